Source: an optimization exercise on an open RTL-to-GDS flow (aim: small area). Production flows keep margins and buffers that such runs may drop. RTL that was checked went through simulation tests only; none was proved equivalent to the original. Runs are listed by start time; runs that overlapped did not see each other's results, and the first one shown may already differ from the original design. Not every run is shown, and edits may drop behaviour that the tests do not exercise. Only the layout flow was run in runs 7, 8, 11, 14, 20 and 30; the RTL was not checked for function there. The clock port is modelled as an ideal driver; clocking choices that lean on that would not hold on a real chip.

===== flow/run.sh =====
#!/bin/bash
# synth_recipe.tcl (not shown) runs the flow's synth.tcl, then flattens the netlist and writes it again
# the make line also repeats each setting of config.mk as NAME=value (left out here)
make -C /OpenROAD-flow-scripts/flow DESIGN_CONFIG=/design/flow/config.mk WORK_HOME=/design/flow/orfs CLKGATE_MAP_FILE= SYNTH_SCRIPT=/design/flow/synth_recipe.tcl finish

===== flow/config.mk =====
export PLATFORM = sky130hd
export DESIGN_NAME = bmem_line_adapter
export DESIGN_NICKNAME = bmem_line_adapter
export VERILOG_FILES = /design/flow/design.v
export SDC_FILE = /design/flow/constraint.sdc
export NUM_CORES = 4
export LEC_CHECK = 0
export CAP_MARGIN = 20
export CORE_AREA = 10 10 390 390
export DIE_AREA = 0 0 400 400
export SLEW_MARGIN = 20

===== flow/constraint.sdc =====
create_clock -name core_clock -period 5.0 [get_ports {clk}]
set_input_delay 1.0000 -clock core_clock [delete_from_list [all_inputs] [get_ports {clk}]]
set_output_delay 1.0000 -clock core_clock [all_outputs]
set_load 0.01 [all_outputs]

===== flow/design.v =====
package bmem_pkg;
    localparam int BEAT_W      = 64;
    localparam int BEATS       = 4;
    localparam int LINE_W      = BEAT_W * BEATS;
    localparam int OFFSET_BITS = 5;
    typedef enum logic [2:0] {
        IDLE,
        WR_BURST,
        RD_ISSUE,
        RD_WAIT,
        RESP
    } bmem_state_t;
    typedef enum logic {
        GNT_I,
        GNT_D
    } bmem_gnt_t;
endpackage
module rr_arbiter2 (
    input  logic clk,
    input  logic rst,
    input  logic req_i,
    input  logic req_d,
    input  logic update,
    output logic gnt_d,
    output logic any_req
);
    bmem_pkg::bmem_gnt_t last_grant;
    bmem_pkg::bmem_gnt_t winner;
    always_comb begin
        winner = bmem_pkg::GNT_I;
        if (req_d && (!req_i || last_grant == bmem_pkg::GNT_I))
            winner = bmem_pkg::GNT_D;
    end
    always_ff @(posedge clk or posedge rst) begin
        if (rst)
            last_grant <= bmem_pkg::GNT_I;
        else if (update && (req_i || req_d))
            last_grant <= winner;
    end
    assign gnt_d   = (winner == bmem_pkg::GNT_D);
    assign any_req = req_i | req_d;
endmodule
module bmem_line_adapter #(
    parameter int ADDR_W = 32,
    parameter int BEAT_W = 64,
    parameter int BEATS  = 4
) (
    input  logic                      clk,
    input  logic                      rst,
    input  logic [ADDR_W-1:0]         i_addr,
    input  logic                      i_read,
    output logic [BEAT_W*BEATS-1:0]   i_rdata,
    output logic                      i_resp,
    input  logic [ADDR_W-1:0]         d_addr,
    input  logic                      d_read,
    input  logic                      d_write,
    input  logic [BEAT_W*BEATS-1:0]   d_wdata,
    output logic [BEAT_W*BEATS-1:0]   d_rdata,
    output logic                      d_resp,
    output logic [ADDR_W-1:0]         bmem_addr,
    output logic                      bmem_read,
    output logic                      bmem_write,
    output logic [BEAT_W-1:0]         bmem_wdata,
    input  logic                      bmem_ready,
    input  logic [ADDR_W-1:0]         bmem_raddr,
    input  logic [BEAT_W-1:0]         bmem_rdata,
    input  logic                      bmem_rvalid
);
    localparam int LINE_W = BEAT_W * BEATS;
    localparam int CNT_W  = $clog2(BEATS);
    localparam logic [CNT_W-1:0]  LAST_BEAT = CNT_W'(BEATS - 1);
    localparam logic [ADDR_W-1:0] LINE_MASK = {{(ADDR_W-bmem_pkg::OFFSET_BITS){1'b1}}, {bmem_pkg::OFFSET_BITS{1'b0}}};
    bmem_pkg::bmem_state_t        state_q, state_d;
    bmem_pkg::bmem_gnt_t          gnt_q;
    logic [CNT_W-1:0]   cnt_q;
    logic [ADDR_W-1:0]  addr_q;
    logic [LINE_W-1:0]  wbuf_q;
    logic [LINE_W-1:0]  asm_q;
    logic [LINE_W-1:0]  line_fill;
    logic [LINE_W-1:0]  i_rdata_q;
    logic [LINE_W-1:0]  d_rdata_q;
    logic [ADDR_W-1:0]  sel_addr;
    logic               gnt_d;
    logic               any_req;
    logic               arb_update;
    logic               beat_hit;
    rr_arbiter2 u_arb (
        .clk     (clk),
        .rst     (rst),
        .req_i   (i_read),
        .req_d   (d_read | d_write),
        .update  (arb_update),
        .gnt_d   (gnt_d),
        .any_req (any_req)
    );
    assign sel_addr = gnt_d ? d_addr : i_addr;
    assign beat_hit = (state_q == bmem_pkg::RD_WAIT) && bmem_rvalid && (bmem_raddr == addr_q);
    always_comb begin
        line_fill = asm_q;
        line_fill[cnt_q*BEAT_W +: BEAT_W] = bmem_rdata;
    end
    always_comb begin
        state_d    = state_q;
        arb_update = 1'b0;
        bmem_read  = 1'b0;
        bmem_write = 1'b0;
        bmem_wdata = '0;
        i_resp     = 1'b0;
        d_resp     = 1'b0;
        case (state_q)
            bmem_pkg::IDLE: begin
                arb_update = 1'b1;
                if (any_req)
                    state_d = (gnt_d && d_write) ? bmem_pkg::WR_BURST : bmem_pkg::RD_ISSUE;
            end
            bmem_pkg::WR_BURST: begin
                bmem_write = 1'b1;
                bmem_wdata = wbuf_q[cnt_q*BEAT_W +: BEAT_W];
                if (bmem_ready && cnt_q == LAST_BEAT)
                    state_d = bmem_pkg::RESP;
            end
            bmem_pkg::RD_ISSUE: begin
                bmem_read = 1'b1;
                if (bmem_ready)
                    state_d = bmem_pkg::RD_WAIT;
            end
            bmem_pkg::RD_WAIT: begin
                if (beat_hit && cnt_q == LAST_BEAT)
                    state_d = bmem_pkg::RESP;
            end
            bmem_pkg::RESP: begin
                i_resp  = (gnt_q == bmem_pkg::GNT_I);
                d_resp  = (gnt_q == bmem_pkg::GNT_D);
                state_d = bmem_pkg::IDLE;
            end
            default: state_d = bmem_pkg::IDLE;
        endcase
    end
    always_ff @(posedge clk or posedge rst) begin
        if (rst) begin
            state_q   <= bmem_pkg::IDLE;
            gnt_q     <= bmem_pkg::GNT_I;
            cnt_q     <= '0;
            addr_q    <= '0;
            wbuf_q    <= '0;
            asm_q     <= '0;
            i_rdata_q <= '0;
            d_rdata_q <= '0;
        end else begin
            state_q <= state_d;
            case (state_q)
                bmem_pkg::IDLE: begin
                    if (any_req) begin
                        gnt_q  <= gnt_d ? bmem_pkg::GNT_D : bmem_pkg::GNT_I;
                        addr_q <= sel_addr & LINE_MASK;
                        cnt_q  <= '0;
                        if (gnt_d && d_write)
                            wbuf_q <= d_wdata;
                    end
                end
                bmem_pkg::WR_BURST: begin
                    if (bmem_ready)
                        cnt_q <= cnt_q + 1'b1;
                end
                bmem_pkg::RD_WAIT: begin
                    if (beat_hit) begin
                        asm_q <= line_fill;
                        cnt_q <= cnt_q + 1'b1;
                        if (cnt_q == LAST_BEAT) begin
                            if (gnt_q == bmem_pkg::GNT_D)
                                d_rdata_q <= line_fill;
                            else
                                i_rdata_q <= line_fill;
                        end
                    end
                end
                bmem_pkg::RESP: cnt_q <= '0;
                default: ;
            endcase
        end
    end
    assign bmem_addr = addr_q;
    assign i_rdata   = i_rdata_q;
    assign d_rdata   = d_rdata_q;
endmodule

==> out/results.ini, run 1 <==
[outcome]
status = no timing/DRC/antenna violations

[min_path]
worstHoldPathType = reg2reg
min_to = asm_q[119]$_DFFE_PP0P_
hold-path-cell-count = 2
hold_start = asm_q[119]$_DFFE_PP0P_

[setup_path]
reg2reg_to = asm_q[255]$_DFFE_PP0P_
arrival_ps = 3370
worst-r2r-cell-count = 8
setup.worst_path.start_class = register
setup.reg_to_reg.worst_slack_ps = 1410
setup.worst_path.class = reg2out
crit_required_ps = 4000
crit_path_max_fanout = 21
worstReg2RegStart = cnt_q[0]$_DFFE_PP0P_
cp-end-kind = primary output

[die]
pin_count = 1035
fp-row-count = 139
fp.dieW_um = 400
initial_utilization = 0.317
coreArea_um2 = 143000
dieHeight_um = 400
fp.dieArea_um2 = 160000

[layout]
final_net_count = 5611
final_layout_size_suffix_gt1_frac = 0.155
area_delta_synth_final_pct = 35.3
layout_commonest_cell = nand2_1
mostFrequentLayoutCells = nand2_1 (1,311), dfrtp_1 (1,055), clkdlybuf4s50_1 (1,019)

[global_route]
initial_antenna_violation_count = 55
global_route_wire_length_before_repair_mm = 258
grt_pass1_vias = 35900
globalRouteTotalUtil = 0.218
grt_start_max_net_pins = 145
gr-total-overflow = 0

[logic_synthesis]
synth.distinct_cells = 44
synth.avg_cell_area_um2 = 10.5
synth_enable_flop_cells = 0
ys_ff_latch = 1057
synth_async_sr_flop_share = 1.00
ys_seq_area_frac = 0.582
ys_warn_count = 2
synthDominantAreaCellType = dfrtp_1
largest_cells_by_area_after_synthesis = dfrtp_1 (58%), nand2_1 (11%), mux2_2 (6.4%)
yosys.area.top_type_share = 0.582
synth_cells = 4317
mappedNetlistArea_um2 = 45400
ys_dominant_reg_cell = dfrtp_1

[cts]
ctsHoldBuffers = 0
clock-root-buffer = clkbuf_16
clkSlewWorstSetupHoldPaths_ps = 60
tritoncts.num_buffers = 117
cts-root-to-sink-buffers = 3
htreeDepth = 3
cts.repair.resized = 0
cts_tree = built
clkSinkCount = 1057
worst_skew_pair.late_latency_ps = 750
post-cts-setup-buffer-count = 0

[detailed_routing]
routed-via-count = 35100
avgViaCountPerCell = 4.87
detail-route-antenna-nets = 0
drt_iter0_drc = 2389
routedWlPerCell_um = 25.0
first_pass_iters = 5
route.final.wire_length_mm = 180
drc = 0

[timing]
period_share = 0.873
finalWorstPathRequiredPeriod_ps = 4370
rsz0062_at_grt = false
tightest_slew_ps = 1210
setup-tns-final_ps = 0
setup-violations-final = 0
final.setup_skew_ps = 36.9
finalHoldViolations = 0
max-slew-margin-rel = 0.194
final-max-slew-violation-count = 0
clock.fmax_mhz = 229

[place]
port_buffers = 1019
dpl.hpwl_mm = 129
gpl.final_weighted_congestion = 0.839

[flow_run]
drv_cap = 0

layer usage:
| metal | global-route usage | vias up | part of all wire |
|---|---|---|---|
| met5 | 0 | - | 0.0017 |
| met4 | 0.0794 | 44 | 0.037 |
| met3 | 0.0763 | 312 | 0.088 |
| met2 | 0.352 | 1136 | 0.47 |
| met1 | 0.268 | 17500 | 0.40 |
| li1 | - | 16100 | - |
cell type report:
cell class,count,area [µm²]
Antenna cell,26,65.1
Fill cell,13700,82000
Sequential cell,1057,26500
Clock buffer,175,3480
Timing Repair Buffer,1103,11300
Multi-Input combinational cell,2897,17200
Inverter,7,30.0
Clock inverter,40,552
Tap cell,1903,2380
sequential cells by signal (all words and copies together), names as in the netlist:
signal and count:
wbuf_q 256, i_rdata_q 256, d_rdata_q 256, u_arb.last_grant 1
asm_q 256, state_q 3, addr_q 27, cnt_q 2
through the flow:
| step | instance area, µm² | setup WS [ps] | hold slack, ps | std cells | util |
|---|---|---|---|---|---|
| 4_1_cts | 61400 | 526 | 460 | 7180 | 0.428 |
| 2_1_floorplan | 45400 | -10580 | 431 | 4321 | - |
| 3_3_place_gp | 57300 | 761 | 442 | 6965 | 0.400 |
| 6_report | 61500 | 633 | 455 | 7208 | 0.428 |
| 3_5_place_dp | 57300 | 708 | 447 | 6965 | 0.400 |
| 5_1_grt | 61400 | 383 | 470 | 7198 | 0.428 |
worst max path at each step:
stage | from | endpoint | cells past startpoint
finish | state_q[1]$_DFFE_PP0P_ | bmem_wdata[21] | 4
global route | state_q[1]$_DFFE_PP0P_ | bmem_wdata[21] | 4
detailed placement | bmem_raddr[1] | i_rdata_q[255]$_DFFE_PP0P_ | 8
CTS | state_q[1]$_DFFE_PP0P_ | bmem_wdata[21] | 4
floorplan | rst | addr_q[10]$_DFFE_PP0P_ | 1
global placement | bmem_raddr[29] | i_rdata_q[255]$_DFFE_PP0P_ | 8
cell usage after synthesis, drive strengths merged (4+ instances only):
library cell,n
nor2b,260
mux2,259
nand2,1312
clkbuf,244
nor2,9
inv,7
nand2b,4
and3,70
ha,5
nand4,12
buf,116
and4,4
xnor2,14
mux2i,29
nor4,7
nor3,8
o21ai,544
dfrtp,1057
xor2,12
mux4,64
a21oi,258
cell families after synthesis:
logic type / share of synthesized area
AO/OA/AOI/OAI: 0.106
XOR/XNOR: 0.00501
adder cells (fa/ha/maj): 0.00138
buffers and inverters: 0.0407
flip-flops: 0.582
multiplexers: 0.102
other: 0.0000826
AND/OR/NAND/NOR: 0.162
critical path, stage by stage, from the launching register on:
cell and delay [ps]:
dfrtp_1 590, clkinv_1 810, buf_4 500, and3_1 170, clkdlybuf4s50_1 540
Power of run 1 is not shown: the default activity estimate is doubtful for this run.
==> run 2: changes to the inputs <==
==> flow/design.v (replaced) <==
package bmem_pkg;
    localparam int BEAT_W      = 64;
    localparam int BEATS       = 4;
    localparam int LINE_W      = BEAT_W * BEATS;
    localparam int OFFSET_BITS = 5;
endpackage
module rr_arbiter2 (
    input  logic req_i,
    input  logic req_d,
    input  logic last_d,
    output logic gnt_d,
    output logic any_req
);
    assign gnt_d   = req_d & (~req_i | ~last_d);
    assign any_req = req_i | req_d;
endmodule
module bmem_line_adapter #(
    parameter int ADDR_W = 32,
    parameter int BEAT_W = 64,
    parameter int BEATS  = 4
) (
    input  logic                      clk,
    input  logic                      rst,
    input  logic [ADDR_W-1:0]         i_addr,
    input  logic                      i_read,
    output logic [BEAT_W*BEATS-1:0]   i_rdata,
    output logic                      i_resp,
    input  logic [ADDR_W-1:0]         d_addr,
    input  logic                      d_read,
    input  logic                      d_write,
    input  logic [BEAT_W*BEATS-1:0]   d_wdata,
    output logic [BEAT_W*BEATS-1:0]   d_rdata,
    output logic                      d_resp,
    output logic [ADDR_W-1:0]         bmem_addr,
    output logic                      bmem_read,
    output logic                      bmem_write,
    output logic [BEAT_W-1:0]         bmem_wdata,
    input  logic                      bmem_ready,
    input  logic [ADDR_W-1:0]         bmem_raddr,
    input  logic [BEAT_W-1:0]         bmem_rdata,
    input  logic                      bmem_rvalid
);
    localparam int LINE_W = BEAT_W * BEATS;
    localparam int CNT_W  = $clog2(BEATS);
    localparam int OFF    = bmem_pkg::OFFSET_BITS;
    localparam logic [CNT_W-1:0] LAST_BEAT = CNT_W'(BEATS - 1);
    logic              wr_q;     
    logic              rdi_q;    
    logic              rdw_q;    
    logic              resp_q;   
    logic              gnt_q;    
    logic [CNT_W-1:0]  cnt_q;
    logic              idle;
    logic              gnt_d;
    logic              any_req;
    logic              beat_hit;
    logic              last;
    logic [ADDR_W-1:0] line_addr;
    logic [BEAT_W-1:0] beat_q [BEATS];
    rr_arbiter2 u_arb (
        .req_i   (i_read),
        .req_d   (d_read | d_write),
        .last_d  (gnt_q),
        .gnt_d   (gnt_d),
        .any_req (any_req)
    );
    assign idle      = ~(wr_q | rdi_q | rdw_q | resp_q);
    assign line_addr = {(gnt_q ? d_addr[ADDR_W-1:OFF] : i_addr[ADDR_W-1:OFF]), {OFF{1'b0}}};
    assign beat_hit  = rdw_q & bmem_rvalid & (bmem_raddr == line_addr);
    assign last      = (cnt_q == LAST_BEAT);
    always_ff @(posedge clk or posedge rst) begin
        if (rst) begin
            wr_q   <= 1'b0;
            rdi_q  <= 1'b0;
            rdw_q  <= 1'b0;
            resp_q <= 1'b0;
            gnt_q  <= 1'b0;
            cnt_q  <= '0;
        end else begin
            if (idle && any_req) begin
                gnt_q <= gnt_d;
                wr_q  <= gnt_d & d_write;
                rdi_q <= ~(gnt_d & d_write);
            end
            if (wr_q && bmem_ready) begin
                cnt_q <= cnt_q + 1'b1;
                if (last) begin
                    wr_q   <= 1'b0;
                    resp_q <= 1'b1;
                end
            end
            if (rdi_q && bmem_ready) begin
                rdi_q <= 1'b0;
                rdw_q <= 1'b1;
            end
            if (beat_hit) begin
                cnt_q <= cnt_q + 1'b1;
                if (last) begin
                    rdw_q  <= 1'b0;
                    resp_q <= 1'b1;
                end
            end
            if (resp_q)
                resp_q <= 1'b0;
        end
    end
    always_ff @(posedge clk) begin
        for (int k = 0; k < BEATS - 1; k++)
            if (beat_hit && cnt_q == CNT_W'(k))
                beat_q[k] <= bmem_rdata;
        beat_q[BEATS-1] <= bmem_rdata;
    end
    always_comb
        for (int k = 0; k < BEATS; k++)
            i_rdata[k*BEAT_W +: BEAT_W] = beat_q[k];
    assign d_rdata    = i_rdata;
    assign i_resp     = resp_q & ~gnt_q;
    assign d_resp     = resp_q & gnt_q;
    assign bmem_read  = rdi_q;
    assign bmem_write = wr_q;
    assign bmem_addr  = line_addr;
    assign bmem_wdata = d_wdata[cnt_q*BEAT_W +: BEAT_W];
endmodule
==> out/results.ini, run 2 <==
[place]
port_buffers = 1019
gpl.final_weighted_congestion = 0.908
placed_cell_area_um2 = 22300
dpl.hpwl_mm = 122

[setup_path]
crit_required_ps = 4000
timing.critical_path.cells = buf_4 -> mux4_2 -> clkdlybuf4s50_1
setup.worst_path.class = reg2out
cp-end-kind = primary output
cell_with_the_biggest_individual_delay_on_the_critical_path = dfrtp_4
arrival_ps = 3270
setup.worst_path.start_class = register
setup.reg_to_reg.worst_slack_ps = 1110
worstReg2RegStart = gnt_q$_DFFE_PP0N_
reg2reg_to = beat_q[2][63]$_DFFE_PP_
crit_path_max_fanout = 45
worst_path_dominant_cell_family = buffers and inverters
critical_path_buf_inv_count = 2
worst-r2r-cell-count = 9
timing.critical_path.slowest_cell_delay_ps = 990

[global_route]
gr-total-overflow = 0
global_route_wire_length_before_repair_mm = 154
grt_pass1_vias = 10200
grt_start_max_net_pins = 55
globalRouteTotalUtil = 0.158
initial_antenna_violation_count = 71

[layout]
final_net_count = 1928
layout_commonest_cell = clkdlybuf4s50_1
final_area_um2 = 23600
area_delta_synth_final_pct = 103
final_layout_size_suffix_gt1_frac = 0.114
reg.largest.list = beat_q x256, cnt_q x2
multi_input_comb_area_um2 = 2330
top_register = beat_q
largest_register_ff_count = 256
seq_area_um2 = 7230
fillCellCount = 15900
mostFrequentLayoutCells = clkdlybuf4s50_1 (1,019), edfxtp_1 (192), mux4_2 (64), dfxtp_1 (64), clkbuf_16 (34)

[logic_synthesis]
synth_async_sr_flop_share = 0.0266
synth.distinct_cells = 34
yosys.area.top_type_share = 0.497
ys_ff_latch = 263
mappedNetlistArea_um2 = 11600
ys_warn_count = 2
ys_seq_area_frac = 0.622
synth_top_cells_by_count = buf_4 (261), edfxtp_1 (192), dfxtp_1 (64), mux4_2 (64), xor2_1 (27)
largest_cells_by_area_after_synthesis = edfxtp_1 (50%), buf_4 (17%), mux4_2 (12%)
ys_dominant_reg_cell = edfxtp_1
synth_cells = 705
synthDominantAreaCellType = edfxtp_1
post-synth-top-count-cell = buf_4
synth.avg_cell_area_um2 = 16.5
synth_enable_flop_cells = 192

[min_path]
hold-path-cell-count = 1
hold_start = wr_q$_DFF_PP0_
min_to = wr_q$_DFF_PP0_
worstHoldPathType = reg2reg

[cts]
htreeDepth = 2
cts.repair.resized = 0
tritoncts.num_buffers = 34
cts_tree = built
post-cts-setup-buffer-count = 0
clock-root-buffer = clkbuf_16
worst_skew_pair.late_latency_ps = 600
clkSinkCount = 263
clkSlewWorstSetupHoldPaths_ps = 60
cts-root-to-sink-buffers = 3
ctsHoldBuffers = 0

[flow_run]
drv_cap = 0

[detailed_routing]
route.final.wire_length_mm = 134
drt_iter0_drc = 921
routed-via-count = 10200
drc = 0
detail-route-antenna-nets = 0
routedWlPerCell_um = 38.9
first_pass_iters = 5
avgViaCountPerCell = 2.95

[timing]
finalWorstPathRequiredPeriod_ps = 4270
setup-violations-final = 0
final.setup_skew_ps = 38.5
max-slew-margin-rel = 0.361
rsz0062_at_grt = false
finalHoldViolations = 0
period_share = 0.854
clock.fmax_mhz = 234
tightest_slew_ps = 958
setup-tns-final_ps = 0
final-max-slew-violation-count = 0

[die]
fp-row-count = 139
coreArea_um2 = 143000
initial_utilization = 0.0809
dieHeight_um = 400
pin_count = 1035
fp.dieArea_um2 = 160000
fp.dieW_um = 400

[outcome]
status = no timing/DRC/antenna violations

-- run 2: cell count changes after synthesis, sizes merged, moves of 154 or more --
| cell | before | now |
|---|---|---|
| buf | 116 | 270 |
| nand2 | 1312 | 4 |
| nor2b | 260 | 1 |
| a21oi | 258 | 3 |
| clkbuf | 244 | 8 |
| dfrtp | 1057 | 7 |
| mux2 | 259 | 28 |
| o21ai | 544 | 1 |
| edfxtp | 0 | 192 |
-- run 2: kinds of logic after synthesis --
logic type      Yosys count  synth area share
xor+xnor                 28            0.0211
flops                   263             0.622
buf+inv                 282             0.179
fa+ha+maj                 4           0.00431
compound gates            9           0.00625
mux                      92             0.154
simple gates             26            0.0132
other cells               1          0.000323
-- run 2: layout make-up --
type	instances	area share
antenna	13	0.00138
tap	1903	0.101
multi-input combinational	164	0.0991
clock buffer	42	0.0387
timing repair buffer	1034	0.440
inverter	4	0.000637
sequential	263	0.307
clock inverter	20	0.0122
-- run 2: metal layers --
metal / vias up / global-route usage / wire, µm
met2: 850 / 0.274 / 66300
met1: 5191 / 0.171 / 47500
met4: 22 / 0.0207 / 2000
li1: 3942 / - / -
met3: 167 / 0.0874 / 18100
met5: - / 0 / 135
-- run 2: worst max path at each step --
| stage | startpoint | end | slack (ps) | cells past startpoint |
|---|---|---|---|---|
| after floorplan | d_addr[8] | beat_q[0][0]$_DFFE_PP_ | 740 | 5 |
| after global placement | i_addr[22] | beat_q[2][13]$_DFFE_PP_ | 720 | 10 |
| after detailed placement | i_addr[22] | beat_q[2][13]$_DFFE_PP_ | 710 | 10 |
| after CTS | cnt_q[0]$_DFFE_PP0P_ | bmem_wdata[63] | 580 | 3 |
| after global routing | cnt_q[0]$_DFFE_PP0P_ | bmem_wdata[63] | 480 | 3 |
| final | cnt_q[0]$_DFFE_PP0P_ | bmem_wdata[1] | 730 | 3 |
-- run 2: metrics by stage --
step	std cells	worst slack [ps]	hold WS [ps]	utilization
4_1_cts	3430	577	558	0.164
6_report	3443	732	552	0.164
3_5_place_dp	3368	712	546	0.156
5_1_grt	3431	482	578	0.164
2_1_floorplan	709	738	513	-
3_3_place_gp	3368	717	545	0.156
Power of run 2 is not shown: the default activity estimate is doubtful for this run.
==> run 3: changes to the inputs <==
==> flow/flow/run.sh (new file) <==
#!/bin/bash
# Own layout flow: the standard ORFS flow, with the port buffers that
# global placement inserts taken from the smallest buffer cell.
set -euo pipefail
export BUFFER_PORTS_ARGS="-buffer_cell sky130_fd_sc_hd__buf_1"
bash standard.sh > standard_flow.log 2>&1
==> flow/standard.sh (new file) <==
#!/bin/bash
# synth_recipe.tcl (not shown) runs the flow's synth.tcl, then flattens the netlist and writes it again
# the make line also repeats each setting of config.mk as NAME=value (left out here)
make -C /OpenROAD-flow-scripts/flow DESIGN_CONFIG=/design/flow/config.mk WORK_HOME=/design/flow/orfs CLKGATE_MAP_FILE= SYNTH_SCRIPT=/design/flow/synth_recipe.tcl "${@:-finish}"
--- a/flow/config.mk
+++ b/flow/config.mk
@@ -9,2 +9,3 @@
 export CORE_AREA = 10 10 390 390
+export CTS_BUF_LIST = sky130_fd_sc_hd__clkbuf_4
 export DIE_AREA = 0 0 400 400
removed: flow/run.sh
==> out/results.ini, run 3 <==
[cts]
cts.repair.resized = 0
clkSlewWorstSetupHoldPaths_ps = 80
worst_skew_pair.late_latency_ps = 940
cts_tree = built
clock-root-buffer = clkbuf_4
clkSinkCount = 263
htreeDepth = 3
tritoncts.num_buffers = 74
post-cts-setup-buffer-count = 0
cts-root-to-sink-buffers = 3

[logic_synthesis]
ys_ff_latch = 263
mappedNetlistArea_um2 = 11600
synth_cells = 705
synth_enable_flop_cells = 192
ys_seq_area_frac = 0.622
post-synth-top-count-cell = buf_4
largest_cells_by_area_after_synthesis = edfxtp_1 (50%), buf_4 (17%), mux4_2 (12%)
synth_async_sr_flop_share = 0.0266
synth.distinct_cells = 34
synth.avg_cell_area_um2 = 16.5
yosys.area.top_type_share = 0.497
ys_dominant_reg_cell = edfxtp_1
ys_warn_count = 2
synth_top_cells_by_count = buf_4 (261), edfxtp_1 (192), dfxtp_1 (64), mux4_2 (64), xor2_1 (27)
synthDominantAreaCellType = edfxtp_1

[timing]
setup-violations-final = 0
clock.fmax_mhz = 244
period_share = 0.821
smallest_hold_slack_ps = 231
finalWorstPathRequiredPeriod_ps = 4110
finalHoldViolations = 0
final.setup_skew_ps = 98.2
rsz0062_at_grt = false
setup-tns-final_ps = 0
final-max-slew-violation-count = 0
max-slew-margin-rel = 0.321
tightest_slew_ps = 1020

[global_route]
grt_start_max_net_pins = 62
initial_antenna_violation_count = 83
globalRouteTotalUtil = 0.155
gr-total-overflow = 0
global_route_wire_length_before_repair_mm = 152
grt_pass1_vias = 10600

[die]
fp.dieArea_um2 = 160000
fp.dieW_um = 400
dieHeight_um = 400
coreArea_um2 = 143000
pin_count = 1035
initial_utilization = 0.0809
fp-row-count = 139

[setup_path]
worstSetupStartpoint = gnt_q$_DFFE_PP0N_
setup.reg_to_reg.worst_slack_ps = 890
arrival_ps = 4660
worstReg2RegStart = gnt_q$_DFFE_PP0N_
setup.worst_path.end = beat_q[0][22]$_DFFE_PP_
reg2reg_to = beat_q[0][22]$_DFFE_PP_
crit_required_ps = 5550
setup.worst_path.class = reg2reg
setup.worst_path.start_class = register
crit_path_max_fanout = 33
cp-end-kind = register
worst-r2r-cell-count = 10

[layout]
final_net_count = 1968
final_layout_size_suffix_gt1_frac = 0.147
top_register = beat_q
area_delta_synth_final_pct = 46.3
fillCellCount = 16500
layout_commonest_cell = buf_1
reg.largest.list = beat_q x256, cnt_q x2
mostFrequentLayoutCells = buf_1 (1,017), edfxtp_1 (192), clkbuf_4 (93)
finish.utilization = 0.118
largest_register_ff_count = 256
final_area_um2 = 17000

[detailed_routing]
avgViaCountPerCell = 3.03
routed-via-count = 10600
drt_iter0_drc = 1046
wl_met1_mm = 47.5
first_pass_iters = 5
routedWlPerCell_um = 37.4
route.met3.wl_mm = 17.3
met2_length_mm = 64.3
detail-route-antenna-nets = 0
highest-signal-layer = met5
route.final.wire_length_mm = 132
drc = 0

[flow_run]
drv_cap = 0

[place]
dpl.hpwl_mm = 121
gpl.final_weighted_congestion = 0.960
placed_cell_area_um2 = 16000
port_buffers = 1019

[min_path]
hold_start = bmem_rdata[55]
worstHoldPathType = in2reg

[outcome]
status = no timing/DRC/antenna violations

run 3: cell counts after synthesis:
No cell type changed its count.
run 3: logic make-up after synthesis:
logic type,after synthesis,synth area share
compound gates,9,0.00625
xor+xnor,28,0.0211
fa+ha+maj,4,0.00431
buf+inv,282,0.179
flops,263,0.622
mux,92,0.154
other cells,1,0.000323
simple gates,26,0.0132
run 3: worst min path at each step:
| stage | to | depth (start not counted) | slack (ps) |
|---|---|---|---|
| floorplan | rdw_q$_DFF_PP0_ | 2 | 510 |
| global placement | wr_q$_DFF_PP0_ | 1 | 540 |
| detailed placement | wr_q$_DFF_PP0_ | 1 | 560 |
| CTS | beat_q[3][8]$_DFF_P_ | 1 | 30 |
| global route | beat_q[3][8]$_DFF_P_ | 1 | 70 |
| finish | beat_q[3][55]$_DFF_P_ | 1 | 230 |
run 3: metal layers:
metal	GRT usage	vias to the layer above
met5	0	-
met4	0.0270	34
met3	0.0836	227
met2	0.265	1015
met1	0.171	5303
li1	-	4070
run 3: timing repair:
action | CTS | global route
endpoints found under the setup margin | 0 | 0
hold buffers | 1 | 0
endpoints found under the hold margin | 7 | 0
run 3: area by class of cell:
class	count	area, µm²	share of cell area
Antenna cell	14	35.0	0.00206
Clock buffer	93	698	0.0411
Clock inverter	44	260	0.0153
Inverter	4	15.0	0.000884
Multi-Input combinational cell	164	2330	0.137
Sequential cell	263	7230	0.426
Tap cell	1903	2380	0.140
Timing Repair Buffer	1034	4020	0.237
run 3: worst max-delay path: stages (launching register included):
cell and delay [ps]:
dfrtp_2 770, buf_4 330, mux2_2 380, xor2_1 150
nor4_1 500, buf_4 240, nand4_1 210, nor3_1 210
buf_4 180, and2_4 350, buf_12 260
run 3: per-stage QoR:
stage	setup WS [ps]	cells
after global routing	536	3510
after floorplan	738	709
final	895	3519
after detailed placement	704	3367
after global placement	705	3367
after CTS	542	3505
Power of run 3 is not shown: the default activity estimate is doubtful for this run.
==> run 4: changes to the inputs <==
--- a/flow/config.mk
+++ b/flow/config.mk
@@ -9,3 +9,2 @@
 export CORE_AREA = 10 10 390 390
-export CTS_BUF_LIST = sky130_fd_sc_hd__clkbuf_4
 export DIE_AREA = 0 0 400 400
==> out/results.ini, run 4 <==
[setup_path]
timing.critical_path.cells = buf_4 -> mux2_2 -> xor2_1 -> nor4_1 -> buf_4 -> nand4_1 -> nor3_1 -> buf_4 -> and2_4 -> buf_12
cp_common_cell = buf_4
crit_path_max_fanout = 33
setup.worst_path.start_class = register
cell_with_the_biggest_individual_delay_on_the_critical_path = dfrtp_2
timing.critical_path.slowest_cell_delay_ps = 770
arrival_ps = 4300
crit_required_ps = 5260
setup.worst_path.class = reg2reg
cp-end-kind = register

[layout]
top_register = beat_q
final_net_count = 1927
mostFrequentLayoutCells = buf_1 (1,017), edfxtp_1 (192), mux4_2 (64), dfxtp_1 (64), clkbuf_16 (34)
layout_commonest_cell = buf_1
final_layout_size_suffix_gt1_frac = 0.114
reg.largest.list = beat_q x256, cnt_q x2
largest_register_ff_count = 256
area_delta_synth_final_pct = 48.5

[cts]
clock-root-buffer = clkbuf_16
cts.repair.resized = 0
cts-root-to-sink-buffers = 3
cts_tree = built
post-cts-setup-buffer-count = 0
clkSinkCount = 263
htreeDepth = 2
tritoncts.num_buffers = 34
clkSlewWorstSetupHoldPaths_ps = 60
ctsHoldBuffers = 0
worst_skew_pair.late_latency_ps = 600

[logic_synthesis]
synthDominantAreaCellType = edfxtp_1
synth_enable_flop_cells = 192
yosys.area.top_type_share = 0.497
ys_seq_area_frac = 0.622
ys_ff_latch = 263
synth_cells = 705
synth_top_cells_by_count = buf_4 (261), edfxtp_1 (192), dfxtp_1 (64), mux4_2 (64), xor2_1 (27)
post-synth-top-count-cell = buf_4
synth_async_sr_flop_share = 0.0266
synth.distinct_cells = 34
largest_cells_by_area_after_synthesis = edfxtp_1 (50%), buf_4 (17%), mux4_2 (12%)
mappedNetlistArea_um2 = 11600
ys_warn_count = 2
ys_dominant_reg_cell = edfxtp_1
synth.avg_cell_area_um2 = 16.5

[global_route]
grt_start_max_net_pins = 62
grtUsageMet3 = 0.0844
global_route.peak_usage_layer = met2
grt_pass1_vias = 10200
grt_use_met1 = 0.171
globalRouteTotalUtil = 0.154
groute.layer.met2.usage = 0.263
gr-total-overflow = 0
initial_antenna_violation_count = 82
global_route_wire_length_before_repair_mm = 151

[outcome]
status = no timing/DRC/antenna violations

[die]
coreArea_um2 = 143000
dieHeight_um = 400
fp-row-count = 139
fp.dieW_um = 400
pin_count = 1035
fp.dieArea_um2 = 160000
initial_utilization = 0.0809

[place]
dpl.hpwl_mm = 121
gpl.final_weighted_congestion = 0.960
port_buffers = 1019

[detailed_routing]
routedWlPerCell_um = 38.3
avgViaCountPerCell = 3.02
drt_iter0_drc = 966
detail-route-antenna-nets = 0
routed-via-count = 10400
route.final.wire_length_mm = 132
drc = 0
first_pass_iters = 5

[timing]
final-max-slew-violation-count = 0
max-slew-margin-rel = 0.362
clock.fmax_mhz = 247
finalWorstPathRequiredPeriod_ps = 4040
tightest_slew_ps = 960
rsz0062_at_grt = false
final.setup_skew_ps = 26.2
setup-tns-final_ps = 0
setup-violations-final = 0
finalHoldViolations = 0
period_share = 0.808

[min_path]
worstHoldPathType = in2async

[flow_run]
drv_cap = 0

==> run 4: cell counts after synthesis <==
Identical to the previous run, type by type.
==> run 4: per-stage QoR <==
stage	std cells	util	cell area, µm²	worst slack (ps)	hold slack, ps
after floorplan	709	-	11600	738	513
after global placement	3367	0.111	16000	705	543
after detailed placement	3367	0.111	16000	704	562
after CTS	3429	0.120	17200	640	294
after global routing	3430	0.120	17200	596	347
final	3436	0.120	17200	959	370
==> run 4: cell type report <==
class	instances	area [µm²]
fillers	16500	126000
flip-flops and latches	263	7230
repair buffers	1033	4010
well taps	1903	2380
multi-input cells	164	2330
clock buffers	43	915
clock inverters	19	334
diodes	7	17.5
inverters	4	15.0
==> run 4: worst paths after layout <==
path	from	end	slack [ps]	cells after the start
min in group core_clock	bmem_rdata[39]	beat_q[3][39]$_DFF_P_	560	1
max in group asynchronous	rst	cnt_q[1]$_DFFE_PP0P_	4300	2
hold / removal	rst	cnt_q[0]$_DFFE_PP0P_	370	2
setup / recovery	gnt_q$_DFFE_PP0N_	beat_q[0][47]$_DFFE_PP_	960	10
setup reg to reg	gnt_q$_DFFE_PP0N_	beat_q[0][47]$_DFFE_PP_	960	10
hold reg to reg	wr_q$_DFF_PP0_	wr_q$_DFF_PP0_	580	1
==> run 4: logic make-up after synthesis <==
family	count (synthesis)	share of synthesized area
AO/OA/AOI/OAI	9	0.00625
XOR/XNOR	28	0.0211
adder cells (fa/ha/maj)	4	0.00431
buffers and inverters	282	0.179
flip-flops	263	0.622
multiplexers	92	0.154
other	1	0.000323
AND/OR/NAND/NOR	26	0.0132
==> run 4: layer usage <==
metal / up-vias / wire [µm]
li1: 3932 / -
met1: 5212 / 47000
met2: 996 / 64100
met3: 194 / 18000
met4: 28 / 2250
met5: - / 168
==> run 4: worst max-delay path, delay by kind of cell, from the launching register on <==
family	cells	cell delay (ps)
simple gates	4	1260
buf+inv	4	1000
flops	1	770
mux	1	370
xor+xnor	1	150
Power of run 4 is not shown: the default activity estimate is doubtful for this run.
==> run 5: changes to the inputs <==
--- a/flow/config.mk
+++ b/flow/config.mk
@@ -8,4 +8,5 @@
 export CAP_MARGIN = 20
-export CORE_AREA = 10 10 390 390
-export DIE_AREA = 0 0 400 400
+export CORE_AREA = 2 2 158 158
+export CTS_BUF_LIST = sky130_fd_sc_hd__clkbuf_4
+export DIE_AREA = 0 0 160 160
 export SLEW_MARGIN = 20
==> out/results.ini, run 5 <==
[outcome]
status = did not finish
stop_stage = I/O pin placement
error = [ERROR PPL-0024] Number of IO pins (1035) exceeds maximum number of available positions (572). Increase the die perimeter from 640.00um to 1407.60um.

[logic_synthesis]
mux_cell_area_share_after_synthesis = 0.154
synthDominantAreaCellType = edfxtp_1
largest_family_of_logic_cells_by_synthesized_area = buffers and inverters
mappedNetlistArea_um2 = 11600
synth.distinct_cells = 34
synth_enable_flop_cells = 192
synth_adder_area_share = 0.00431
largest_cells_by_area_after_synthesis = edfxtp_1 (50%), buf_4 (17%), mux4_2 (12%)
synth_top_cells_by_count = buf_4 (261), edfxtp_1 (192), dfxtp_1 (64), mux4_2 (64), xor2_1 (27)
ys_ff_latch = 263
ys_warn_count = 2
post-synth-top-count-cell = buf_4
synth_cells = 705
synth_simple_gate_area_share = 0.0132
synth-compound-area-share = 0.00625
synth.avg_cell_area_um2 = 16.5
yosys.area.top_type_share = 0.497
synth_async_sr_flop_share = 0.0266
ys_seq_area_frac = 0.622
ys_dominant_reg_cell = edfxtp_1
synth_xor_area_frac = 0.0211

[die]
fp-row-count = 57
dieHeight_um = 160
fp.dieW_um = 160
initial_utilization = 0.481

[run 5: cell families after synthesis]
family / count (synthesis)
flops: 263
other cells: 1
compound gates: 9
buf+inv: 282
simple gates: 26
fa+ha+maj: 4
xor+xnor: 28
mux: 92
==> run 6: changes to the inputs <==
--- a/flow/config.mk
+++ b/flow/config.mk
@@ -8,5 +8,5 @@
 export CAP_MARGIN = 20
-export CORE_AREA = 2 2 158 158
+export CORE_AREA = 2 2 198 198
 export CTS_BUF_LIST = sky130_fd_sc_hd__clkbuf_4
-export DIE_AREA = 0 0 160 160
+export DIE_AREA = 0 0 200 200
 export SLEW_MARGIN = 20
==> out/results.ini, run 6 <==
[logic_synthesis]
largest_cells_by_area_after_synthesis = edfxtp_1 (50%), buf_4 (17%), mux4_2 (12%)
ys_warn_count = 2
synth.avg_cell_area_um2 = 16.5
synth_async_sr_flop_share = 0.0266
mappedNetlistArea_um2 = 11600
synth_enable_flop_cells = 192
ys_seq_area_frac = 0.622
yosys.area.top_type_share = 0.497
synth.distinct_cells = 34
post-synth-top-count-cell = buf_4
synthDominantAreaCellType = edfxtp_1
ys_dominant_reg_cell = edfxtp_1
synth_cells = 705
ys_ff_latch = 263
synth_top_cells_by_count = buf_4 (261), edfxtp_1 (192), dfxtp_1 (64), mux4_2 (64), xor2_1 (27)

[die]
fp-row-count = 71
fp.dieW_um = 200
initial_utilization = 0.307
dieHeight_um = 200

[outcome]
error = [ERROR PPL-0024] Number of IO pins (1035) exceeds maximum number of available positions (718). Increase the die perimeter from 800.00um to 1407.60um.
status = did not finish
stop_stage = I/O pin placement

## run 6: cell counts after synthesis
No cell type changed its count.
## run 6: cells by family after synthesis
| kind of cell | Yosys count | share of synthesized area |
|---|---|---|
| multiplexers | 92 | 0.154 |
| other | 1 | 0.000323 |
| flip-flops | 263 | 0.622 |
| AND/OR/NAND/NOR | 26 | 0.0132 |
| XOR/XNOR | 28 | 0.0211 |
| buffers and inverters | 282 | 0.179 |
| AO/OA/AOI/OAI | 9 | 0.00625 |
| adder cells (fa/ha/maj) | 4 | 0.00431 |
==> run 7: changes to the inputs <==
--- a/flow/design.v
+++ b/flow/design.v
@@ -43,5 +43,3 @@
     localparam int LINE_W = BEAT_W * BEATS;
-    localparam int CNT_W  = $clog2(BEATS);
     localparam int OFF    = bmem_pkg::OFFSET_BITS;
-    localparam logic [CNT_W-1:0] LAST_BEAT = CNT_W'(BEATS - 1);
     logic              wr_q;     
@@ -51,3 +49,3 @@
     logic              gnt_q;    
-    logic [CNT_W-1:0]  cnt_q;
+    logic [BEATS-1:0]  beat_n;    
     logic              idle;
@@ -69,3 +67,3 @@
     assign beat_hit  = rdw_q & bmem_rvalid & (bmem_raddr == line_addr);
-    assign last      = (cnt_q == LAST_BEAT);
+    assign last      = ~beat_n[BEATS-1];
     always_ff @(posedge clk or posedge rst) begin
@@ -77,3 +75,3 @@
             gnt_q  <= 1'b0;
-            cnt_q  <= '0;
+            beat_n  <= ~BEATS'(1);
         end else begin
@@ -85,3 +83,3 @@
             if (wr_q && bmem_ready) begin
-                cnt_q <= cnt_q + 1'b1;
+                beat_n <= {beat_n[BEATS-2:0], beat_n[BEATS-1]};
                 if (last) begin
@@ -96,3 +94,3 @@
             if (beat_hit) begin
-                cnt_q <= cnt_q + 1'b1;
+                beat_n <= {beat_n[BEATS-2:0], beat_n[BEATS-1]};
                 if (last) begin
@@ -108,3 +106,3 @@
         for (int k = 0; k < BEATS - 1; k++)
-            if (beat_hit && cnt_q == CNT_W'(k))
+            if (beat_hit && !beat_n[k])
                 beat_q[k] <= bmem_rdata;
@@ -121,3 +119,7 @@
     assign bmem_addr  = line_addr;
-    assign bmem_wdata = d_wdata[cnt_q*BEAT_W +: BEAT_W];
+    always_comb begin
+        bmem_wdata = '1;
+        for (int k = 0; k < BEATS; k++)
+            bmem_wdata &= d_wdata[k*BEAT_W +: BEAT_W] | {BEAT_W{beat_n[k]}};
+    end
 endmodule
==> flow/flow/run.sh (replaced) <==
#!/bin/bash
# Own layout flow: the standard ORFS flow (standard.sh), with
#  - the port buffers that global placement inserts taken from the smallest
#    buffer cell, and
#  - clock tree synthesis clustering more sinks per leaf buffer and adding
#    no dummy loads.
set -euo pipefail
export BUFFER_PORTS_ARGS="-buffer_cell sky130_fd_sc_hd__buf_1"
export CTS_ARGS="-sink_clustering_enable -repair_clock_nets -sink_clustering_size 20 -sink_clustering_max_diameter 60 -buf_list sky130_fd_sc_hd__clkbuf_8 -dont_use_dummy_load"
bash standard.sh > standard_flow.log 2>&1
--- a/flow/config.mk
+++ b/flow/config.mk
@@ -8,5 +8,4 @@
 export CAP_MARGIN = 20
-export CORE_AREA = 2 2 198 198
-export CTS_BUF_LIST = sky130_fd_sc_hd__clkbuf_4
-export DIE_AREA = 0 0 200 200
+export CORE_AREA = 10 10 390 390
+export DIE_AREA = 0 0 400 400
 export SLEW_MARGIN = 20
==> out/results.ini, run 7 <==
[cts]
clkSlewWorstSetupHoldPaths_ps = 60
post-cts-setup-buffer-count = 0
cts-root-to-sink-buffers = 3
htreeDepth = 1
ctsHoldBuffers = 0
worst_skew_pair.late_latency_ps = 740
clock-root-buffer = clkbuf_8
clkSinkCount = 265
tritoncts.num_buffers = 30
cts_tree = built
cts.repair.resized = 0

[detailed_routing]
avgViaCountPerCell = 3.08
drc = 0
routedWlPerCell_um = 35.9
route.final.wire_length_mm = 127
detail-route-antenna-nets = 0
routed-via-count = 10900
drt_iter0_drc = 1251
first_pass_iters = 5

[die]
dieHeight_um = 400
pin_count = 1035
fp-row-count = 139
fp.dieArea_um2 = 160000
coreArea_um2 = 143000
initial_utilization = 0.0783
fp.dieW_um = 400

[setup_path]
worst-r2r-cell-count = 8
cp_common_cell = buf_4
setup.worst_path.class = reg2reg
crit_required_ps = 5270
setup.reg_to_reg.worst_slack_ps = 1010
worstSetupStartpoint = gnt_q$_DFFE_PP0N_
crit_path_max_fanout = 64
timing.critical_path.cells = buf_4 -> mux2_4 -> xor2_1 -> nor4_2 -> buf_4 -> nand4_1 -> nor4_4 -> buf_12
worstReg2RegStart = gnt_q$_DFFE_PP0N_
setup.worst_path.start_class = register
setup.worst_path.end = beat_q[0][28]$_DFFE_PP_
cell_with_the_biggest_individual_delay_on_the_critical_path = dfrtp_2
cp-end-kind = register
timing.critical_path.slowest_cell_delay_ps = 610
arrival_ps = 4260
reg2reg_to = beat_q[0][28]$_DFFE_PP_

[place]
placed_cell_area_um2 = 15500
port_buffers = 1019
numPlacedInstances = 3490
dpl.hpwl_mm = 116
gpl.final_weighted_congestion = 0.973

[global_route]
grt_start_max_net_pins = 65
globalRouteTotalUtil = 0.147
gr-total-overflow = 0
global_route_wire_length_before_repair_mm = 146
grt_pass1_vias = 10400
initial_antenna_violation_count = 88

[logic_synthesis]
synth_top_cells_by_count = buf_4 (262), edfxtp_1 (192), o22ai_1 (128), nor2_1 (65), dfxtp_1 (64)
ys_seq_area_frac = 0.648
synth_simple_gate_area_share = 0.0343
mappedNetlistArea_um2 = 11200
synth.distinct_cells = 29
synth_async_sr_flop_share = 0.0340
synth_cells = 845
synth_enable_flop_cells = 192
synth_xor_area_frac = 0.0211
synth_adder_area_share = 0
ys_dominant_reg_cell = edfxtp_1
largest_family_of_logic_cells_by_synthesized_area = buffers and inverters
synth.avg_cell_area_um2 = 13.3
ys_ff_latch = 265
synth-compound-area-share = 0.0771
synthDominantAreaCellType = edfxtp_1
largest_cells_by_area_after_synthesis = edfxtp_1 (51%), buf_4 (18%), dfxtp_1 (11%)
post-synth-top-count-cell = buf_4
ys_warn_count = 2
mux_cell_area_share_after_synthesis = 0.0321
yosys.area.top_type_share = 0.513

[layout]
final_layout_size_suffix_gt1_frac = 0.0513
layout_commonest_cell = buf_1
reg.largest.list = beat_q x256, beat_n x4
mostFrequentLayoutCells = buf_1 (1,019), edfxtp_1 (192), o22ai_1 (128)
final_area_um2 = 16000
largest_register_ff_count = 256
top_register = beat_q
final_net_count = 2042
final_cell_count_no_fill = 3535
finish.utilization = 0.112
area_delta_synth_final_pct = 42.5

[timing]
rsz0062_at_grt = false
clock.fmax_mhz = 250
max-slew-margin-rel = 0.299
setup-tns-final_ps = 0
period_share = 0.799
finalHoldViolations = 0
finalWorstPathRequiredPeriod_ps = 3990
final.setup_skew_ps = 134
final-max-slew-violation-count = 0
tightest_slew_ps = 1050
setup-violations-final = 0

[flow_run]
drv_cap = 0

[min_path]
worstHoldPathType = in2async

[outcome]
status = no timing/DRC/antenna violations

-- run 7: how the worst min path moves through the flow --
stage	start	cells after the start	to	slack, ps
after CTS	rst	2	resp_q$_DFF_PP0_	310
after detailed placement	resp_q$_DFF_PP0_	1	resp_q$_DFF_PP0_	540
after floorplan	resp_q$_DFF_PP0_	1	resp_q$_DFF_PP0_	440
final	rst	2	resp_q$_DFF_PP0_	370
after global routing	rst	2	resp_q$_DFF_PP0_	340
after global placement	resp_q$_DFF_PP0_	1	resp_q$_DFF_PP0_	540
-- run 7: critical path: cells and delay by family, from the launching register on --
family / cells / cell delay (ps)
XOR/XNOR: 1 / 290
multiplexers: 1 / 350
flip-flops: 1 / 610
buffers and inverters: 3 / 1030
AND/OR/NAND/NOR: 3 / 1150
-- run 7: per-stage QoR --
stage | hold slack, ps | setup WS (ps)
finish | 375 | 1010
global route | 337 | 850
CTS | 305 | 997
detailed placement | 538 | 899
global placement | 535 | 945
floorplan | 438 | -1200
-- run 7: logic make-up after synthesis --
family                    after synthesis
xor gates and xnor gates               27
DFF                                   265
muxes                                  31
buffers and inverters                 295
other                                   1
AOI/OAI and AO/OA                     136
and+or+nand+nor                        90
-- run 7: per-layer routing --
layer	vias up	global-route usage	part of all wire
li1	4339	-	-
met1	5281	0.179	0.39
met2	1007	0.243	0.47
met3	208	0.0632	0.12
met4	38	0.0213	0.023
met5	-	0.00756	0.0020
-- run 7: area by class of cell --
type,instances,area [µm²]
fillers,16600,127000
flip-flops and latches,265,7290
repair buffers,1031,3950
well taps,1903,2380
multi-input cells,289,1920
clock buffers,30,413
diodes,15,37.5
inverters,2,7.51
Power of run 7 is not shown: the default activity estimate is doubtful for this run.
==> run 8: changes to the inputs <==
--- a/flow/flow/run.sh
+++ b/flow/flow/run.sh
@@ -8,3 +8,3 @@
 export BUFFER_PORTS_ARGS="-buffer_cell sky130_fd_sc_hd__buf_1"
-export CTS_ARGS="-sink_clustering_enable -repair_clock_nets -sink_clustering_size 20 -sink_clustering_max_diameter 60 -buf_list sky130_fd_sc_hd__clkbuf_8 -dont_use_dummy_load"
+export CTS_ARGS="-sink_clustering_enable -repair_clock_nets -sink_clustering_size 20 -sink_clustering_max_diameter 60 -buf_list \"sky130_fd_sc_hd__clkbuf_4 sky130_fd_sc_hd__clkbuf_8\" -dont_use_dummy_load"
 bash standard.sh > standard_flow.log 2>&1
==> out/results.ini, run 8 <==
[global_route]
gr-total-overflow = 0
globalRouteTotalUtil = 0.147
grt_pass1_vias = 10400
grt_start_max_net_pins = 65
global_route_wire_length_before_repair_mm = 146
initial_antenna_violation_count = 88

[logic_synthesis]
synth_async_sr_flop_share = 0.0340
synth_top_cells_by_count = buf_4 (262), edfxtp_1 (192), o22ai_1 (128), nor2_1 (65), dfxtp_1 (64)
synth_cells = 845
ys_dominant_reg_cell = edfxtp_1
mappedNetlistArea_um2 = 11200
largest_cells_by_area_after_synthesis = edfxtp_1 (51%), buf_4 (18%), dfxtp_1 (11%)
post-synth-top-count-cell = buf_4
ys_ff_latch = 265
ys_warn_count = 2
synth.avg_cell_area_um2 = 13.3
ys_seq_area_frac = 0.648
synth_enable_flop_cells = 192
yosys.area.top_type_share = 0.513
synth.distinct_cells = 29
synthDominantAreaCellType = edfxtp_1

[timing]
finalHoldViolations = 0
final.setup_skew_ps = 134
period_share = 0.799
rsz0062_at_grt = false
finalWorstPathRequiredPeriod_ps = 3990
smallest_hold_slack_ps = 375
setup-violations-final = 0
max-slew-margin-rel = 0.299
clock.fmax_mhz = 250
tightest_slew_ps = 1050
final-max-slew-violation-count = 0

[setup_path]
cp-end-kind = register
arrival_ps = 4260
timing.critical_path.cells = buf_4 -> mux2_4 -> xor2_1 -> nor4_2 -> buf_4 -> nand4_1 -> nor4_4 -> buf_12
worst-r2r-cell-count = 8
timing.critical_path.slowest_cell_delay_ps = 610
critical_path_buf_inv_count = 3
setup.worst_path.start_class = register
crit_required_ps = 5270
worstReg2RegStart = gnt_q$_DFFE_PP0N_
cell_with_the_biggest_individual_delay_on_the_critical_path = dfrtp_2
setup.worst_path.class = reg2reg
reg2reg_to = beat_q[0][28]$_DFFE_PP_
worst_path_dominant_cell_family = simple AND/OR/NAND/NOR gates
worstSetupStartpoint = gnt_q$_DFFE_PP0N_
setup.reg_to_reg.worst_slack_ps = 1010
crit_path_max_fanout = 64
setup.worst_path.end = beat_q[0][28]$_DFFE_PP_
crit_cells = 8
cp_common_cell = buf_4

[min_path]
worstHoldPathType = in2async

[layout]
mostFrequentLayoutCells = buf_1 (1,019), edfxtp_1 (192), o22ai_1 (128)
final_layout_size_suffix_gt1_frac = 0.0513
final_net_count = 2042
reg.largest.list = beat_q x256, beat_n x4
top_register = beat_q
fillCellCount = 16600
area_delta_synth_final_pct = 42.5
largest_register_ff_count = 256
layout_commonest_cell = buf_1
finish.utilization = 0.112
final_area_um2 = 16000

[detailed_routing]
drt_iter0_drc = 1251
route.met3.wl_mm = 15.4
routed-via-count = 10900
wl_met1_mm = 49.0
avgViaCountPerCell = 3.08
highest-signal-layer = met5
first_pass_iters = 5
met2_length_mm = 59.4
route.final.wire_length_mm = 127
drc = 0
routedWlPerCell_um = 35.9
detail-route-antenna-nets = 0

[place]
placed_cell_area_um2 = 15500
port_buffers = 1019
dpl.hpwl_mm = 116
gpl.final_weighted_congestion = 0.973

[cts]
post-cts-setup-buffer-count = 0
clkSlewWorstSetupHoldPaths_ps = 60
tritoncts.num_buffers = 30
cts-root-to-sink-buffers = 3
ctsHoldBuffers = 0
htreeDepth = 1
cts_tree = built
clock-root-buffer = clkbuf_8
cts.repair.resized = 0
clkSinkCount = 265
worst_skew_pair.late_latency_ps = 740

[die]
dieHeight_um = 400
pin_count = 1035
fp-row-count = 139
initial_utilization = 0.0783
fp.dieArea_um2 = 160000
coreArea_um2 = 143000
fp.dieW_um = 400

[outcome]
status = no timing/DRC/antenna violations

[flow_run]
drv_cap = 0

run 8: cell counts after synthesis:
Identical to the previous run, type by type.
run 8: worst min path at each step:
stage                          start               end  slack (ps)  cells after the start
finish                           rst  resp_q$_DFF_PP0_         370                      2
global route                     rst  resp_q$_DFF_PP0_         340                      2
CTS                              rst  resp_q$_DFF_PP0_         310                      2
detailed placement  resp_q$_DFF_PP0_  resp_q$_DFF_PP0_         540                      1
global placement    resp_q$_DFF_PP0_  resp_q$_DFF_PP0_         540                      1
floorplan           resp_q$_DFF_PP0_  resp_q$_DFF_PP0_         440                      1
run 8: cell families after synthesis:
family | Yosys count | share of synthesized area
AND/OR/NAND/NOR | 90 | 0.0343
AO/OA/AOI/OAI | 136 | 0.0771
buffers and inverters | 295 | 0.188
other | 1 | 0.000334
flip-flops | 265 | 0.648
multiplexers | 31 | 0.0321
XOR/XNOR | 27 | 0.0211
run 8: cell type report:
| cell class | count | area (µm²) | area share |
|---|---|---|---|
| multi-input combinational | 289 | 1920 | 0.120 |
| antenna | 15 | 37.5 | 0.00235 |
| sequential | 265 | 7290 | 0.456 |
| tap | 1903 | 2380 | 0.149 |
| inverter | 2 | 7.51 | 0.000469 |
| clock buffer | 30 | 413 | 0.0258 |
| timing repair buffer | 1031 | 3950 | 0.247 |
run 8: per-layer routing:
metal / GRT usage / vias up
met4: 0.0213 / 38
met2: 0.243 / 1007
met5: 0.00756 / -
met1: 0.179 / 5281
li1: - / 4339
met3: 0.0632 / 208
run 8: metrics by stage:
stage	cells	TNS [ps]	worst slack, ps
finish	3535	0	1010
floorplan	849	-230180	-1200
detailed placement	3490	0	899
global placement	3490	0	945
global route	3523	0	850
CTS	3520	0	997
Power of run 8 is not shown: the default activity estimate is doubtful for this run.
==> run 9: changes to the inputs <==
--- a/flow/design.v
+++ b/flow/design.v
@@ -75,3 +75,3 @@
             gnt_q  <= 1'b0;
-            beat_n  <= ~BEATS'(1);
+            beat_n  <= {{(BEATS-1){1'b1}}, 1'b0};
         end else begin
--- a/flow/flow/run.sh
+++ b/flow/flow/run.sh
@@ -8,3 +8,3 @@
 export BUFFER_PORTS_ARGS="-buffer_cell sky130_fd_sc_hd__buf_1"
-export CTS_ARGS="-sink_clustering_enable -repair_clock_nets -sink_clustering_size 20 -sink_clustering_max_diameter 60 -buf_list \"sky130_fd_sc_hd__clkbuf_4 sky130_fd_sc_hd__clkbuf_8\" -dont_use_dummy_load"
+export CTS_ARGS="-sink_clustering_enable -repair_clock_nets -sink_clustering_size 20 -sink_clustering_max_diameter 60 -buf_list sky130_fd_sc_hd__clkbuf_8 -dont_use_dummy_load"
 bash standard.sh > standard_flow.log 2>&1
==> out/results.ini, run 9 <==
[place]
gpl.final_weighted_congestion = 0.961
port_buffers = 1019
place_ws_ps = 977
placed_cell_area_um2 = 15500
dpl.hpwl_mm = 104

[logic_synthesis]
synth_cells = 845
ys_warn_count = 2
synthDominantAreaCellType = edfxtp_1
synth.avg_cell_area_um2 = 13.3
synth.distinct_cells = 29
mappedNetlistArea_um2 = 11200
ys_dominant_reg_cell = edfxtp_1
ys_seq_area_frac = 0.648
ys_ff_latch = 265
post-synth-top-count-cell = buf_4
synth_top_cells_by_count = buf_4 (262), edfxtp_1 (192), o22ai_1 (128), nor2_1 (65), dfxtp_1 (64)
yosys.area.top_type_share = 0.513
synth_enable_flop_cells = 192
synth_async_sr_flop_share = 0.0340
largest_cells_by_area_after_synthesis = edfxtp_1 (51%), buf_4 (18%), dfxtp_1 (11%)

[flow_run]
drv_cap = 0

[layout]
seq_area_um2 = 7290
final_area_um2 = 15900
largest_register_ff_count = 256
multi_input_comb_area_um2 = 1910
area_delta_synth_final_pct = 41.7
layout_commonest_cell = buf_1
fillCellCount = 16600
final_layout_size_suffix_gt1_frac = 0.0454
reg.largest.list = beat_q x256, beat_n x4
final_net_count = 2034
mostFrequentLayoutCells = buf_1 (1,019), edfxtp_1 (192), o22ai_1 (128)
top_register = beat_q

[die]
pin_count = 1035
initial_utilization = 0.0783
fp.dieW_um = 400
fp.dieArea_um2 = 160000
fp-row-count = 139
coreArea_um2 = 143000
dieHeight_um = 400

[cts]
tritoncts.num_buffers = 26
clock-root-buffer = clkbuf_8
clkSlewWorstSetupHoldPaths_ps = 50
cts-root-to-sink-buffers = 3
post-cts-setup-buffer-count = 0
htreeDepth = 1
cts.repair.resized = 0
clkSinkCount = 265
ctsHoldBuffers = 0
worst_skew_pair.late_latency_ps = 690
cts_tree = built

[setup_path]
crit_required_ps = 4000
crit_path_max_fanout = 60
critical_path_buf_inv_count = 1
worst-r2r-cell-count = 7
timing.critical_path.cells = o22ai_1 -> nor2_1 -> buf_1
worstReg2RegStart = gnt_q$_DFFE_PP0N_
setup.worst_path.end = bmem_wdata[39]
arrival_ps = 2830
worstSetupStartpoint = beat_n[2]$_DFFE_PP1P_
setup.reg_to_reg.worst_slack_ps = 1190
setup.worst_path.class = reg2out
crit_cells = 3
setup.worst_path.start_class = register
cell_with_the_biggest_individual_delay_on_the_critical_path = dfstp_4
worst_path_dominant_cell_family = flip-flops
timing.critical_path.slowest_cell_delay_ps = 1060
cp-end-kind = primary output
reg2reg_to = beat_q[1][16]$_DFFE_PP_

[timing]
finalHoldViolations = 0
setup-violations-final = 0
finalWorstPathRequiredPeriod_ps = 3830
smallest_hold_slack_ps = 389
final.setup.worst_slack_ps = 1170
clock.fmax_mhz = 261
max-slew-margin-rel = 0.365
rsz0062_at_grt = false
final.setup_skew_ps = 104
period_share = 0.767
final-max-slew-violation-count = 0
tightest_slew_ps = 952

[global_route]
gr-total-overflow = 0
grt_pass1_vias = 10500
globalRouteTotalUtil = 0.132
global_route_wire_length_before_repair_mm = 134
initial_antenna_violation_count = 88
grt_start_max_net_pins = 68

[detailed_routing]
drc = 0
route.final.wire_length_mm = 115
drt_iter0_drc = 1056
first_pass_iters = 5
routed-via-count = 10600
detail-route-antenna-nets = 0
routedWlPerCell_um = 32.5
avgViaCountPerCell = 3.01

[outcome]
status = no timing/DRC/antenna violations

[min_path]
worstHoldPathType = in2async

[run 9: final cells by class]
class,count,area share
Sequential cell,265,0.458
Multi-Input combinational cell,289,0.120
Clock buffer,26,0.0225
Inverter,2,0.000472
Tap cell,1903,0.150
Antenna cell,18,0.00283
Timing Repair Buffer,1027,0.246
[run 9: stage by stage]
step	instances	utilization	TNS, ps
6_report	3530	0.111	0
3_3_place_gp	3486	0.108	0
5_1_grt	3518	0.111	0
3_5_place_dp	3486	0.108	0
2_1_floorplan	849	-	-230180
4_1_cts	3512	0.111	0
[run 9: how the worst min path moves through the flow]
stage	slack, ps	depth (start not counted)	endpoint
after detailed placement	530	1	resp_q$_DFF_PP0_
after floorplan	440	1	resp_q$_DFF_PP0_
final	390	2	resp_q$_DFF_PP0_
after global placement	530	1	resp_q$_DFF_PP0_
after CTS	310	2	resp_q$_DFF_PP0_
after global routing	360	2	resp_q$_DFF_PP0_
[run 9: cell families after synthesis]
group	synth area share
muxes	0.0321
buffers and inverters	0.187
other	0.000334
and+or+nand+nor	0.0343
xor gates and xnor gates	0.0211
AOI/OAI and AO/OA	0.0771
DFF	0.648
[run 9: metal layers]
| layer | vias up | global-route usage | part of all wire |
|---|---|---|---|
| li1 | 4332 | - | - |
| met1 | 5100 | 0.156 | 0.39 |
| met2 | 917 | 0.219 | 0.47 |
| met3 | 210 | 0.0606 | 0.11 |
| met4 | 52 | 0.0268 | 0.024 |
| met5 | - | 0.00514 | 0.0041 |
Power of run 9 is not shown: the default activity estimate is doubtful for this run.
==> run 10: changes to the inputs <==
==> flow/flow/run.sh (replaced) <==
#!/bin/bash
# Own layout flow: the standard ORFS flow (standard.sh), with
#  - the port buffers that global placement inserts taken from the smallest
#    buffer cell,
#  - clock tree synthesis clustering more sinks per leaf buffer and adding
#    no dummy loads, and
#  - after CTS, clock buffers upsized only where the flip-flop clock-pin
#    slew needs it (flow/post_cts.tcl).
set -euo pipefail
here=$(cd "$(dirname "${BASH_SOURCE[0]}")" && pwd)
export BUFFER_PORTS_ARGS="-buffer_cell sky130_fd_sc_hd__buf_1"
export CTS_ARGS="-sink_clustering_enable -repair_clock_nets -sink_clustering_size 25 -sink_clustering_max_diameter 80 -buf_list sky130_fd_sc_hd__clkbuf_4 -dont_use_dummy_load"
export POST_CTS_TCL="$here/post_cts.tcl"
bash standard.sh > standard_flow.log 2>&1
==> flow/flow/post_cts.tcl (new file) <==
# Runs at the end of ORFS's CTS step (POST_CTS_TCL). Upsizes each clock buffer
# whose flip-flop clock pins see a slew above the target, one drive step at a
# time, then legalises the placement again.
set clk_slew_target [expr {[info exists ::env(CLK_SLEW_TARGET)] ? $::env(CLK_SLEW_TARGET) : 0.110}]
set clk_sizes {sky130_fd_sc_hd__clkbuf_1 sky130_fd_sc_hd__clkbuf_2 sky130_fd_sc_hd__clkbuf_4 sky130_fd_sc_hd__clkbuf_8 sky130_fd_sc_hd__clkbuf_16}
for {set iter 0} {$iter < 4} {incr iter} {
  estimate_parasitics -placement
  set slow [dict create]
  foreach pin [get_pins -hierarchical */CLK] {
    set s [expr {max([get_property $pin slew_max_rise], [get_property $pin slew_max_fall])}]
    if {$s > $clk_slew_target} {
      set net [get_nets -of_objects $pin]
      foreach drv [get_pins -of_objects $net -filter "direction == output"] {
        dict set slow [get_property [get_cells -of_objects $drv] full_name] 1
      }
    }
  }
  if {[dict size $slow] == 0} { break }
  set n 0
  foreach name [dict keys $slow] {
    set inst [[ord::get_db_block] findInst $name]
    set m [[$inst getMaster] getName]
    set i [lsearch $clk_sizes $m]
    if {$i >= 0 && $i < [llength $clk_sizes] - 1} {
      replace_cell [get_cells $name] [lindex $clk_sizes [expr {$i + 1}]]
      incr n
    }
  }
  puts "post_cts: iteration $iter upsized $n clock buffers"
  if {$n == 0} { break }
}
detailed_placement
check_placement -verbose
estimate_parasitics -placement
==> out/results.ini, run 10 <==
[outcome]
status = no timing/DRC/antenna violations

[setup_path]
timing.critical_path.slowest_cell_delay_ps = 610
setup.worst_path.class = reg2reg
crit_required_ps = 5400
critical_path_buf_inv_count = 2
worst_path_dominant_cell_family = simple AND/OR/NAND/NOR gates
crit_path_max_fanout = 64
cell_with_the_biggest_individual_delay_on_the_critical_path = nand4_1
arrival_ps = 4320
setup.worst_path.start_class = register
cp-end-kind = register
timing.critical_path.cells = buf_4 -> mux2_2 -> xor2_1 -> nor4_1 -> nand4_1 -> nor4_4 -> buf_12

[layout]
largest_register_ff_count = 256
final_net_count = 2031
mostFrequentLayoutCells = buf_1 (1,019), edfxtp_1 (192), o22ai_1 (128)
top_register = beat_q
fillCellCount = 16600
final_layout_size_suffix_gt1_frac = 0.0436
final_cell_count_no_fill = 3525
finish.utilization = 0.111
area_delta_synth_final_pct = 41.3
layout_commonest_cell = buf_1
reg.largest.list = beat_q x256, beat_n x4

[place]
numPlacedInstances = 3486
gpl.final_weighted_congestion = 0.961
dpl.hpwl_mm = 104
place_ws_ps = 977
port_buffers = 1019

[detailed_routing]
routedWlPerCell_um = 32.6
detail-route-antenna-nets = 0
drt_iter0_drc = 1071
avgViaCountPerCell = 3.02
first_pass_iters = 8
routed-via-count = 10600
route.final.wire_length_mm = 115
drc = 0

[logic_synthesis]
ys_seq_area_frac = 0.648
synth.distinct_cells = 29
ys_warn_count = 2
yosys.area.top_type_share = 0.513
synth_async_sr_flop_share = 0.0340
ys_ff_latch = 265
synth_top_cells_by_count = buf_4 (262), edfxtp_1 (192), o22ai_1 (128), nor2_1 (65), dfxtp_1 (64)
synth_enable_flop_cells = 192
synth_cells = 845
post-synth-top-count-cell = buf_4
mappedNetlistArea_um2 = 11200
largest_cells_by_area_after_synthesis = edfxtp_1 (51%), buf_4 (18%), dfxtp_1 (11%)
ys_dominant_reg_cell = edfxtp_1
synthDominantAreaCellType = edfxtp_1
synth.avg_cell_area_um2 = 13.3

[timing]
finalWorstPathRequiredPeriod_ps = 3920
setup-violations-final = 0
period_share = 0.784
tightest_slew_ps = 1080
smallest_hold_slack_ps = 216
clock.fmax_mhz = 255
final.setup.worst_slack_ps = 1080
max-slew-margin-rel = 0.286
finalHoldViolations = 0
final.setup_skew_ps = 184
rsz0062_at_grt = false
final-max-slew-violation-count = 0

[global_route]
grt_pass1_vias = 10400
global_route_wire_length_before_repair_mm = 135
gr-total-overflow = 0
initial_antenna_violation_count = 90
grt_start_max_net_pins = 68
globalRouteTotalUtil = 0.133

[die]
fp.dieW_um = 400
dieHeight_um = 400
pin_count = 1035
coreArea_um2 = 143000
initial_utilization = 0.0783
fp-row-count = 139
fp.dieArea_um2 = 160000

[cts]
worst_skew_pair.late_latency_ps = 920
clkSlewWorstSetupHoldPaths_ps = 90
cts_tree = built
clkSinkCount = 265

[min_path]
worstHoldPathType = in2async

[flow_run]
drv_cap = 0

run 10: changes by cell type in the layout (fill, tap and decap cells not counted), sizes merged:
cell,previous run,this run
clkbuf,26,23
diode,18,16
run 10: cells by family (layout without fill, tap and decap cells):
group | Yosys count | count (layout) | share of synthesized area
XOR/XNOR | 27 | 27 | 0.0211
buffers and inverters | 295 | 1052 | 0.187
AO/OA/AOI/OAI | 136 | 136 | 0.0771
other | 1 | 21 | 0.000334
AND/OR/NAND/NOR | 90 | 90 | 0.0343
multiplexers | 31 | 31 | 0.0321
flip-flops | 265 | 265 | 0.648
run 10: per-stage QoR:
step | TNS (ps) | cell area [µm²]
6_report | 0 | 15900
5_1_grt | 0 | 15800
3_5_place_dp | 0 | 15500
3_3_place_gp | 0 | 15500
2_1_floorplan | -230180 | 11300
run 10: path summary, 6_finish.rpt:
| check | start | end | slack, ps | cells past startpoint |
|---|---|---|---|---|
| worst max-delay path | gnt_q$_DFFE_PP0N_ | beat_q[0][26]$_DFFE_PP_ | 1080 | 7 |
| worst min-delay path | rst | gnt_q$_DFFE_PP0N_ | 220 | 2 |
| worst max register to register | gnt_q$_DFFE_PP0N_ | beat_q[0][26]$_DFFE_PP_ | 1080 | 7 |
| worst min register to register | resp_q$_DFF_PP0_ | resp_q$_DFF_PP0_ | 540 | 1 |
| max in group asynchronous | rst | beat_n[0]$_DFFE_PP0P_ | 4390 | 2 |
| min in group core_clock | bmem_rdata[31] | beat_q[3][31]$_DFF_P_ | 240 | 1 |
run 10: metal layers:
metal / GRT usage / wire length, µm
met1: 0.160 / 45300
met2: 0.223 / 54800
met3: 0.0556 / 12200
met4: 0.0171 / 2130
met5: 0 / 391
run 10: worst register-to-register path: stages (launching register included):
cell and delay (ps):
dfrtp_1 330, buf_4 400, mux2_2 440, xor2_1 210, nor4_1 530, nand4_1 610, nor4_4 400, buf_12 260
run 10: cell type report:
class / instances / area (µm²) / share of cell area
antenna: 16 / 40.0 / 0.00252
clock buffer: 23 / 320 / 0.0202
inverter: 2 / 7.51 / 0.000473
multi-input combinational: 289 / 1910 / 0.120
sequential: 265 / 7290 / 0.459
tap: 1903 / 2380 / 0.150
timing repair buffer: 1027 / 3920 / 0.247
Power of run 10 is not shown: the default activity estimate is doubtful for this run.
==> run 11: changes to the inputs <==
--- a/flow/design.v
+++ b/flow/design.v
@@ -15,2 +15,11 @@
     assign any_req = req_i | req_d;
+endmodule
+module bmem_beat_sel #(
+    parameter int BEATS = 4
+) (
+    input  logic [BEATS-1:0] d,
+    input  logic [BEATS-1:0] sel_n,
+    output logic             q
+);
+    assign q = &(d | sel_n);
 endmodule
@@ -44,2 +53,3 @@
     localparam int OFF    = bmem_pkg::OFFSET_BITS;
+    localparam int CNT_W  = $clog2(BEATS);
     logic              wr_q;     
@@ -49,2 +59,3 @@
     logic              gnt_q;    
+    logic [CNT_W-1:0]  cnt_q;     
     logic [BEATS-1:0]  beat_n;    
@@ -55,2 +66,5 @@
     logic              last;
+    logic              adv;
+    logic              done;
+    logic              take;
     logic [ADDR_W-1:0] line_addr;
@@ -67,3 +81,8 @@
     assign beat_hit  = rdw_q & bmem_rvalid & (bmem_raddr == line_addr);
-    assign last      = ~beat_n[BEATS-1];
+    assign last      = &cnt_q;
+    assign beat_n = {~(cnt_q[1] & cnt_q[0]), ~cnt_q[1] | cnt_q[0],
+                     cnt_q[1] | ~cnt_q[0], cnt_q[1] | cnt_q[0]};
+    assign adv  = (wr_q & bmem_ready) | beat_hit;
+    assign done = adv & last;
+    assign take = idle & any_req;
     always_ff @(posedge clk or posedge rst) begin
@@ -75,29 +94,11 @@
             gnt_q  <= 1'b0;
-            beat_n  <= {{(BEATS-1){1'b1}}, 1'b0};
+            cnt_q  <= '0;
         end else begin
-            if (idle && any_req) begin
+            if (take)
                 gnt_q <= gnt_d;
-                wr_q  <= gnt_d & d_write;
-                rdi_q <= ~(gnt_d & d_write);
-            end
-            if (wr_q && bmem_ready) begin
-                beat_n <= {beat_n[BEATS-2:0], beat_n[BEATS-1]};
-                if (last) begin
-                    wr_q   <= 1'b0;
-                    resp_q <= 1'b1;
-                end
-            end
-            if (rdi_q && bmem_ready) begin
-                rdi_q <= 1'b0;
-                rdw_q <= 1'b1;
-            end
-            if (beat_hit) begin
-                beat_n <= {beat_n[BEATS-2:0], beat_n[BEATS-1]};
-                if (last) begin
-                    rdw_q  <= 1'b0;
-                    resp_q <= 1'b1;
-                end
-            end
-            if (resp_q)
-                resp_q <= 1'b0;
+            cnt_q <= {cnt_q[1] ^ (adv & cnt_q[0]), cnt_q[0] ^ adv};
+            wr_q   <= wr_q ? ~(bmem_ready & last) : (take & gnt_d & d_write);
+            rdi_q  <= rdi_q ? ~bmem_ready : (take & ~(gnt_d & d_write));
+            rdw_q  <= rdw_q ? ~(beat_hit & last) : (rdi_q & bmem_ready);
+            resp_q <= done;
         end
@@ -119,6 +120,12 @@
     assign bmem_addr  = line_addr;
-    always_comb begin
-        bmem_wdata = '1;
-        for (int k = 0; k < BEATS; k++)
-            bmem_wdata &= d_wdata[k*BEAT_W +: BEAT_W] | {BEAT_W{beat_n[k]}};
+    for (genvar b = 0; b < BEAT_W; b++) begin : g_wsel
+        logic [BEATS-1:0] d;
+        for (genvar k = 0; k < BEATS; k++) begin : g_k
+            assign d[k] = d_wdata[k*BEAT_W + b];
+        end
+        bmem_beat_sel #(.BEATS(BEATS)) u_sel (
+            .d     (d),
+            .sel_n (beat_n),
+            .q     (bmem_wdata[b])
+        );
     end
--- a/flow/config.mk
+++ b/flow/config.mk
@@ -11 +11,3 @@
 export SLEW_MARGIN = 20
+export SYNTH_HIERARCHICAL = 1
+export SYNTH_MINIMUM_KEEP_SIZE = 0
==> out/results.ini, run 11 <==
[outcome]
status = no timing/DRC/antenna violations

[logic_synthesis]
synth_cells = 828
ys_seq_area_frac = 0.647
largest_cells_by_area_after_synthesis = edfxtp_1 (52%), buf_4 (18%), dfxtp_1 (11%)
yosys.area.top_type_share = 0.516
synth_async_sr_flop_share = 0.0266
synth_top_cells_by_count = buf_4 (262), edfxtp_1 (192), o22ai_1 (128), nor2_1 (65), dfxtp_1 (64)
post-synth-top-count-cell = buf_4
synth.distinct_cells = 30
ys_dominant_reg_cell = edfxtp_1
synthDominantAreaCellType = edfxtp_1
mappedNetlistArea_um2 = 11200
synth.avg_cell_area_um2 = 13.5
ys_ff_latch = 263
synth_enable_flop_cells = 192
ys_warn_count = 8

[detailed_routing]
routed-via-count = 10700
routedWlPerCell_um = 29.4
route.final.wire_length_mm = 104
avgViaCountPerCell = 3.02
drt_iter0_drc = 1015
first_pass_iters = 6
drc = 0
detail-route-antenna-nets = 0

[flow_run]
drv_cap = 0

[timing]
tightest_slew_ps = 1050
rsz0062_at_grt = false
finalWorstPathRequiredPeriod_ps = 4440
period_share = 0.889
max-slew-margin-rel = 0.303
setup-violations-final = 0
clock.fmax_mhz = 225
final.setup_skew_ps = 63.4
final-max-slew-violation-count = 0
finalHoldViolations = 0

[layout]
area_delta_synth_final_pct = 42.6
final_layout_size_suffix_gt1_frac = 0.0421
layout_commonest_cell = buf_1
final_area_um2 = 15900
mostFrequentLayoutCells = buf_1 (1,018), edfxtp_1 (192), o22ai_1 (128)
seq_area_um2 = 7220
final_net_count = 2043
fillCellCount = 16600
reg.largest.list = beat_q x256, cnt_q x2
top_register = beat_q
multi_input_comb_area_um2 = 2010
largest_register_ff_count = 256
final_cell_count_no_fill = 3536

[global_route]
global_route_wire_length_before_repair_mm = 122
globalRouteTotalUtil = 0.118
grt_pass1_vias = 10400
grt_start_max_net_pins = 66
initial_antenna_violation_count = 89
gr-total-overflow = 0

[setup_path]
cp-end-kind = primary output
setup.worst_path.start_class = register
arrival_ps = 3440
crit_required_ps = 4000
crit_path_max_fanout = 33
setup.worst_path.class = reg2out

[cts]
worst_skew_pair.late_latency_ps = 860
clkSlewWorstSetupHoldPaths_ps = 100
clkSinkCount = 263
cts_tree = built

[place]
gpl.final_weighted_congestion = 0.997
port_buffers = 1019
dpl.hpwl_mm = 94.2
placed_cell_area_um2 = 15600
numPlacedInstances = 3501

[die]
fp.dieArea_um2 = 160000
fp-row-count = 139
initial_utilization = 0.0778
fp.dieW_um = 400
dieHeight_um = 400
coreArea_um2 = 143000
pin_count = 1035

[min_path]
worstHoldPathType = in2reg

run 11: changes by cell type after synthesis, moves of 2 or more:
cell      delta
nand4_1      +2
mux2_2      -10
dfstp_2      -3
mux2_4       +7
nand2_1      -2
buf_1        -8
or2_2        +2
nand3_1      +3
a31oi_1      +2
nor3_1       +2
nor4_1       +4
and2_1       +2
clkbuf_1    -21
a21oi_1      -2
run 11: logic make-up (layout without fill, tap and decap cells):
family | after synthesis | count (layout) | share of synthesized area
AO/OA/AOI/OAI | 136 | 136 | 0.0763
buffers and inverters | 267 | 1052 | 0.179
flip-flops | 263 | 263 | 0.647
multiplexers | 28 | 28 | 0.0316
XOR/XNOR | 28 | 28 | 0.0220
AND/OR/NAND/NOR | 104 | 104 | 0.0426
adder cells (fa/ha/maj) | 1 | 1 | 0.00112
other | 1 | 21 | 0.000336
run 11: routing by layer:
metal,track usage,share of wire,vias to the layer above
li1,-,-,4367
met5,0,0.0054,-
met3,0.0631,0.13,224
met1,0.138,0.37,5111
met4,0.0187,0.021,88
met2,0.195,0.47,876
run 11: modules after synthesis (local to each module, per instance), excerpt:
module             cells inside  area, µm²  flip-flops and latches  times used
bmem_line_adapter           634      10100                     263           1
rr_arbiter2                   2       13.8                       0           1
run 11: path summary, 6_finish.rpt:
path / end / from / slack (ps) / cells after the start
max: bmem_wdata[9] / cnt_q[0]$_DFF_PP0_ / 560 / 6
min: beat_q[3][45]$_DFF_P_ / bmem_rdata[45] / 270 / 1
max reg2reg: beat_q[0][34]$_DFFE_PP_ / gnt_q$_DFFE_PP0P_ / 1480 / 7
min reg2reg: wr_q$_DFF_PP0_ / wr_q$_DFF_PP0_ / 570 / 1
max in group asynchronous: gnt_q$_DFFE_PP0P_ / rst / 4200 / 3
min in group asynchronous: resp_q$_DFF_PP0_ / rst / 590 / 3
run 11: critical path: stages, from the launching register on:
cell      delay (ps)
dfrtp_1          470
and2_1           360
clkinv_2         300
buf_4            350
o22ai_1          780
nor2_1           100
buf_1            170
run 11: final cells by class:
class,instances,share of cell area
repair buffers,1031,0.248
well taps,1903,0.150
inverters,3,0.000786
flip-flops and latches,263,0.454
clock buffers,18,0.0192
multi-input cells,302,0.126
diodes,16,0.00252
run 11: through the flow:
step | utilization | setup TNS (ps) | hold WS, ps | setup slack (ps)
floorplan | - | -361150 | 481 | -1880
global placement | 0.108 | 0 | 558 | 1260
detailed placement | 0.108 | 0 | 566 | 1270
global route | 0.111 | 0 | 206 | 421
finish | 0.111 | 0 | 271 | 556
Power of run 11 is not shown: the default activity estimate is doubtful for this run.
==> run 12: changes to the inputs <==
==> flow/design.v: back to that of run 9 <==
--- a/flow/flow/post_cts.tcl
+++ b/flow/flow/post_cts.tcl
@@ -2,4 +2,7 @@
 # whose flip-flop clock pins see a slew above the target, one drive step at a
-# time, then legalises the placement again.
-set clk_slew_target [expr {[info exists ::env(CLK_SLEW_TARGET)] ? $::env(CLK_SLEW_TARGET) : 0.110}]
+# time, then legalises the placement again. Before that, cells on paths with
+# setup slack to spare are downsized (repair_timing -recover_power).
+estimate_parasitics -placement
+repair_timing -recover_power 100 -verbose
+set clk_slew_target [expr {[info exists ::env(CLK_SLEW_TARGET)] ? $::env(CLK_SLEW_TARGET) : 0.115}]
 set clk_sizes {sky130_fd_sc_hd__clkbuf_1 sky130_fd_sc_hd__clkbuf_2 sky130_fd_sc_hd__clkbuf_4 sky130_fd_sc_hd__clkbuf_8 sky130_fd_sc_hd__clkbuf_16}
--- a/flow/config.mk
+++ b/flow/config.mk
@@ -8,6 +8,4 @@
 export CAP_MARGIN = 20
-export CORE_AREA = 10 10 390 390
-export DIE_AREA = 0 0 400 400
+export CORE_AREA = 10 10 350 350
+export DIE_AREA = 0 0 360 360
 export SLEW_MARGIN = 20
-export SYNTH_HIERARCHICAL = 1
-export SYNTH_MINIMUM_KEEP_SIZE = 0
==> out/results.ini, run 12 <==
[layout]
reg.largest.list = beat_q x256, beat_n x4
final_area_um2 = 15500
layout_commonest_cell = buf_1
final_net_count = 2040
largest_register_ff_count = 256
mostFrequentLayoutCells = buf_1 (835), edfxtp_1 (192), clkbuf_1 (192)
final_layout_size_suffix_gt1_frac = 0.0285
fillCellCount = 13200
area_delta_synth_final_pct = 37.7
finish.utilization = 0.135
top_register = beat_q

[setup_path]
crit_required_ps = 5460
worstReg2RegStart = gnt_q$_DFFE_PP0N_
worst-r2r-cell-count = 7
setup.worst_path.start_class = register
setup.reg_to_reg.worst_slack_ps = 1000
cp-end-kind = register
crit_path_max_fanout = 24
setup.worst_path.class = reg2reg
reg2reg_to = beat_q[1][36]$_DFFE_PP_
arrival_ps = 4460

[timing]
rsz0062_at_grt = false
setup-violations-final = 0
tightest_slew_ps = 1010
smallest_hold_slack_ps = 87.4
clock.fmax_mhz = 250
finalWorstPathRequiredPeriod_ps = 4000
final-max-slew-violation-count = 0
setup-tns-final_ps = 0
max-slew-margin-rel = 0.321
period_share = 0.800
final.setup_skew_ps = 84.0
finalHoldViolations = 0

[global_route]
initial_antenna_violation_count = 119
grt_start_max_net_pins = 69
globalRouteTotalUtil = 0.163
grt_pass1_vias = 10500
global_route_wire_length_before_repair_mm = 136
gr-total-overflow = 0

[cts]
worst_skew_pair.late_latency_ps = 850
clkSinkCount = 265
cts_tree = built
clkSlewWorstSetupHoldPaths_ps = 100

[detailed_routing]
drc = 0
routedWlPerCell_um = 35.5
route.final.wire_length_mm = 112
detail-route-antenna-nets = 0
routed-via-count = 10500
drt_iter0_drc = 890
avgViaCountPerCell = 3.32
first_pass_iters = 5

[die]
fp-row-count = 124
initial_utilization = 0.0981
fp.dieArea_um2 = 130000
dieHeight_um = 360
pin_count = 1035
fp.dieW_um = 360
coreArea_um2 = 115000

[logic_synthesis]
yosys.area.top_type_share = 0.513
ys_warn_count = 2
ys_dominant_reg_cell = edfxtp_1
synthDominantAreaCellType = edfxtp_1
synth.distinct_cells = 29
synth_async_sr_flop_share = 0.0340
synth_cells = 845
mappedNetlistArea_um2 = 11200
synth.avg_cell_area_um2 = 13.3
post-synth-top-count-cell = buf_4
synth_enable_flop_cells = 192
ys_ff_latch = 265
largest_cells_by_area_after_synthesis = edfxtp_1 (51%), buf_4 (18%), dfxtp_1 (11%)
synth_top_cells_by_count = buf_4 (262), edfxtp_1 (192), o22ai_1 (128), nor2_1 (65), dfxtp_1 (64)
ys_seq_area_frac = 0.648

[place]
port_buffers = 1019
gpl.final_weighted_congestion = 0.856
dpl.hpwl_mm = 102
placed_cell_area_um2 = 15200

[outcome]
status = no timing/DRC/antenna violations

[flow_run]
drv_cap = 0

[min_path]
worstHoldPathType = in2async

run 12: per-layer routing:
layer | GRT usage | wire length [µm] | vias up
li1 | - | - | 4365
met1 | 0.191 | 44900 | 5022
met3 | 0.0673 | 10600 | 193
met5 | 0 | 269 | -
met2 | 0.273 | 52700 | 851
met4 | 0.0429 | 3540 | 40
run 12: how the worst max path moves through the flow:
| stage | slack (ps) | to | from |
|---|---|---|---|
| after floorplan | -1200 | beat_q[0][0]$_DFFE_PP_ | d_addr[5] |
| after global placement | 560 | beat_q[1][60]$_DFFE_PP_ | d_addr[21] |
| after detailed placement | 730 | beat_q[0][10]$_DFFE_PP_ | d_addr[25] |
| after global routing | 730 | beat_q[1][26]$_DFFE_PP_ | gnt_q$_DFFE_PP0N_ |
| final | 1000 | beat_q[1][36]$_DFFE_PP_ | gnt_q$_DFFE_PP0N_ |
run 12: area by class of cell:
type	instances	area (µm²)	area share
multi-input combinational	289	1860	0.120
inverter	2	7.51	0.000485
antenna	31	77.6	0.00501
timing repair buffer	1040	4040	0.261
sequential	265	7290	0.471
clock buffer	19	313	0.0202
tap	1512	1890	0.122
run 12: cells by family (layout without fill, tap and decap cells):
group	after synthesis	after routing	share of synthesized area
DFF	265	265	0.648
AOI/OAI and AO/OA	136	136	0.0771
other	1	36	0.000334
xor gates and xnor gates	27	27	0.0211
buffers and inverters	295	1061	0.187
muxes	31	31	0.0321
and+or+nand+nor	90	90	0.0343
run 12: worst max-delay path, stage by stage, from the launching register on:
cell and delay (ps):
dfrtp_1 610, buf_12 260, mux2_1 520, xor2_1 200
or4_1 670, nor4_1 480, clkbuf_1 400, clkbuf_1 420
run 12: through the flow:
stage,worst slack (ps),instances
finish,999,3158
global placement,564,3104
detailed placement,731,3106
floorplan,-1200,849
global route,726,3140
Power of run 12 is not shown: the default activity estimate is doubtful for this run.
==> run 13: changes to the inputs <==
--- a/flow/config.mk
+++ b/flow/config.mk
@@ -8,4 +8,5 @@
 export CAP_MARGIN = 20
-export CORE_AREA = 10 10 350 350
-export DIE_AREA = 0 0 360 360
+export CORE_AREA = 10 10 390 390
+export DIE_AREA = 0 0 400 400
+export PLACE_DENSITY = 0.85
 export SLEW_MARGIN = 20
==> out/results.ini, run 13 <==
[outcome]
status = no timing/DRC/antenna violations

[global_route]
globalRouteTotalUtil = 0.160
gr-total-overflow = 0
grt_pass1_vias = 10600
initial_antenna_violation_count = 82
global_route_wire_length_before_repair_mm = 158
grt_start_max_net_pins = 66

[die]
pin_count = 1035
coreArea_um2 = 143000
initial_utilization = 0.0783
fp-row-count = 139
fp.dieArea_um2 = 160000
dieHeight_um = 400
fp.dieW_um = 400

[setup_path]
worst_path_dominant_cell_family = buffers and inverters
cp-end-kind = register
critical_path_buf_inv_count = 3
timing.critical_path.slowest_cell_delay_ps = 780
cell_with_the_biggest_individual_delay_on_the_critical_path = or4_1
arrival_ps = 4770
timing.critical_path.cells = buf_4 -> mux2_1 -> xor2_1 -> or4_1 -> nor4_1 -> buf_12 -> buf_2
crit_path_max_fanout = 32
crit_required_ps = 5560
setup.worst_path.start_class = register
setup.worst_path.class = reg2reg

[timing]
finalHoldViolations = 0
finalWorstPathRequiredPeriod_ps = 4200
max-slew-margin-rel = 0.272
final-max-slew-violation-count = 0
setup-violations-final = 0
tightest_slew_ps = 1090
final.setup_skew_ps = 38.6
clock.fmax_mhz = 238
period_share = 0.840
rsz0062_at_grt = false

[place]
placed_cell_area_um2 = 15700
dpl.hpwl_mm = 127
port_buffers = 1019
gpl.final_weighted_congestion = 1.09

[logic_synthesis]
largest_cells_by_area_after_synthesis = edfxtp_1 (51%), buf_4 (18%), dfxtp_1 (11%)
synth_async_sr_flop_share = 0.0340
synthDominantAreaCellType = edfxtp_1
ys_dominant_reg_cell = edfxtp_1
yosys.area.top_type_share = 0.513
mappedNetlistArea_um2 = 11200
synth.distinct_cells = 29
ys_warn_count = 2
synth.avg_cell_area_um2 = 13.3
synth_top_cells_by_count = buf_4 (262), edfxtp_1 (192), o22ai_1 (128), nor2_1 (65), dfxtp_1 (64)
ys_ff_latch = 265
synth_enable_flop_cells = 192
ys_seq_area_frac = 0.648
synth_cells = 845
post-synth-top-count-cell = buf_4

[detailed_routing]
avgViaCountPerCell = 3.12
first_pass_iters = 7
detail-route-antenna-nets = 0
route.final.wire_length_mm = 138
drc = 0
routed-via-count = 11100
drt_iter0_drc = 1326
routedWlPerCell_um = 38.9

[layout]
final_area_um2 = 16000
layout_commonest_cell = buf_1
fillCellCount = 16500
reg.largest.list = beat_q x256, beat_n x4
final_layout_size_suffix_gt1_frac = 0.0332
finish.utilization = 0.112
top_register = beat_q
final_net_count = 2051
largest_register_ff_count = 256
mostFrequentLayoutCells = buf_1 (733), clkbuf_1 (293), edfxtp_1 (192)
area_delta_synth_final_pct = 42.6

[flow_run]
drv_cap = 0

[cts]
worst_skew_pair.late_latency_ps = 900
cts_tree = built
clkSinkCount = 265
clkSlewWorstSetupHoldPaths_ps = 100

[min_path]
worstHoldPathType = in2reg

-- run 13: cell count changes in the layout (fill, tap and decap cells not counted), moves of 2 or more --
cell and change:
diode_2 -12, dlygate4sd3_1 +2, mux2_1 +3, mux2_2 -3, clkbuf_8 +4, buf_2 +2, clkbuf_16 -3, clkbuf_1 +101
clkbuf_4 +5, buf_1 -102
-- run 13: stage by stage --
stage / TNS [ps] / setup WS (ps) / std cells / hold slack, ps
after floorplan: -230180 / -1200 / 849 / 438
after global placement: 0 / 1170 / 3500 / 521
after detailed placement: 0 / 1130 / 3500 / 519
after global routing: 0 / 658 / 3539 / 103
final: 0 / 798 / 3548 / 231
-- run 13: worst paths after layout --
kind                                    from                      end  slack, ps  cells after the start
hold / removal                 bmem_rdata[0]     beat_q[3][0]$_DFF_P_        230                      1
hold reg to reg             resp_q$_DFF_PP0_         resp_q$_DFF_PP0_        550                      1
max in group asynchronous                rst    beat_n[3]$_DFFE_PP1P_       4090                      3
setup / recovery           gnt_q$_DFFE_PP0N_  beat_q[2][50]$_DFFE_PP_        800                      7
min in group asynchronous                rst    beat_n[0]$_DFFE_PP0P_        620                      3
setup reg to reg           gnt_q$_DFFE_PP0N_  beat_q[2][50]$_DFFE_PP_        800                      7
-- run 13: final cells by class --
type	count	area, µm²	share of cell area
antenna	19	47.5	0.00297
sequential	265	7290	0.455
inverter	2	7.51	0.000469
clock buffer	26	344	0.0215
timing repair buffer	1044	4080	0.255
tap	1903	2380	0.149
multi-input combinational	289	1870	0.117
-- run 13: metal layers --
layer | track usage | share of wire | wire length, µm | up-vias
met5 | 0.00212 | 0.0041 | 572 | -
met4 | 0.0220 | 0.020 | 2720 | 64
met3 | 0.0861 | 0.13 | 18000 | 236
met2 | 0.258 | 0.46 | 63000 | 986
met1 | 0.192 | 0.39 | 53700 | 5401
li1 | - | - | - | 4377
-- run 13: cells by family (layout without fill, tap and decap cells) --
| logic type | Yosys count | count (layout) | share of synthesized area |
|---|---|---|---|
| mux | 31 | 31 | 0.0321 |
| compound gates | 136 | 136 | 0.0771 |
| flops | 265 | 265 | 0.648 |
| buf+inv | 295 | 1072 | 0.187 |
| simple gates | 90 | 90 | 0.0343 |
| xor+xnor | 27 | 27 | 0.0211 |
| other cells | 1 | 24 | 0.000334 |
Power of run 13 is not shown: the default activity estimate is doubtful for this run.
==> run 14: changes to the inputs <==
--- a/flow/design.v
+++ b/flow/design.v
@@ -105,5 +105,7 @@
     always_ff @(posedge clk) begin
-        for (int k = 0; k < BEATS - 1; k++)
-            if (beat_hit && !beat_n[k])
-                beat_q[k] <= bmem_rdata;
+        if (beat_hit && !last) begin
+            for (int k = 0; k < BEATS - 2; k++)
+                beat_q[k] <= beat_q[k+1];
+            beat_q[BEATS-2] <= bmem_rdata;
+        end
         beat_q[BEATS-1] <= bmem_rdata;
--- a/flow/config.mk
+++ b/flow/config.mk
@@ -10,3 +10,2 @@
 export DIE_AREA = 0 0 400 400
-export PLACE_DENSITY = 0.85
 export SLEW_MARGIN = 20
==> out/results.ini, run 14 <==
[die]
initial_utilization = 0.0789
coreArea_um2 = 143000
fp-row-count = 139
fp.dieArea_um2 = 160000
dieHeight_um = 400
pin_count = 1035
fp.dieW_um = 400

[layout]
reg.largest.list = beat_q x256, beat_n x4
mostFrequentLayoutCells = buf_1 (788), clkbuf_1 (233), edfxtp_1 (192)
final_net_count = 2096
area_delta_synth_final_pct = 45.5
top_register = beat_q
layout_commonest_cell = buf_1
largest_register_ff_count = 256
final_layout_size_suffix_gt1_frac = 0.0341
final_area_um2 = 16500
finish.utilization = 0.115

[setup_path]
arrival_ps = 3270
crit_path_max_fanout = 30
worst-r2r-cell-count = 9
setup.reg_to_reg.worst_slack_ps = 1260
worstReg2RegStart = gnt_q$_DFFE_PP0N_
timing.critical_path.cells = buf_4 -> o22ai_1 -> nor2_1 -> clkbuf_1
crit_required_ps = 4000
setup.worst_path.class = reg2out
worstSetupStartpoint = beat_n[1]$_DFFE_PP1P_
setup.worst_path.start_class = register
reg2reg_to = beat_q[2][16]$_DFFE_PP_
cell_with_the_biggest_individual_delay_on_the_critical_path = dfstp_2
setup.worst_path.end = bmem_wdata[7]
timing.critical_path.slowest_cell_delay_ps = 1010
cp-end-kind = primary output

[logic_synthesis]
synth_xor_area_frac = 0.0209
ys_dominant_reg_cell = edfxtp_1
synth_async_sr_flop_share = 0.0340
post-synth-top-count-cell = buf_4
largest_family_of_logic_cells_by_synthesized_area = buffers and inverters
largest_cells_by_area_after_synthesis = edfxtp_1 (51%), buf_4 (17%), dfxtp_1 (11%)
synth_adder_area_share = 0
ys_seq_area_frac = 0.643
synth.distinct_cells = 33
synthDominantAreaCellType = edfxtp_1
synth_top_cells_by_count = buf_4 (261), edfxtp_1 (192), o22ai_1 (128), nor2_1 (65), dfxtp_1 (64)
mappedNetlistArea_um2 = 11300
ys_ff_latch = 265
synth-compound-area-share = 0.0765
mux_cell_area_share_after_synthesis = 0.0372
synth_simple_gate_area_share = 0.0354
synth_cells = 843
yosys.area.top_type_share = 0.510
ys_warn_count = 2
synth_enable_flop_cells = 192
synth.avg_cell_area_um2 = 13.4

[cts]
worst_skew_pair.late_latency_ps = 1030
cts_tree = built
clkSinkCount = 265
clkSlewWorstSetupHoldPaths_ps = 110

[min_path]
worstHoldPathType = in2reg

[global_route]
gr-total-overflow = 0
initial_antenna_violation_count = 76
grt_pass1_vias = 10800
globalRouteTotalUtil = 0.146
grt_start_max_net_pins = 74
global_route_wire_length_before_repair_mm = 147

[place]
placed_cell_area_um2 = 15600
dpl.hpwl_mm = 115
port_buffers = 1019
gpl.final_weighted_congestion = 1.01

[timing]
finalWorstPathRequiredPeriod_ps = 4270
final-max-slew-violation-count = 0
rsz0062_at_grt = false
finalHoldViolations = 0
setup-violations-final = 0
clock.fmax_mhz = 234
tightest_slew_ps = 1110
final.setup_skew_ps = 216
period_share = 0.854
max-slew-margin-rel = 0.256

[detailed_routing]
drc = 0
detail-route-antenna-nets = 0
first_pass_iters = 5
routedWlPerCell_um = 35.0
avgViaCountPerCell = 3.04
route.final.wire_length_mm = 126
drt_iter0_drc = 1001
routed-via-count = 10900

[flow_run]
drv_cap = 0

[outcome]
status = no timing/DRC/antenna violations

-- run 14: changes by cell type after synthesis, moves of 2 or more --
cell	change
mux2_2	-17
mux2_4	+16
nor4_1	-5
nor4_2	+3
buf_1	+2
clkbuf_1	-2
-- run 14: logic make-up (layout without fill, tap and decap cells) --
kind of cell	Yosys count	after routing
buffers and inverters	295	1119
flip-flops	265	265
AO/OA/AOI/OAI	136	136
AND/OR/NAND/NOR	88	88
multiplexers	31	31
XOR/XNOR	27	27
other	1	25
-- run 14: area by class of cell --
| class | instances | area, µm² |
|---|---|---|
| fillers | 16500 | 127000 |
| multi-input cells | 287 | 1880 |
| well taps | 1903 | 2380 |
| flip-flops and latches | 265 | 7280 |
| inverters | 2 | 7.51 |
| diodes | 20 | 50.0 |
| repair buffers | 1089 | 4520 |
| clock buffers | 28 | 357 |
-- run 14: worst max-delay path, delay by kind of cell (launching register included) --
kind / cells / cell delay, ps
compound gates: 1 / 330
buf+inv: 2 / 810
flops: 1 / 1010
simple gates: 1 / 230
-- run 14: how the worst min path moves through the flow --
stage,start,endpoint,slack [ps],depth (start not counted)
after detailed placement,beat_q[1][54]$_DFFE_PP_,beat_q[0][54]$_DFFE_PP_,460,0
after global placement,beat_q[1][26]$_DFFE_PP_,beat_q[0][26]$_DFFE_PP_,450,0
after floorplan,resp_q$_DFF_PP0_,resp_q$_DFF_PP0_,450,1
after global routing,bmem_rdata[47],beat_q[3][47]$_DFF_P_,-4,1
final,bmem_rdata[47],beat_q[3][47]$_DFF_P_,100,1
-- run 14: per-layer routing --
metal | GRT usage | part of all wire | vias to the layer above
met2 | 0.247 | 0.48 | 863
met3 | 0.0733 | 0.13 | 169
met1 | 0.168 | 0.37 | 5404
li1 | - | - | 4461
met5 | 0 | 0.0020 | -
met4 | 0.0215 | 0.018 | 36
-- run 14: through the flow --
stage | hold slack [ps] | instances | worst slack [ps] | TNS (ps)
after floorplan | 451 | 847 | -3580 | -687620
after detailed placement | 462 | 3491 | 1040 | 0
after global routing | -3.64 | 3582 | 487 | 0
final | 99.7 | 3594 | 731 | 0
after global placement | 454 | 3491 | 1070 | 0
Power of run 14 is not shown: the default activity estimate is doubtful for this run.
==> run 15: changes to the inputs <==
--- a/flow/design.v
+++ b/flow/design.v
@@ -105,7 +105,5 @@
     always_ff @(posedge clk) begin
-        if (beat_hit && !last) begin
-            for (int k = 0; k < BEATS - 2; k++)
-                beat_q[k] <= beat_q[k+1];
-            beat_q[BEATS-2] <= bmem_rdata;
-        end
+        for (int k = 0; k < BEATS - 1; k++)
+            if (beat_hit && !beat_n[k])
+                beat_q[k] <= bmem_rdata;
         beat_q[BEATS-1] <= bmem_rdata;
==> out/results.ini, run 15 <==
[outcome]
status = no timing/DRC/antenna violations

[logic_synthesis]
ys_dominant_reg_cell = edfxtp_1
synth_async_sr_flop_share = 0.0340
synth.avg_cell_area_um2 = 13.3
synth_enable_flop_cells = 192
synth_top_cells_by_count = buf_4 (262), edfxtp_1 (192), o22ai_1 (128), nor2_1 (65), dfxtp_1 (64)
synthDominantAreaCellType = edfxtp_1
ys_seq_area_frac = 0.648
largest_cells_by_area_after_synthesis = edfxtp_1 (51%), buf_4 (18%), dfxtp_1 (11%)
mappedNetlistArea_um2 = 11200
ys_ff_latch = 265
post-synth-top-count-cell = buf_4
synth_cells = 845
yosys.area.top_type_share = 0.513
ys_warn_count = 2
synth.distinct_cells = 29

[timing]
max-slew-margin-rel = 0.281
final-max-slew-violation-count = 0
setup-violations-final = 0
rsz0062_at_grt = false
period_share = 0.834
finalWorstPathRequiredPeriod_ps = 4170
finalHoldViolations = 0
clock.fmax_mhz = 240
final.setup_skew_ps = 195
tightest_slew_ps = 1080

[layout]
mostFrequentLayoutCells = buf_1 (821), clkbuf_1 (201), edfxtp_1 (192)
final_cell_count_no_fill = 3518
top_register = beat_q
layout_commonest_cell = buf_1
area_delta_synth_final_pct = 40.8
final_net_count = 2032
final_layout_size_suffix_gt1_frac = 0.0317
reg.largest.list = beat_q x256, beat_n x4
final_area_um2 = 15800
largest_register_ff_count = 256

[setup_path]
crit_path_max_fanout = 52
critical_path_buf_inv_count = 2
crit_required_ps = 4000
arrival_ps = 3170
setup.worst_path.start_class = register
setup.worst_path.class = reg2out
timing.critical_path.cells = clkbuf_1 -> o22ai_1 -> nor2_1 -> buf_1
worst-r2r-cell-count = 7
reg2reg_to = beat_q[2][30]$_DFFE_PP_
setup.reg_to_reg.worst_slack_ps = 1000
cp-end-kind = primary output
worst_path_dominant_cell_family = flip-flops
timing.critical_path.slowest_cell_delay_ps = 1040
worstReg2RegStart = gnt_q$_DFFE_PP0N_
cell_with_the_biggest_individual_delay_on_the_critical_path = dfstp_4

[place]
numPlacedInstances = 3486
port_buffers = 1019
placed_cell_area_um2 = 15500
dpl.hpwl_mm = 104
gpl.final_weighted_congestion = 0.961

[detailed_routing]
highest-signal-layer = met5
route.final.wire_length_mm = 115
drt_iter0_drc = 986
detail-route-antenna-nets = 0
first_pass_iters = 5
drc = 0
avgViaCountPerCell = 3.03
routed-via-count = 10700
routedWlPerCell_um = 32.6
route.met3.wl_mm = 12.5
met2_length_mm = 54.7
wl_met1_mm = 44.9

[cts]
worst_skew_pair.late_latency_ps = 930
clkSinkCount = 265
cts_tree = built
clkSlewWorstSetupHoldPaths_ps = 80

[min_path]
worstHoldPathType = in2async

[die]
initial_utilization = 0.0783
coreArea_um2 = 143000
pin_count = 1035
fp-row-count = 139
fp.dieArea_um2 = 160000
fp.dieW_um = 400
dieHeight_um = 400

[global_route]
gr-total-overflow = 0
grt_start_max_net_pins = 68
initial_antenna_violation_count = 90
globalRouteTotalUtil = 0.132
global_route_wire_length_before_repair_mm = 134
grt_pass1_vias = 10400

[flow_run]
drv_cap = 0

## run 15: cells by family after synthesis
logic type      synth area share
compound gates            0.0771
xor+xnor                  0.0211
buf+inv                    0.187
flops                      0.648
mux                       0.0321
other cells             0.000334
simple gates              0.0343
## run 15: metal layers
metal  vias to the layer above  track usage
li1                       4313            -
met4                        60       0.0175
met1                      5186        0.160
met3                       210       0.0552
met5                         -            0
met2                       896        0.223
## run 15: cell type report
type                       count  area (µm²)
tap                         1903        2380
antenna                        8        20.0
inverter                       2        7.51
sequential                   265        7290
multi-input combinational    289        1880
fill                       16600      128000
clock buffer                  23         320
timing repair buffer        1028        3920
## run 15: worst register-to-register path: stages (launching register included)
cell,delay [ps]
dfrtp_1,330
buf_4,390
mux2_1,430
xor2_1,220
nor4_1,540
nand4_1,530
nor4_1,770
buf_4,430
## run 15: through the flow
| stage | setup TNS, ps | worst slack [ps] | hold WS [ps] | utilization |
|---|---|---|---|---|
| detailed placement | 0 | 977 | 535 | 0.108 |
| global placement | 0 | 1030 | 526 | 0.108 |
| global route | 0 | 589 | 125 | 0.110 |
| finish | 0 | 829 | 218 | 0.110 |
| floorplan | -230180 | -1200 | 438 | - |
## run 15: how the worst max path moves through the flow
stage / start / to / slack [ps] / cells after the start
final: beat_n[3]$_DFFE_PP1P_ / bmem_wdata[11] / 830 / 4
after global routing: beat_n[1]$_DFFE_PP1P_ / bmem_wdata[40] / 590 / 4
after detailed placement: d_addr[18] / beat_q[0][43]$_DFFE_PP_ / 980 / 7
after global placement: i_addr[18] / beat_q[1][7]$_DFFE_PP_ / 1030 / 7
after floorplan: d_addr[5] / beat_q[0][0]$_DFFE_PP_ / -1200 / 4
Power of run 15 is not shown: the default activity estimate is doubtful for this run.
==> run 16: changes to the inputs <==
--- a/flow/flow/run.sh
+++ b/flow/flow/run.sh
@@ -11,4 +11,5 @@
 export BUFFER_PORTS_ARGS="-buffer_cell sky130_fd_sc_hd__buf_1"
-export CTS_ARGS="-sink_clustering_enable -repair_clock_nets -sink_clustering_size 25 -sink_clustering_max_diameter 80 -buf_list sky130_fd_sc_hd__clkbuf_4 -dont_use_dummy_load"
+export CTS_ARGS="-sink_clustering_enable -repair_clock_nets -sink_clustering_size 30 -sink_clustering_max_diameter 100 -buf_list sky130_fd_sc_hd__clkbuf_4 -dont_use_dummy_load"
 export POST_CTS_TCL="$here/post_cts.tcl"
+export PRE_GLOBAL_PLACE_TCL="$here/pre_gpl.tcl"
 bash standard.sh > standard_flow.log 2>&1
--- a/flow/flow/post_cts.tcl
+++ b/flow/flow/post_cts.tcl
@@ -6,3 +6,3 @@
 repair_timing -recover_power 100 -verbose
-set clk_slew_target [expr {[info exists ::env(CLK_SLEW_TARGET)] ? $::env(CLK_SLEW_TARGET) : 0.115}]
+set clk_slew_target [expr {[info exists ::env(CLK_SLEW_TARGET)] ? $::env(CLK_SLEW_TARGET) : 0.122}]
 set clk_sizes {sky130_fd_sc_hd__clkbuf_1 sky130_fd_sc_hd__clkbuf_2 sky130_fd_sc_hd__clkbuf_4 sky130_fd_sc_hd__clkbuf_8 sky130_fd_sc_hd__clkbuf_16}
==> flow/flow/pre_gpl.tcl (new file) <==
# Runs at the start of ORFS's global placement (PRE_GLOBAL_PLACE_TCL). With
# timing-driven placement off, ORFS keeps the synthesis buffers; remove them
# here as the timing-driven flow does, before the ports are buffered.
remove_buffers
--- a/flow/config.mk
+++ b/flow/config.mk
@@ -10,2 +10,3 @@
 export DIE_AREA = 0 0 400 400
+export GPL_TIMING_DRIVEN = 0
 export SLEW_MARGIN = 20
==> out/results.ini, run 16 <==
[cts]
worst_skew_pair.late_latency_ps = 840
clkSlewWorstSetupHoldPaths_ps = 110
clkSinkCount = 265
cts_tree = built

[detailed_routing]
routedWlPerCell_um = 32.3
avgViaCountPerCell = 3.01
routed-via-count = 10700
first_pass_iters = 5
route.final.wire_length_mm = 115
detail-route-antenna-nets = 0
drc = 0
drt_iter0_drc = 1007
met2_length_mm = 54.1
wl_met1_mm = 45.9
highest-signal-layer = met5
route.met3.wl_mm = 11.5

[global_route]
gr-total-overflow = 0
global_route_wire_length_before_repair_mm = 133
grt_start_max_net_pins = 54
globalRouteTotalUtil = 0.132
initial_antenna_violation_count = 88
grt_pass1_vias = 10300

[layout]
largest_register_ff_count = 256
final_layout_size_suffix_gt1_frac = 0.0333
area_delta_synth_final_pct = 42.2
top_register = beat_q
reg.largest.list = beat_q x256, beat_n x4
fillCellCount = 16600
layout_commonest_cell = buf_1
final_net_count = 2047
mostFrequentLayoutCells = buf_1 (835), edfxtp_1 (192), clkbuf_1 (192)

[setup_path]
timing.critical_path.cells = mux2_1 -> xor2_1 -> nor4_1 -> nand4_1 -> nor4_1 -> clkbuf_1 -> buf_6 -> buf_6 -> clkbuf_2
setup.worst_path.class = reg2reg
worstSetupStartpoint = gnt_q$_DFFE_PP0N_
worst_path_dominant_cell_family = simple AND/OR/NAND/NOR gates
critical_path_buf_inv_count = 4
worstReg2RegStart = gnt_q$_DFFE_PP0N_
arrival_ps = 5340
crit_required_ps = 5540
setup.reg_to_reg.worst_slack_ps = 200
cp-end-kind = register
timing.critical_path.slowest_cell_delay_ps = 770
cell_with_the_biggest_individual_delay_on_the_critical_path = nor4_1
crit_path_max_fanout = 32
setup.worst_path.start_class = register

[timing]
max-slew-margin-rel = 0.383
setup-violations-final = 0
setup-tns-final_ps = 0
finalHoldViolations = 0
final.setup_skew_ps = 52.4
final-max-slew-violation-count = 0
finalWorstPathRequiredPeriod_ps = 4800
rsz0062_at_grt = false
tightest_slew_ps = 925
period_share = 0.961
clock.fmax_mhz = 208

[logic_synthesis]
synth_cells = 845
post-synth-top-count-cell = buf_4
mappedNetlistArea_um2 = 11200
synth_async_sr_flop_share = 0.0340
synthDominantAreaCellType = edfxtp_1
ys_dominant_reg_cell = edfxtp_1
synth_enable_flop_cells = 192
ys_ff_latch = 265
synth_top_cells_by_count = buf_4 (262), edfxtp_1 (192), o22ai_1 (128), nor2_1 (65), dfxtp_1 (64)
synth.distinct_cells = 29
synth.avg_cell_area_um2 = 13.3
ys_seq_area_frac = 0.648
ys_warn_count = 2
yosys.area.top_type_share = 0.513
largest_cells_by_area_after_synthesis = edfxtp_1 (51%), buf_4 (18%), dfxtp_1 (11%)

[die]
pin_count = 1035
fp.dieW_um = 400
coreArea_um2 = 143000
initial_utilization = 0.0783
fp-row-count = 139
fp.dieArea_um2 = 160000
dieHeight_um = 400

[flow_run]
drv_cap = 0

[place]
dpl.hpwl_mm = 106
port_buffers = 1019
gpl.final_weighted_congestion = 0.944

[min_path]
worstHoldPathType = in2async

[outcome]
status = no timing/DRC/antenna violations

-- run 16: stage by stage --
step	util	setup WS [ps]	hold slack [ps]	cell area, µm²	instances
2_1_floorplan	-	-1200	438	11300	849
5_1_grt	0.111	110	92.3	15900	3528
3_3_place_gp	0.107	-7250	510	15400	3478
6_report	0.111	196	118	16000	3546
3_5_place_dp	0.110	483	518	15800	3508
-- run 16: final timing paths --
path                                           endpoint  cells past startpoint
worst min-delay path              beat_n[0]$_DFFE_PP0P_                      2
worst max register to register  beat_q[0][39]$_DFFE_PP_                      9
min in group core_clock           beat_q[3][31]$_DFF_P_                      1
max in group asynchronous         beat_n[3]$_DFFE_PP1P_                      2
worst max-delay path            beat_q[0][39]$_DFFE_PP_                      9
worst min register to register         resp_q$_DFF_PP0_                      1
-- run 16: final cells by class --
class / instances / area [µm²] / share of cell area
clock buffer: 17 / 268 / 0.0168
timing repair buffer: 1049 / 4140 / 0.259
inverter: 2 / 7.51 / 0.000470
sequential: 265 / 7290 / 0.456
multi-input combinational: 289 / 1840 / 0.115
tap: 1903 / 2380 / 0.149
antenna: 21 / 52.6 / 0.00329
-- run 16: per-layer routing --
metal | vias to the layer above | global-route usage
met4 | 50 | 0.0182
li1 | 4354 | -
met1 | 5213 | 0.162
met2 | 856 | 0.222
met3 | 191 | 0.0500
met5 | - | 0
-- run 16: logic make-up (layout without fill, tap and decap cells) --
kind of cell,after synthesis,count (layout),synth area share
xor gates and xnor gates,27,27,0.0211
muxes,31,31,0.0321
DFF,265,265,0.648
other,1,26,0.000334
and+or+nand+nor,90,90,0.0343
buffers and inverters,295,1068,0.187
AOI/OAI and AO/OA,136,136,0.0771
Power of run 16 is not shown: the default activity estimate is doubtful for this run.
==> run 17: changes to the inputs <==
--- a/flow/flow/run.sh
+++ b/flow/flow/run.sh
@@ -6,2 +6,7 @@
 #    no dummy loads, and
+#  - the pins that meet at the same cells placed side by side on the edge
+#    (place_pins -group_pins): per read-data bit, the bmem_rdata bit with the
+#    four i_rdata and four d_rdata bits it feeds; per write-data bit, the four
+#    d_wdata bits with their bmem_wdata bit; per address bit, i_addr, d_addr,
+#    bmem_addr and bmem_raddr,
 #  - after CTS, clock buffers upsized only where the flip-flop clock-pin
@@ -12,4 +17,16 @@
 export CTS_ARGS="-sink_clustering_enable -repair_clock_nets -sink_clustering_size 30 -sink_clustering_max_diameter 100 -buf_list sky130_fd_sc_hd__clkbuf_4 -dont_use_dummy_load"
+groups=""
+for b in $(seq 0 63); do
+  g="bmem_rdata[$b]"
+  for k in 0 1 2 3; do g="$g i_rdata[$((64*k+b))] d_rdata[$((64*k+b))]"; done
+  groups="$groups -group_pins {$g}"
+  g="bmem_wdata[$b]"
+  for k in 0 1 2 3; do g="$g d_wdata[$((64*k+b))]"; done
+  groups="$groups -group_pins {$g}"
+done
+for b in $(seq 5 31); do
+  groups="$groups -group_pins {i_addr[$b] d_addr[$b] bmem_addr[$b] bmem_raddr[$b]}"
+done
+export PLACE_PINS_ARGS="$groups"
 export POST_CTS_TCL="$here/post_cts.tcl"
-export PRE_GLOBAL_PLACE_TCL="$here/pre_gpl.tcl"
 bash standard.sh > standard_flow.log 2>&1
--- a/flow/config.mk
+++ b/flow/config.mk
@@ -10,3 +10,2 @@
 export DIE_AREA = 0 0 400 400
-export GPL_TIMING_DRIVEN = 0
 export SLEW_MARGIN = 20
removed: flow/flow/pre_gpl.tcl
==> out/results.ini, run 17 <==
[outcome]
stop_stage = I/O pin placement
status = did not finish
error = [ERROR PPL-0086] Pin group of size 5 was not assigned.

[logic_synthesis]
ys_warn_count = 2
synth.distinct_cells = 29
ys_seq_area_frac = 0.648
largest_cells_by_area_after_synthesis = edfxtp_1 (51%), buf_4 (18%), dfxtp_1 (11%)
post-synth-top-count-cell = buf_4
ys_ff_latch = 265
synth_async_sr_flop_share = 0.0340
synth.avg_cell_area_um2 = 13.3
synth_top_cells_by_count = buf_4 (262), edfxtp_1 (192), o22ai_1 (128), nor2_1 (65), dfxtp_1 (64)
synthDominantAreaCellType = edfxtp_1
synth_enable_flop_cells = 192
mappedNetlistArea_um2 = 11200
yosys.area.top_type_share = 0.513
ys_dominant_reg_cell = edfxtp_1
synth_cells = 845

[die]
dieHeight_um = 400
fp-row-count = 139
fp.dieW_um = 400
initial_utilization = 0.0783

==> run 17: cell counts after synthesis <==
No cell type changed its count.
==> run 17: kinds of logic after synthesis <==
family / Yosys count / share of synthesized area
compound gates: 136 / 0.0771
simple gates: 90 / 0.0343
buf+inv: 295 / 0.187
mux: 31 / 0.0321
xor+xnor: 27 / 0.0211
other cells: 1 / 0.000334
flops: 265 / 0.648
==> run 18: changes to the inputs <==
--- a/flow/config.mk
+++ b/flow/config.mk
@@ -8,4 +8,4 @@
 export CAP_MARGIN = 20
-export CORE_AREA = 10 10 390 390
-export DIE_AREA = 0 0 400 400
+export CORE_AREA = 10 10 450 450
+export DIE_AREA = 0 0 460 460
 export SLEW_MARGIN = 20
==> out/results.ini, run 18 <==
[outcome]
status = did not finish
stop_stage = I/O pin placement
error = [ERROR PPL-0086] Pin group of size 5 was not assigned.

[logic_synthesis]
ys_dominant_reg_cell = edfxtp_1
synth_top_cells_by_count = buf_4 (262), edfxtp_1 (192), o22ai_1 (128), nor2_1 (65), dfxtp_1 (64)
synth_cells = 845
synthDominantAreaCellType = edfxtp_1
synth_enable_flop_cells = 192
post-synth-top-count-cell = buf_4
largest_cells_by_area_after_synthesis = edfxtp_1 (51%), buf_4 (18%), dfxtp_1 (11%)
ys_ff_latch = 265
ys_warn_count = 2
synth.distinct_cells = 29
ys_seq_area_frac = 0.648
synth.avg_cell_area_um2 = 13.3
synth_async_sr_flop_share = 0.0340
mappedNetlistArea_um2 = 11200
yosys.area.top_type_share = 0.513

[die]
dieHeight_um = 460
fp-row-count = 161
fp.dieW_um = 460
initial_utilization = 0.0583

==> run 18: cell counts after synthesis <==
Identical to the previous run, type by type.
==> run 18: logic make-up after synthesis <==
kind of cell / after synthesis / synth area share
other: 1 / 0.000334
multiplexers: 31 / 0.0321
XOR/XNOR: 27 / 0.0211
flip-flops: 265 / 0.648
AO/OA/AOI/OAI: 136 / 0.0771
buffers and inverters: 295 / 0.187
AND/OR/NAND/NOR: 90 / 0.0343
==> run 19: changes to the inputs <==
--- a/flow/flow/run.sh
+++ b/flow/flow/run.sh
@@ -29,3 +29,3 @@
 done
-export PLACE_PINS_ARGS="$groups"
+export PLACE_PINS_ARGS="-annealing $groups"
 export POST_CTS_TCL="$here/post_cts.tcl"
--- a/flow/config.mk
+++ b/flow/config.mk
@@ -8,4 +8,4 @@
 export CAP_MARGIN = 20
-export CORE_AREA = 10 10 450 450
-export DIE_AREA = 0 0 460 460
+export CORE_AREA = 10 10 390 390
+export DIE_AREA = 0 0 400 400
 export SLEW_MARGIN = 20
==> out/results.ini, run 19 <==
[logic_synthesis]
synth_async_sr_flop_share = 0.0340
ys_seq_area_frac = 0.648
synth_top_cells_by_count = buf_4 (262), edfxtp_1 (192), o22ai_1 (128), nor2_1 (65), dfxtp_1 (64)
synth_enable_flop_cells = 192
ys_warn_count = 2
mappedNetlistArea_um2 = 11200
synthDominantAreaCellType = edfxtp_1
ys_ff_latch = 265
synth.avg_cell_area_um2 = 13.3
post-synth-top-count-cell = buf_4
ys_dominant_reg_cell = edfxtp_1
synth_cells = 845
yosys.area.top_type_share = 0.513
synth.distinct_cells = 29
largest_cells_by_area_after_synthesis = edfxtp_1 (51%), buf_4 (18%), dfxtp_1 (11%)

[die]
fp-row-count = 139
initial_utilization = 0.0783
dieHeight_um = 400
fp.dieW_um = 400

[outcome]
error = [ERROR PPL-0107] Invalid pin placement.
status = did not finish
stop_stage = I/O pin placement

-- run 19: cell counts after synthesis --
No cell type changed its count.
-- run 19: cell families after synthesis --
| kind of cell | synth area share |
|---|---|
| compound gates | 0.0771 |
| xor+xnor | 0.0211 |
| buf+inv | 0.187 |
| flops | 0.648 |
| mux | 0.0321 |
| other cells | 0.000334 |
| simple gates | 0.0343 |
==> run 20: changes to the inputs <==
==> flow/design.v: back to that of run 11 <==
==> flow/flow/run.sh (replaced) <==
#!/bin/bash
# Own layout flow: the standard ORFS flow (standard.sh), with
#  - the port buffers that global placement inserts taken from the smallest
#    buffer cell,
#  - clock tree synthesis clustering more sinks per leaf buffer and adding
#    no dummy loads, and
#  - after CTS, clock buffers upsized only where the flip-flop clock-pin
#    slew needs it (flow/post_cts.tcl).
set -euo pipefail
here=$(cd "$(dirname "${BASH_SOURCE[0]}")" && pwd)
export BUFFER_PORTS_ARGS="-buffer_cell sky130_fd_sc_hd__buf_1"
export CTS_ARGS="-sink_clustering_enable -repair_clock_nets -sink_clustering_size 30 -sink_clustering_max_diameter 100 -buf_list sky130_fd_sc_hd__clkbuf_4 -dont_use_dummy_load"
export POST_CTS_TCL="$here/post_cts.tcl"
bash standard.sh > standard_flow.log 2>&1
--- a/flow/config.mk
+++ b/flow/config.mk
@@ -11 +11,3 @@
 export SLEW_MARGIN = 20
+export SYNTH_HIERARCHICAL = 1
+export SYNTH_MINIMUM_KEEP_SIZE = 0
==> out/results.ini, run 20 <==
[global_route]
globalRouteTotalUtil = 0.118
gr-total-overflow = 0
initial_antenna_violation_count = 86
grt_start_max_net_pins = 66
grt_pass1_vias = 10400
global_route_wire_length_before_repair_mm = 122

[logic_synthesis]
ys_seq_area_frac = 0.647
yosys.area.top_type_share = 0.516
synth_enable_flop_cells = 192
synthDominantAreaCellType = edfxtp_1
synth_async_sr_flop_share = 0.0266
mappedNetlistArea_um2 = 11200
synth.distinct_cells = 30
largest_cells_by_area_after_synthesis = edfxtp_1 (52%), buf_4 (18%), dfxtp_1 (11%)
ys_dominant_reg_cell = edfxtp_1
ys_warn_count = 8
synth.avg_cell_area_um2 = 13.5
synth_top_cells_by_count = buf_4 (262), edfxtp_1 (192), o22ai_1 (128), nor2_1 (65), dfxtp_1 (64)
ys_ff_latch = 263
synth_cells = 828
post-synth-top-count-cell = buf_4

[layout]
final_net_count = 2043
layout_commonest_cell = buf_1
largest_register_ff_count = 256
area_delta_synth_final_pct = 41.8
finish.utilization = 0.110
mostFrequentLayoutCells = buf_1 (867), edfxtp_1 (192), clkbuf_1 (153)
final_layout_size_suffix_gt1_frac = 0.0241
reg.largest.list = beat_q x256, cnt_q x2
top_register = beat_q

[detailed_routing]
drt_iter0_drc = 936
routed-via-count = 10700
drc = 0
route.final.wire_length_mm = 104
avgViaCountPerCell = 3.01
detail-route-antenna-nets = 0
first_pass_iters = 6
routedWlPerCell_um = 29.3

[timing]
final-max-slew-violation-count = 0
finalWorstPathRequiredPeriod_ps = 4490
final.setup_skew_ps = 50.3
finalHoldViolations = 0
rsz0062_at_grt = false
tightest_slew_ps = 1080
max-slew-margin-rel = 0.280
period_share = 0.897
clock.fmax_mhz = 223
setup-violations-final = 0

[die]
fp-row-count = 139
initial_utilization = 0.0778
dieHeight_um = 400
pin_count = 1035
fp.dieArea_um2 = 160000
fp.dieW_um = 400
coreArea_um2 = 143000

[place]
gpl.final_weighted_congestion = 0.997
dpl.hpwl_mm = 94.2
port_buffers = 1019

[setup_path]
setup.worst_path.class = reg2out
arrival_ps = 3490
timing.critical_path.cells = and2_0 -> clkinv_2 -> buf_4 -> o22ai_1 -> nor2_1 -> buf_1
crit_required_ps = 4000
crit_path_max_fanout = 33
critical_path_buf_inv_count = 3
worst_path_dominant_cell_family = buffers and inverters
timing.critical_path.slowest_cell_delay_ps = 760
setup.worst_path.start_class = register
cell_with_the_biggest_individual_delay_on_the_critical_path = o22ai_1
cp-end-kind = primary output

[cts]
worst_skew_pair.late_latency_ps = 820
cts_tree = built
clkSinkCount = 263
clkSlewWorstSetupHoldPaths_ps = 110

[outcome]
status = no timing/DRC/antenna violations

[flow_run]
drv_cap = 0

[min_path]
worstHoldPathType = in2reg

## run 20: cell count changes after synthesis, sizes merged, moves of 3 or more
cell    previous run  this run
mux2              31        28
dfstp              3         0
or2                0         3
nor4              10        15
clkbuf            21         0
nand3              0         3
buf              272       264
## run 20: final timing paths
kind,start,to,cells past startpoint,slack [ps]
max,cnt_q[1]$_DFF_PP0_,bmem_wdata[9],6,510
min,bmem_rdata[16],beat_q[3][16]$_DFF_P_,1,290
max reg2reg,gnt_q$_DFFE_PP0P_,beat_q[2][14]$_DFFE_PP_,8,1440
min in group asynchronous,rst,resp_q$_DFF_PP0_,3,630
min reg2reg,wr_q$_DFF_PP0_,wr_q$_DFF_PP0_,1,580
max in group asynchronous,rst,cnt_q[0]$_DFF_PP0_,3,4140
## run 20: per-module statistics from Yosys, one instance, submodules excluded, a selection
module,times used,cells inside
bmem_line_adapter,1,634
rr_arbiter2,1,2
## run 20: area by class of cell
class | instances | area [µm²]
Antenna cell | 18 | 45.0
Clock buffer | 17 | 280
Fill cell | 16600 | 128000
Inverter | 3 | 12.5
Multi-Input combinational cell | 302 | 1960
Sequential cell | 263 | 7220
Tap cell | 1903 | 2380
Timing Repair Buffer | 1032 | 3930
## run 20: worst register-to-register path: stages (launching register included)
cell,delay (ps)
dfrtp_1,330
clkbuf_2,170
buf_12,210
mux2_1,400
xor2_1,220
nor4_1,370
nand4_1,300
nor3_1,340
clkbuf_4,640
## run 20: cell families after synthesis
group | share of synthesized area
mux | 0.0316
compound gates | 0.0763
flops | 0.647
buf+inv | 0.179
xor+xnor | 0.0220
fa+ha+maj | 0.00112
other cells | 0.000336
simple gates | 0.0426
## run 20: per-layer routing
layer	wire length [µm]	vias to the layer above	track usage
met5	516	-	0
met4	2080	82	0.0168
met3	13100	217	0.0608
met2	48700	879	0.196
met1	39400	5110	0.139
li1	-	4376	-
## run 20: per-stage QoR
| stage | cell area (µm²) | setup TNS [ps] | hold WS (ps) | setup slack, ps | cells |
|---|---|---|---|---|---|
| after floorplan | 11200 | -361150 | 481 | -1880 | 832 |
| after global placement | 15600 | 0 | 558 | 1260 | 3501 |
| after detailed placement | 15600 | 0 | 566 | 1270 | 3501 |
| after global routing | 15800 | 0 | 200 | 288 | 3526 |
| final | 15800 | 0 | 291 | 515 | 3538 |
Power of run 20 is not shown: the default activity estimate is doubtful for this run.
==> run 21: changes to the inputs <==
==> flow/design.v: back to that of run 9 <==
==> flow/flow/post_cts.tcl (replaced) <==
# Runs at the end of ORFS's CTS step (POST_CTS_TCL).
#  1. Cells on paths with setup slack to spare are downsized
#     (repair_timing -recover_power).
#  2. Each clock buffer whose flip-flop clock pins see a slew above the
#     target is upsized, one drive step at a time.
#  3. Each clock buffer is then tried one drive step smaller, and kept so
#     only if every flip-flop clock pin stays under the target.
# Then the placement is legalised again.
set clk_slew_target [expr {[info exists ::env(CLK_SLEW_TARGET)] ? $::env(CLK_SLEW_TARGET) : 0.122}]
set clk_sizes {sky130_fd_sc_hd__clkbuf_1 sky130_fd_sc_hd__clkbuf_2 sky130_fd_sc_hd__clkbuf_4 sky130_fd_sc_hd__clkbuf_8 sky130_fd_sc_hd__clkbuf_16}

estimate_parasitics -placement
repair_timing -recover_power 100 -verbose

proc clk_pin_slew {pin} {
  return [expr {max([get_property $pin slew_max_rise], [get_property $pin slew_max_fall])}]
}

proc worst_clk_slew {} {
  set w 0
  foreach pin [get_pins -hierarchical */CLK] {
    set s [clk_pin_slew $pin]
    if {$s > $w} { set w $s }
  }
  return $w
}

for {set iter 0} {$iter < 4} {incr iter} {
  estimate_parasitics -placement
  set slow [dict create]
  foreach pin [get_pins -hierarchical */CLK] {
    if {[clk_pin_slew $pin] > $clk_slew_target} {
      set net [get_nets -of_objects $pin]
      foreach drv [get_pins -of_objects $net -filter "direction == output"] {
        dict set slow [get_property [get_cells -of_objects $drv] full_name] 1
      }
    }
  }
  if {[dict size $slow] == 0} { break }
  set n 0
  foreach name [dict keys $slow] {
    set inst [[ord::get_db_block] findInst $name]
    set i [lsearch $clk_sizes [[$inst getMaster] getName]]
    if {$i >= 0 && $i < [llength $clk_sizes] - 1} {
      replace_cell [get_cells $name] [lindex $clk_sizes [expr {$i + 1}]]
      incr n
    }
  }
  puts "post_cts: iteration $iter upsized $n clock buffers"
  if {$n == 0} { break }
}

set n 0
foreach inst [[ord::get_db_block] getInsts] {
  set i [lsearch $clk_sizes [[$inst getMaster] getName]]
  if {$i <= 0} { continue }
  set name [$inst getName]
  replace_cell [get_cells $name] [lindex $clk_sizes [expr {$i - 1}]]
  estimate_parasitics -placement
  if {[worst_clk_slew] > $clk_slew_target} {
    replace_cell [get_cells $name] [lindex $clk_sizes $i]
  } else {
    incr n
  }
}
estimate_parasitics -placement
puts "post_cts: downsized $n clock buffers, worst clock-pin slew [worst_clk_slew]"

detailed_placement
check_placement -verbose
estimate_parasitics -placement
--- a/flow/config.mk
+++ b/flow/config.mk
@@ -11,3 +11 @@
 export SLEW_MARGIN = 20
-export SYNTH_HIERARCHICAL = 1
-export SYNTH_MINIMUM_KEEP_SIZE = 0
==> out/results.ini, run 21 <==
[global_route]
initial_antenna_violation_count = 90
global_route_wire_length_before_repair_mm = 134
gr-total-overflow = 0
grt_start_max_net_pins = 68
globalRouteTotalUtil = 0.132
grt_pass1_vias = 10400

[place]
place_ws_ps = 977
gpl.final_weighted_congestion = 0.961
port_buffers = 1019
dpl.hpwl_mm = 104
placed_cell_area_um2 = 15500

[timing]
setup-tns-final_ps = 0
final.setup.worst_slack_ps = 576
finalHoldViolations = 0
final-max-slew-violation-count = 0
tightest_slew_ps = 964
finalWorstPathRequiredPeriod_ps = 4420
rsz0062_at_grt = false
setup-violations-final = 0
period_share = 0.885
max-slew-margin-rel = 0.357
smallest_hold_slack_ps = 150
clock.fmax_mhz = 226
final.setup_skew_ps = 187

[detailed_routing]
drt_iter0_drc = 1113
route.final.wire_length_mm = 115
first_pass_iters = 6
drc = 0
routed-via-count = 10800
routedWlPerCell_um = 32.2
detail-route-antenna-nets = 0
avgViaCountPerCell = 3.02

[logic_synthesis]
synth_async_sr_flop_share = 0.0340
yosys.area.top_type_share = 0.513
synth_enable_flop_cells = 192
synth_simple_gate_area_share = 0.0343
post-synth-top-count-cell = buf_4
mux_cell_area_share_after_synthesis = 0.0321
synth.distinct_cells = 29
ys_seq_area_frac = 0.648
synth-compound-area-share = 0.0771
ys_warn_count = 2
synth.avg_cell_area_um2 = 13.3
ys_ff_latch = 265
largest_cells_by_area_after_synthesis = edfxtp_1 (51%), buf_4 (18%), dfxtp_1 (11%)
synth_xor_area_frac = 0.0211
synth_cells = 845
ys_dominant_reg_cell = edfxtp_1
synthDominantAreaCellType = edfxtp_1
synth_adder_area_share = 0
synth_top_cells_by_count = buf_4 (262), edfxtp_1 (192), o22ai_1 (128), nor2_1 (65), dfxtp_1 (64)
largest_family_of_logic_cells_by_synthesized_area = buffers and inverters
mappedNetlistArea_um2 = 11200

[die]
pin_count = 1035
dieHeight_um = 400
fp-row-count = 139
fp.dieW_um = 400
coreArea_um2 = 143000
fp.dieArea_um2 = 160000
initial_utilization = 0.0783

[layout]
reg.largest.list = beat_q x256, beat_n x4
area_delta_synth_final_pct = 45.2
final_net_count = 2077
mostFrequentLayoutCells = buf_1 (821), clkbuf_1 (201), edfxtp_1 (192)
final_layout_size_suffix_gt1_frac = 0.0285
final_area_um2 = 16300
largest_register_ff_count = 256
top_register = beat_q
layout_commonest_cell = buf_1

[cts]
clkSinkCount = 265
cts_tree = built
clkSlewWorstSetupHoldPaths_ps = 100
worst_skew_pair.late_latency_ps = 1150

[setup_path]
crit_required_ps = 4000
arrival_ps = 3420
setup.worst_path.start_class = register
cp-end-kind = primary output
crit_path_max_fanout = 52
setup.worst_path.class = reg2out

[outcome]
status = no timing/DRC/antenna violations

[flow_run]
drv_cap = 0

[min_path]
worstHoldPathType = in2reg

-- run 21: changes by cell type after synthesis, sizes merged, moves of 3 or more --
cell,before,now
dfstp,0,3
nand3,3,0
or2,3,0
nor4,15,10
buf,264,272
mux2,28,31
clkbuf,0,21
-- run 21: cells by family after synthesis --
group | count (synthesis)
buf+inv | 295
flops | 265
compound gates | 136
simple gates | 90
mux | 31
xor+xnor | 27
other cells | 1
-- run 21: area by class of cell --
class                           instances  area [µm²]
Sequential cell                       265        7290
Timing Repair Buffer                 1078        4440
Tap cell                             1903        2380
Inverter                                2        7.51
Multi-Input combinational cell        289        1880
Antenna cell                           21        52.6
Clock buffer                           18         267
Fill cell                           16500      127000
-- run 21: path summary, 6_finish.rpt --
kind / to / depth (start not counted) / slack (ps) / start
hold / removal: beat_q[3][17]$_DFF_P_ / 1 / 150 / bmem_rdata[17]
min in group asynchronous: resp_q$_DFF_PP0_ / 3 / 690 / rst
setup / recovery: bmem_wdata[10] / 4 / 580 / beat_n[3]$_DFFE_PP1P_
max in group asynchronous: beat_n[0]$_DFFE_PP0P_ / 3 / 3940 / rst
setup reg to reg: beat_q[2][59]$_DFFE_PP_ / 7 / 970 / gnt_q$_DFFE_PP0N_
hold reg to reg: resp_q$_DFF_PP0_ / 1 / 570 / resp_q$_DFF_PP0_
-- run 21: through the flow --
step / util / instances
final: 0.114 / 3576
after global placement: 0.108 / 3486
after detailed placement: 0.108 / 3486
after floorplan: - / 849
after global routing: 0.114 / 3565
-- run 21: critical path: stages, from the launching register on --
cell and delay [ps]:
dfstp_4 1050, clkbuf_1 780, o22ai_1 140, nor2_1 130, clkbuf_1 290
-- run 21: layer usage --
| layer | routed length, µm | track usage | up-vias |
|---|---|---|---|
| li1 | - | - | 4419 |
| met1 | 44000 | 0.155 | 5253 |
| met2 | 54900 | 0.222 | 893 |
| met3 | 13300 | 0.0617 | 199 |
| met4 | 2440 | 0.0208 | 52 |
| met5 | 605 | 0.00847 | - |
Power of run 21 is not shown: the default activity estimate is doubtful for this run.
==> run 22: changes to the inputs <==
==> flow/flow/post_cts.tcl (replaced) <==
# Runs at the end of ORFS's CTS step (POST_CTS_TCL). Upsizes each clock buffer
# whose flip-flop clock pins see a slew above the target, one drive step at a
# time, then legalises the placement again. Before that, cells on paths with
# setup slack to spare are downsized (repair_timing -recover_power).
estimate_parasitics -placement
repair_timing -recover_power 100 -verbose
set clk_slew_target [expr {[info exists ::env(CLK_SLEW_TARGET)] ? $::env(CLK_SLEW_TARGET) : 0.122}]
set clk_sizes {sky130_fd_sc_hd__clkbuf_1 sky130_fd_sc_hd__clkbuf_2 sky130_fd_sc_hd__clkbuf_4 sky130_fd_sc_hd__clkbuf_8 sky130_fd_sc_hd__clkbuf_16}
for {set iter 0} {$iter < 4} {incr iter} {
  estimate_parasitics -placement
  set slow [dict create]
  foreach pin [get_pins -hierarchical */CLK] {
    set s [expr {max([get_property $pin slew_max_rise], [get_property $pin slew_max_fall])}]
    if {$s > $clk_slew_target} {
      set net [get_nets -of_objects $pin]
      foreach drv [get_pins -of_objects $net -filter "direction == output"] {
        dict set slow [get_property [get_cells -of_objects $drv] full_name] 1
      }
    }
  }
  if {[dict size $slow] == 0} { break }
  set n 0
  foreach name [dict keys $slow] {
    set inst [[ord::get_db_block] findInst $name]
    set m [[$inst getMaster] getName]
    set i [lsearch $clk_sizes $m]
    if {$i >= 0 && $i < [llength $clk_sizes] - 1} {
      replace_cell [get_cells $name] [lindex $clk_sizes [expr {$i + 1}]]
      incr n
    }
  }
  puts "post_cts: iteration $iter upsized $n clock buffers"
  if {$n == 0} { break }
}
detailed_placement
check_placement -verbose
estimate_parasitics -placement
==> out/results.ini, run 22 <==
[setup_path]
setup.worst_path.class = reg2out
crit_required_ps = 4000
arrival_ps = 3210
setup.worst_path.start_class = register
worst-r2r-cell-count = 7
cp-end-kind = primary output
crit_path_max_fanout = 52

[die]
fp-row-count = 139
fp.dieArea_um2 = 160000
initial_utilization = 0.0783
dieHeight_um = 400
fp.dieW_um = 400
pin_count = 1035
coreArea_um2 = 143000

[timing]
smallest_hold_slack_ps = 211
clock.fmax_mhz = 237
tightest_slew_ps = 1000
setup-tns-final_ps = 0
finalHoldViolations = 0
final.setup_skew_ps = 112
rsz0062_at_grt = false
finalWorstPathRequiredPeriod_ps = 4210
setup-violations-final = 0
period_share = 0.842
final-max-slew-violation-count = 0
max-slew-margin-rel = 0.333

[logic_synthesis]
yosys.area.top_type_share = 0.513
synth_enable_flop_cells = 192
ys_dominant_reg_cell = edfxtp_1
synth_top_cells_by_count = buf_4 (262), edfxtp_1 (192), o22ai_1 (128), nor2_1 (65), dfxtp_1 (64)
synth.avg_cell_area_um2 = 13.3
ys_seq_area_frac = 0.648
largest_cells_by_area_after_synthesis = edfxtp_1 (51%), buf_4 (18%), dfxtp_1 (11%)
synth_cells = 845
post-synth-top-count-cell = buf_4
synth_async_sr_flop_share = 0.0340
mappedNetlistArea_um2 = 11200
synthDominantAreaCellType = edfxtp_1
synth.distinct_cells = 29
ys_ff_latch = 265
ys_warn_count = 2

[detailed_routing]
routedWlPerCell_um = 32.6
routed-via-count = 10600
route.final.wire_length_mm = 115
avgViaCountPerCell = 3.01
drc = 0
drt_iter0_drc = 1012
detail-route-antenna-nets = 0
first_pass_iters = 6

[global_route]
initial_antenna_violation_count = 88
grt_pass1_vias = 10400
global_route_wire_length_before_repair_mm = 134
gr-total-overflow = 0
grt_start_max_net_pins = 68
globalRouteTotalUtil = 0.132

[layout]
layout_commonest_cell = buf_1
final_layout_size_suffix_gt1_frac = 0.0287
seq_area_um2 = 7290
final_net_count = 2027
reg.largest.list = beat_q x256, beat_n x4
mostFrequentLayoutCells = buf_1 (821), clkbuf_1 (201), edfxtp_1 (192)
largest_register_ff_count = 256
multi_input_comb_area_um2 = 1880
area_delta_synth_final_pct = 40.6
fillCellCount = 16600
top_register = beat_q

[flow_run]
drv_cap = 0

[cts]
worst_skew_pair.late_latency_ps = 870
cts_tree = built
clkSinkCount = 265
clkSlewWorstSetupHoldPaths_ps = 100

[outcome]
status = no timing/DRC/antenna violations

[place]
gpl.final_weighted_congestion = 0.961
port_buffers = 1019
dpl.hpwl_mm = 104

[min_path]
worstHoldPathType = in2async

[run 22: cell families after synthesis]
logic type	count (synthesis)	share of synthesized area
XOR/XNOR	27	0.0211
multiplexers	31	0.0321
AO/OA/AOI/OAI	136	0.0771
buffers and inverters	295	0.187
flip-flops	265	0.648
AND/OR/NAND/NOR	90	0.0343
other	1	0.000334
[run 22: stage by stage]
| step | instance area (µm²) | utilization | setup WS (ps) | instances |
|---|---|---|---|---|
| floorplan | 11300 | - | -1200 | 849 |
| global placement | 15500 | 0.108 | 1030 | 3486 |
| detailed placement | 15500 | 0.108 | 977 | 3486 |
| global route | 15800 | 0.110 | 555 | 3512 |
| finish | 15800 | 0.110 | 788 | 3521 |
[run 22: final timing paths]
path / from / endpoint / slack [ps]
max: beat_n[3]$_DFFE_PP1P_ / bmem_wdata[10] / 790
min: rst / resp_q$_DFF_PP0_ / 210
max reg2reg: gnt_q$_DFFE_PP0N_ / beat_q[2][59]$_DFFE_PP_ / 890
min reg2reg: resp_q$_DFF_PP0_ / resp_q$_DFF_PP0_ / 570
max in group asynchronous: rst / beat_n[0]$_DFFE_PP0P_ / 4420
min in group core_clock: bmem_rdata[32] / beat_q[3][32]$_DFF_P_ / 290
[run 22: final cells by class]
cell class	count	share of cell area
Sequential cell	265	0.461
Inverter	2	0.000475
Multi-Input combinational cell	289	0.119
Antenna cell	16	0.00253
Clock buffer	18	0.0178
Timing Repair Buffer	1028	0.248
Tap cell	1903	0.151
[run 22: layer usage]
metal	track usage	wire, µm
met1	0.155	44000
met2	0.222	54500
met3	0.0617	13200
met4	0.0208	2420
met5	0.00847	544
[run 22: worst max-delay path: stages (launching register included)]
cell	delay [ps]
dfstp_4	1050
clkbuf_1	770
o22ai_1	140
nor2_1	130
clkbuf_1	300
Power of run 22 is not shown: the default activity estimate is doubtful for this run.
==> run 23: changes to the inputs <==
--- a/flow/flow/run.sh
+++ b/flow/flow/run.sh
@@ -4,2 +4,4 @@
 #    buffer cell,
+#  - the ports placed on the die's edge in an order that keeps the ports
+#    meeting at the same cells together (flow/pins.tcl),
 #  - clock tree synthesis clustering more sinks per leaf buffer and adding
@@ -12,2 +14,3 @@
 export CTS_ARGS="-sink_clustering_enable -repair_clock_nets -sink_clustering_size 30 -sink_clustering_max_diameter 100 -buf_list sky130_fd_sc_hd__clkbuf_4 -dont_use_dummy_load"
+export PRE_IO_PLACEMENT_TCL="$here/pins.tcl"
 export POST_CTS_TCL="$here/post_cts.tcl"
==> flow/flow/pins.tcl (new file) <==
# Places every port on the die's edge, in an order that keeps together the
# ports that meet at the same cells, so that those cells sit close together:
#  - per read-data bit b: bmem_rdata[b] and the four i_rdata and four d_rdata
#    bits it feeds, centred on the bottom edge;
#  - per address bit: bmem_raddr, i_addr, d_addr and bmem_addr;
#  - the single-bit ports;
#  - per write-data bit b: the four d_wdata bits and bmem_wdata[b].
# Pins sit on every second routing track (met2 on the bottom and top edges,
# met3 on the left and right), as place_pins spaces them by default.
set block [ord::get_db_block]
set tech [ord::get_db_tech]
set die [$block getDieArea]
set dx [$die xMax]
set dy [$die yMax]
set corner 5000
set m2 [$tech findLayer met2]
set m3 [$tech findLayer met3]
# track coordinates (dbu) of met2 (x) and met3 (y)
set g2 [$block findTrackGrid $m2]
set g3 [$block findTrackGrid $m3]
set xs [$g2 getGridX]
set ys [$g3 getGridY]
set bx {}
for {set i 0} {$i < [llength $xs]} {incr i 2} {
  set x [lindex $xs $i]
  if {$x >= $corner && $x <= $dx - $corner} { lappend bx $x }
}
set ly {}
for {set i 0} {$i < [llength $ys]} {incr i 2} {
  set y [lindex $ys $i]
  if {$y >= $corner && $y <= $dy - $corner} { lappend ly $y }
}
# slots around the edge: left (top to bottom), bottom (left to right),
# right (bottom to top), top (right to left)
set slots {}
foreach y [lreverse $ly] { lappend slots [list met3 0 $y] }
foreach x $bx { lappend slots [list met2 $x 0] }
foreach y $ly { lappend slots [list met3 $dx $y] }
foreach x [lreverse $bx] { lappend slots [list met2 $x $dy] }

set order {}
for {set b 0} {$b < 64} {incr b} {
  lappend order "bmem_rdata\[$b\]"
  for {set k 0} {$k < 4} {incr k} {
    lappend order "i_rdata\[[expr {64*$k+$b}]\]" "d_rdata\[[expr {64*$k+$b}]\]"
  }
}
set n_rd [llength $order]
for {set b 5} {$b < 32} {incr b} {
  lappend order "bmem_raddr\[$b\]" "i_addr\[$b\]" "d_addr\[$b\]" "bmem_addr\[$b\]"
}
foreach p {clk rst i_read d_read d_write bmem_ready bmem_rvalid i_resp d_resp bmem_read bmem_write} { lappend order $p }
for {set b 0} {$b < 5} {incr b} {
  lappend order "bmem_raddr\[$b\]" "bmem_addr\[$b\]" "i_addr\[$b\]" "d_addr\[$b\]"
}
for {set b 0} {$b < 64} {incr b} {
  for {set k 0} {$k < 4} {incr k} { lappend order "d_wdata\[[expr {64*$k+$b}]\]" }
  lappend order "bmem_wdata\[$b\]"
}
set n_ports 0
foreach bt [$block getBTerms] {
  if {[lsearch {POWER GROUND} [$bt getSigType]] < 0} { incr n_ports }
}
if {[llength $order] != $n_ports} {
  error "pins.tcl: ordered [llength $order] ports, the design has $n_ports"
}
if {[llength $order] > [llength $slots]} {
  error "pins.tcl: [llength $order] ports, [llength $slots] places"
}
# centre the read-data block on the bottom edge
set start [expr {[llength $ly] + [llength $bx] / 2 - $n_rd / 2}]
if {$start < 0} { set start 0 }
set i $start
foreach p $order {
  set s [lindex $slots [expr {$i % [llength $slots]}]]
  lassign $s layer x y
  if {$layer eq "met2"} {
    set size {0.14 0.485}
  } else {
    set size {0.8 0.3}
  }
  place_pin -pin_name $p -layer $layer -location [list [expr {$x / 1000.0}] [expr {$y / 1000.0}]] -pin_size $size -force_to_die_boundary
  incr i
}
puts "pins.tcl: placed [llength $order] ports in [llength $slots] places"
--- a/flow/config.mk
+++ b/flow/config.mk
@@ -8,4 +8,4 @@
 export CAP_MARGIN = 20
-export CORE_AREA = 10 10 390 390
-export DIE_AREA = 0 0 400 400
+export CORE_AREA = 10 10 350 350
+export DIE_AREA = 0 0 360 360
 export SLEW_MARGIN = 20
==> out/results.ini, run 23 <==
[timing]
max-slew-margin-rel = 0.392
setup-violations-final = 0
tightest_slew_ps = 912
period_share = 0.772
finalHoldViolations = 0
smallest_hold_slack_ps = 181
final-max-slew-violation-count = 0
finalWorstPathRequiredPeriod_ps = 3860
rsz0062_at_grt = false
clock.fmax_mhz = 259
final.setup_skew_ps = 69.0

[setup_path]
arrival_ps = 4170
worstReg2RegStart = gnt_q$_DFFE_PP0N_
cp-end-kind = register
critical_path_buf_inv_count = 2
cell_with_the_biggest_individual_delay_on_the_critical_path = dfrtp_1
crit_path_max_fanout = 64
setup.worst_path.start_class = register
worst_path_dominant_cell_family = simple AND/OR/NAND/NOR gates
reg2reg_to = beat_q[0][1]$_DFFE_PP_
timing.critical_path.slowest_cell_delay_ps = 950
timing.critical_path.cells = clkbuf_1 -> mux2_1 -> xor2_1 -> nor4_1 -> nand4_1 -> nor4_1 -> buf_12
setup.reg_to_reg.worst_slack_ps = 1140
setup.worst_path.class = reg2reg
crit_required_ps = 5310
cp_common_cell = nor4_1
crit_cells = 7
worst-r2r-cell-count = 7

[layout]
largest_register_ff_count = 256
top_register = beat_q
final_layout_size_suffix_gt1_frac = 0.0201
seq_area_um2 = 7280
fillCellCount = 13000
final_net_count = 2021
multi_input_comb_area_um2 = 1850
final_area_um2 = 15200
reg.largest.list = beat_q x256, beat_n x4
area_delta_synth_final_pct = 35.2
mostFrequentLayoutCells = buf_1 (1,019), edfxtp_1 (192), o22ai_1 (128)
layout_commonest_cell = buf_1

[detailed_routing]
drc = 0
drt_iter0_drc = 452
routed-via-count = 8751
route.final.wire_length_mm = 36.4
first_pass_iters = 4
avgViaCountPerCell = 2.81
routedWlPerCell_um = 11.7
detail-route-antenna-nets = 0

[logic_synthesis]
synth_top_cells_by_count = buf_4 (262), edfxtp_1 (192), o22ai_1 (128), nor2_1 (65), dfxtp_1 (64)
ys_warn_count = 2
synth_enable_flop_cells = 192
ys_ff_latch = 265
mappedNetlistArea_um2 = 11200
post-synth-top-count-cell = buf_4
synth.distinct_cells = 29
synthDominantAreaCellType = edfxtp_1
ys_dominant_reg_cell = edfxtp_1
yosys.area.top_type_share = 0.513
synth_async_sr_flop_share = 0.0340
synth.avg_cell_area_um2 = 13.3
ys_seq_area_frac = 0.648
synth_cells = 845
largest_cells_by_area_after_synthesis = edfxtp_1 (51%), buf_4 (18%), dfxtp_1 (11%)

[die]
pin_count = 1035
fp.dieArea_um2 = 130000
fp-row-count = 124
initial_utilization = 0.0981
coreArea_um2 = 115000
dieHeight_um = 360
fp.dieW_um = 360

[cts]
clkSlewWorstSetupHoldPaths_ps = 100
cts_tree = built
clkSinkCount = 265
worst_skew_pair.late_latency_ps = 730

[global_route]
initial_antenna_violation_count = 2
gr-total-overflow = 0
grtUsageMet3 = 0.0200
grt_use_met1 = 0.0421
groute.layer.met2.usage = 0.102
grt_pass1_vias = 9449
global_route.peak_usage_layer = met2
grt_start_max_net_pins = 68
global_route_wire_length_before_repair_mm = 53.3
globalRouteTotalUtil = 0.0492

[place]
placed_cell_area_um2 = 15000
gpl.final_weighted_congestion = 0.741
dpl.hpwl_mm = 29.9
port_buffers = 1019

[flow_run]
drv_cap = 0

[outcome]
status = no timing/DRC/antenna violations

[min_path]
worstHoldPathType = in2async

-- run 23: routing by layer --
| metal | routed length [µm] | part of all wire |
|---|---|---|
| met3 | 3120 | 0.086 |
| met1 | 11300 | 0.31 |
| met5 | 13 | 0.00036 |
| met4 | 705 | 0.019 |
| met2 | 21200 | 0.58 |
-- run 23: cell type report --
type	count	area share
Antenna cell	1	0.000165
Clock buffer	13	0.0161
Inverter	2	0.000494
Multi-Input combinational cell	289	0.122
Sequential cell	265	0.479
Tap cell	1512	0.125
Timing Repair Buffer	1027	0.258
-- run 23: cells by family (layout without fill, tap and decap cells) --
group	Yosys count	count (layout)	synth area share
compound gates	136	136	0.0771
other cells	1	6	0.000334
buf+inv	295	1042	0.187
xor+xnor	27	27	0.0211
mux	31	31	0.0321
simple gates	90	90	0.0343
flops	265	265	0.648
-- run 23: how the worst max path moves through the flow --
stage | start | endpoint | slack [ps]
floorplan | d_addr[5] | beat_q[0][0]$_DFFE_PP_ | -1200
global placement | gnt_q$_DFFE_PP0N_ | beat_q[0][0]$_DFFE_PP_ | 1340
detailed placement | gnt_q$_DFFE_PP0N_ | beat_q[0][0]$_DFFE_PP_ | 1290
global route | gnt_q$_DFFE_PP0N_ | beat_q[2][1]$_DFFE_PP_ | 870
finish | gnt_q$_DFFE_PP0N_ | beat_q[0][1]$_DFFE_PP_ | 1140
-- run 23: worst reg2reg max path: cells and delay by family, from the launching register on --
family                    cells  cell delay, ps
and+or+nand+nor               3            1050
muxes                         1             390
xor gates and xnor gates      1             190
DFF                           1             950
buffers and inverters         2             680
-- run 23: stage by stage --
| step | cells | util | worst slack, ps | TNS (ps) |
|---|---|---|---|---|
| finish | 3109 | 0.133 | 1140 | 0 |
| detailed placement | 3095 | 0.131 | 1290 | 0 |
| global route | 3109 | 0.133 | 874 | 0 |
| floorplan | 849 | - | -1200 | -230180 |
| global placement | 3095 | 0.131 | 1340 | 0 |
Power of run 23 is not shown: the default activity estimate is doubtful for this run.
==> run 24: changes to the inputs <==
--- a/flow/config.mk
+++ b/flow/config.mk
@@ -8,4 +8,4 @@
 export CAP_MARGIN = 20
-export CORE_AREA = 10 10 350 350
-export DIE_AREA = 0 0 360 360
+export CORE_AREA = 10 10 390 390
+export DIE_AREA = 0 0 400 400
 export SLEW_MARGIN = 20
==> out/results.ini, run 24 <==
[layout]
reg.largest.list = beat_q x256, beat_n x4
mostFrequentLayoutCells = buf_1 (1,019), edfxtp_1 (192), o22ai_1 (128)
largest_register_ff_count = 256
top_register = beat_q
area_delta_synth_final_pct = 40.0
layout_commonest_cell = buf_1
final_cell_count_no_fill = 3500
final_net_count = 2019
final_layout_size_suffix_gt1_frac = 0.0188

[die]
fp.dieW_um = 400
dieHeight_um = 400
fp.dieArea_um2 = 160000
coreArea_um2 = 143000
fp-row-count = 139
pin_count = 1035
initial_utilization = 0.0783

[logic_synthesis]
synth_top_cells_by_count = buf_4 (262), edfxtp_1 (192), o22ai_1 (128), nor2_1 (65), dfxtp_1 (64)
synthDominantAreaCellType = edfxtp_1
synth_cells = 845
synth_enable_flop_cells = 192
synth.avg_cell_area_um2 = 13.3
ys_ff_latch = 265
mappedNetlistArea_um2 = 11200
largest_cells_by_area_after_synthesis = edfxtp_1 (51%), buf_4 (18%), dfxtp_1 (11%)
ys_warn_count = 2
ys_seq_area_frac = 0.648
post-synth-top-count-cell = buf_4
ys_dominant_reg_cell = edfxtp_1
synth_async_sr_flop_share = 0.0340
yosys.area.top_type_share = 0.513
synth.distinct_cells = 29

[global_route]
grt_pass1_vias = 8821
globalRouteTotalUtil = 0.0362
grt_start_max_net_pins = 69
global_route_wire_length_before_repair_mm = 48.4
gr-total-overflow = 0
initial_antenna_violation_count = 2

[detailed_routing]
drt_iter0_drc = 476
routedWlPerCell_um = 10.3
routed-via-count = 8765
avgViaCountPerCell = 2.50
first_pass_iters = 4
detail-route-antenna-nets = 0
route.final.wire_length_mm = 36.0
drc = 0

[place]
place_ws_ps = 1370
numPlacedInstances = 3484
gpl.final_weighted_congestion = 0.736
port_buffers = 1019
dpl.hpwl_mm = 29.8

[timing]
setup-violations-final = 0
max-slew-margin-rel = 0.498
final-max-slew-violation-count = 0
clock.fmax_mhz = 277
period_share = 0.722
rsz0062_at_grt = false
final.setup.worst_slack_ps = 1390
tightest_slew_ps = 752
final.setup_skew_ps = 87.9
finalWorstPathRequiredPeriod_ps = 3610
finalHoldViolations = 0

[min_path]
worstHoldPathType = in2async

[setup_path]
crit_required_ps = 5320
crit_path_max_fanout = 64
arrival_ps = 3930
setup.worst_path.class = reg2reg
cp-end-kind = register
setup.worst_path.start_class = register

[cts]
cts_tree = built
clkSinkCount = 265
clkSlewWorstSetupHoldPaths_ps = 100
worst_skew_pair.late_latency_ps = 750

[outcome]
status = no timing/DRC/antenna violations

[flow_run]
drv_cap = 0

run 24: cell types whose count changed in the layout (fill, tap and decap cells not counted), moves of 2 or more:
cell / delta
clkbuf_1: -2
dfstp_2: -2
diode_2: +2
mux2_1: +5
mux2_2: -4
nor4_1: -3
nor4_4: +3
run 24: metrics by stage:
stage / TNS [ps] / hold WS [ps] / area, µm² / utilization
after detailed placement: 0 / 493 / 15500 / 0.108
final: 0 / 169 / 15700 / 0.110
after global routing: 0 / 91.1 / 15700 / 0.110
after floorplan: -230180 / 438 / 11300 / -
after global placement: 0 / 470 / 15500 / 0.108
run 24: final timing paths:
kind | slack [ps] | cells after the start | from | endpoint
max | 1390 | 6 | gnt_q$_DFFE_PP0N_ | beat_q[0][2]$_DFFE_PP_
min | 170 | 2 | rst | gnt_q$_DFFE_PP0N_
max reg2reg | 1390 | 6 | gnt_q$_DFFE_PP0N_ | beat_q[0][2]$_DFFE_PP_
min reg2reg | 510 | 1 | resp_q$_DFF_PP0_ | resp_q$_DFF_PP0_
max in group asynchronous | 4530 | 2 | rst | beat_n[1]$_DFFE_PP1P_
min in group core_clock | 390 | 1 | bmem_rdata[43] | beat_q[3][43]$_DFF_P_
run 24: per-layer routing:
layer	global-route usage	up-vias	wire length, µm
met5	0	-	0
met4	0.0116	0	863
met3	0.0135	38	4610
met2	0.0754	423	20700
met1	0.0307	4025	9850
li1	-	4279	-
run 24: critical path, cell delays in order, from the launching register on:
cell	delay [ps]
dfrtp_1	360
clkbuf_2	600
mux2_1	410
xor2_1	190
or4_1	750
nor4_4	360
buf_12	310
run 24: cell type report:
type,count,area (µm²)
Fill cell,16400,128000
Sequential cell,265,7280
Timing Repair Buffer,1025,3910
Tap cell,1903,2380
Multi-Input combinational cell,289,1900
Clock buffer,13,244
Inverter,2,7.51
Antenna cell,3,7.51
run 24: cells by family (layout without fill, tap and decap cells):
| family | after synthesis | after routing | share of synthesized area |
|---|---|---|---|
| flip-flops | 265 | 265 | 0.648 |
| AND/OR/NAND/NOR | 90 | 90 | 0.0343 |
| AO/OA/AOI/OAI | 136 | 136 | 0.0771 |
| multiplexers | 31 | 31 | 0.0321 |
| buffers and inverters | 295 | 1040 | 0.187 |
| other | 1 | 8 | 0.000334 |
| XOR/XNOR | 27 | 27 | 0.0211 |
Power of run 24 is not shown: the default activity estimate is doubtful for this run.
==> run 25: changes to the inputs <==
--- a/flow/config.mk
+++ b/flow/config.mk
@@ -8,4 +8,4 @@
 export CAP_MARGIN = 20
-export CORE_AREA = 10 10 390 390
-export DIE_AREA = 0 0 400 400
+export CORE_AREA = 10 10 290 290
+export DIE_AREA = 0 0 300 300
 export SLEW_MARGIN = 20
==> out/results.ini, run 25 <==
[outcome]
status = no timing/DRC/antenna violations

[logic_synthesis]
ys_seq_area_frac = 0.648
synth_cells = 845
synth.avg_cell_area_um2 = 13.3
largest_family_of_logic_cells_by_synthesized_area = buffers and inverters
synthDominantAreaCellType = edfxtp_1
mappedNetlistArea_um2 = 11200
ys_ff_latch = 265
synth_adder_area_share = 0
synth_async_sr_flop_share = 0.0340
yosys.area.top_type_share = 0.513
synth.distinct_cells = 29
synth_enable_flop_cells = 192
synth_simple_gate_area_share = 0.0343
synth-compound-area-share = 0.0771
synth_xor_area_frac = 0.0211
ys_warn_count = 2
post-synth-top-count-cell = buf_4
largest_cells_by_area_after_synthesis = edfxtp_1 (51%), buf_4 (18%), dfxtp_1 (11%)
ys_dominant_reg_cell = edfxtp_1
synth_top_cells_by_count = buf_4 (262), edfxtp_1 (192), o22ai_1 (128), nor2_1 (65), dfxtp_1 (64)
mux_cell_area_share_after_synthesis = 0.0321

[cts]
cts_tree = built
clkSlewWorstSetupHoldPaths_ps = 100
clkSinkCount = 265
worst_skew_pair.late_latency_ps = 680

[timing]
finalHoldViolations = 0
max-slew-margin-rel = 0.382
final-max-slew-violation-count = 0
smallest_hold_slack_ps = 229
rsz0062_at_grt = false
tightest_slew_ps = 927
setup-violations-final = 0
clock.fmax_mhz = 243
final.setup_skew_ps = 26.6
period_share = 0.824
final.setup.worst_slack_ps = 878
finalWorstPathRequiredPeriod_ps = 4120
setup-tns-final_ps = 0

[min_path]
worstHoldPathType = in2async

[die]
dieHeight_um = 300
pin_count = 1035
fp.dieW_um = 300
coreArea_um2 = 77600
initial_utilization = 0.145
fp.dieArea_um2 = 90000
fp-row-count = 102

[detailed_routing]
detail-route-antenna-nets = 0
first_pass_iters = 4
avgViaCountPerCell = 3.33
routed-via-count = 8770
drt_iter0_drc = 361
drc = 0
route.final.wire_length_mm = 35.5
routedWlPerCell_um = 13.5

[setup_path]
crit_required_ps = 5300
cp-end-kind = register
arrival_ps = 4420
setup.worst_path.class = reg2reg
setup.worst_path.start_class = register
crit_path_max_fanout = 64

[layout]
mostFrequentLayoutCells = buf_1 (1,019), edfxtp_1 (192), o22ai_1 (128)
final_layout_size_suffix_gt1_frac = 0.0175
fillCellCount = 8535
reg.largest.list = beat_q x256, beat_n x4
largest_register_ff_count = 256
final_net_count = 2021
final_cell_count_no_fill = 2637
layout_commonest_cell = buf_1
top_register = beat_q
area_delta_synth_final_pct = 30.1

[global_route]
grt_start_max_net_pins = 68
initial_antenna_violation_count = 1
global_route_wire_length_before_repair_mm = 50.8
groute.layer.met2.usage = 0.134
grt_pass1_vias = 9325
grtUsageMet3 = 0.0270
globalRouteTotalUtil = 0.0678
gr-total-overflow = 0
global_route.peak_usage_layer = met2
grt_use_met1 = 0.0625

[place]
dpl.hpwl_mm = 29.0
numPlacedInstances = 2622
place_ws_ps = 1410
port_buffers = 1019
gpl.final_weighted_congestion = 0.750

[flow_run]
drv_cap = 0

run 25: kinds of logic after synthesis:
logic type      Yosys count
xor+xnor                 27
other cells               1
mux                      31
simple gates             90
buf+inv                 295
flops                   265
compound gates          136
run 25: final cells by class:
class | instances | area, µm² | area share
well taps | 1040 | 1300 | 0.0890
flip-flops and latches | 265 | 7280 | 0.498
diodes | 1 | 2.50 | 0.000171
inverters | 2 | 7.51 | 0.000514
multi-input cells | 289 | 1840 | 0.126
clock buffers | 13 | 255 | 0.0175
repair buffers | 1027 | 3930 | 0.269
run 25: worst max-delay path, cell delays in order, from the launching register on:
cell      delay (ps)
dfrtp_1          680
clkbuf_1         750
mux2_1           420
xor2_1           190
or4_1            660
nor4_1           530
buf_12           340
run 25: worst paths after layout:
check	from	to	slack (ps)	cells past startpoint
worst max-delay path	gnt_q$_DFFE_PP0N_	beat_q[0][2]$_DFFE_PP_	880	6
worst min-delay path	rst	gnt_q$_DFFE_PP0N_	230	2
worst max register to register	gnt_q$_DFFE_PP0N_	beat_q[0][2]$_DFFE_PP_	880	6
worst min register to register	resp_q$_DFF_PP0_	resp_q$_DFF_PP0_	510	1
max in group asynchronous	rst	beat_n[1]$_DFFE_PP1P_	4480	2
min in group core_clock	bmem_rdata[41]	beat_q[3][41]$_DFF_P_	470	1
run 25: through the flow:
step / util / instance area [µm²]
after global placement: 0.186 / 14400
after floorplan: - / 11300
after global routing: 0.188 / 14600
final: 0.188 / 14600
after detailed placement: 0.186 / 14400
run 25: layer usage:
metal / vias up / part of all wire
li1: 4273 / -
met1: 3989 / 0.32
met2: 473 / 0.56
met3: 35 / 0.095
met4: 0 / 0.021
met5: - / 0
Power of run 25 is not shown: the default activity estimate is doubtful for this run.
==> run 26: changes to the inputs <==
--- a/flow/config.mk
+++ b/flow/config.mk
@@ -8,4 +8,4 @@
 export CAP_MARGIN = 20
-export CORE_AREA = 10 10 290 290
-export DIE_AREA = 0 0 300 300
+export CORE_AREA = 10 10 315 315
+export DIE_AREA = 0 0 325 325
 export SLEW_MARGIN = 20
==> out/results.ini, run 26 <==
[setup_path]
setup.reg_to_reg.worst_slack_ps = 1190
arrival_ps = 4130
worstSetupStartpoint = gnt_q$_DFFE_PP0N_
crit_path_max_fanout = 64
cp-end-kind = register
reg2reg_to = beat_q[0][3]$_DFFE_PP_
worstReg2RegStart = gnt_q$_DFFE_PP0N_
crit_required_ps = 5310
setup.worst_path.class = reg2reg
worst-r2r-cell-count = 6
setup.worst_path.start_class = register
setup.worst_path.end = beat_q[0][3]$_DFFE_PP_

[detailed_routing]
drc = 0
routed-via-count = 8794
avgViaCountPerCell = 3.10
route.final.wire_length_mm = 36.5
detail-route-antenna-nets = 0
drt_iter0_drc = 403
routedWlPerCell_um = 12.8
first_pass_iters = 5

[layout]
final_layout_size_suffix_gt1_frac = 0.0163
reg.largest.list = beat_q x256, beat_n x4
layout_commonest_cell = buf_1
largest_register_ff_count = 256
fillCellCount = 10400
mostFrequentLayoutCells = buf_1 (1,019), edfxtp_1 (192), o22ai_1 (128)
seq_area_um2 = 7290
top_register = beat_q
final_net_count = 2017
multi_input_comb_area_um2 = 1840
final_area_um2 = 14800
area_delta_synth_final_pct = 32.2

[logic_synthesis]
largest_family_of_logic_cells_by_synthesized_area = buffers and inverters
yosys.area.top_type_share = 0.513
synth_enable_flop_cells = 192
ys_seq_area_frac = 0.648
synth.avg_cell_area_um2 = 13.3
synthDominantAreaCellType = edfxtp_1
mappedNetlistArea_um2 = 11200
synth_top_cells_by_count = buf_4 (262), edfxtp_1 (192), o22ai_1 (128), nor2_1 (65), dfxtp_1 (64)
ys_dominant_reg_cell = edfxtp_1
synth_xor_area_frac = 0.0211
synth_simple_gate_area_share = 0.0343
synth-compound-area-share = 0.0771
synth_cells = 845
largest_cells_by_area_after_synthesis = edfxtp_1 (51%), buf_4 (18%), dfxtp_1 (11%)
ys_ff_latch = 265
ys_warn_count = 2
mux_cell_area_share_after_synthesis = 0.0321
post-synth-top-count-cell = buf_4
synth.distinct_cells = 29
synth_adder_area_share = 0
synth_async_sr_flop_share = 0.0340

[place]
dpl.hpwl_mm = 29.7
placed_cell_area_um2 = 14700
gpl.final_weighted_congestion = 0.773
port_buffers = 1019
place_ws_ps = 1340

[timing]
smallest_hold_slack_ps = 230
tightest_slew_ps = 741
clock.fmax_mhz = 262
finalHoldViolations = 0
max-slew-margin-rel = 0.506
period_share = 0.763
final.setup.worst_slack_ps = 1190
setup-violations-final = 0
final.setup_skew_ps = 24.4
setup-tns-final_ps = 0
finalWorstPathRequiredPeriod_ps = 3810
rsz0062_at_grt = false
final-max-slew-violation-count = 0

[cts]
clkSinkCount = 265
cts_tree = built
clkSlewWorstSetupHoldPaths_ps = 90
worst_skew_pair.late_latency_ps = 690

[min_path]
worstHoldPathType = in2async

[die]
initial_utilization = 0.122
dieHeight_um = 325
fp-row-count = 111
fp.dieArea_um2 = 106000
fp.dieW_um = 325
pin_count = 1035
coreArea_um2 = 91900

[flow_run]
drv_cap = 0

[outcome]
status = no timing/DRC/antenna violations

[global_route]
initial_antenna_violation_count = 2
globalRouteTotalUtil = 0.0609
gr-total-overflow = 0
grt_start_max_net_pins = 69
grt_pass1_vias = 9258
global_route_wire_length_before_repair_mm = 53.1

[run 26: cell counts after synthesis]
Identical to the previous run, type by type.
[run 26: routing by layer]
layer	wire length, µm	up-vias	share of wire	global-route usage
met5	0	-	0	0
met4	821	0	0.023	0.0182
met3	3160	40	0.087	0.0235
met2	20800	420	0.57	0.123
met1	11700	4066	0.32	0.0545
li1	-	4268	-	-
[run 26: worst min-delay path by stage]
stage / from / endpoint / slack (ps) / depth (start not counted)
2_1_floorplan: resp_q$_DFF_PP0_ / resp_q$_DFF_PP0_ / 440 / 1
3_3_place_gp: resp_q$_DFF_PP0_ / resp_q$_DFF_PP0_ / 490 / 1
3_5_place_dp: resp_q$_DFF_PP0_ / resp_q$_DFF_PP0_ / 500 / 1
5_1_grt: rst / rdi_q$_DFFE_PP0P_ / 170 / 2
6_report: rst / rdi_q$_DFFE_PP0P_ / 230 / 2
[run 26: cells by family (layout without fill, tap and decap cells)]
group | Yosys count | in the layout
other | 1 | 7
and+or+nand+nor | 90 | 90
DFF | 265 | 265
xor gates and xnor gates | 27 | 27
buffers and inverters | 295 | 1038
AOI/OAI and AO/OA | 136 | 136
muxes | 31 | 31
[run 26: per-stage QoR]
| step | std cells | utilization |
|---|---|---|
| floorplan | 849 | - |
| global placement | 2822 | 0.159 |
| detailed placement | 2822 | 0.159 |
| global route | 2837 | 0.161 |
| finish | 2837 | 0.161 |
[run 26: cell type report]
class | count | area share
multi-input cells | 289 | 0.124
inverters | 2 | 0.000506
repair buffers | 1023 | 0.262
diodes | 2 | 0.000337
flip-flops and latches | 265 | 0.491
well taps | 1243 | 0.105
clock buffers | 13 | 0.0172
[run 26: critical path: stages (launching register included)]
cell	delay, ps
dfrtp_1	630
clkbuf_2	500
mux2_1	400
xor2_1	180
or4_1	630
nor4_1	550
buf_12	340
Power of run 26 is not shown: the default activity estimate is doubtful for this run.
==> run 27: changes to the inputs <==
--- a/flow/flow/run.sh
+++ b/flow/flow/run.sh
@@ -13,3 +13,3 @@
 export BUFFER_PORTS_ARGS="-buffer_cell sky130_fd_sc_hd__buf_1"
-export CTS_ARGS="-sink_clustering_enable -repair_clock_nets -sink_clustering_size 30 -sink_clustering_max_diameter 100 -buf_list sky130_fd_sc_hd__clkbuf_4 -dont_use_dummy_load"
+export CTS_ARGS="-sink_clustering_enable -repair_clock_nets -sink_clustering_size 20 -sink_clustering_max_diameter 60 -buf_list sky130_fd_sc_hd__clkbuf_4 -dont_use_dummy_load"
 export PRE_IO_PLACEMENT_TCL="$here/pins.tcl"
--- a/flow/config.mk
+++ b/flow/config.mk
@@ -8,4 +8,4 @@
 export CAP_MARGIN = 20
-export CORE_AREA = 10 10 315 315
-export DIE_AREA = 0 0 325 325
+export CORE_AREA = 10 10 350 350
+export DIE_AREA = 0 0 360 360
 export SLEW_MARGIN = 20
==> out/results.ini, run 27 <==
[cts]
cts_tree = built
clkSinkCount = 265
clkSlewWorstSetupHoldPaths_ps = 100
worst_skew_pair.late_latency_ps = 720

[logic_synthesis]
synth_adder_area_share = 0
post-synth-top-count-cell = buf_4
synth_async_sr_flop_share = 0.0340
yosys.area.top_type_share = 0.513
mux_cell_area_share_after_synthesis = 0.0321
ys_seq_area_frac = 0.648
synth-compound-area-share = 0.0771
synth_top_cells_by_count = buf_4 (262), edfxtp_1 (192), o22ai_1 (128), nor2_1 (65), dfxtp_1 (64)
synth_enable_flop_cells = 192
synth_cells = 845
ys_dominant_reg_cell = edfxtp_1
ys_warn_count = 2
largest_cells_by_area_after_synthesis = edfxtp_1 (51%), buf_4 (18%), dfxtp_1 (11%)
largest_family_of_logic_cells_by_synthesized_area = buffers and inverters
synth.avg_cell_area_um2 = 13.3
synthDominantAreaCellType = edfxtp_1
synth.distinct_cells = 29
synth_xor_area_frac = 0.0211
mappedNetlistArea_um2 = 11200
synth_simple_gate_area_share = 0.0343
ys_ff_latch = 265

[layout]
final_net_count = 2026
area_delta_synth_final_pct = 35.0
layout_commonest_cell = buf_1
final_cell_count_no_fill = 3115
finish.utilization = 0.132
fillCellCount = 13000
largest_register_ff_count = 256
mostFrequentLayoutCells = buf_1 (1,019), edfxtp_1 (192), o22ai_1 (128)
final_layout_size_suffix_gt1_frac = 0.0231
reg.largest.list = beat_q x256, beat_n x4
top_register = beat_q

[detailed_routing]
drt_iter0_drc = 414
first_pass_iters = 4
drc = 0
avgViaCountPerCell = 2.82
routed-via-count = 8793
routedWlPerCell_um = 11.7
detail-route-antenna-nets = 0
route.final.wire_length_mm = 36.3

[global_route]
global_route.peak_usage_layer = met2
groute.layer.met2.usage = 0.102
grt_start_max_net_pins = 68
globalRouteTotalUtil = 0.0492
gr-total-overflow = 0
grt_pass1_vias = 9512
grt_use_met1 = 0.0418
global_route_wire_length_before_repair_mm = 53.3
grtUsageMet3 = 0.0197
initial_antenna_violation_count = 2

[place]
gpl.final_weighted_congestion = 0.741
place_ws_ps = 1290
numPlacedInstances = 3095
dpl.hpwl_mm = 29.9
port_buffers = 1019

[timing]
period_share = 0.776
rsz0062_at_grt = false
final-max-slew-violation-count = 0
max-slew-margin-rel = 0.396
final.setup.worst_slack_ps = 1120
setup-violations-final = 0
finalHoldViolations = 0
finalWorstPathRequiredPeriod_ps = 3880
clock.fmax_mhz = 258
final.setup_skew_ps = 79.9
tightest_slew_ps = 905

[setup_path]
worstReg2RegStart = gnt_q$_DFFE_PP0N_
setup.worst_path.class = reg2reg
setup.worst_path.start_class = register
setup.reg_to_reg.worst_slack_ps = 1120
cp-end-kind = register
worst-r2r-cell-count = 7
crit_required_ps = 5280
arrival_ps = 4160
reg2reg_to = beat_q[0][0]$_DFFE_PP_
crit_path_max_fanout = 64

[die]
fp.dieArea_um2 = 130000
fp-row-count = 124
initial_utilization = 0.0981
fp.dieW_um = 360
coreArea_um2 = 115000
pin_count = 1035
dieHeight_um = 360

[outcome]
status = no timing/DRC/antenna violations

[flow_run]
drv_cap = 0

[min_path]
worstHoldPathType = in2async

[run 27: per-layer routing]
metal / vias to the layer above / share of wire
met2: 405 / 0.59
li1: 4283 / -
met4: 0 / 0.020
met1: 4075 / 0.31
met3: 30 / 0.086
met5: - / 0
[run 27: area by class of cell]
type	count	area [µm²]	area share
sequential	265	7280	0.480
tap	1512	1890	0.125
clock buffer	18	216	0.0143
timing repair buffer	1027	3920	0.258
antenna	2	5.00	0.000330
multi-input combinational	289	1850	0.122
inverter	2	7.51	0.000495
[run 27: worst max-delay path by stage]
stage	cells after the start	from	end
after floorplan	4	d_addr[5]	beat_q[0][0]$_DFFE_PP_
after global placement	7	gnt_q$_DFFE_PP0N_	beat_q[0][0]$_DFFE_PP_
after detailed placement	7	gnt_q$_DFFE_PP0N_	beat_q[0][0]$_DFFE_PP_
after global routing	7	gnt_q$_DFFE_PP0N_	beat_q[2][0]$_DFFE_PP_
final	7	gnt_q$_DFFE_PP0N_	beat_q[0][0]$_DFFE_PP_
[run 27: cells by family after synthesis]
group | count (synthesis)
buffers and inverters | 295
flip-flops | 265
AO/OA/AOI/OAI | 136
AND/OR/NAND/NOR | 90
multiplexers | 31
XOR/XNOR | 27
other | 1
[run 27: critical path, stage by stage, from the launching register on]
cell and delay [ps]:
dfrtp_1 950, clkbuf_1 330, mux2_1 390, xor2_1 190, nor4_1 300, nand4_1 240, nor4_1 510, buf_12 340
[run 27: per-stage QoR]
step / setup TNS [ps] / hold WS [ps] / instance area, µm²
2_1_floorplan: -230180 / 438 / 11300
3_3_place_gp: 0 / 471 / 15000
3_5_place_dp: 0 / 478 / 15000
5_1_grt: 0 / 116 / 15200
6_report: 0 / 188 / 15200
Power of run 27 is not shown: the default activity estimate is doubtful for this run.
==> run 28: changes to the inputs <==
--- a/flow/flow/post_cts.tcl
+++ b/flow/flow/post_cts.tcl
@@ -34,2 +34,35 @@
 }
+# Downsize the remaining logic cells, one drive step at a time, while no
+# max-slew or max-capacitance limit is broken and the setup slack stays
+# above 0.3 ns.
+proc try_downsize {} {
+  set n 0
+  foreach inst [[ord::get_db_block] getInsts] {
+    set m [[$inst getMaster] getName]
+    if {![regexp {^(sky130_fd_sc_hd__[a-z0-9]+)_([0-9]+)$} $m -> base drive]} { continue }
+    if {$drive <= 1 || [string match "*clk*" $base] || [string match "*df*" $base]} { continue }
+    set sizes {}
+    foreach lc [get_lib_cells */${base}_*] {
+      if {[regexp {_([0-9]+)$} [get_name $lc] -> d] && $d < $drive} { lappend sizes $d }
+    }
+    if {[llength $sizes] == 0} { continue }
+    set smaller [lindex [lsort -integer -decreasing $sizes] 0]
+    set name [$inst getName]
+    replace_cell [get_cells $name] ${base}_$smaller
+    estimate_parasitics -placement
+    if {[sta::max_slew_violation_count] > 0 || [sta::max_capacitance_violation_count] > 0 || [sta::worst_slack_cmd max] < 3e-10} {
+      replace_cell [get_cells $name] $m
+    } else {
+      incr n
+    }
+  }
+  estimate_parasitics -placement
+  return $n
+}
+for {set iter 0} {$iter < 4} {incr iter} {
+  set n [try_downsize]
+  puts "post_cts: downsize pass $iter downsized $n cells"
+  if {$n == 0} { break }
+}
+
 detailed_placement
==> out/results.ini, run 28 <==
[cts]
clkSinkCount = 265
clkSlewWorstSetupHoldPaths_ps = 100
cts_tree = built
worst_skew_pair.late_latency_ps = 720

[timing]
setup-violations-final = 0
period_share = 0.817
max-slew-margin-rel = 0.308
smallest_hold_slack_ps = 188
tightest_slew_ps = 1040
clock.fmax_mhz = 245
finalWorstPathRequiredPeriod_ps = 4080
final.setup_skew_ps = 79.3
rsz0062_at_grt = false
final-max-slew-violation-count = 0
finalHoldViolations = 0

[logic_synthesis]
synth_enable_flop_cells = 192
mappedNetlistArea_um2 = 11200
ys_warn_count = 2
synth_cells = 845
yosys.area.top_type_share = 0.513
ys_dominant_reg_cell = edfxtp_1
synth.avg_cell_area_um2 = 13.3
synth_top_cells_by_count = buf_4 (262), edfxtp_1 (192), o22ai_1 (128), nor2_1 (65), dfxtp_1 (64)
synthDominantAreaCellType = edfxtp_1
post-synth-top-count-cell = buf_4
ys_ff_latch = 265
largest_cells_by_area_after_synthesis = edfxtp_1 (51%), buf_4 (18%), dfxtp_1 (11%)
synth_async_sr_flop_share = 0.0340
ys_seq_area_frac = 0.648
synth.distinct_cells = 29

[global_route]
grt_start_max_net_pins = 68
globalRouteTotalUtil = 0.0492
global_route_wire_length_before_repair_mm = 53.3
grt_pass1_vias = 9519
initial_antenna_violation_count = 2
gr-total-overflow = 0

[setup_path]
crit_required_ps = 5260
arrival_ps = 4350
cp-end-kind = register
crit_path_max_fanout = 64
setup.worst_path.start_class = register
worstSetupStartpoint = gnt_q$_DFFE_PP0N_
setup.worst_path.class = reg2reg
worstReg2RegStart = gnt_q$_DFFE_PP0N_

[layout]
largest_register_ff_count = 256
mostFrequentLayoutCells = buf_1 (1,019), edfxtp_1 (192), o22ai_1 (128)
reg.largest.list = beat_q x256, beat_n x4
area_delta_synth_final_pct = 34.5
top_register = beat_q
final_layout_size_suffix_gt1_frac = 0.0175
final_net_count = 2026
layout_commonest_cell = buf_1

[outcome]
status = no timing/DRC/antenna violations

[die]
fp.dieArea_um2 = 130000
dieHeight_um = 360
coreArea_um2 = 115000
pin_count = 1035
initial_utilization = 0.0981
fp-row-count = 124
fp.dieW_um = 360

[place]
port_buffers = 1019
dpl.hpwl_mm = 29.9
gpl.final_weighted_congestion = 0.741

[min_path]
worstHoldPathType = in2async

[detailed_routing]
first_pass_iters = 6
avgViaCountPerCell = 2.83
detail-route-antenna-nets = 0
route.final.wire_length_mm = 36.3
drc = 0
routedWlPerCell_um = 11.7
drt_iter0_drc = 377
routed-via-count = 8805

[flow_run]
drv_cap = 0

## run 28: cell types whose count changed in the layout (fill, tap and decap cells not counted)
cell | before | now
mux2_1 | 22 | 31
mux2_2 | 8 | 0
buf_12 | 3 | 0
buf_2 | 0 | 3
mux2_4 | 1 | 0
## run 28: per-layer routing
layer	part of all wire	up-vias	global-route usage	wire, µm
met5	0	-	0	0
met1	0.31	4074	0.0419	11200
met2	0.58	411	0.102	21100
met4	0.025	0	0.0153	908
met3	0.085	36	0.0197	3100
li1	-	4284	-	-
## run 28: cell families (layout without fill, tap and decap cells)
logic type	Yosys count	in the layout	synth area share
xor+xnor	27	27	0.0211
other cells	1	7	0.000334
compound gates	136	136	0.0771
flops	265	265	0.648
buf+inv	295	1047	0.187
mux	31	31	0.0321
simple gates	90	90	0.0343
## run 28: critical path, cell delays in order, from the launching register on
cell	delay, ps
dfrtp_1	950
clkbuf_1	330
mux2_1	390
xor2_1	190
nor4_1	290
nand4_1	240
nor4_1	320
buf_4	710
## run 28: final timing paths
kind | end | slack (ps) | cells past startpoint
max | beat_q[0][0]$_DFFE_PP_ | 920 | 7
min | wr_q$_DFF_PP0_ | 190 | 2
max reg2reg | beat_q[0][0]$_DFFE_PP_ | 920 | 7
min reg2reg | resp_q$_DFF_PP0_ | 500 | 1
max in group asynchronous | beat_n[3]$_DFFE_PP1P_ | 4520 | 2
min in group core_clock | beat_q[3][37]$_DFF_P_ | 430 | 1
## run 28: layout make-up
class | count | area, µm²
fill | 13000 | 99400
sequential | 265 | 7280
timing repair buffer | 1027 | 3870
tap | 1512 | 1890
multi-input combinational | 289 | 1840
clock buffer | 18 | 216
inverter | 2 | 7.51
antenna | 2 | 5.00
## run 28: stage by stage
stage          worst slack, ps  TNS, ps   util  instance area (µm²)  cells
3_5_place_dp              1290        0  0.131                15000   3095
2_1_floorplan            -1200  -230180      -                11300    849
3_3_place_gp              1340        0  0.131                15000   3095
6_report                   915        0  0.132                15100   3115
5_1_grt                    557        0  0.132                15100   3115
Power of run 28 is not shown: the default activity estimate is doubtful for this run.
==> run 29: changes to the inputs <==
--- a/flow/flow/post_cts.tcl
+++ b/flow/flow/post_cts.tcl
@@ -34,3 +34,3 @@
 }
-# Downsize the remaining logic cells, one drive step at a time, while no
+# Downsize the remaining logic cells and flip-flops, one drive step at a time, while no
 # max-slew or max-capacitance limit is broken and the setup slack stays
@@ -42,3 +42,3 @@
     if {![regexp {^(sky130_fd_sc_hd__[a-z0-9]+)_([0-9]+)$} $m -> base drive]} { continue }
-    if {$drive <= 1 || [string match "*clk*" $base] || [string match "*df*" $base]} { continue }
+    if {$drive <= 1 || [string match "*clk*" $base]} { continue }
     set sizes {}
==> out/results.ini, run 29 <==
[outcome]
status = no timing/DRC/antenna violations

[detailed_routing]
routed-via-count = 8805
route.final.wire_length_mm = 36.3
routedWlPerCell_um = 11.7
detail-route-antenna-nets = 0
drt_iter0_drc = 377
avgViaCountPerCell = 2.83
first_pass_iters = 6
drc = 0

[setup_path]
setup.worst_path.start_class = register
timing.critical_path.cells = buf_2 -> o22ai_1 -> nor2_1 -> buf_1
cp-end-kind = primary output
reg2reg_to = beat_q[0][0]$_DFFE_PP_
setup.worst_path.class = reg2out
arrival_ps = 3140
crit_required_ps = 4000
cell_with_the_biggest_individual_delay_on_the_critical_path = dfstp_1
worst-r2r-cell-count = 7
worstReg2RegStart = gnt_q$_DFFE_PP0N_
setup.reg_to_reg.worst_slack_ps = 920
timing.critical_path.slowest_cell_delay_ps = 1180
crit_path_max_fanout = 40

[logic_synthesis]
synth_simple_gate_area_share = 0.0343
ys_dominant_reg_cell = edfxtp_1
synth_async_sr_flop_share = 0.0340
synthDominantAreaCellType = edfxtp_1
ys_ff_latch = 265
synth.avg_cell_area_um2 = 13.3
largest_cells_by_area_after_synthesis = edfxtp_1 (51%), buf_4 (18%), dfxtp_1 (11%)
post-synth-top-count-cell = buf_4
mux_cell_area_share_after_synthesis = 0.0321
synth_enable_flop_cells = 192
synth_cells = 845
yosys.area.top_type_share = 0.513
largest_family_of_logic_cells_by_synthesized_area = buffers and inverters
synth_xor_area_frac = 0.0211
ys_seq_area_frac = 0.648
mappedNetlistArea_um2 = 11200
synth_adder_area_share = 0
synth-compound-area-share = 0.0771
synth_top_cells_by_count = buf_4 (262), edfxtp_1 (192), o22ai_1 (128), nor2_1 (65), dfxtp_1 (64)
ys_warn_count = 2
synth.distinct_cells = 29

[timing]
max-slew-margin-rel = 0.308
finalHoldViolations = 0
clock.fmax_mhz = 242
setup-violations-final = 0
final-max-slew-violation-count = 0
tightest_slew_ps = 1040
final.setup_skew_ps = 79.3
setup-tns-final_ps = 0
finalWorstPathRequiredPeriod_ps = 4140
rsz0062_at_grt = false
period_share = 0.827

[die]
fp.dieW_um = 360
initial_utilization = 0.0981
fp.dieArea_um2 = 130000
coreArea_um2 = 115000
fp-row-count = 124
dieHeight_um = 360
pin_count = 1035

[cts]
clkSlewWorstSetupHoldPaths_ps = 100
clkSinkCount = 265
worst_skew_pair.late_latency_ps = 720
cts_tree = built

[layout]
area_delta_synth_final_pct = 34.5
final_layout_size_suffix_gt1_frac = 0.0169
mostFrequentLayoutCells = buf_1 (1,019), edfxtp_1 (192), o22ai_1 (128)
fillCellCount = 13000
final_net_count = 2026
largest_register_ff_count = 256
layout_commonest_cell = buf_1
finish.utilization = 0.132
top_register = beat_q
reg.largest.list = beat_q x256, beat_n x4

[global_route]
initial_antenna_violation_count = 2
grt_pass1_vias = 9519
gr-total-overflow = 0
globalRouteTotalUtil = 0.0492
global_route_wire_length_before_repair_mm = 53.3
grt_start_max_net_pins = 68

[place]
gpl.final_weighted_congestion = 0.741
port_buffers = 1019
dpl.hpwl_mm = 29.9

[min_path]
worstHoldPathType = in2async

[flow_run]
drv_cap = 0

==> run 29: worst max path at each step <==
stage | slack (ps) | end | startpoint
2_1_floorplan | -1200 | beat_q[0][0]$_DFFE_PP_ | d_addr[5]
3_3_place_gp | 1340 | beat_q[0][0]$_DFFE_PP_ | gnt_q$_DFFE_PP0N_
3_5_place_dp | 1290 | beat_q[0][0]$_DFFE_PP_ | gnt_q$_DFFE_PP0N_
5_1_grt | 530 | bmem_wdata[61] | beat_n[3]$_DFFE_PP1P_
6_report | 860 | bmem_wdata[62] | beat_n[3]$_DFFE_PP1P_
==> run 29: stage by stage <==
| step | setup slack, ps | hold WS, ps | instance area (µm²) | cells |
|---|---|---|---|---|
| 3_3_place_gp | 1340 | 471 | 15000 | 3095 |
| 2_1_floorplan | -1200 | 438 | 11300 | 849 |
| 3_5_place_dp | 1290 | 478 | 15000 | 3095 |
| 6_report | 863 | 188 | 15100 | 3115 |
| 5_1_grt | 528 | 116 | 15100 | 3115 |
==> run 29: area by class of cell <==
type	count	area, µm²	share of cell area
timing repair buffer	1027	3870	0.256
antenna	2	5.00	0.000331
tap	1512	1890	0.125
multi-input combinational	289	1840	0.122
inverter	2	7.51	0.000497
sequential	265	7280	0.482
clock buffer	18	216	0.0143
==> run 29: per-layer routing <==
layer	GRT usage	part of all wire	vias to the layer above
met5	0	0	-
met4	0.0153	0.025	0
met3	0.0197	0.085	36
met2	0.102	0.58	411
met1	0.0419	0.31	4074
li1	-	-	4284
==> run 29: critical path, delay by kind of cell, from the launching register on <==
| family | cells | cell delay, ps |
|---|---|---|
| compound gates | 1 | 190 |
| flops | 1 | 1180 |
| simple gates | 1 | 120 |
| buf+inv | 2 | 890 |
==> run 29: logic make-up (layout without fill, tap and decap cells) <==
kind of cell / Yosys count / count (layout)
other: 1 / 7
buffers and inverters: 295 / 1047
muxes: 31 / 31
DFF: 265 / 265
and+or+nand+nor: 90 / 90
AOI/OAI and AO/OA: 136 / 136
xor gates and xnor gates: 27 / 27
Power of run 29 is not shown: the default activity estimate is doubtful for this run.
==> run 30: changes to the inputs <==
==> flow/design.v: back to that of run 11 <==
--- a/flow/flow/post_cts.tcl
+++ b/flow/flow/post_cts.tcl
@@ -34,3 +34,3 @@
 }
-# Downsize the remaining logic cells and flip-flops, one drive step at a time, while no
+# Downsize the remaining logic cells, one drive step at a time, while no
 # max-slew or max-capacitance limit is broken and the setup slack stays
@@ -42,3 +42,3 @@
     if {![regexp {^(sky130_fd_sc_hd__[a-z0-9]+)_([0-9]+)$} $m -> base drive]} { continue }
-    if {$drive <= 1 || [string match "*clk*" $base]} { continue }
+    if {$drive <= 1 || [string match "*clk*" $base] || [string match "*df*" $base]} { continue }
     set sizes {}
--- a/flow/config.mk
+++ b/flow/config.mk
@@ -11 +11,3 @@
 export SLEW_MARGIN = 20
+export SYNTH_HIERARCHICAL = 1
+export SYNTH_MINIMUM_KEEP_SIZE = 0
==> out/results.ini, run 30 <==
[outcome]
status = no timing/DRC/antenna violations

[setup_path]
worstSetupStartpoint = cnt_q[0]$_DFF_PP0_
setup.reg_to_reg.worst_slack_ps = 960
arrival_ps = 3280
crit_path_max_fanout = 41
cp-end-kind = primary output
reg2reg_to = beat_q[0][20]$_DFFE_PP_
worst-r2r-cell-count = 7
crit_required_ps = 4000
setup.worst_path.start_class = register
setup.worst_path.end = bmem_wdata[57]
setup.worst_path.class = reg2out
worstReg2RegStart = gnt_q$_DFFE_PP0P_

[logic_synthesis]
synth.avg_cell_area_um2 = 13.5
post-synth-top-count-cell = buf_4
ys_ff_latch = 263
synth_top_cells_by_count = buf_4 (262), edfxtp_1 (192), o22ai_1 (128), nor2_1 (65), dfxtp_1 (64)
synth_async_sr_flop_share = 0.0266
synth.distinct_cells = 30
synth_cells = 828
largest_cells_by_area_after_synthesis = edfxtp_1 (52%), buf_4 (18%), dfxtp_1 (11%)
ys_dominant_reg_cell = edfxtp_1
ys_warn_count = 8
synthDominantAreaCellType = edfxtp_1
synth_enable_flop_cells = 192
ys_seq_area_frac = 0.647
yosys.area.top_type_share = 0.516
mappedNetlistArea_um2 = 11200

[detailed_routing]
drc = 0
routedWlPerCell_um = 11.8
met2_length_mm = 21.7
highest-signal-layer = met4
wl_met1_mm = 11.3
drt_iter0_drc = 356
route.met3.wl_mm = 3.02
first_pass_iters = 5
detail-route-antenna-nets = 0
route.final.wire_length_mm = 36.9
avgViaCountPerCell = 2.86
routed-via-count = 8938

[global_route]
initial_antenna_violation_count = 1
globalRouteTotalUtil = 0.0501
gr-total-overflow = 0
global_route_wire_length_before_repair_mm = 54.3
grt_pass1_vias = 9722
grt_start_max_net_pins = 66

[timing]
rsz0062_at_grt = false
final.setup.worst_slack_ps = 717
final.setup_skew_ps = 78.3
max-slew-margin-rel = 0.274
setup-tns-final_ps = 0
period_share = 0.857
finalWorstPathRequiredPeriod_ps = 4280
finalHoldViolations = 0
tightest_slew_ps = 1090
clock.fmax_mhz = 233
setup-violations-final = 0
final-max-slew-violation-count = 0

[cts]
clkSlewWorstSetupHoldPaths_ps = 80
cts_tree = built
clkSinkCount = 263
worst_skew_pair.late_latency_ps = 720

[die]
fp-row-count = 124
pin_count = 1035
fp.dieW_um = 360
dieHeight_um = 360
initial_utilization = 0.0975
coreArea_um2 = 115000
fp.dieArea_um2 = 130000

[place]
dpl.hpwl_mm = 30.5
port_buffers = 1019
place_ws_ps = 1480
gpl.final_weighted_congestion = 0.767

[layout]
final_net_count = 2039
top_register = beat_q
final_layout_size_suffix_gt1_frac = 0.0161
fillCellCount = 13000
reg.largest.list = beat_q x256, cnt_q x2
area_delta_synth_final_pct = 35.6
largest_register_ff_count = 256
layout_commonest_cell = buf_1
mostFrequentLayoutCells = buf_1 (1,020), edfxtp_1 (192), o22ai_1 (128)

[flow_run]
drv_cap = 0

[min_path]
worstHoldPathType = in2async

[run 30: changes by cell type after synthesis, moves of 3 or more]
cell,change
mux2_4,+7
mux2_2,-10
clkbuf_1,-21
nand3_1,+3
buf_1,-8
dfstp_2,-3
nor4_1,+4
[run 30: cell families (layout without fill, tap and decap cells)]
logic type	after synthesis	after routing	synth area share
AO/OA/AOI/OAI	136	136	0.0763
other	1	6	0.000336
XOR/XNOR	28	28	0.0220
AND/OR/NAND/NOR	104	104	0.0426
multiplexers	28	28	0.0316
flip-flops	263	263	0.647
adder cells (fa/ha/maj)	1	1	0.00112
buffers and inverters	267	1048	0.179
[run 30: cell type report]
cell class	count	area, µm²	area share
Timing Repair Buffer	1026	3870	0.255
Clock buffer	19	224	0.0148
Multi-Input combinational cell	302	1920	0.127
Sequential cell	263	7220	0.477
Tap cell	1512	1890	0.125
Antenna cell	1	2.50	0.000165
Inverter	3	12.5	0.000827
[run 30: worst min-delay path by stage]
stage                            start                 end  slack [ps]  cells after the start
detailed placement  cnt_q[1]$_DFF_PP0_  cnt_q[1]$_DFF_PP0_         550                      1
global route                       rst   gnt_q$_DFFE_PP0P_          70                      2
floorplan           cnt_q[1]$_DFF_PP0_  cnt_q[1]$_DFF_PP0_         480                      1
finish                             rst      wr_q$_DFF_PP0_         170                      2
global placement    cnt_q[1]$_DFF_PP0_  cnt_q[1]$_DFF_PP0_         520                      1
[run 30: per-module statistics from Yosys (local to each module, per instance), excerpt]
module,cells inside,flops+latches,copies in the design
rr_arbiter2,2,0,1
bmem_line_adapter,634,263,1
[run 30: routing by layer]
metal / up-vias / GRT usage
met1: 4157 / 0.0418
li1: 4343 / -
met2: 407 / 0.105
met4: 0 / 0.0151
met3: 31 / 0.0193
met5: - / 0
[run 30: critical path: stages (launching register included)]
cell and delay, ps:
dfrtp_1 410, nand2b_2 710, buf_1 870, o22ai_1 210, nor2_1 120, buf_1 180
[run 30: stage by stage]
step | utilization | cell area [µm²] | hold slack, ps | instances
6_report | 0.132 | 15100 | 166 | 3126
5_1_grt | 0.132 | 15100 | 73.0 | 3126
3_5_place_dp | 0.131 | 15000 | 547 | 3106
3_3_place_gp | 0.131 | 15000 | 519 | 3106
2_1_floorplan | - | 11200 | 481 | 832
Power of run 30 is not shown: the default activity estimate is doubtful for this run.
==> run 31: changes to the inputs <==
==> flow/design.v: back to that of run 9 <==
--- a/flow/flow/run.sh
+++ b/flow/flow/run.sh
@@ -4,2 +4,4 @@
 #    buffer cell,
+#  - one tie cell for the constant outputs (bmem_addr[4:0]) rather than one
+#    per port (SKIP_REPAIR_TIE_FANOUT),
 #  - the ports placed on the die's edge in an order that keeps the ports
@@ -14,2 +16,3 @@
 export CTS_ARGS="-sink_clustering_enable -repair_clock_nets -sink_clustering_size 20 -sink_clustering_max_diameter 60 -buf_list sky130_fd_sc_hd__clkbuf_4 -dont_use_dummy_load"
+export SKIP_REPAIR_TIE_FANOUT=1
 export PRE_IO_PLACEMENT_TCL="$here/pins.tcl"
--- a/flow/config.mk
+++ b/flow/config.mk
@@ -11,3 +11 @@
 export SLEW_MARGIN = 20
-export SYNTH_HIERARCHICAL = 1
-export SYNTH_MINIMUM_KEEP_SIZE = 0
==> out/results.ini, run 31 <==
[layout]
largest_register_ff_count = 256
final_area_um2 = 15200
layout_commonest_cell = buf_1
fillCellCount = 13000
multi_input_comb_area_um2 = 1830
final_layout_size_suffix_gt1_frac = 0.0213
top_register = beat_q
area_delta_synth_final_pct = 34.9
mostFrequentLayoutCells = buf_1 (1,019), edfxtp_1 (192), o22ai_1 (128)
final_cell_count_no_fill = 3110
reg.largest.list = beat_q x256, beat_n x4
final_net_count = 2022
seq_area_um2 = 7280

[global_route]
gr-total-overflow = 0
grt_use_met1 = 0.0410
grt_pass1_vias = 9448
groute.layer.met2.usage = 0.103
global_route.peak_usage_layer = met2
globalRouteTotalUtil = 0.0491
initial_antenna_violation_count = 2
grt_start_max_net_pins = 68
global_route_wire_length_before_repair_mm = 53.0
grtUsageMet3 = 0.0190

[min_path]
worstHoldPathType = in2async

[setup_path]
setup.worst_path.class = reg2out
cp-end-kind = primary output
setup.reg_to_reg.worst_slack_ps = 1320
worstReg2RegStart = gnt_q$_DFFE_PP0N_
worstSetupStartpoint = beat_n[1]$_DFFE_PP1P_
crit_required_ps = 4000
setup.worst_path.start_class = register
crit_path_max_fanout = 35
arrival_ps = 2710

[place]
dpl.hpwl_mm = 29.7
placed_cell_area_um2 = 15000
gpl.final_weighted_congestion = 0.737
port_buffers = 1019
numPlacedInstances = 3090

[timing]
setup-violations-final = 0
rsz0062_at_grt = false
clock.fmax_mhz = 270
smallest_hold_slack_ps = 175
finalWorstPathRequiredPeriod_ps = 3710
final.setup_skew_ps = 99.0
final-max-slew-violation-count = 0
max-slew-margin-rel = 0.457
finalHoldViolations = 0
period_share = 0.741
tightest_slew_ps = 808

[die]
fp-row-count = 124
coreArea_um2 = 115000
fp.dieArea_um2 = 130000
pin_count = 1035
initial_utilization = 0.0981
fp.dieW_um = 360
dieHeight_um = 360

[flow_run]
drv_cap = 0

[detailed_routing]
drt_iter0_drc = 385
first_pass_iters = 4
routedWlPerCell_um = 11.6
detail-route-antenna-nets = 0
routed-via-count = 8773
route.final.wire_length_mm = 36.2
drc = 0
avgViaCountPerCell = 2.82

[logic_synthesis]
post-synth-top-count-cell = buf_4
mappedNetlistArea_um2 = 11200
synth_simple_gate_area_share = 0.0343
synth_adder_area_share = 0
synth_xor_area_frac = 0.0211
ys_ff_latch = 265
synthDominantAreaCellType = edfxtp_1
ys_dominant_reg_cell = edfxtp_1
ys_warn_count = 2
synth.avg_cell_area_um2 = 13.3
synth_async_sr_flop_share = 0.0340
synth-compound-area-share = 0.0771
largest_family_of_logic_cells_by_synthesized_area = buffers and inverters
yosys.area.top_type_share = 0.513
synth.distinct_cells = 29
largest_cells_by_area_after_synthesis = edfxtp_1 (51%), buf_4 (18%), dfxtp_1 (11%)
synth_top_cells_by_count = buf_4 (262), edfxtp_1 (192), o22ai_1 (128), nor2_1 (65), dfxtp_1 (64)
synth_enable_flop_cells = 192
mux_cell_area_share_after_synthesis = 0.0321
synth_cells = 845
ys_seq_area_frac = 0.648

[cts]
clkSlewWorstSetupHoldPaths_ps = 90
clkSinkCount = 265
worst_skew_pair.late_latency_ps = 740
cts_tree = built

[outcome]
status = no timing/DRC/antenna violations

==> run 31: cell count changes after synthesis, moves of 3 or more <==
cell      previous run  this run
buf_1                0         8
clkbuf_1             0        21
dfstp_2              0         3
mux2_2              18        28
mux2_4              10         3
nand3_1              3         0
nor4_1              14        10
==> run 31: cells by family after synthesis <==
family / Yosys count
AOI/OAI and AO/OA: 136
and+or+nand+nor: 90
muxes: 31
other: 1
DFF: 265
xor gates and xnor gates: 27
buffers and inverters: 295
==> run 31: worst max-delay path, stage by stage (launching register included) <==
cell	delay (ps)
dfstp_2	1010
buf_4	460
o22ai_1	150
nor2_1	130
buf_1	160
==> run 31: layout make-up <==
type / instances / area share
Clock buffer: 19 / 0.0152
Antenna cell: 1 / 0.000165
Inverter: 2 / 0.000495
Sequential cell: 265 / 0.480
Tap cell: 1512 / 0.125
Multi-Input combinational cell: 285 / 0.121
Timing Repair Buffer: 1026 / 0.258
==> run 31: final timing paths <==
| path | endpoint | depth (start not counted) |
|---|---|---|
| max | bmem_wdata[62] | 4 |
| min | wr_q$_DFF_PP0_ | 2 |
| max reg2reg | beat_q[0][0]$_DFFE_PP_ | 6 |
| min reg2reg | resp_q$_DFF_PP0_ | 1 |
| max in group asynchronous | beat_n[3]$_DFFE_PP1P_ | 2 |
| min in group core_clock | beat_q[3][37]$_DFF_P_ | 1 |
==> run 31: metrics by stage <==
step / TNS [ps] / util / setup WS [ps]
after floorplan: -230180 / - / -1200
after global placement: 0 / 0.131 / 1410
after detailed placement: 0 / 0.131 / 1390
after global routing: 0 / 0.132 / 1050
final: 0 / 0.132 / 1290
==> run 31: layer usage <==
metal / vias to the layer above / wire, µm
met5: - / 20
met4: 2 / 927
met3: 35 / 2970
met2: 412 / 21200
met1: 4047 / 11100
li1: 4277 / -
Power of run 31 is not shown: the default activity estimate is doubtful for this run.
==> run 32: changes to the inputs <==
--- a/flow/flow/post_cts.tcl
+++ b/flow/flow/post_cts.tcl
@@ -35,6 +35,10 @@
 # Downsize the remaining logic cells, one drive step at a time, while no
-# max-slew or max-capacitance limit is broken and the setup slack stays
-# above 0.3 ns.
+# more max-slew or max-capacitance limits are broken than before and the
+# setup slack stays above 0.3 ns (or above what it was, if less).
 proc try_downsize {} {
   set n 0
+  estimate_parasitics -placement
+  set slew0 [sta::max_slew_violation_count]
+  set cap0 [sta::max_capacitance_violation_count]
+  set wns0 [expr {min([sta::worst_slack_cmd max], 3e-10)}]
   foreach inst [[ord::get_db_block] getInsts] {
@@ -52,3 +56,3 @@
     estimate_parasitics -placement
-    if {[sta::max_slew_violation_count] > 0 || [sta::max_capacitance_violation_count] > 0 || [sta::worst_slack_cmd max] < 3e-10} {
+    if {[sta::max_slew_violation_count] > $slew0 || [sta::max_capacitance_violation_count] > $cap0 || [sta::worst_slack_cmd max] < $wns0} {
       replace_cell [get_cells $name] $m
==> out/results.ini, run 32 <==
[detailed_routing]
detail-route-antenna-nets = 0
wl_met1_mm = 11.1
first_pass_iters = 4
routed-via-count = 8769
avgViaCountPerCell = 2.82
drt_iter0_drc = 395
route.final.wire_length_mm = 36.2
routedWlPerCell_um = 11.6
met2_length_mm = 21.2
highest-signal-layer = met5
drc = 0
route.met3.wl_mm = 2.99

[layout]
finish.utilization = 0.132
area_delta_synth_final_pct = 34.5
fillCellCount = 13000
final_net_count = 2022
final_area_um2 = 15100
seq_area_um2 = 7280
multi_input_comb_area_um2 = 1830
largest_register_ff_count = 256
final_layout_size_suffix_gt1_frac = 0.0188
top_register = beat_q
reg.largest.list = beat_q x256, beat_n x4
mostFrequentLayoutCells = buf_1 (1,019), edfxtp_1 (192), o22ai_1 (128)
layout_commonest_cell = buf_1

[cts]
worst_skew_pair.late_latency_ps = 740
clkSinkCount = 265
cts_tree = built
clkSlewWorstSetupHoldPaths_ps = 90

[logic_synthesis]
mappedNetlistArea_um2 = 11200
largest_cells_by_area_after_synthesis = edfxtp_1 (51%), buf_4 (18%), dfxtp_1 (11%)
synth_cells = 845
yosys.area.top_type_share = 0.513
synth_async_sr_flop_share = 0.0340
ys_seq_area_frac = 0.648
ys_warn_count = 2
synth.distinct_cells = 29
ys_ff_latch = 265
ys_dominant_reg_cell = edfxtp_1
synth_enable_flop_cells = 192
post-synth-top-count-cell = buf_4
synth.avg_cell_area_um2 = 13.3
synth_top_cells_by_count = buf_4 (262), edfxtp_1 (192), o22ai_1 (128), nor2_1 (65), dfxtp_1 (64)
synthDominantAreaCellType = edfxtp_1

[timing]
max-slew-margin-rel = 0.308
period_share = 0.784
finalWorstPathRequiredPeriod_ps = 3920
rsz0062_at_grt = false
clock.fmax_mhz = 255
tightest_slew_ps = 1040
setup-tns-final_ps = 0
final-max-slew-violation-count = 0
final.setup_skew_ps = 98.5
setup-violations-final = 0
finalHoldViolations = 0

[place]
gpl.final_weighted_congestion = 0.737
dpl.hpwl_mm = 29.7
port_buffers = 1019
placed_cell_area_um2 = 15000

[flow_run]
drv_cap = 0

[global_route]
grt_pass1_vias = 9447
globalRouteTotalUtil = 0.0491
initial_antenna_violation_count = 2
global_route_wire_length_before_repair_mm = 53.0
gr-total-overflow = 0
grt_start_max_net_pins = 68

[die]
coreArea_um2 = 115000
fp-row-count = 124
initial_utilization = 0.0981
fp.dieW_um = 360
dieHeight_um = 360
fp.dieArea_um2 = 130000
pin_count = 1035

[min_path]
worstHoldPathType = in2async

[setup_path]
setup.worst_path.class = reg2out
crit_path_max_fanout = 35
setup.worst_path.start_class = register
arrival_ps = 2920
crit_required_ps = 4000
cp-end-kind = primary output

[outcome]
status = no timing/DRC/antenna violations

run 32: cell count changes in the layout (fill, tap and decap cells not counted):
cell and delta:
buf_2 +3, buf_12 -3, mux2_1 +4, mux2_2 -4
run 32: critical path, cell delays in order (launching register included):
cell,delay [ps]
dfstp_2,1000
buf_2,640
o22ai_1,180
nor2_1,130
buf_1,160
run 32: final timing paths:
| kind | depth (start not counted) | slack, ps | startpoint | to |
|---|---|---|---|---|
| worst max-delay path | 4 | 1080 | beat_n[1]$_DFFE_PP1P_ | bmem_wdata[62] |
| max in group asynchronous | 2 | 4520 | rst | beat_n[3]$_DFFE_PP1P_ |
| worst min register to register | 1 | 500 | resp_q$_DFF_PP0_ | resp_q$_DFF_PP0_ |
| worst max register to register | 6 | 1130 | gnt_q$_DFFE_PP0N_ | beat_q[0][0]$_DFFE_PP_ |
| min in group core_clock | 1 | 400 | bmem_rdata[37] | beat_q[3][37]$_DFF_P_ |
| worst min-delay path | 2 | 180 | rst | wr_q$_DFF_PP0_ |
run 32: stage by stage:
stage | std cells | hold WS [ps] | setup slack, ps
floorplan | 845 | 438 | -1200
global placement | 3090 | 470 | 1410
detailed placement | 3090 | 493 | 1390
finish | 3110 | 178 | 1080
global route | 3110 | 86.0 | 778
run 32: layout make-up:
cell class / count / area share
Clock buffer: 19 / 0.0152
Tap cell: 1512 / 0.125
Antenna cell: 1 / 0.000166
Inverter: 2 / 0.000497
Multi-Input combinational cell: 285 / 0.121
Sequential cell: 265 / 0.482
Timing Repair Buffer: 1026 / 0.256
run 32: logic make-up (layout without fill, tap and decap cells):
family / Yosys count / after routing / share of synthesized area
and+or+nand+nor: 90 / 90 / 0.0343
DFF: 265 / 265 / 0.648
AOI/OAI and AO/OA: 136 / 136 / 0.0771
other: 1 / 2 / 0.000334
xor gates and xnor gates: 27 / 27 / 0.0211
buffers and inverters: 295 / 1047 / 0.187
muxes: 31 / 31 / 0.0321
run 32: metal layers:
layer / vias up / GRT usage
met4: 2 / 0.0157
met1: 4045 / 0.0411
met2: 414 / 0.103
met3: 33 / 0.0190
li1: 4275 / -
met5: - / 0
Power of run 32 is not shown: the default activity estimate is doubtful for this run.

## separate check: timing with driven ports
Ports are ideal in the flow. The routed layouts listed here were re-timed in OpenROAD. Step 1 assumes that a clkbuf_16 drives the clock port and a buf_2 every other input. Step 2 times the ports against the registers' clock, not the clock port: input delays grow and output delays shrink by t, the midpoint of the rising clock arrivals with the driver on. Slacks: ideal ports / drivers / drivers and shift; pairs: ideal ports / drivers.
| run | t, ns | setup slack, ns | worst setup path at the end |
|---|---|---|---|
| run 1 | 0.800 | 0.633 / 0.562 / 0.545 | input to register |
| run 2 | 0.670 | 0.732 / 0.645 / 0.772 | input to register |
| run 3 | 0.966 | 0.895 / 0.895 / 0.895 | register to register |
| run 4 | 0.672 | 0.959 / 0.959 / 0.959 | register to register |
| run 7 | 0.733 | 1.006 / 1.006 / 0.782 | input to register |
| run 8 | 0.733 | 1.006 / 1.006 / 0.782 | input to register |
| run 9 | 0.695 | 1.167 / 1.110 / 0.920 | input to register |
| run 10 | 0.870 | 1.080 / 1.080 / 0.807 | input to register |
| run 11 | 0.897 | 0.556 / 0.499 / 1.209 | input to register |
| run 12 | 0.865 | 0.999 / 0.999 / 0.770 | input to register |
| run 13 | 0.954 | 0.798 / 0.798 / 0.382 | input to register |
| run 14 | 0.984 | 0.731 / 0.671 / 0.751 | input to register |
| run 15 | 0.879 | 0.829 / 0.772 / 0.661 | input to register |
| run 16 | 0.880 | 0.196 / 0.196 / -0.085 | input to register |
| run 20 | 0.867 | 0.515 / 0.461 / 1.101 | input to register |
| run 21 | 1.077 | 0.576 / 0.521 / 0.649 | input to register |
| run 22 | 0.859 | 0.788 / 0.729 / 0.587 | input to register |
| run 23 | 0.757 | 1.138 / 1.138 / 1.138 | register to register |
| run 24 | 0.773 | 1.388 / 1.358 / 1.316 | input to register |
| run 25 | 0.729 | 0.878 / 0.878 / 0.878 | register to register |
| run 26 | 0.740 | 1.186 / 1.186 / 1.186 | register to register |
| run 27 | 0.745 | 1.122 / 1.122 / 1.122 | register to register |
| run 28 | 0.745 | 0.915 / 0.915 / 0.915 | register to register |
| run 29 | 0.745 | 0.863 / 0.802 / 0.915 | register to register |
| run 30 | 0.754 | 0.717 / 0.656 / 0.964 | register to register |
| run 31 | 0.754 | 1.294 / 1.235 / 1.250 | input to register |
| run 32 | 0.754 | 1.080 / 1.022 / 1.046 | input to register |
Met with ideal ports but missed after step 2: setup timing in run 16. For run 13, which loses most, drivers alone change the setup slack by 0.000 ns; drivers and shift together by -0.416 ns.
